This is an optimization exercise on Yosys and OpenROAD, whose aim is small area, a short achievable clock period and few clock cycles per item, not a production implementation.
RTL that was checked went through simulation tests only; none was proved equivalent to the original.
Order is by start time. A run may have started before the one above it ended, and the first run may already hold edits.
Not every run is shown, and edits may drop behaviour that the tests do not exercise.
No functional check of the RTL was part of runs 5 to 13 and 18.
No driver is modelled on the clock port, so clocking that relies on it looks cheaper here than on a real chip.
Power and IR drop assume default switching activity.

<file path="design/flow/run.sh">
#!/bin/bash
# synth_recipe.tcl (not shown) runs the flow's synth.tcl, then flattens the netlist and writes it again
# the make line also repeats each setting of config.mk as NAME=value (left out here)
make -C /OpenROAD-flow-scripts/flow DESIGN_CONFIG=/design/flow/config.mk WORK_HOME=/design/flow/orfs CLKGATE_MAP_FILE= SYNTH_SCRIPT=/design/flow/synth_recipe.tcl finish
</file>
<file path="design/flow/config.mk">
export PLATFORM = sky130hd
export DESIGN_NAME = jam_top
export DESIGN_NICKNAME = jam_top
export VERILOG_FILES = /design/flow/design.v
export SDC_FILE = /design/flow/constraint.sdc
export NUM_CORES = 4
export LEC_CHECK = 0
export CAP_MARGIN = 20
export CORE_MARGIN = 2
export CORE_UTILIZATION = 40
export SLEW_MARGIN = 20
</file>
<file path="design/flow/constraint.sdc">
create_clock -name core_clock -period 15.0 [get_ports {clk}]
set_input_delay 3.0000 -clock core_clock [delete_from_list [all_inputs] [get_ports {clk}]]
set_output_delay 3.0000 -clock core_clock [all_outputs]
set_load 0.01 [all_outputs]
</file>
<file path="design/flow/design.v">
`default_nettype none
module cost_loader (
	input  logic        clk,
	input  logic        rst_n,
	input  logic        in_valid,
	input  logic [6:0]  in_cost,
	input  logic        out_done,
	output logic        row_we,
	output logic [2:0]  row_idx,
	output logic [55:0] row_data,    
	output logic        load_done
);
	localparam logic [1:0] S_IDLE = 2'd0;
	localparam logic [1:0] S_LOAD = 2'd1;
	localparam logic [1:0] S_WAIT = 2'd2;
	logic [1:0]  state;
	logic [5:0]  in_cnt;    
	logic        take;
	logic [6:0]  cost_q;
	logic        cost_v;
	logic [55:0] row_buf;   
	logic [6:0]  run_min;
	logic [2:0]  col_cnt;
	logic [2:0]  row_cnt;
	logic [55:0] row_full;
	logic [6:0]  row_min;
	assign take = in_valid && (state != S_WAIT);   
	always_ff @(posedge clk or negedge rst_n) begin
		if (!rst_n) begin
			state  <= S_IDLE;
			in_cnt <= 6'd0;
			cost_v <= 1'b0;
		end else begin
			cost_v <= take;
			if (take)
				in_cnt <= in_cnt + 6'd1;   
			case (state)
				S_IDLE: if (in_valid) state <= S_LOAD;
				S_LOAD: if (take && in_cnt == 6'd63) state <= S_WAIT;
				S_WAIT: if (out_done) state <= S_IDLE;
				default: state <= S_IDLE;
			endcase
		end
	end
	always_ff @(posedge clk) begin
		if (take)
			cost_q <= in_cost;
	end
	always_comb begin
		row_full = {cost_q, row_buf[55:7]};   
		row_min  = (col_cnt == 3'd0 || cost_q < run_min) ? cost_q : run_min;
	end
	always_ff @(posedge clk or negedge rst_n) begin
		if (!rst_n) begin
			col_cnt   <= 3'd0;
			row_cnt   <= 3'd0;
			row_we    <= 1'b0;
			load_done <= 1'b0;
		end else begin
			row_we    <= cost_v && (col_cnt == 3'd7);
			load_done <= row_we && (row_idx == 3'd7);
			if (cost_v) begin
				col_cnt <= col_cnt + 3'd1;
				if (col_cnt == 3'd7)
					row_cnt <= row_cnt + 3'd1;
			end
		end
	end
	always_ff @(posedge clk) begin
		if (cost_v) begin
			row_buf <= row_full;
			run_min <= row_min;
		end
		if (cost_v && col_cnt == 3'd7) begin
			row_idx <= row_cnt;
			for (int c = 0; c < 8; c++)
				row_data[c*7 +: 7] <= row_full[c*7 +: 7] - row_min;
		end
	end
endmodule
`default_nettype wire
`default_nettype none
module cost_matrix (
	input  logic         clk,
	input  logic         rst_n,
	input  logic         row_we,
	input  logic [2:0]   row_idx,
	input  logic [55:0]  row_data,    
	input  logic         col_we,
	input  logic [2:0]   col_idx,
	input  logic [55:0]  col_data,    
	output logic [447:0] matrix
);
	logic [447:0] store;
	always_ff @(posedge clk or negedge rst_n) begin
		if (!rst_n) begin
			store <= '0;
		end else if (row_we) begin
			for (int r = 0; r < 8; r++)
				if (row_idx == r[2:0])
					for (int c = 0; c < 8; c++)
						store[(r*8+c)*7 +: 7] <= row_data[c*7 +: 7];
		end else if (col_we) begin
			for (int c = 0; c < 8; c++)
				if (col_idx == c[2:0])
					for (int r = 0; r < 8; r++)
						store[(r*8+c)*7 +: 7] <= col_data[r*7 +: 7];
		end
	end
	assign matrix = store;
endmodule
`default_nettype wire
`default_nettype none
module col_reducer (
	input  logic         clk,
	input  logic         rst_n,
	input  logic         start,
	input  logic [447:0] matrix,
	output logic         col_we,
	output logic [2:0]   col_idx,
	output logic [55:0]  col_data,    
	output logic         done
);
	logic       active;
	logic [2:0] col;       
	logic [55:0] col_val;  
	logic [6:0] col_min;
	always_comb begin
		col_val = '0;
		for (int c = 0; c < 8; c++)
			if (col == c[2:0])
				for (int r = 0; r < 8; r++)
					col_val[r*7 +: 7] = matrix[(r*8+c)*7 +: 7];
		col_min = col_val[6:0];
		for (int r = 1; r < 8; r++) begin
			if (col_val[r*7 +: 7] < col_min)
				col_min = col_val[r*7 +: 7];
		end
	end
	always_comb begin
		col_idx = col;
		for (int r = 0; r < 8; r++)
			col_data[r*7 +: 7] = col_val[r*7 +: 7] - col_min;   
	end
	assign col_we = active;
	always_ff @(posedge clk or negedge rst_n) begin
		if (!rst_n) begin
			active <= 1'b0;
			col    <= 3'd0;
			done   <= 1'b0;
		end else begin
			done <= 1'b0;
			if (start) begin
				active <= 1'b1;
				col    <= 3'd0;
			end else if (active) begin
				col <= col + 3'd1;
				if (col == 3'd7) begin
					active <= 1'b0;
					done   <= 1'b1;   
				end
			end
		end
	end
endmodule
`default_nettype wire
`default_nettype none
module line_cover (
	input  logic         clk,
	input  logic         rst_n,
	input  logic         start,
	input  logic [447:0] matrix,
	output logic         done,
	output logic [3:0]   lines
);
	logic        busy;
	logic [3:0]  drawn;
	logic [31:0] row_cnt, col_cnt;     
	logic [31:0] row_init, col_init;
	logic [31:0] row_nxt, col_nxt;
	logic [63:0] zero;                 
	logic [3:0]  row_max, col_max;
	logic [2:0]  row_sel, col_sel;
	logic        take_col;
	logic        all_clear;
	always_comb begin
		row_init = '0;
		col_init = '0;
		for (int r = 0; r < 8; r++) begin
			for (int c = 0; c < 8; c++) begin
				zero[r*8+c] = (matrix[(r*8+c)*7 +: 7] == 7'd0);
				if (zero[r*8+c]) begin
					row_init[r*4 +: 4] = row_init[r*4 +: 4] + 4'd1;
					col_init[c*4 +: 4] = col_init[c*4 +: 4] + 4'd1;
				end
			end
		end
	end
	always_comb begin
		row_max = 4'd0;
		row_sel = 3'd0;
		col_max = 4'd0;
		col_sel = 3'd0;
		for (int i = 0; i < 8; i++) begin
			if (row_cnt[i*4 +: 4] > row_max) begin
				row_max = row_cnt[i*4 +: 4];
				row_sel = i[2:0];
			end
			if (col_cnt[i*4 +: 4] > col_max) begin
				col_max = col_cnt[i*4 +: 4];
				col_sel = i[2:0];
			end
		end
		take_col = (col_max > row_max);   
	end
	always_comb begin
		row_nxt = row_cnt;
		col_nxt = col_cnt;
		if (take_col) begin
			for (int c = 0; c < 8; c++)
				if (col_sel == c[2:0]) begin
					col_nxt[c*4 +: 4] = 4'd0;
					for (int r = 0; r < 8; r++)
						if (zero[r*8+c] && row_cnt[r*4 +: 4] != 4'd0)
							row_nxt[r*4 +: 4] = row_cnt[r*4 +: 4] - 4'd1;
				end
		end else begin
			for (int r = 0; r < 8; r++)
				if (row_sel == r[2:0]) begin
					row_nxt[r*4 +: 4] = 4'd0;
					for (int c = 0; c < 8; c++)
						if (zero[r*8+c] && col_cnt[c*4 +: 4] != 4'd0)
							col_nxt[c*4 +: 4] = col_cnt[c*4 +: 4] - 4'd1;
				end
		end
		all_clear = (row_nxt == '0) && (col_nxt == '0);
	end
	always_ff @(posedge clk or negedge rst_n) begin
		if (!rst_n) begin
			busy    <= 1'b0;
			drawn   <= 4'd0;
			row_cnt <= '0;
			col_cnt <= '0;
			done    <= 1'b0;
			lines   <= 4'd0;
		end else begin
			done <= 1'b0;
			if (start) begin
				busy    <= 1'b1;
				drawn   <= 4'd0;
				row_cnt <= row_init;
				col_cnt <= col_init;
			end else if (busy) begin   
				row_cnt <= row_nxt;
				col_cnt <= col_nxt;
				drawn   <= drawn + 4'd1;
				if (all_clear) begin
					busy  <= 1'b0;
					done  <= 1'b1;
					lines <= drawn + 4'd1;   
				end
			end
		end
	end
endmodule
`default_nettype wire
`default_nettype none
module result_streamer (
	input  logic         clk,
	input  logic         rst_n,
	input  logic         start,
	input  logic [447:0] matrix,
	input  logic [3:0]   lines,
	output logic         out_valid,
	output logic [59:0]  out_data,    
	output logic         out_done
);
	logic [2:0] beat;       
	logic [2:0] next_row;
	logic [3:0] lines_q;
	assign next_row = beat + 3'd1;
	assign out_done = out_valid && (beat == 3'd7);   
	always_ff @(posedge clk or negedge rst_n) begin
		if (!rst_n) begin
			out_valid <= 1'b0;
			beat      <= 3'd0;
		end else if (start) begin
			out_valid <= 1'b1;
			beat      <= 3'd0;
		end else if (out_valid) begin
			if (beat == 3'd7)
				out_valid <= 1'b0;
			else
				beat <= next_row;
		end
	end
	always_ff @(posedge clk) begin
		if (start) begin
			lines_q  <= lines;
			out_data <= {matrix[55:0], lines};
		end else if (out_valid && beat != 3'd7) begin
			out_data[3:0] <= lines_q;
			for (int r = 1; r < 8; r++)
				if (next_row == r[2:0])
					out_data[59:4] <= matrix[r*56 +: 56];
		end
	end
endmodule
`default_nettype wire
`default_nettype none
module jam_top (
	input  logic        clk,
	input  logic        rst_n,
	input  logic        in_valid,
	input  logic [6:0]  in_cost,
	output logic        out_valid,
	output logic [59:0] out_data    
);
	logic         row_we;
	logic [2:0]   row_idx;
	logic [55:0]  row_data;
	logic         load_done;
	logic         col_we;
	logic [2:0]   col_idx;
	logic [55:0]  col_data;
	logic         reduce_done;
	logic         cover_done;
	logic [3:0]   lines;
	logic         out_done;
	logic [447:0] matrix;    
	cost_loader u_loader (
		.clk       (clk),
		.rst_n     (rst_n),
		.in_valid  (in_valid),
		.in_cost   (in_cost),
		.out_done  (out_done),
		.row_we    (row_we),
		.row_idx   (row_idx),
		.row_data  (row_data),
		.load_done (load_done)
	);
	cost_matrix u_matrix (
		.clk      (clk),
		.rst_n    (rst_n),
		.row_we   (row_we),
		.row_idx  (row_idx),
		.row_data (row_data),
		.col_we   (col_we),
		.col_idx  (col_idx),
		.col_data (col_data),
		.matrix   (matrix)
	);
	col_reducer u_reducer (
		.clk      (clk),
		.rst_n    (rst_n),
		.start    (load_done),
		.matrix   (matrix),
		.col_we   (col_we),
		.col_idx  (col_idx),
		.col_data (col_data),
		.done     (reduce_done)
	);
	line_cover u_cover (
		.clk    (clk),
		.rst_n  (rst_n),
		.start  (reduce_done),
		.matrix (matrix),
		.done   (cover_done),
		.lines  (lines)
	);
	result_streamer u_streamer (
		.clk       (clk),
		.rst_n     (rst_n),
		.start     (cover_done),
		.matrix    (matrix),
		.lines     (lines),
		.out_valid (out_valid),
		.out_data  (out_data),
		.out_done  (out_done)
	);
endmodule
`default_nettype wire
</file>
==> summary.txt, run 1 <==
Yosys
  • Xor and xnor area share after synthesis: about 5.5%
  • Post-synth EDFFs: around 190
  • Mapped Area: ~55000 um^2
  • Top-area cell type share of the netlist area: roughly a quarter
  • Mux contribution to synthesized area: ~2.4%
  • Synth unique cells: roughly 130
  • Post-Syn Nets: between 7000 and 8000
  • Synth top area cells: dfrtp_1 25%, edfxtp_1 10%, ha_1 7.6%, nor2_1 7.2%, nand2_1 5.2%
  • Sequential area share after synthesis: 34.8%
  • Largest family of logic cells by synthesized area: compound AO/OA/AOI/OAI gates
  • Async set-or-reset flop fraction in the synthesized netlist: 74.7%
  • Dominant synthesized flop cell: dfrtp_1
  • Synthesized-area fraction occupied by adder cells: between 8 and 9%
  • YS warnings: 5
  • Area fraction in compound gates after synthesis: about 25%
  • Gate count after technology mapping: 6783
  • Simple-Gate Fraction of Synth Area: approximately a fifth
  • Dominant cell type by area after synthesis: dfrtp_1
  • Synthesized flop and latch total: 734
  • Synthesized area per cell: 8.17 um^2

Setup path
  • Worst EP required: 15.62 ns
  • Kind of critical path: reg2reg
  • Worst path arrival time: about 15 ns
  • Crit path capture type: register
  • Critical Path Most Common Cell: a21oi_2
  • Crit-path slowest cell: dfrtp_2
  • Largest stage delay, worst path: 0.46 ns
  • CP Max Fanout: 8
  • Startpoint types: register
  • FF-to-FF path depth: 86

Floorplan
  • Initial Utilization: between 40% and 50%
  • Die W: roughly 380 um
  • # IOs: 71
  • Num rows: roughly 140
  • Die Ht: about 380 um
  • Die area: between 100000 and 150000 um^2
  • Core Area: 137000 um^2

Timing
  • Final Skew: between 0.06 and 0.07 ns
  • Post-layout min period: 14.45 ns
  • Hold_ws: around 0.45 ns
  • Slew Viols, Final: 0
  • FMAX: approximately 0.069 GHz
  • PnR worst setup slack: around 0.55 ns
  • Final worst path period share: roughly 96%
  • Slew headroom: approximately 11%
  • Final setup fails: 0
  • Final hold vios: 0
  • Worst-Margin Slew: 1.32 ns

GRT
  • GRT Residual Overflow: 0
  • Number of global-route vias before repair: approximately 54000
  • GRT Overall Usage: a little over a third
  • Largest net degree at the start of global routing: 137
  • First-pass GRT wire length: 374000 um
  • Initial antenna violation count: 1

Clock tree
  • Clk sinks: roughly 730
  • Clock buffer depth: 3
  • Worst skew pair latency: ~0.74 ns
  • H-tree depth: 3
  • TritonCTS Buffers: between 80 and 90
  • Clk pin slew, worst setup/hold paths: around 0.060 ns
  • CTS tree: done
  • CTS root buffer: clkbuf_16

Hold path
  • Hold Path Stages: 0
  • Hold crit path type: reg2reg

Finish
  • Most frequent cells in the layout: 1056 x nor2_1, 756 x nand2_1, 622 x buf_4, 542 x dfrtp_1, 423 x a21oi_1
  • Nets@finish: ~7600
  • Non-filler cells, final: ~9100
  • Ratio of cells with drive above 1 in the final layout: between 10% and 20%
  • Design Area, Final: 67300 um^2
  • P&R area growth vs syn: 21.5%
  • # fillers: around 13000
  • Commonest non-fill, non-tap cell in the layout: nor2_1

Placed design
  • GPL Wtd Cong: roughly 1.1
  • Area after DPL: around 63000 um^2
  • Dpl cells: 8881
  • Dpl ws: -0.728 ns
  • Port Buffers: 70
  • Hpwl dp: approximately 200000 um

Routing
  • Routed vias: roughly 57000
  • DR iter-0 viols: 6746
  • Antenna Violating Nets Remaining: 0
  • Via density: approximately 6.3
  • WL/cell: around 29 um
  • Drt pass-1 iters: 8
  • WL final: between 200000 and 300000 um
  • Post-route DRC: 0

Run status
  • Status: no timing/DRC/antenna violations

Run
  • Max-capacitance violation count: 0
## layout make-up
type	count	area, um^2	area share, %
Multi-Input combinational cell	5383	35200	52.3
Antenna cell	1	2.50	0.00372
Sequential cell	734	19300	28.7
Clock inverter	38	597	0.886
Tap cell	1794	2240	3.33
Clock buffer	119	2420	3.59
Timing Repair Buffer	764	6610	9.82
Inverter	257	967	1.44
## routing by layer
layer	wire length, um	part of all wire, %	up-vias	GRT usage (%)
met5	15	0.0057	-	0
met4	23900	9.1	2	26.7
met3	22200	8.5	928	6.35
met2	117000	45	3074	56.7
met1	98500	38	27750	43.6
li1	-	-	25679	-
## worst max-delay path, delay by kind of cell, from the launching register on
| kind | cells | cell delay (ns) |
|---|---|---|
| compound gates | 37 | 5.95 |
| xor+xnor | 2 | 0.33 |
| fa+ha+maj | 10 | 2.53 |
| buf+inv | 13 | 1.88 |
| flops | 1 | 0.46 |
| mux | 3 | 0.76 |
| simple gates | 21 | 2.39 |
## flip-flops by register name, indices dropped and copies added (netlist names), 4 cells and up
register,cells
u_matrix.store,448
u_streamer.out_data,60
u_loader.row_data,56
u_loader.row_buf,49
u_cover.col_cnt,32
u_cover.row_cnt,32
u_loader.cost_q,7
u_loader.run_min,7
u_loader.in_cnt,6
u_cover.drawn,4
u_cover.lines,4
u_streamer.lines_q,4
## path summary, 6_finish.rpt
path | start | end | slack (ns)
max | u_reducer.col[0] | u_matrix.store[293] | 0.55
min | u_loader.row_buf[49] | u_loader.row_buf[42] | 0.45
max reg2reg | u_reducer.col[0] | u_matrix.store[293] | 0.55
min reg2reg | u_loader.row_buf[49] | u_loader.row_buf[42] | 0.45
max in group asynchronous | rst_n | u_loader.cost_v | 10.54
min in group asynchronous | rst_n | u_cover.row_cnt[29] | 2.33
## synth_stat cells (all sizes together) (67+ instances only)
master and instances:
a221oi 78, nand3 154, xor2 94, dfrtp 548, nor2 1073, o311ai 70
nand2 771, nor4 93, xnor2 253, mux2i 74, a21o 67, nor3 114
clkbuf 350, a31oi 384, edfxtp 186, a21oi 480, inv 252, ha 338
o211ai 84, o21ai 440, a211oi 92
## cells by family (layout without fill, tap and decap cells)
kind of cell,count (synthesis),in the layout
muxes,125,125
buffers and inverters,668,1178
DFF,734,734
and+or+nand+nor,2479,2479
other,0,1
xor gates and xnor gates,347,347
AOI/OAI and AO/OA,2072,2074
adders and majority gates,358,358
## through the flow
stage	TNS (ns)	util [%]
after global routing	-16.36	49.0
after detailed placement	-50.22	45.5
final	0	49.0
after CTS	0	47.8
after global placement	-41.26	45.5
after floorplan	0	-
## repair_timing
| item | 4_1_cts | 5_1_grt |
|---|---|---|
| gates cloned | 0 | 4 |
| setup buffers | 3 | 43 |
| hold buffers | 0 | 0 |
| resized for setup | 41 | 283 |
| setup endpoints to repair | 255 | 442 |
| pin swaps | 1 | 133 |
Testbench counts, summed over its fixed seeds: cycles 17,622, matrices 192.
Power of run 1 is not shown: default switching activity piles up to over one toggle a cycle in this logic, so the estimate is an artifact.
==> run 2, diff against run 1 <==
==> design/flow/design.v (replaced) <==
`default_nettype none
module jam_top (
	input  logic        clk,
	input  logic        rst_n,
	input  logic        in_valid,
	input  logic [6:0]  in_cost,
	output logic        out_valid,
	output logic [59:0] out_data    
);
	localparam logic [2:0] TAP = 3'd0;   
	logic        xv;
	logic [6:0]  x;
	logic [5:0]  k;         
	logic [55:0] A;         
	logic [6:0]  m;         
	logic        rdy;       
	logic [2:0]  r;         
	logic [55:0] rr;        
	always_ff @(posedge clk or negedge rst_n) begin
		if (!rst_n) begin
			xv  <= 1'b0;
			k   <= 6'd0;
			rdy <= 1'b0;
		end else begin
			xv  <= in_valid;
			rdy <= xv && (k[2:0] == 3'd7);
			if (xv)
				k <= k + 6'd1;
		end
	end
	always_ff @(posedge clk) begin
		x <= in_cost;
		if (xv) begin
			A <= {x, A[55:7]};
			m <= (k[2:0] == 3'd0 || x < m) ? x : m;
		end
	end
	assign r = k[5:3] - 3'd1;
	always_comb
		for (int c = 0; c < 8; c++)
			rr[c*7 +: 7] = A[c*7 +: 7] - m;
	logic [55:0] ring [7];
	logic [2:0]  ph;        
	logic        inj;
	assign inj = rdy && (r != 3'd7);
	always_ff @(posedge clk) begin
		ring[0] <= inj ? rr : ring[6];
		for (int i = 1; i < 7; i++)
			ring[i] <= ring[i-1];
	end
	always_ff @(posedge clk or negedge rst_n) begin
		if (!rst_n)
			ph <= 3'd0;
		else if ((inj && r == 3'd0) || ph == 3'd6)
			ph <= 3'd0;
		else
			ph <= ph + 3'd1;
	end
	logic [55:0] cmin;
	logic [63:0] z;         
	logic [7:0]  lt, le;
	logic [7:0]  roh;
	always_comb begin
		for (int c = 0; c < 8; c++) begin
			lt[c] = rdy && (r == 3'd0 || rr[c*7 +: 7] < cmin[c*7 +: 7]);
			le[c] = rdy && (r == 3'd0 || rr[c*7 +: 7] <= cmin[c*7 +: 7]);
		end
		for (int i = 0; i < 8; i++)
			roh[i] = (r == i[2:0]);
	end
	always_ff @(posedge clk) begin
		for (int c = 0; c < 8; c++) begin
			if (lt[c])
				cmin[c*7 +: 7] <= rr[c*7 +: 7];
			for (int i = 0; i < 8; i++)
				z[i*8+c] <= (z[i*8+c] && !lt[c]) || (roh[i] && le[c]);
		end
	end
	logic        pc;        
	logic        busy;      
	logic        done;      
	logic [3:0]  drawn;
	logic [31:0] rc, cc;    
	logic [31:0] rc_init, rc_n, cc_n;
	logic [7:0]  rsel, csel, rcand, ccand, hit;
	logic [3:0]  rmax, cmax;
	logic        take_col;
	logic [7:0]  zc, zr;    
	logic        all_clear;
	always_comb begin
		for (int i = 0; i < 8; i++) begin
			rc_init[i*4 +: 4] = 4'd0;
			for (int c = 0; c < 8; c++)
				rc_init[i*4 +: 4] = rc_init[i*4 +: 4] + {3'd0, z[i*8+c]};
		end
	end
	always_comb begin
		rcand = 8'hff;
		ccand = 8'hff;
		for (int b = 3; b >= 0; b--) begin
			for (int i = 0; i < 8; i++)
				hit[i] = rcand[i] && rc[i*4+b];
			rmax[b] = |hit;
			if (|hit)
				rcand = hit;
			for (int i = 0; i < 8; i++)
				hit[i] = ccand[i] && cc[i*4+b];
			cmax[b] = |hit;
			if (|hit)
				ccand = hit;
		end
		rsel = rcand & (~rcand + 8'd1);
		csel = ccand & (~ccand + 8'd1);
		take_col = (cmax > rmax);   
		for (int i = 0; i < 8; i++) begin
			zc[i] = |(z[i*8 +: 8] & csel);
			zr[i] = 1'b0;
			for (int j = 0; j < 8; j++)
				zr[i] = zr[i] | (z[j*8+i] & rsel[j]);
		end
	end
	always_comb begin
		all_clear = 1'b1;
		for (int i = 0; i < 8; i++) begin
			if (take_col) begin
				rc_n[i*4 +: 4] = rc[i*4 +: 4] - {3'd0, zc[i] && rc[i*4 +: 4] != 4'd0};
				cc_n[i*4 +: 4] = csel[i] ? 4'd0 : cc[i*4 +: 4];
				if (!(rc[i*4 +: 4] == 4'd0 || (rc[i*4 +: 4] == 4'd1 && zc[i])))
					all_clear = 1'b0;
			end else begin
				rc_n[i*4 +: 4] = rsel[i] ? 4'd0 : rc[i*4 +: 4];
				cc_n[i*4 +: 4] = cc[i*4 +: 4] - {3'd0, zr[i] && cc[i*4 +: 4] != 4'd0};
				if (!(rc[i*4 +: 4] == 4'd0 || rsel[i]))
					all_clear = 1'b0;
			end
		end
	end
	always_ff @(posedge clk) begin
		if (pc)
			rc <= rc_init;
		else if (busy)
			rc <= rc_n;
		for (int c = 0; c < 8; c++) begin
			if (lt[c])
				cc[c*4 +: 4] <= 4'd1;
			else if (le[c])
				cc[c*4 +: 4] <= cc[c*4 +: 4] + 4'd1;
			else if (busy)
				cc[c*4 +: 4] <= cc_n[c*4 +: 4];
		end
		if (pc)
			drawn <= 4'd0;
		else if (busy)
			drawn <= drawn + 4'd1;
	end
	logic       go;
	logic       fin;
	logic [2:0] beat;
	logic [55:0] sel, src, row_q;
	assign fin = done || (busy && all_clear);
	assign go  = fin && (ph == TAP);
	always_ff @(posedge clk or negedge rst_n) begin
		if (!rst_n) begin
			pc        <= 1'b0;
			busy      <= 1'b0;
			done      <= 1'b0;
			out_valid <= 1'b0;
			beat      <= 3'd0;
		end else begin
			pc   <= rdy && (r == 3'd7);
			busy <= pc || (busy && !all_clear);
			done <= fin && !go;
			if (go) begin
				out_valid <= 1'b1;
				beat      <= 3'd0;
			end else if (out_valid) begin
				beat <= beat + 3'd1;
				if (beat == 3'd7)
					out_valid <= 1'b0;
			end
		end
	end
	always_comb begin
		sel = (out_valid && beat == 3'd6) ? rr : ring[TAP];
		for (int c = 0; c < 8; c++)
			src[c*7 +: 7] = sel[c*7 +: 7] - cmin[c*7 +: 7];
	end
	always_ff @(posedge clk)
		row_q <= src;
	assign out_data = {row_q, drawn};
endmodule
`default_nettype wire
==> run 2 against run 1 <==
  * Sequential share of layout area increased by 18 points
  * Fmax increased by 91%
  * Critical path type unchanged
  * Global-route usage decreased by 16 points
  * Clock skew decreased by 0.019 ns
  * Critical path depth decreased by 61
  * Non-clock buffer count decreased by 676
  * Largest cell class is now sequential cells
  * Synthesized cell count decreased by 58%
  * Hold slack got worse by 0.15 ns
==> summary.txt, run 2 <==
Run
  • Max-capacitance violation count: 0

Clock tree
  • Clk sinks: slightly above 700
  • CTS Hold Bufs: 0
  • CTS tree: done
  • Worst skew pair latency: approximately 0.64 ns
  • Setup bufs post-CTS: 0
  • CTS root buffer: clkbuf_16
  • Cts repair resizes: 0
  • H-tree depth: 3
  • TritonCTS Buffers: 74
  • Clock buffer depth: 3
  • Clk pin slew, worst setup/hold paths: around 0.07 ns

Timing
  • Worst-Margin Slew: between 1 and 1.5 ns
  • Post-layout min period: 7.57 ns
  • Final hold vios: 0
  • Slew Viols, Final: 0
  • Hold_ws: between 0.3 and 0.4 ns
  • Final worst path period share: between 50% and 60%
  • Final Skew: between 0.04 and 0.05 ns
  • Final setup fails: 0
  • Slew headroom: between 10% and 20%
  • RSZ-0062 raised after global routing: false
  • FMAX: roughly 0.13 GHz
  • Setup TNS: 0 ns

Setup path
  • Crit path capture type: register
  • Family with the most delay on the worst path: compound AO/OA/AOI/OAI gates
  • CP Max Fanout: 39
  • Crit-path slowest cell: nor2b_1
  • Worst EP required: around 16 ns
  • Kind of critical path: reg2reg
  • Largest stage delay, worst path: 0.85 ns
  • Flop2flop setup slack: around 7.4 ns
  • CP Buf/Inv Count: 3
  • Worst path arrival time: between 8 and 9 ns
  • Startpoint types: register

GRT
  • Number of global-route vias before repair: ~21000
  • Largest net degree at the start of global routing: a little over 70
  • GRT Overall Usage: roughly 20%
  • Initial antenna violation count: 0
  • First-pass GRT wire length: about 120000 um
  • GRT Residual Overflow: 0

Finish
  • Ratio of cells with drive above 1 in the final layout: about 6.8%
  • Multi-input logic area: approximately 13000 um^2
  • Top Registers: ring x392, z x64
  • Sequential Area: between 15000 and 20000 um^2
  • Nets@finish: about 3200
  • P&R area growth vs syn: 13.7%
  • Largest Register: ring
  • Number of flip-flops in the largest register: between 300 and 400
  • Most frequent cells in the layout: 555 x dfxtp_1, 289 x inv_1, 246 x ha_1, 214 x nand2_1, 198 x o21ai_0
  • Design Area, Final: 34800 um^2
  • Final core utilization: about 46%
  • Commonest non-fill, non-tap cell in the layout: dfxtp_1
  • # fillers: roughly 7000

Yosys
  • Dominant cell type by area after synthesis: dfxtp_1
  • Synth unique cells: 99
  • Dominant synthesized flop cell: dfxtp_1
  • Synthesized area per cell: about 11 um^2
  • YS warnings: 2
  • Mapped Area: 30600 um^2
  • Synth top area cells: dfxtp_1 36%, edfxtp_1 15%, ha_1 10%, inv_1 3.5%, o21ai_0 3.2%
  • Top-area cell type share of the netlist area: a little over a third
  • Count leader, synth: dfxtp_1
  • Sequential area share after synthesis: a little over half
  • Post-Syn Nets: ~3100
  • Most frequent cells after synthesis: 555 x dfxtp_1, 289 x inv_1, 246 x ha_1, 215 x nand2_1, 198 x o21ai_0
  • Synthesized flop and latch total: ~720
  • Post-synth EDFFs: roughly 150
  • Gate count after technology mapping: approximately 2800
  • Async set-or-reset flop fraction in the synthesized netlist: approximately 2.5%

Routing
  • DR iter-0 viols: between 1500 and 2000
  • Antenna Violating Nets Remaining: 0
  • Drt pass-1 iters: 5
  • Routed vias: ~21000
  • WL/cell: around 20 um
  • Post-route DRC: 0
  • WL final: 79200 um
  • Via density: approximately 5.3

Floorplan
  • Core Area: about 76000 um^2
  • Die W: approximately 280 um
  • Num rows: slightly above 100
  • # IOs: 71
  • Initial Utilization: between 40% and 50%
  • Die area: between 70000 and 80000 um^2
  • Die Ht: ~280 um

Hold path
  • Hold crit path type: reg2reg

Placed design
  • GPL Wtd Cong: a little under 1
  • Hpwl dp: between 50000 and 60000 um
  • Port Buffers: 70
  • Area after DPL: 32300 um^2

Run status
  • Status: no timing/DRC/antenna violations
## run 2: layout make-up
| type | instances | area share, % |
|---|---|---|
| antenna | 2 | 0.0144 |
| clock buffer | 105 | 6.19 |
| clock inverter | 33 | 1.08 |
| inverter | 291 | 3.14 |
| multi-input combinational | 1726 | 37.5 |
| sequential | 724 | 46.2 |
| tap | 978 | 3.51 |
| timing repair buffer | 88 | 2.40 |
## run 2: path summary, 6_finish.rpt
check	startpoint	to	cells past startpoint
min in group asynchronous	rst_n	beat[2]	1
min reg2reg	ring[3][13]	ring[4][13]	0
max reg2reg	rc[31]	beat[1]	25
max	rc[31]	beat[1]	25
max in group asynchronous	rst_n	pc	1
min	ring[3][13]	ring[4][13]	0
## run 2: worst reg2reg max path, stage by stage (launching register included)
cell and delay [ns]:
edfxtp_1 0.52, or4_1 0.61, nor2b_1 0.85, o21ai_0 0.25
a311oi_1 0.33, a211oi_1 0.10, nand3_2 0.18, inv_2 0.11
o211a_1 0.21, a2111o_1 0.34, nor2_1 0.33, inv_2 0.12
ha_1 0.20, nor2b_1 0.10, o21ai_0 0.08, nand2b_1 0.07
a21oi_1 0.09, a41o_1 0.37, buf_4 0.35, a2111oi_0 0.52
or3b_1 0.39, a21oi_1 0.16, o2111ai_1 0.18, a2111oi_4 0.51
nand3_2 0.21, o211a_1 0.27
## run 2: layer usage
metal | up-vias | part of all wire [%] | global-route usage (%)
met5 | - | 0 | 0
met4 | 0 | 3.0 | 6.66
met3 | 130 | 4.3 | 2.99
met2 | 519 | 46 | 32.8
met1 | 10338 | 46 | 27.2
li1 | 10080 | - | -
## run 2: cells by family (layout without fill, tap and decap cells)
| group | after synthesis | in the layout | synth area share (%) |
|---|---|---|---|
| and+or+nand+nor | 544 | 544 | 8.65 |
| buffers and inverters | 395 | 517 | 5.02 |
| other | 0 | 2 | 0 |
| AOI/OAI and AO/OA | 736 | 736 | 16.1 |
| muxes | 20 | 20 | 0.727 |
| adders and majority gates | 294 | 294 | 13.2 |
| DFF | 724 | 724 | 52.5 |
| xor gates and xnor gates | 132 | 132 | 3.77 |
## run 2: metrics by stage
stage / worst slack (ns) / std cells
finish: 7.43 / 3947
floorplan: 9.57 / 2845
CTS: 7.57 / 3945
global route: 6.98 / 3945
detailed placement: 7.59 / 3807
global placement: 7.67 / 3807
Testbench counts for the RTL of run 2, summed over its fixed seeds: cycles 15,919, matrices 192.
Power of run 2 is not shown: the default activity estimate is doubtful for this run.
==> run 3, diff against run 2 <==
==> design/flow/design.v (replaced) <==
`default_nettype none
module jam_top (
	input  logic        clk,
	input  logic        rst_n,
	input  logic        in_valid,
	input  logic [6:0]  in_cost,
	output logic        out_valid,
	output logic [59:0] out_data    
);
	logic        xv;
	logic [6:0]  x;
	logic [5:0]  k;         
	logic [55:0] A;         
	logic [6:0]  m;         
	logic        rdy;       
	logic [2:0]  r;         
	logic        last;      
	always_ff @(posedge clk or negedge rst_n) begin
		if (!rst_n) begin
			xv  <= 1'b0;
			k   <= 6'd0;
			rdy <= 1'b0;
		end else begin
			xv  <= in_valid;
			rdy <= xv && (k[2:0] == 3'd7);
			if (xv)
				k <= k + 6'd1;
		end
	end
	assign r    = k[5:3] - 3'd1;
	assign last = rdy && (r == 3'd7);
	logic [55:0] ring [7];
	logic [55:0] cmin;
	logic [55:0] sx, sy, d;
	logic        ins;       
	logic        pass;      
	logic        put7;      
	logic        use_sub;   
	always_comb begin
		sx = ins ? A : ring[6];
		for (int c = 0; c < 8; c++) begin
			sy[c*7 +: 7] = rdy ? m : cmin[c*7 +: 7];
			d[c*7 +: 7]  = sx[c*7 +: 7] - sy[c*7 +: 7];
		end
	end
	assign ins     = rdy || put7;
	assign use_sub = (rdy && !last) || pass || put7;
	always_ff @(posedge clk) begin
		x <= in_cost;
		if (xv) begin
			A <= {x, A[55:7]};
			m <= (k[2:0] == 3'd0 || x < m) ? x : m;
		end else if (last) begin
			A <= d;   
		end
	end
	logic [2:0] ph;         
	always_ff @(posedge clk) begin
		ring[0] <= use_sub ? d : ring[6];
		for (int i = 1; i < 7; i++)
			ring[i] <= ring[i-1];
	end
	always_ff @(posedge clk or negedge rst_n) begin
		if (!rst_n)
			ph <= 3'd0;
		else if ((rdy && r == 3'd0) || ph == 3'd6)
			ph <= 3'd0;
		else
			ph <= ph + 3'd1;
	end
	logic [63:0] z;         
	logic [7:0]  lt, le;
	logic [7:0]  roh;
	logic [63:0] tr, tc;    
	always_comb begin
		for (int c = 0; c < 8; c++) begin
			lt[c] = rdy && (r == 3'd0 || d[c*7 +: 7] < cmin[c*7 +: 7]);
			le[c] = lt[c] || (rdy && d[c*7 +: 7] == cmin[c*7 +: 7]);
		end
		for (int i = 0; i < 8; i++)
			roh[i] = (r == i[2:0]);
	end
	always_ff @(posedge clk) begin
		for (int c = 0; c < 8; c++) begin
			if (lt[c])
				cmin[c*7 +: 7] <= d[c*7 +: 7];
			for (int i = 0; i < 8; i++)
				z[i*8+c] <= (z[i*8+c] && !lt[c]) || (roh[i] && le[c]);
		end
	end
	logic        pc;        
	logic        busy;      
	logic        done;      
	logic [3:0]  drawn;
	logic [63:0] tr_init;
	logic [7:0]  mr, mc;    
	logic [7:0]  hr, hc;    
	logic [7:0]  rsel, csel;
	logic        take_col;
	logic [7:0]  zc, zr;    
	logic        clr_c, clr_r, all_clear;
	logic [3:0]  pop;
	always_comb begin
		for (int i = 0; i < 8; i++) begin
			pop = 4'd0;
			for (int c = 0; c < 8; c++)
				pop = pop + {3'd0, z[i*8+c]};
			for (int n = 0; n < 8; n++)
				tr_init[i*8+n] = (pop > n[3:0]);
		end
	end
	always_comb begin
		mr = 8'd0;
		mc = 8'd0;
		for (int i = 0; i < 8; i++) begin
			mr = mr | tr[i*8 +: 8];
			mc = mc | tc[i*8 +: 8];
		end
		take_col = |(mc & ~mr);   
		for (int i = 0; i < 8; i++) begin
			hr[i] = &(tr[i*8 +: 8] | ~mr);
			hc[i] = &(tc[i*8 +: 8] | ~mc);
		end
		rsel = hr & (~hr + 8'd1);   
		csel = hc & (~hc + 8'd1);
		for (int i = 0; i < 8; i++) begin
			zc[i] = |(z[i*8 +: 8] & csel);
			zr[i] = 1'b0;
			for (int j = 0; j < 8; j++)
				zr[i] = zr[i] | (z[j*8+i] & rsel[j]);
		end
		clr_c = 1'b1;
		clr_r = 1'b1;
		for (int i = 0; i < 8; i++) begin
			if (tr[i*8] && !(zc[i] && !tr[i*8+1]))
				clr_c = 1'b0;
			if (tr[i*8] && !rsel[i])
				clr_r = 1'b0;
		end
		all_clear = take_col ? clr_c : clr_r;
	end
	always_ff @(posedge clk) begin
		for (int i = 0; i < 8; i++) begin
			if (pc)
				tr[i*8 +: 8] <= tr_init[i*8 +: 8];
			else if (busy) begin
				if (take_col) begin
					if (zc[i])
						tr[i*8 +: 8] <= {1'b0, tr[i*8+1 +: 7]};
				end else if (rsel[i])
					tr[i*8 +: 8] <= 8'd0;
			end
			if (lt[i])
				tc[i*8 +: 8] <= 8'd1;
			else if (le[i])
				tc[i*8 +: 8] <= {tc[i*8 +: 7], 1'b1};
			else if (busy) begin
				if (take_col) begin
					if (csel[i])
						tc[i*8 +: 8] <= 8'd0;
				end else if (zr[i])
					tc[i*8 +: 8] <= {1'b0, tc[i*8+1 +: 7]};
			end
		end
		if (pc)
			drawn <= 4'd0;
		else if (busy)
			drawn <= drawn + 4'd1;
	end
	logic       go;
	logic       fin;
	logic [2:0] beat;
	logic [2:0] pcnt;       
	assign fin  = done || (busy && all_clear);
	assign go   = fin && (ph == 3'd0);   
	assign pass = (pcnt != 3'd0);
	assign put7 = out_valid && (beat == 3'd5);   
	always_ff @(posedge clk or negedge rst_n) begin
		if (!rst_n) begin
			pc        <= 1'b0;
			busy      <= 1'b0;
			done      <= 1'b0;
			pcnt      <= 3'd0;
			out_valid <= 1'b0;
			beat      <= 3'd0;
		end else begin
			pc   <= last;
			busy <= pc || (busy && !all_clear);
			done <= fin && !go;
			if (last)
				pcnt <= 3'd7;
			else if (pass)
				pcnt <= pcnt - 3'd1;
			if (go) begin
				out_valid <= 1'b1;
				beat      <= 3'd0;
			end else if (out_valid) begin
				beat <= beat + 3'd1;
				if (beat == 3'd7)
					out_valid <= 1'b0;
			end
		end
	end
	assign out_data = {ring[1], drawn};
endmodule
`default_nettype wire
==> run 3 against run 2 <==
  * Non-clock buffer count increased by 13
  * Synthesized cell count decreased by 0.95%
  * Critical path depth shrank 7
  * Flip-flop and latch count grew 11
  * Via count rose by 4.8%
  * Highest routed layer unchanged
  * Register-to-register slack gained 1.2 ns
  * First-iteration DRC count increased by 10%
  * Fmax grew 19%
  * Largest cell class unchanged
==> summary.txt, run 3 <==
Yosys
  • Mapped Area: between 30000 and 40000 um^2
  • Post-synth EDFFs: around 180
  • YS warnings: 2
  • Async set-or-reset flop fraction in the synthesized netlist: under 10%
  • Synth unique cells: 93
  • Dominant synthesized flop cell: dfxtp_1
  • Top-area cell type share of the netlist area: 35.1%
  • Sequential area share after synthesis: between 50% and 60%
  • Synth top area cells: dfxtp_1 35%, edfxtp_1 18%, ha_1 6.0%, nand2_1 3.4%, o21ai_0 3.1%
  • Synthesized area per cell: between 10 and 15 um^2
  • Dominant cell type by area after synthesis: dfxtp_1
  • Most frequent cells after synthesis: 531 x dfxtp_1, 271 x nand2_1, 241 x inv_1, 187 x o21ai_0, 183 x edfxtp_1
  • Synthesized flop and latch total: between 700 and 800
  • Count leader, synth: dfxtp_1
  • Gate count after technology mapping: approximately 2800
  • Post-Syn Nets: between 3000 and 4000

Placed design
  • Hpwl dp: 68700 um
  • GPL Wtd Cong: 0.994
  • Port Buffers: 70

Clock tree
  • Clk pin slew, worst setup/hold paths: 0.07 ns
  • Clock buffer depth: 3
  • CTS Hold Bufs: 0
  • CTS tree: done
  • H-tree depth: 3
  • Cts repair resizes: 0
  • Clk sinks: between 700 and 800
  • Setup bufs post-CTS: 0
  • TritonCTS Buffers: 77
  • CTS root buffer: clkbuf_16
  • Worst skew pair latency: 0.66 ns

Floorplan
  • Die W: 279 um
  • Initial Utilization: 40.6%
  • Num rows: 100
  • Core Area: 74700 um^2
  • Die Ht: ~280 um
  • # IOs: around 70
  • Die area: just under 80000 um^2

Run
  • Max-capacitance violation count: 0

GRT
  • Gr busiest metal: met2
  • Met2 usage: 38.6%
  • Grt met1 use: between 30 and 40%
  • GRT Overall Usage: between 20% and 30%
  • Met3 GRT Util: 3.25%
  • GRT Residual Overflow: 0
  • Largest net degree at the start of global routing: 84
  • Initial antenna violation count: 3
  • Number of global-route vias before repair: approximately 22000
  • First-pass GRT wire length: 140000 um

Finish
  • Commonest non-fill, non-tap cell in the layout: dfxtp_1
  • P&R area growth vs syn: 14.9%
  • Largest Register: ring
  • Ratio of cells with drive above 1 in the final layout: a little under a tenth
  • Number of flip-flops in the largest register: between 300 and 400
  • Nets@finish: between 3000 and 4000
  • Most frequent cells in the layout: 531 x dfxtp_1, 271 x nand2_1, 241 x inv_1, 187 x o21ai_0, 183 x edfxtp_1

Routing
  • WL/cell: 23.6 um
  • Drt pass-1 iters: 6
  • Post-route DRC: 0
  • WL final: ~93000 um
  • Antenna Violating Nets Remaining: 0
  • Via density: about 5.6
  • Routed vias: 22074
  • DR iter-0 viols: about 1800

Timing
  • Slew headroom: about 29%
  • Setup TNS: 0 ns
  • Worst-Margin Slew: ~1.1 ns
  • Post-layout min period: between 6 and 7 ns
  • Slew Viols, Final: 0
  • Final setup fails: 0
  • Final hold vios: 0
  • FMAX: approximately 0.16 GHz
  • Final worst path period share: ~43%
  • RSZ-0062 raised after global routing: false
  • Final Skew: approximately 0.040 ns

Setup path
  • Crit path capture type: register
  • Worst path arrival time: approximately 6.9 ns
  • CP Max Fanout: 37
  • Worst EP required: between 15 and 20 ns
  • Kind of critical path: reg2reg
  • Startpoint types: register

Run status
  • Status: no timing/DRC/antenna violations

Hold path
  • Hold crit path type: reg2reg
==> run 3: changes by cell type in the layout (fill, tap and decap cells not counted), sizes merged, moves of 41 or more <==
cell   delta
a21o     -57
and2     +41
ha      -100
inv      -47
nand2    +56
xnor2    -42
==> run 3: metal layers <==
metal,share of wire [%],vias up
met5,0,-
met4,3.2,0
met3,5.9,166
met2,46,792
met1,45,10883
li1,-,10233
==> run 3: logic make-up (layout without fill, tap and decap cells) <==
| kind of cell | count (synthesis) | count (layout) | synth area share, % |
|---|---|---|---|
| DFF | 735 | 735 | 54.9 |
| and+or+nand+nor | 707 | 707 | 12.0 |
| AOI/OAI and AO/OA | 683 | 683 | 14.7 |
| buffers and inverters | 345 | 490 | 4.42 |
| adders and majority gates | 186 | 186 | 8.67 |
| muxes | 97 | 97 | 3.44 |
| xor gates and xnor gates | 65 | 65 | 1.88 |
| other | 0 | 1 | 0 |
==> run 3: critical path, stage by stage (launching register included) <==
cell	delay (ns)
dfrtp_1	0.41
ha_1	0.20
and3_1	0.25
nor2_4	0.09
buf_4	0.38
buf_4	0.54
mux2_2	0.40
ha_1	0.32
nor2b_1	0.14
o21ai_0	0.16
nand2b_1	0.11
a21o_1	0.19
a21oi_1	0.25
xnor2_1	0.20
ha_1	0.38
o21ai_0	0.24
a31oi_1	0.58
clkinv_1	0.82
o22ai_1	0.51
==> run 3: path summary, 6_finish.rpt <==
path | start | to | slack, ns | depth (start not counted)
setup / recovery | beat[0] | z[44] | 8.62 | 18
hold / removal | ring[2][10] | ring[3][10] | 0.31 | 0
setup reg to reg | beat[0] | z[44] | 8.62 | 18
hold reg to reg | ring[2][10] | ring[3][10] | 0.31 | 0
max in group asynchronous | rst_n | xv | 11.42 | 1
min in group asynchronous | rst_n | beat[0] | 2.89 | 1
==> run 3: cell type report <==
cell class                      instances  area, um^2
Sequential cell                       735       16700
Fill cell                            6914       39900
Inverter                              246         923
Timing Repair Buffer                  101         933
Tap cell                              969        1210
Clock inverter                         39         552
Antenna cell                            1        2.50
Multi-Input combinational cell       1738       12400
Clock buffer                          104        2170
==> run 3: per-stage QoR <==
stage | instances | hold slack, ns | setup WS (ns) | area (um^2) | util [%]
floorplan | 2818 | 0.310 | 9.51 | 30300 | -
global placement | 3789 | 0.310 | 8.69 | 32100 | 43.0
detailed placement | 3789 | 0.312 | 8.62 | 32100 | 43.0
CTS | 3932 | 0.312 | 8.58 | 34800 | 46.6
global route | 3932 | 0.319 | 8.13 | 34800 | 46.6
finish | 3933 | 0.312 | 8.62 | 34800 | 46.6
Testbench counts for the RTL of run 3, summed over its fixed seeds: cycles 15,919, matrices 192.
Power of run 3 is not shown: the default activity estimate is doubtful for this run.
==> run 4, diff against run 3 <==
==> design/flow/flow/run.sh (new file) <==
#!/bin/bash
# Standard layout, with timing repair aiming for extra setup slack.
set -euo pipefail
bash standard.sh SETUP_SLACK_MARGIN=11 finish > make.log 2>&1
==> design/flow/standard.sh (new file) <==
#!/bin/bash
# synth_recipe.tcl (not shown) runs the flow's synth.tcl, then flattens the netlist and writes it again
# the make line also repeats each setting of config.mk as NAME=value (left out here)
make -C /OpenROAD-flow-scripts/flow DESIGN_CONFIG=/design/flow/config.mk WORK_HOME=/design/flow/orfs CLKGATE_MAP_FILE= SYNTH_SCRIPT=/design/flow/synth_recipe.tcl "${@:-finish}"
removed: design/flow/run.sh
==> run 4 against run 3 <==
  * Still clean on timing, DRC and antenna
  * Clock-buffer cell count stayed put
  * Core utilization is 6.7 points higher
  * Area after synthesis stayed put
  * Sequential share of layout area is 5.8 points lower
  * Largest cell class unchanged
  * Highest routed layer unchanged
==> summary.txt, run 4 <==
Run status
  • Status: no timing/DRC/antenna violations

Timing
  • Final setup fails: 0
  • RSZ-0062 raised after global routing: true
  • Final Skew: ~0.041 ns
  • Final hold vios: 0
  • Post-layout min period: about 4.6 ns
  • Setup TNS: 0 ns
  • Worst-Margin Slew: 0.956 ns
  • FMAX: about 0.22 GHz
  • Slew Viols, Final: 0
  • Slew headroom: a little over a third
  • Final worst path period share: a little over 30%

Yosys
  • Post-Syn Nets: 3014
  • Mapped Area: 30300 um^2
  • Most frequent cells after synthesis: 531 x dfxtp_1, 271 x nand2_1, 241 x inv_1, 187 x o21ai_0, 183 x edfxtp_1
  • Synth top area cells: dfxtp_1 35%, edfxtp_1 18%, ha_1 6.0%, nand2_1 3.4%, o21ai_0 3.1%
  • Sequential area share after synthesis: a little over half
  • Post-synth EDFFs: ~180
  • Dominant synthesized flop cell: dfxtp_1
  • Async set-or-reset flop fraction in the synthesized netlist: about 2.9%
  • Gate count after technology mapping: around 2800
  • Top-area cell type share of the netlist area: 35.1%
  • Dominant cell type by area after synthesis: dfxtp_1
  • YS warnings: 2
  • Synth unique cells: 93
  • Count leader, synth: dfxtp_1
  • Synthesized flop and latch total: roughly 740
  • Synthesized area per cell: approximately 11 um^2

Finish
  • Commonest non-fill, non-tap cell in the layout: dfxtp_1
  • Final core utilization: ~53%
  • Ratio of cells with drive above 1 in the final layout: a little over 30%
  • Non-filler cells, final: 4180
  • # fillers: 6249
  • Most frequent cells in the layout: 471 x dfxtp_1, 257 x nand2_1, 223 x inv_1, 183 x edfxtp_1, 181 x buf_4
  • P&R area growth vs syn: 31.4%
  • Number of flip-flops in the largest register: roughly 390
  • Nets@finish: approximately 3300
  • Largest Register: ring

Floorplan
  • Initial Utilization: 40.6%
  • Num rows: 100
  • Die area: between 70000 and 80000 um^2
  • Die Ht: about 280 um
  • Core Area: 74700 um^2
  • # IOs: 71
  • Die W: about 280 um

Setup path
  • Critical Path Most Common Cell: buf_4
  • Kind of critical path: reg2reg
  • Crit-path slowest cell: dfrtp_1
  • CP Buf/Inv Count: 32
  • Worst path arrival time: 5.19 ns
  • Crit path capture type: register
  • Family with the most delay on the worst path: buffers and inverters
  • Startpoint types: register
  • Worst EP required: between 15 and 20 ns
  • Largest stage delay, worst path: approximately 0.38 ns
  • CP Max Fanout: 2

Routing
  • Drt pass-1 iters: 7
  • Antenna Violating Nets Remaining: 0
  • Via density: ~5.6
  • WL/cell: roughly 23 um
  • DR iter-0 viols: roughly 2100
  • Routed vias: about 23000
  • Post-route DRC: 0
  • WL final: a little under 100000 um

Clock tree
  • CTS root buffer: clkbuf_16
  • Clk sinks: between 700 and 800
  • Clock buffer depth: 3
  • H-tree depth: 3
  • CTS Hold Bufs: 0
  • CTS tree: done
  • Worst skew pair latency: roughly 0.65 ns
  • Clk pin slew, worst setup/hold paths: roughly 0.06 ns
  • TritonCTS Buffers: 78

GRT
  • Largest net degree at the start of global routing: 86
  • Number of global-route vias before repair: 23470
  • Initial antenna violation count: 0
  • GRT Residual Overflow: 0
  • GRT Overall Usage: 24.7%
  • First-pass GRT wire length: 147000 um

Hold path
  • Hold crit path type: reg2reg

Run
  • Max-capacitance violation count: 0

Placed design
  • GPL Wtd Cong: slightly below 1
  • Hpwl dp: between 60000 and 70000 um
  • Port Buffers: 70
  • Dpl cells: between 3000 and 4000
[run 4: worst paths after layout]
| kind | slack [ns] | start | cells past startpoint | endpoint |
|---|---|---|---|---|
| min in group asynchronous | 2.34 | rst_n | 1 | pcnt[1] |
| setup reg to reg | 10.36 | beat[1] | 34 | beat[1] |
| max in group asynchronous | 12.28 | rst_n | 1 | pc |
| setup / recovery | 10.36 | beat[1] | 34 | beat[1] |
| hold reg to reg | 0.31 | ring[2][46] | 0 | ring[3][46] |
| hold / removal | 0.31 | ring[2][46] | 0 | ring[3][46] |
[run 4: layer usage]
layer / GRT usage [%] / wire (um)
met1: 34.6 / 44700
met2: 39.1 / 44700
met3: 3.64 / 5760
met4: 8.35 / 2990
met5: 0 / 0
[run 4: area by class of cell]
type	count	area (um^2)	share of cell area [%]
Timing Repair Buffer	348	3670	9.23
Inverter	246	986	2.48
Clock inverter	37	454	1.14
Clock buffer	104	2260	5.66
Antenna cell	1	2.50	0.00628
Timing Repair inverter	1	6.26	0.0157
Multi-Input combinational cell	1739	14500	36.4
Tap cell	969	1210	3.04
Sequential cell	735	16700	42.0
[run 4: cells by family (layout without fill, tap and decap cells)]
group,count (synthesis),in the layout,synth area share (%)
AO/OA/AOI/OAI,683,683,14.7
XOR/XNOR,65,65,1.88
adder cells (fa/ha/maj),186,186,8.67
buffers and inverters,345,736,4.42
flip-flops,735,735,54.9
multiplexers,97,97,3.44
other,0,1,0
AND/OR/NAND/NOR,707,708,12.0
[run 4: stage by stage]
stage               area [um^2]  setup slack, ns  hold WS (ns)
finish                    39800            10.36         0.311
global route              39800            10.29         0.318
CTS                       38500            10.64         0.309
detailed placement        32300             8.83         0.312
global placement          32300             9.02         0.310
floorplan                 30600            10.45         0.310
[run 4: worst register-to-register path: cells and delay by family, from the launching register on]
kind                   cells  cell delay (ns)
muxes                      1             0.28
and+or+nand+nor            1             0.14
buffers and inverters     32             3.80
DFF                        1             0.38
[run 4: timing repair]
action / 4_1_cts / 5_1_grt
setup endpoints to repair: 327 / 306
pin swaps: 127 / 116
cloned: 12 / 1
setup buffers: 177 / 56
gates resized for setup: 742 / 196
Power of run 4 is not shown: the default activity estimate is doubtful for this run.
==> run 5, diff against run 4 <==
--- a/design/flow/design.v
+++ b/design/flow/design.v
@@ -15,12 +15,30 @@
 	logic        rdy;       
+	logic        last;      
 	logic [2:0]  r;         
-	logic        last;      
+	logic        ins;       
+	logic        put7;      
+	logic        use_sub;   
+	logic        pass;      
+	logic [2:0]  pcnt;      
+	logic        out_v;
+	logic [2:0]  beat;
+	logic        row_end;
+	assign row_end = xv && (k[2:0] == 3'd7);
 	always_ff @(posedge clk or negedge rst_n) begin
 		if (!rst_n) begin
-			xv  <= 1'b0;
-			k   <= 6'd0;
-			rdy <= 1'b0;
+			xv      <= 1'b0;
+			k       <= 6'd0;
+			rdy     <= 1'b0;
+			last    <= 1'b0;
+			ins     <= 1'b0;
+			put7    <= 1'b0;
+			use_sub <= 1'b0;
 		end else begin
-			xv  <= in_valid;
-			rdy <= xv && (k[2:0] == 3'd7);
+			xv      <= in_valid;
+			rdy     <= row_end;
+			last    <= row_end && (k[5:3] == 3'd7);
+			ins     <= row_end || (out_v && beat == 3'd4);
+			put7    <= out_v && beat == 3'd4;
+			use_sub <= (row_end && k[5:3] != 3'd7) || last || (pcnt > 3'd1)
+			           || (out_v && beat == 3'd4);
 			if (xv)
@@ -29,4 +47,3 @@
 	end
-	assign r    = k[5:3] - 3'd1;
-	assign last = rdy && (r == 3'd7);
+	assign r = k[5:3] - 3'd1;
 	logic [55:0] ring [7];
@@ -34,6 +51,2 @@
 	logic [55:0] sx, sy, d;
-	logic        ins;       
-	logic        pass;      
-	logic        put7;      
-	logic        use_sub;   
 	always_comb begin
@@ -45,4 +58,2 @@
 	end
-	assign ins     = rdy || put7;
-	assign use_sub = (rdy && !last) || pass || put7;
 	always_ff @(posedge clk) begin
@@ -100,3 +111,4 @@
 	logic [7:0]  zc, zr;    
-	logic        clr_c, clr_r, all_clear;
+	logic [63:0] zt;        
+	logic        all_clear;
 	logic [3:0]  pop;
@@ -110,3 +122,31 @@
 		end
-	end
+		for (int i = 0; i < 8; i++)
+			for (int c = 0; c < 8; c++)
+				zt[c*8+i] = z[i*8+c];
+	end
+	function automatic logic [7:0] first_word(input logic [7:0] f, input logic [63:0] w);
+		logic [3:0]  f1;
+		logic [31:0] w1;
+		logic [1:0]  f2;
+		logic [15:0] w2;
+		for (int p = 0; p < 4; p++) begin
+			f1[p]         = f[2*p] | f[2*p+1];
+			w1[p*8 +: 8]  = f[2*p] ? w[2*p*8 +: 8] : w[(2*p+1)*8 +: 8];
+		end
+		for (int q = 0; q < 2; q++) begin
+			f2[q]         = f1[2*q] | f1[2*q+1];
+			w2[q*8 +: 8]  = f1[2*q] ? w1[2*q*8 +: 8] : w1[(2*q+1)*8 +: 8];
+		end
+		first_word = f2[0] ? w2[7:0] : w2[15:8];
+	endfunction
+	function automatic logic one_or_none(input logic [7:0] v);
+		logic seen, two;
+		seen = 1'b0;
+		two  = 1'b0;
+		for (int i = 0; i < 8; i++) begin
+			two  = two | (seen & v[i]);
+			seen = seen | v[i];
+		end
+		one_or_none = !two;
+	endfunction
 	always_comb begin
@@ -125,17 +165,12 @@
 		csel = hc & (~hc + 8'd1);
-		for (int i = 0; i < 8; i++) begin
-			zc[i] = |(z[i*8 +: 8] & csel);
-			zr[i] = 1'b0;
-			for (int j = 0; j < 8; j++)
-				zr[i] = zr[i] | (z[j*8+i] & rsel[j]);
-		end
-		clr_c = 1'b1;
-		clr_r = 1'b1;
-		for (int i = 0; i < 8; i++) begin
-			if (tr[i*8] && !(zc[i] && !tr[i*8+1]))
-				clr_c = 1'b0;
-			if (tr[i*8] && !rsel[i])
-				clr_r = 1'b0;
-		end
-		all_clear = take_col ? clr_c : clr_r;
+		zr = first_word(hr, z);     
+		zc = first_word(hc, zt);    
+	end
+	logic [7:0] nzr, nzc;   
+	always_comb begin
+		for (int i = 0; i < 8; i++) begin
+			nzr[i] = tr[i*8];
+			nzc[i] = tc[i*8];
+		end
+		all_clear = one_or_none(nzr) || one_or_none(nzc);
 	end
@@ -169,6 +204,4 @@
 	end
-	logic       go;
-	logic       fin;
-	logic [2:0] beat;
-	logic [2:0] pcnt;       
+	logic go;
+	logic fin;
 	assign fin  = done || (busy && all_clear);
@@ -176,11 +209,10 @@
 	assign pass = (pcnt != 3'd0);
-	assign put7 = out_valid && (beat == 3'd5);   
 	always_ff @(posedge clk or negedge rst_n) begin
 		if (!rst_n) begin
-			pc        <= 1'b0;
-			busy      <= 1'b0;
-			done      <= 1'b0;
-			pcnt      <= 3'd0;
-			out_valid <= 1'b0;
-			beat      <= 3'd0;
+			pc    <= 1'b0;
+			busy  <= 1'b0;
+			done  <= 1'b0;
+			pcnt  <= 3'd0;
+			out_v <= 1'b0;
+			beat  <= 3'd0;
 		end else begin
@@ -194,8 +226,8 @@
 			if (go) begin
-				out_valid <= 1'b1;
-				beat      <= 3'd0;
-			end else if (out_valid) begin
+				out_v <= 1'b1;
+				beat  <= 3'd0;
+			end else if (out_v) begin
 				beat <= beat + 3'd1;
 				if (beat == 3'd7)
-					out_valid <= 1'b0;
+					out_v <= 1'b0;
 			end
@@ -203,3 +235,4 @@
 	end
-	assign out_data = {ring[1], drawn};
+	assign out_valid = out_v;
+	assign out_data  = {ring[1], drawn};
 endmodule
==> run 5 against run 4 <==
  * Sequential share of layout area increased by 1.9 points
  * Critical path type unchanged
  * Synthesized cell count decreased by 4.1%
  * Clock skew decreased by 0.0056 ns
  * Register-to-register slack improved by 0.39 ns
  * Highest routed layer unchanged
  * Largest cell class unchanged
  * Hold slack improved by 0.0086 ns
  * Final cell count decreased by 4.5%
==> summary.txt, run 5 <==
Run status
  • Status: no timing/DRC/antenna violations

Setup path
  • Family with the most delay on the worst path: compound AO/OA/AOI/OAI gates
  • FF-to-FF path depth: 20
  • Kind of critical path: reg2reg
  • Flop2flop setup slack: 10.76 ns
  • Crit-path slowest cell: dfrtp_4
  • CP Buf/Inv Count: 4
  • Startpoint types: register
  • Largest stage delay, worst path: 0.57 ns
  • FF-to-FF End: tc[34]
  • CP Max Fanout: 6
  • Worst path arrival time: approximately 4.8 ns
  • Worst-path cell chain: buf_12 > buf_16 > buf_12 > mux2_4 > ha_4 > a21o_1 > a21oi_2 > o21bai_1 > a21oi_2 > xnor2_2 > ha_1 > o21a_1 > nor2_1 > a31o_2 > nor2_4 > clkinvlp_4 > nor2_4 > a32o_2 > a22oi_2 > o2bb2ai_1
  • Worst EP required: 15.55 ns
  • Crit path capture type: register
  • R2R Path Start: ins

Yosys
  • Dominant cell type by area after synthesis: dfxtp_1
  • Synthesized area per cell: 11.3 um^2
  • Count leader, synth: dfxtp_1
  • Synth top area cells: dfxtp_1 35%, edfxtp_1 18%, ha_1 6.1%, mux2_2 5.5%, a21oi_1 3.2%
  • Sequential area share after synthesis: a little over half
  • Mapped Area: between 30000 and 40000 um^2
  • Dominant synthesized flop cell: dfxtp_1
  • Most frequent cells after synthesis: 531 x dfxtp_1, 215 x inv_1, 197 x a21oi_1, 183 x edfxtp_1, 167 x nand2_1
  • Synthesized flop and latch total: about 740
  • YS warnings: 2
  • Async set-or-reset flop fraction in the synthesized netlist: 3.25%
  • Top-area cell type share of the netlist area: 34.8%
  • Gate count after technology mapping: ~2700
  • Synth unique cells: 94
  • Post-Syn Nets: 2902
  • Post-synth EDFFs: 183

GRT
  • Largest net degree at the start of global routing: 98
  • Number of global-route vias before repair: ~22000
  • First-pass GRT wire length: roughly 130000 um
  • GRT Overall Usage: between 20 and 25%
  • GRT Residual Overflow: 0
  • Initial antenna violation count: 0

Floorplan
  • Num rows: roughly 100
  • Die Ht: between 200 and 300 um
  • Die W: 280 um
  • Die area: just under 80000 um^2
  • # IOs: 71
  • Core Area: between 70000 and 80000 um^2
  • Initial Utilization: approximately 40%

Finish
  • Commonest non-fill, non-tap cell in the layout: dfxtp_1
  • Ant. Diodes: 0
  • Number of flip-flops in the largest register: just under 400
  • # fillers: around 6600
  • Ratio of cells with drive above 1 in the final layout: 28.8%
  • Multi-input logic area: roughly 14000 um^2
  • Nets@finish: 3149
  • Largest Register: ring
  • Sequential Area: about 17000 um^2
  • Most frequent cells in the layout: 471 x dfxtp_1, 200 x inv_1, 183 x edfxtp_1, 165 x a21oi_1, 148 x nand2_1
  • Non-filler cells, final: between 3000 and 4000
  • P&R area growth vs syn: 25.4%

Clock tree
  • Worst skew pair latency: approximately 0.64 ns
  • Clk sinks: between 700 and 800
  • CTS Hold Bufs: 0
  • TritonCTS Buffers: between 70 and 80
  • H-tree depth: 3
  • Clk pin slew, worst setup/hold paths: 0.07 ns
  • CTS root buffer: clkbuf_16
  • Clock buffer depth: 3
  • CTS tree: done

Placed design
  • Hpwl dp: ~63000 um
  • GPL Wtd Cong: around 0.95
  • Port Buffers: 70
  • Dpl ws: slightly above 9 ns
  • Dpl cells: between 3000 and 4000

Timing
  • Post-layout min period: between 4 and 5 ns
  • Slew Viols, Final: 0
  • RSZ-0062 raised after global routing: true
  • Final worst path period share: between 20% and 30%
  • Final setup fails: 0
  • Final hold vios: 0
  • Setup TNS: 0 ns
  • Final Skew: between 0.03 and 0.04 ns
  • Hold_ws: 0.319 ns
  • PnR worst setup slack: 10.76 ns
  • FMAX: between 0.2 and 0.25 GHz
  • Worst-Margin Slew: approximately 1.2 ns
  • Slew headroom: slightly above 20%

Routing
  • Antenna Violating Nets Remaining: 0
  • Routed vias: about 22000
  • Drt pass-1 iters: 8
  • Via density: between 5 and 6
  • DR iter-0 viols: 1736
  • WL/cell: between 20 and 25 um
  • WL final: 90900 um
  • Post-route DRC: 0

Hold path
  • Hold crit path type: reg2reg
  • Min-Delay Endpoint: ring[6][29]
  • Hold Path Stages: 0
  • Start point of the worst min-delay path: ring[5][29]

Run
  • Max-capacitance violation count: 0
==> run 5: per-layer routing <==
layer	GRT usage (%)	share of wire (%)
met4	9.06	4.5
met2	36.6	46
met5	0	0
met1	29.8	43
met3	4.01	6.4
==> run 5: final cells by class <==
type	instances	share of cell area [%]
inverters	218	2.27
flip-flops and latches	738	43.9
repair buffers	260	7.01
multi-input cells	1652	36.7
well taps	978	3.20
repair inverters	3	0.0916
clock inverters	34	0.945
clock buffers	108	5.85
==> run 5: metrics by stage <==
| stage | utilization, % | instance area, um^2 |
|---|---|---|
| final | 50.5 | 38300 |
| after detailed placement | 42.7 | 32300 |
| after floorplan | - | 30700 |
| after global placement | 42.7 | 32300 |
| after CTS | 48.6 | 36800 |
| after global routing | 50.5 | 38300 |
==> run 5: worst max path at each step <==
stage	slack (ns)	endpoint	cells past startpoint	start
floorplan	10.88	tc[29]	20	ins
detailed placement	9.11	tc[38]	21	rdy
global placement	9.29	tc[35]	21	rdy
finish	10.76	tc[34]	20	ins
global route	10.61	tc[34]	20	ins
CTS	10.80	tc[27]	19	ins
==> run 5: kinds of logic after synthesis <==
kind of cell	share of synthesized area [%]
AO/OA/AOI/OAI	14.3
XOR/XNOR	1.87
adder cells (fa/ha/maj)	8.80
buffers and inverters	3.98
flip-flops	54.8
multiplexers	6.71
AND/OR/NAND/NOR	9.50
==> run 5: worst register-to-register path, cell delays in order, from the launching register on <==
cell and delay [ns]:
dfrtp_4 0.57, buf_12 0.17, buf_16 0.14, buf_12 0.13, mux2_4 0.31, ha_4 0.22, a21o_1 0.18, a21oi_2 0.18
o21bai_1 0.09, a21oi_2 0.21, xnor2_2 0.11, ha_1 0.31, o21a_1 0.13, nor2_1 0.04, a31o_2 0.25, nor2_4 0.19
clkinvlp_4 0.17, nor2_4 0.18, a32o_2 0.32, a22oi_2 0.08, o2bb2ai_1 0.18
==> run 5: timing repair <==
action,CTS,global route
setup endpoints to repair,301,306
pin swaps,82,117
gates resized for setup,551,204
gates cloned,7,3
setup buffers,90,69
Power of run 5 is not shown: the default activity estimate is doubtful for this run.
==> run 6, diff against run 5 <==
==> design/flow/run.sh (new file) <==
#!/bin/bash
# synth_recipe.tcl (not shown) runs the flow's synth.tcl, then flattens the netlist and writes it again
# the make line also repeats each setting of config.mk as NAME=value (left out here)
make -C /OpenROAD-flow-scripts/flow DESIGN_CONFIG=/design/flow/config.mk WORK_HOME=/design/flow/orfs CLKGATE_MAP_FILE= SYNTH_SCRIPT=/design/flow/synth_recipe.tcl finish
removed: design/flow/flow/run.sh
removed: design/flow/standard.sh
==> run 6 against run 5 <==
  * Still clean
  * Sequential share of layout area increased by 4.0 points
  * Cell area decreased by 8.7%
  * Clock-buffer cell count decreased by 13
  * Non-clock buffer count decreased by 168
  * First-iteration DRC count decreased by 3.8%
  * Area after synthesis unchanged
  * Setup slack got worse by 2.1 ns
  * Core utilization decreased by 4.4 points
  * Critical endpoint is now tc[58]
==> summary.txt, run 6 <==
Yosys
  • Dominant cell type by area after synthesis: dfxtp_1
  • Most frequent cells after synthesis: 531 x dfxtp_1, 215 x inv_1, 197 x a21oi_1, 183 x edfxtp_1, 167 x nand2_1
  • Sequential area share after synthesis: a little over half
  • Async set-or-reset flop fraction in the synthesized netlist: 3.25%
  • Synthesized area per cell: ~11 um^2
  • Synthesized flop and latch total: 738
  • Synth top area cells: dfxtp_1 35%, edfxtp_1 18%, ha_1 6.1%, mux2_2 5.5%, a21oi_1 3.2%
  • Synth unique cells: 94
  • Post-Syn Nets: around 2900
  • Mapped Area: 30500 um^2
  • Dominant synthesized flop cell: dfxtp_1
  • Post-synth EDFFs: 183
  • Count leader, synth: dfxtp_1
  • YS warnings: 2
  • Top-area cell type share of the netlist area: between 30% and 40%
  • Gate count after technology mapping: around 2700

Timing
  • Final worst path period share: approximately 42%
  • Final setup fails: 0
  • Final hold vios: 0
  • Final Skew: 0.0531 ns
  • PnR worst setup slack: 8.66 ns
  • Slew headroom: 21.3%
  • Post-layout min period: 6.34 ns
  • Setup TNS: 0 ns
  • Slew Viols, Final: 0
  • RSZ-0062 raised after global routing: false
  • Worst-Margin Slew: ~1.2 ns
  • FMAX: about 0.16 GHz

Setup path
  • Worst path arrival time: between 6 and 7 ns
  • Worst EP required: around 15 ns
  • CP Max Fanout: 60
  • Critical Path Start: rdy
  • R2R Path Start: rdy
  • Startpoint types: register
  • Crit path capture type: register
  • Kind of critical path: reg2reg

Run
  • Max-capacitance violation count: 0

Power
  • Pint: roughly 5700 uW
  • Psw: about 3400 uW
  • Leak: around 0.014 uW
  • Logic pwr share: about two fifths
  • Overall Power: slightly above 9000 uW
  • Clock share of power: a little over a fifth
  • Reg power frac: a little under two fifths
  • Pwr dens: between 200 and 300 nW/um^2
  • Maximum VDD drop: approximately 0.15 mV
  • Switching part of the total: 37.3%

Clock tree
  • CTS root buffer: clkbuf_16
  • TritonCTS Buffers: slightly below 80
  • Clock buffer depth: 3
  • Cts repair resizes: 0
  • CTS tree: done
  • Worst skew pair latency: 0.66 ns
  • Setup bufs post-CTS: 0
  • Clk sinks: 738
  • H-tree depth: 3
  • CTS Hold Bufs: 0
  • Clk pin slew, worst setup/hold paths: 0.06 ns

Placed design
  • Hpwl dp: roughly 64000 um
  • Port Buffers: 70
  • Dpl ws: between 8 and 9 ns
  • GPL Wtd Cong: between 0.9 and 1

Floorplan
  • Core Area: about 76000 um^2
  • Die W: approximately 280 um
  • Die area: 78500 um^2
  • Die Ht: about 280 um
  • Num rows: slightly above 100
  • Initial Utilization: between 40 and 50%
  • # IOs: just over 70

Routing
  • Via density: about 5.6
  • Antenna Violating Nets Remaining: 0
  • Routed vias: between 20000 and 25000
  • Post-route DRC: 0
  • WL final: about 86000 um
  • Drt pass-1 iters: 6
  • DR iter-0 viols: about 1700
  • WL/cell: 22.5 um

Finish
  • Nets@finish: between 2000 and 3000
  • P&R area growth vs syn: 14.5%
  • Largest Register: ring
  • Ant. Diodes: 0
  • Most frequent cells in the layout: 531 x dfxtp_1, 214 x inv_1, 196 x a21oi_1, 183 x edfxtp_1, 167 x nand2_1
  • Final core utilization: 46.1%
  • Sequential Area: between 15000 and 20000 um^2
  • Number of flip-flops in the largest register: 392
  • Commonest non-fill, non-tap cell in the layout: dfxtp_1
  • # fillers: 6858
  • Multi-input logic area: 12600 um^2
  • Ratio of cells with drive above 1 in the final layout: roughly an eighth

GRT
  • Initial antenna violation count: 2
  • First-pass GRT wire length: 131000 um
  • Largest net degree at the start of global routing: between 60 and 70
  • GRT Residual Overflow: 0
  • GRT Overall Usage: a little over a fifth
  • Number of global-route vias before repair: approximately 21000

Hold path
  • Hold crit path type: reg2reg
  • Start point of the worst min-delay path: ring[5][3]

Run status
  • Status: no timing/DRC/antenna violations
[run 6: changes by cell type in the layout (fill, tap and decap cells not counted), moves of 28 or more]
cell / delta
a21oi_2: -28
a21oi_1: +31
o21ai_0: +28
clkdlybuf4s50_1: +60
dfxtp_1: +60
buf_6: -100
buf_4: -105
dfxtp_2: -60
[run 6: stage by stage]
step	instances	hold WS (ns)	area, um^2
after global routing	3819	0.319	34900
after global placement	3677	0.310	32200
after CTS	3819	0.315	34900
after floorplan	2703	0.310	30500
final	3819	0.318	34900
after detailed placement	3677	0.312	32200
[run 6: cell families (layout without fill, tap and decap cells)]
group,after synthesis,after routing,share of synthesized area [%]
muxes,186,186,6.71
DFF,738,738,54.8
buffers and inverters,314,452,3.98
xor gates and xnor gates,65,65,1.87
adders and majority gates,191,191,8.80
and+or+nand+nor,563,563,9.50
AOI/OAI and AO/OA,646,646,14.3
[run 6: power by group through the flow]
stage | logic (uW) | registers (uW) | clock network [uW]
after floorplan | 2480 | 3290 | 0
after global placement | 3550 | 3430 | 0
after detailed placement | 3650 | 3450 | 0
after CTS | 3680 | 3420 | 2020
after global routing | 4100 | 3500 | 2100
final | 3710 | 3410 | 1980
[run 6: worst max-delay path, cell delays in order, from the launching register on]
cell and delay, ns:
dfrtp_1 0.32, buf_4 0.27, clkinv_1 0.11, buf_4 0.34, nor2_1 0.77, a21oi_1 0.18, fa_1 0.48, a21o_1 0.18
a21oi_1 0.25, o21bai_1 0.10, a21oi_1 0.17, xnor2_1 0.14, ha_1 0.32, nand4_1 0.14, a21oi_1 0.16, nor4_1 0.09
nor2_1 0.37, inv_1 0.45, nor2_1 0.48, o31ai_1 0.14, nor3_1 0.52, a221oi_1 0.19
[run 6: path summary, 6_finish.rpt]
path	slack, ns	depth (start not counted)	endpoint
setup / recovery	8.66	21	tc[58]
hold / removal	0.32	0	ring[6][3]
setup reg to reg	8.66	21	tc[58]
hold reg to reg	0.32	0	ring[6][3]
max in group asynchronous	12.22	1	use_sub
min in group asynchronous	2.37	1	busy
[run 6: area by class of cell]
class	count	share of cell area [%]
tap	978	3.50
sequential	738	47.9
clock inverter	47	1.62
inverter	218	2.34
timing repair buffer	92	2.46
multi-input combinational	1651	36.0
clock buffer	95	6.12
[run 6: per-layer routing]
metal	share of wire (%)	GRT usage [%]
met2	46	35.0
met3	6.5	4.02
met4	3.7	8.16
met5	0.034	0
met1	44	29.3
==> run 7, diff against run 6 <==
--- a/design/flow/design.v
+++ b/design/flow/design.v
@@ -16,7 +16,8 @@
 	logic        last;      
+	logic        cmp;       
+	logic        cmp7;      
 	logic [2:0]  r;         
 	logic        ins;       
-	logic        put7;      
 	logic        use_sub;   
-	logic        pass;      
+	logic        a_ld;      
 	logic [2:0]  pcnt;      
@@ -25,3 +26,5 @@
 	logic        row_end;
+	logic        put7_n;    
 	assign row_end = xv && (k[2:0] == 3'd7);
+	assign put7_n  = out_v && (beat == 3'd3);
 	always_ff @(posedge clk or negedge rst_n) begin
@@ -32,5 +35,7 @@
 			last    <= 1'b0;
+			cmp     <= 1'b0;
+			cmp7    <= 1'b0;
 			ins     <= 1'b0;
-			put7    <= 1'b0;
 			use_sub <= 1'b0;
+			a_ld    <= 1'b0;
 		end else begin
@@ -39,6 +44,7 @@
 			last    <= row_end && (k[5:3] == 3'd7);
-			ins     <= row_end || (out_v && beat == 3'd4);
-			put7    <= out_v && beat == 3'd4;
-			use_sub <= (row_end && k[5:3] != 3'd7) || last || (pcnt > 3'd1)
-			           || (out_v && beat == 3'd4);
+			cmp     <= rdy;
+			cmp7    <= last;
+			ins     <= row_end || (pcnt == 3'd3) || put7_n;
+			use_sub <= row_end || cmp7 || (pcnt > 3'd1) || put7_n;
+			a_ld    <= (row_end && k[5:3] == 3'd7) || (pcnt == 3'd3);
 			if (xv)
@@ -63,4 +69,4 @@
 			m <= (k[2:0] == 3'd0 || x < m) ? x : m;
-		end else if (last) begin
-			A <= d;   
+		end else if (a_ld) begin
+			A <= ring[6];
 		end
@@ -87,4 +93,4 @@
 		for (int c = 0; c < 8; c++) begin
-			lt[c] = rdy && (r == 3'd0 || d[c*7 +: 7] < cmin[c*7 +: 7]);
-			le[c] = lt[c] || (rdy && d[c*7 +: 7] == cmin[c*7 +: 7]);
+			lt[c] = cmp && (r == 3'd0 || ring[0][c*7 +: 7] < cmin[c*7 +: 7]);
+			le[c] = lt[c] || (cmp && ring[0][c*7 +: 7] == cmin[c*7 +: 7]);
 		end
@@ -96,3 +102,3 @@
 			if (lt[c])
-				cmin[c*7 +: 7] <= d[c*7 +: 7];
+				cmin[c*7 +: 7] <= ring[0][c*7 +: 7];
 			for (int i = 0; i < 8; i++)
@@ -207,4 +213,3 @@
 	assign fin  = done || (busy && all_clear);
-	assign go   = fin && (ph == 3'd0);   
-	assign pass = (pcnt != 3'd0);
+	assign go   = fin && (ph == 3'd1);   
 	always_ff @(posedge clk or negedge rst_n) begin
@@ -218,8 +223,8 @@
 		end else begin
-			pc   <= last;
+			pc   <= cmp7;
 			busy <= pc || (busy && !all_clear);
 			done <= fin && !go;
-			if (last)
+			if (cmp7)
 				pcnt <= 3'd7;
-			else if (pass)
+			else if (pcnt != 3'd0)
 				pcnt <= pcnt - 3'd1;
@@ -236,3 +241,3 @@
 	assign out_valid = out_v;
-	assign out_data  = {ring[1], drawn};
+	assign out_data  = {ring[2], drawn};
 endmodule
==> design/flow/flow/run.sh (new file) <==
#!/bin/bash
# Standard layout, with timing repair aiming for extra setup slack.
set -euo pipefail
bash standard.sh SETUP_SLACK_MARGIN=11 finish > make.log 2>&1
==> design/flow/standard.sh (new file) <==
#!/bin/bash
# synth_recipe.tcl (not shown) runs the flow's synth.tcl, then flattens the netlist and writes it again
# the make line also repeats each setting of config.mk as NAME=value (left out here)
make -C /OpenROAD-flow-scripts/flow DESIGN_CONFIG=/design/flow/config.mk WORK_HOME=/design/flow/orfs CLKGATE_MAP_FILE= SYNTH_SCRIPT=/design/flow/synth_recipe.tcl "${@:-finish}"
removed: design/flow/run.sh
==> run 7 against run 6 <==
  * Still clean
  * Clock power rose by 3%
  * Non-clock buffer count rose by 20
  * Hold slack got worse by 0.0080 ns
  * Combinational power fell by 22%
  * Register-to-register slack improved by 2.4 ns
  * Fmax rose by 52%
  * Critical endpoint is now out_valid
  * Highest routed layer is now met4
==> summary.txt, run 7 <==
Run status
  • Status: no timing/DRC/antenna violations

Yosys
  • Count leader, synth: dfxtp_1
  • Synth unique cells: roughly 110
  • Sequential area share after synthesis: between 50% and 60%
  • Most frequent cells after synthesis: 531 x dfxtp_1, 229 x inv_1, 214 x a21oi_1, 188 x nand2_1, 183 x edfxtp_1
  • Top-area cell type share of the netlist area: 33.7%
  • Dominant cell type by area after synthesis: dfxtp_1
  • Synthesized-area fraction occupied by adder cells: approximately 8.5%
  • Xor and xnor area share after synthesis: around 1.6%
  • YS warnings: 2
  • Synthesized flop and latch total: 741
  • Gate count after technology mapping: ~2900
  • Synth top area cells: dfxtp_1 34%, edfxtp_1 17%, ha_1 5.9%, mux2_2 4.5%, a21oi_1 3.4%
  • Mux contribution to synthesized area: about 5.6%
  • Post-synth EDFFs: approximately 180
  • Dominant synthesized flop cell: dfxtp_1
  • Simple-Gate Fraction of Synth Area: between 10% and 20%
  • Mapped Area: roughly 32000 um^2
  • Post-Syn Nets: a little over 3000
  • Synthesized area per cell: between 10 and 15 um^2
  • Async set-or-reset flop fraction in the synthesized netlist: 3.64%
  • Area fraction in compound gates after synthesis: 14.8%
  • Largest family of logic cells by synthesized area: compound AO/OA/AOI/OAI gates

Floorplan
  • Die area: around 81000 um^2
  • Initial Utilization: 40.6%
  • Die W: between 200 and 300 um
  • Die Ht: ~280 um
  • Core Area: approximately 80000 um^2
  • Num rows: around 100
  • # IOs: a little over 70

Hold path
  • Hold Path Stages: 0
  • Hold crit path type: reg2reg

Setup path
  • Critical Path Start: out_v
  • Kind of critical path: reg2out
  • Crit-path slowest cell: dfrtp_2
  • Crit path capture type: primary output
  • Largest stage delay, worst path: around 0.4 ns
  • R2R Path Start: tr[7]
  • CP Buf/Inv Count: 1
  • Family with the most delay on the worst path: flip-flops
  • FF-to-FF End: tc[52]
  • FF-to-FF path depth: 9
  • CP Max Fanout: 2
  • Critical Path Sink: out_valid
  • Crit. path cell count: 1
  • Worst EP required: 12.00 ns
  • Startpoint types: register
  • Flop2flop setup slack: roughly 11 ns
  • Worst-path cell chain: buf_6
  • Worst path arrival time: about 1.2 ns

Placed design
  • GPL Wtd Cong: around 1
  • Dpl cells: 3905
  • Area after DPL: roughly 33000 um^2
  • Hpwl dp: between 60000 and 70000 um
  • Port Buffers: 70

Clock tree
  • TritonCTS Buffers: 79
  • CTS Hold Bufs: 0
  • CTS tree: done
  • Clk sinks: ~740
  • Clock buffer depth: 3
  • Worst skew pair latency: roughly 0.65 ns
  • CTS root buffer: clkbuf_16
  • Clk pin slew, worst setup/hold paths: around 0.060 ns
  • H-tree depth: 3

Timing
  • FMAX: about 0.24 GHz
  • Worst-Margin Slew: around 1.2 ns
  • Final Skew: around 0.045 ns
  • Post-layout min period: 4.17 ns
  • Final worst path period share: between 20% and 30%
  • RSZ-0062 raised after global routing: true
  • Hold_ws: 0.310 ns
  • Slew Viols, Final: 0
  • Final hold vios: 0
  • Final setup fails: 0
  • Slew headroom: roughly 22%
  • Setup TNS: 0 ns

Finish
  • P&R area growth vs syn: 15.5%
  • Nets@finish: between 3000 and 4000
  • Largest Register: ring
  • Most frequent cells in the layout: 471 x dfxtp_1, 229 x inv_1, 214 x a21oi_1, 188 x nand2_1, 183 x edfxtp_1
  • Number of flip-flops in the largest register: slightly below 400
  • Design Area, Final: 36500 um^2
  • Non-filler cells, final: a little over 4000
  • Commonest non-fill, non-tap cell in the layout: dfxtp_1
  • Ratio of cells with drive above 1 in the final layout: around 17%

Power
  • Maximum VDD drop: ~0.16 mV
  • Leak: ~0.015 uW
  • Pwr dens: between 200 and 250 nW/um^2
  • Overall Power: around 8500 uW

Routing
  • Routed vias: 22630
  • Antenna Violating Nets Remaining: 0
  • WL/cell: around 23 um
  • DR iter-0 viols: about 1800
  • Post-route DRC: 0
  • Via density: ~5.6
  • WL final: around 93000 um
  • Drt pass-1 iters: 6

GRT
  • Met2 usage: a little under two fifths
  • Initial antenna violation count: 1
  • GRT Residual Overflow: 0
  • Grt met1 use: 29.5%
  • Gr busiest metal: met2
  • Met3 GRT Util: under 10%
  • First-pass GRT wire length: ~140000 um
  • GRT Overall Usage: 22.8%
  • Number of global-route vias before repair: around 23000
  • Largest net degree at the start of global routing: a little under 70

Run
  • Max-capacitance violation count: 0
-- run 7: cell families after synthesis --
| family | count (synthesis) |
|---|---|
| adders and majority gates | 190 |
| muxes | 160 |
| xor gates and xnor gates | 59 |
| AOI/OAI and AO/OA | 708 |
| DFF | 741 |
| buffers and inverters | 346 |
| and+or+nand+nor | 673 |
-- run 7: power breakdown --
| part | internal (uW) | switching [uW] | total [uW] |
|---|---|---|---|
| Combinational | 1320 | 1570 | 2900 |
| Clock | 1180 | 852 | 2030 |
| Sequential | 2930 | 598 | 3530 |
-- run 7: layout make-up --
| class | instances | area (um^2) |
|---|---|---|
| diodes | 1 | 2.50 |
| clock buffers | 114 | 2420 |
| clock inverters | 33 | 384 |
| fillers | 6972 | 41300 |
| inverters | 235 | 882 |
| multi-input cells | 1792 | 13500 |
| flip-flops and latches | 741 | 16900 |
| well taps | 1040 | 1300 |
| repair buffers | 112 | 1100 |
-- run 7: routing by layer --
metal	up-vias	share of wire [%]
met3	231	5.8
met2	800	47
met5	-	0
met1	11115	43
met4	0	4.9
li1	10484	-
-- run 7: how the worst min path moves through the flow --
stage / start / end / slack, ns
final: ring[1][46] / ring[2][46] / 0.31
after floorplan: ring[1][0] / ring[2][0] / 0.31
after detailed placement: ring[1][21] / ring[2][21] / 0.31
after global routing: ring[4][25] / ring[5][25] / 0.32
after CTS: ring[1][46] / ring[2][46] / 0.31
after global placement: ring[4][23] / ring[5][23] / 0.31
-- run 7: worst reg2reg max path: cells and delay by family, from the launching register on --
kind | cells | cell delay (ns)
AOI/OAI and AO/OA | 4 | 1.80
DFF | 1 | 0.50
and+or+nand+nor | 5 | 1.48
-- run 7: repair_timing --
item                                    CTS  global route
resized for setup                       366            26
endpoints found under the setup margin  124           153
pin swaps                                 2             0
cloned                                    2             0
setup buffers                            11             2
-- run 7: metrics by stage --
step | setup slack [ns] | util, %
after global placement | 10.66 | 42.8
final | 10.83 | 46.9
after floorplan | 11.60 | -
after detailed placement | 10.77 | 42.8
after CTS | 10.79 | 46.8
after global routing | 10.79 | 46.9
==> run 8, diff against run 7 <==
--- a/design/flow/design.v
+++ b/design/flow/design.v
@@ -54,2 +54,17 @@
 	assign r = k[5:3] - 3'd1;
+	function automatic logic [6:0] sub7(input logic [6:0] a, input logic [6:0] b);
+		logic bw;
+		bw = 1'b0;
+		for (int i = 0; i < 7; i++) begin
+			sub7[i] = a[i] ^ b[i] ^ bw;
+			bw      = (~a[i] & b[i]) | (~(a[i] ^ b[i]) & bw);
+		end
+	endfunction
+	function automatic logic less7(input logic [6:0] a, input logic [6:0] b);
+		logic l;
+		l = 1'b0;
+		for (int i = 0; i < 7; i++)
+			l = (~a[i] & b[i]) | (~(a[i] & ~b[i]) & l);
+		less7 = l;
+	endfunction
 	logic [55:0] ring [7];
@@ -61,3 +76,3 @@
 			sy[c*7 +: 7] = rdy ? m : cmin[c*7 +: 7];
-			d[c*7 +: 7]  = sx[c*7 +: 7] - sy[c*7 +: 7];
+			d[c*7 +: 7]  = sub7(sx[c*7 +: 7], sy[c*7 +: 7]);
 		end
@@ -93,3 +108,3 @@
 		for (int c = 0; c < 8; c++) begin
-			lt[c] = cmp && (r == 3'd0 || ring[0][c*7 +: 7] < cmin[c*7 +: 7]);
+			lt[c] = cmp && (r == 3'd0 || less7(ring[0][c*7 +: 7], cmin[c*7 +: 7]));
 			le[c] = lt[c] || (cmp && ring[0][c*7 +: 7] == cmin[c*7 +: 7]);
==> run 8 against run 7 <==
  * Still clean on timing, DRC and antenna
  * Die area is 2.4% lower
  * Sequential power barely moved
  * Core utilization is 0.41 points higher
  * Register-to-register slack improved by 0.03 ns
  * Global-route usage fell by 0.89 points
  * Wire length down 7.0%
  * Final cell count shrank 2.0%
  * Clock skew up 0.0069 ns
  * Via count down 3.7%
  * Area after synthesis fell by 2.5%
  * Largest cell class unchanged
==> summary.txt, run 8 <==
Power
  • Maximum VDD drop: between 0.2 and 0.25 mV
  • Pwr dens: approximately 220 nW/um^2
  • Leak: ~0.015 uW

Timing
  • FMAX: 0.240 GHz
  • Hold_ws: approximately 0.31 ns
  • Slew headroom: between 20% and 30%
  • Final setup fails: 0
  • Final hold vios: 0
  • RSZ-0062 raised after global routing: true
  • Slew Viols, Final: 0
  • Worst-Margin Slew: around 1.1 ns
  • Setup TNS: 0 ns
  • Final Skew: approximately 0.052 ns
  • Post-layout min period: 4.17 ns
  • PnR worst setup slack: ~11 ns
  • Final worst path period share: 27.8%

Yosys
  • Async set-or-reset flop fraction in the synthesized netlist: under 10%
  • Post-synth EDFFs: ~180
  • Synth unique cells: 96
  • Count leader, synth: dfxtp_1
  • Synthesized flop and latch total: approximately 740
  • Synthesized area per cell: 11.0 um^2
  • Sequential area share after synthesis: between 50% and 60%
  • Gate count after technology mapping: between 2000 and 3000
  • Most frequent cells after synthesis: 531 x dfxtp_1, 300 x inv_1, 207 x nand2_1, 190 x a21oi_1, 183 x edfxtp_1
  • Dominant cell type by area after synthesis: dfxtp_1
  • Dominant synthesized flop cell: dfxtp_1
  • Synth top area cells: dfxtp_1 35%, edfxtp_1 18%, ha_1 6.3%, fa_1 4.7%, inv_1 3.7%
  • Top-area cell type share of the netlist area: approximately 35%
  • Post-Syn Nets: 3031
  • Mapped Area: approximately 30000 um^2
  • YS warnings: 2

Routing
  • Routed vias: 21797
  • DR iter-0 viols: around 1800
  • Antenna Violating Nets Remaining: 0
  • Drt pass-1 iters: 8
  • WL/cell: around 22 um
  • Post-route DRC: 0
  • Via density: 5.47
  • WL final: approximately 87000 um

Floorplan
  • Core Area: 76100 um^2
  • Initial Utilization: 40.5%
  • # IOs: 71
  • Die area: 79200 um^2
  • Die Ht: 281 um
  • Num rows: about 100
  • Die W: ~280 um

Setup path
  • Startpoint types: register
  • Largest stage delay, worst path: slightly above 0.4 ns
  • Crit path capture type: primary output
  • Kind of critical path: reg2out
  • CP Max Fanout: 2
  • CP Buf/Inv Count: 1
  • Family with the most delay on the worst path: flip-flops
  • Worst-path cell chain: buf_6
  • Worst EP required: ~12 ns
  • Worst path arrival time: roughly 1.2 ns
  • Crit-path slowest cell: dfrtp_2

Placed design
  • Dpl ws: a little under 10 ns
  • GPL Wtd Cong: approximately 0.9
  • Hpwl dp: roughly 62000 um
  • Dpl cells: approximately 3800
  • Port Buffers: 70

Clock tree
  • Clk sinks: 741
  • Worst skew pair latency: 0.66 ns
  • TritonCTS Buffers: 78
  • CTS tree: done
  • Clock buffer depth: 3
  • Clk pin slew, worst setup/hold paths: 0.06 ns
  • H-tree depth: 3
  • CTS root buffer: clkbuf_16

GRT
  • First-pass GRT wire length: between 100000 and 150000 um
  • GRT Residual Overflow: 0
  • Largest net degree at the start of global routing: between 100 and 150
  • Initial antenna violation count: 1
  • GRT Overall Usage: around 22%
  • Number of global-route vias before repair: roughly 22000

Finish
  • Most frequent cells in the layout: 471 x dfxtp_1, 300 x inv_1, 204 x nand2_1, 189 x a21oi_1, 183 x edfxtp_1
  • Number of flip-flops in the largest register: 392
  • Nets@finish: between 3000 and 4000
  • P&R area growth vs syn: 17.0%
  • Commonest non-fill, non-tap cell in the layout: dfxtp_1
  • Largest Register: ring
  • Non-filler cells, final: 3986
  • Ratio of cells with drive above 1 in the final layout: ~15%
  • # fillers: about 6900

Run
  • Max-capacitance violation count: 0

Run status
  • Status: no timing/DRC/antenna violations

Hold path
  • Hold crit path type: reg2reg
==> run 8: cell types whose count changed after synthesis, moves of 25 or more <==
cell / before / now
fa_1: 40 / 72
mux2_2: 126 / 57
inv_1: 229 / 300
o21ai_0: 175 / 150
a21o_1: 45 / 14
mux2i_1: 34 / 77
a22o_1: 42 / 11
==> run 8: kinds of logic after synthesis <==
kind of cell             Yosys count  share of synthesized area, %
flip-flops                       741                          54.6
AO/OA/AOI/OAI                    635                          13.4
AND/OR/NAND/NOR                  621                          10.5
buffers and inverters            405                          5.08
adder cells (fa/ha/maj)          230                          11.1
multiplexers                     134                          4.59
XOR/XNOR                          27                         0.768
==> run 8: report_power, final <==
part | internal (uW) | total (uW) | switching [uW]
Clock | 1150 | 2000 | 848
Combinational | 1120 | 2550 | 1440
Sequential | 2940 | 3540 | 600
Total | 5210 | 8090 | 2890
==> run 8: per-layer routing <==
layer  vias up  part of all wire, %  GRT usage (%)
met3       188                  5.9           3.33
li1      10041                    -              -
met5         -                    0              0
met2       746                   48           36.6
met4         0                  3.9           8.87
met1     10822                   43           28.5
==> run 8: timing repair <==
action	4_1_cts	5_1_grt
setup buffers	9	17
setup endpoints to repair	213	173
resized for setup	405	33
hold buffers	0	0
cloned	1	1
pin swaps	1	7
hold endpoints to repair	0	0
==> run 8: final timing paths <==
check / startpoint / end / slack (ns) / depth (start not counted)
hold reg to reg: ring[1][35] / ring[2][35] / 0.31 / 0
min in group asynchronous: rst_n / beat[2] / 2.74 / 2
setup reg to reg: tr[7] / tc[30] / 11.11 / 10
setup / recovery: out_v / out_valid / 10.83 / 1
hold / removal: ring[1][35] / ring[2][35] / 0.31 / 0
max in group asynchronous: rst_n / ins / 11.94 / 2
==> run 8: cell type report <==
cell class	count	area, um^2	area share (%)
flip-flops and latches	741	16900	46.9
clock buffers	110	2280	6.33
well taps	1030	1290	3.58
inverters	303	1150	3.20
clock inverters	35	437	1.21
diodes	1	2.50	0.00695
multi-input cells	1648	12700	35.4
repair buffers	118	1190	3.31
==> run 8: per-stage QoR <==
stage          utilization [%]  total power [uW]  instance area [um^2]
2_1_floorplan                -              4940                 30800
3_3_place_gp              42.7              5930                 32500
3_5_place_dp              42.7              5990                 32500
4_1_cts                   46.9              8110                 35700
5_1_grt                   47.3              8610                 36000
6_report                  47.3              8090                 36000
==> run 9, diff against run 8 <==
--- a/design/flow/config.mk
+++ b/design/flow/config.mk
@@ -10,2 +10,4 @@
 export CORE_UTILIZATION = 40
+export CTS_CLUSTER_DIAMETER = 60
+export CTS_CLUSTER_SIZE = 30
 export SLEW_MARGIN = 20
==> run 9 against run 8 <==
  * Still clean on timing, DRC and antenna
  * Die area unchanged
  * Register-to-register slack about the same
  * Non-clock buffer count increased by 1
  * Combinational power about the same
  * Critical path type unchanged
  * Largest cell class unchanged
  * Largest power group unchanged
==> summary.txt, run 9 <==
Setup path
  • Crit-path slowest cell: dfrtp_2
  • CP Buf/Inv Count: 1
  • Worst-path cell chain: buf_6
  • Worst path arrival time: roughly 1.2 ns
  • Family with the most delay on the worst path: flip-flops
  • Startpoint types: register
  • Largest stage delay, worst path: 0.42 ns
  • Crit path capture type: primary output
  • CP Max Fanout: 2
  • Kind of critical path: reg2out
  • Worst EP required: 12.00 ns

Routing
  • Drt pass-1 iters: 6
  • Via density: 5.48
  • Antenna Violating Nets Remaining: 0
  • WL/cell: around 22 um
  • Post-route DRC: 0
  • DR iter-0 viols: about 1800
  • WL final: ~86000 um
  • Routed vias: around 22000

Placed design
  • Port Buffers: 70
  • GPL Wtd Cong: just over 0.9
  • Dpl ws: 9.91 ns
  • Dpl cells: 3812
  • Hpwl dp: 62300 um

Clock tree
  • Clk pin slew, worst setup/hold paths: about 0.1 ns
  • Worst skew pair latency: 0.67 ns
  • Clock buffer depth: 3
  • Clk sinks: roughly 740
  • CTS tree: done
  • TritonCTS Buffers: between 50 and 60
  • CTS root buffer: clkbuf_16
  • H-tree depth: 2

Timing
  • Setup TNS: 0 ns
  • Final worst path period share: around 28%
  • Final Skew: between 0.04 and 0.05 ns
  • RSZ-0062 raised after global routing: true
  • FMAX: approximately 0.24 GHz
  • PnR worst setup slack: between 10 and 15 ns
  • Slew headroom: 26.6%
  • Worst-Margin Slew: approximately 1.1 ns
  • Slew Viols, Final: 0
  • Final hold vios: 0
  • Final setup fails: 0
  • Post-layout min period: 4.18 ns

Power
  • Pwr dens: 219 nW/um^2
  • Maximum VDD drop: 0.219 mV
  • Leak: about 0.015 uW
  • Overall Power: 7750 uW

GRT
  • Number of global-route vias before repair: approximately 22000
  • GRT Residual Overflow: 0
  • Largest net degree at the start of global routing: 101
  • Initial antenna violation count: 1
  • First-pass GRT wire length: ~130000 um
  • GRT Overall Usage: about 22%

Yosys
  • Dominant cell type by area after synthesis: dfxtp_1
  • Count leader, synth: dfxtp_1
  • Mapped Area: 30800 um^2
  • Synthesized flop and latch total: roughly 740
  • Top-area cell type share of the netlist area: about a third
  • Dominant synthesized flop cell: dfxtp_1
  • Synth unique cells: 96
  • Synth top area cells: dfxtp_1 35%, edfxtp_1 18%, ha_1 6.3%, fa_1 4.7%, inv_1 3.7%
  • Sequential area share after synthesis: between 50% and 60%
  • Gate count after technology mapping: about 2800
  • YS warnings: 2
  • Synthesized area per cell: approximately 11 um^2
  • Async set-or-reset flop fraction in the synthesized netlist: 3.64%
  • Post-synth EDFFs: ~180
  • Post-Syn Nets: 3031
  • Most frequent cells after synthesis: 531 x dfxtp_1, 300 x inv_1, 207 x nand2_1, 190 x a21oi_1, 183 x edfxtp_1

Floorplan
  • Die Ht: 281 um
  • Num rows: 101
  • Die W: roughly 280 um
  • Initial Utilization: 40.5%
  • # IOs: 71
  • Die area: slightly below 80000 um^2
  • Core Area: between 70000 and 80000 um^2

Finish
  • Number of flip-flops in the largest register: between 300 and 400
  • Most frequent cells in the layout: 471 x dfxtp_1, 300 x inv_1, 204 x nand2_1, 188 x a21oi_1, 183 x edfxtp_1
  • Non-filler cells, final: ~3900
  • Ant. Diodes: 0
  • Nets@finish: slightly above 3000
  • P&R area growth vs syn: 15.0%
  • Ratio of cells with drive above 1 in the final layout: between 10% and 20%
  • Largest Register: ring
  • Commonest non-fill, non-tap cell in the layout: dfxtp_1

Run status
  • Status: no timing/DRC/antenna violations

Run
  • Max-capacitance violation count: 0

Hold path
  • Hold crit path type: reg2reg
-- run 9: cell types whose count changed in the layout (fill, tap and decap cells not counted), moves of 3 or more --
cell       delta
inv_4         -5
clkbuf_16    -30
inv_16        +9
inv_12        +5
clkinv_8      +3
inv_8         +6
inv_6         +5
clkinv_2     -12
clkbuf_1     -15
clkbuf_8      -8
clkinv_4      -4
-- run 9: logic make-up after synthesis --
group | after synthesis | share of synthesized area (%)
compound gates | 635 | 13.4
xor+xnor | 27 | 0.768
fa+ha+maj | 230 | 11.1
buf+inv | 405 | 5.08
flops | 741 | 54.6
mux | 134 | 4.59
simple gates | 621 | 10.5
-- run 9: worst paths after layout --
path	to	startpoint	cells past startpoint	slack [ns]
max in group asynchronous	use_sub	rst_n	2	11.98
min in group asynchronous	beat[2]	rst_n	2	2.73
setup / recovery	out_valid	out_v	1	10.82
hold / removal	ring[2][53]	ring[1][53]	0	0.30
hold reg to reg	ring[2][53]	ring[1][53]	0	0.30
setup reg to reg	ring[0][55]	rdy	14	11.11
-- run 9: report_power, final --
group          leakage (uW)  switching (uW)  total (uW)  internal (uW)
Combinational       0.00715            1430        2550           1120
Sequential          0.00650             598        3530           2930
Clock              0.000992             884        1670            786
-- run 9: repair_timing --
item	CTS	global route
setup endpoints to repair	212	181
cloned	0	1
setup buffers	13	15
hold buffers	0	0
pin swaps	1	10
resized for setup	406	39
-- run 9: through the flow --
stage	hold slack [ns]	cell area [um^2]	utilization (%)
finish	0.299	35400	46.5
global route	0.299	35400	46.5
CTS	0.290	35100	46.1
detailed placement	0.312	32500	42.7
global placement	0.310	32500	42.7
floorplan	0.310	30800	-
-- run 9: area by class of cell --
class	instances	area, um^2
Clock buffer	57	1360
Fill cell	7002	40700
Timing Repair Buffer	119	1180
Tap cell	1030	1290
Sequential cell	741	16900
Inverter	303	1150
Clock inverter	43	718
Multi-Input combinational cell	1648	12800
-- run 9: routing by layer --
| layer | GRT usage [%] | share of wire, % | up-vias |
|---|---|---|---|
| li1 | - | - | 9967 |
| met1 | 28.6 | 43 | 10677 |
| met2 | 36.1 | 47 | 745 |
| met3 | 2.75 | 5.8 | 190 |
| met4 | 7.88 | 3.7 | 0 |
| met5 | 0 | 0 | - |
==> run 10, diff against run 9 <==
--- a/design/flow/config.mk
+++ b/design/flow/config.mk
@@ -9,5 +9,6 @@
 export CORE_MARGIN = 2
-export CORE_UTILIZATION = 40
+export CORE_UTILIZATION = 65
 export CTS_CLUSTER_DIAMETER = 60
 export CTS_CLUSTER_SIZE = 30
+export PLACE_DENSITY = 0.75
 export SLEW_MARGIN = 20
==> run 10 against run 9 <==
  * Still clean
  * Non-clock buffer count increased by 3
  * Clock power is 17% lower
  * Die area fell by 38%
  * Register-to-register slack got worse by 0.02 ns
  * Core utilization increased by 27 points
  * Clock skew fell by 0.018 ns
  * Critical endpoint unchanged
==> summary.txt, run 10 <==
Power
  • Clock share of power: between 15 and 20%
  • Psw: ~2700 uW
  • Pint: between 4000 and 5000 uW
  • Logic pwr share: around a third
  • Leak: 0.0144 uW
  • Switching part of the total: a little under two fifths
  • Reg power frac: ~48%
  • Pwr dens: ~220 nW/um^2
  • Maximum VDD drop: between 0.15 and 0.2 mV

Timing
  • Slew headroom: roughly 20%
  • Post-layout min period: between 4 and 5 ns
  • Setup TNS: 0 ns
  • Final worst path period share: 27.8%
  • Final Skew: between 0.02 and 0.03 ns
  • Final hold vios: 0
  • RSZ-0062 raised after global routing: true
  • FMAX: 0.240 GHz
  • Final setup fails: 0
  • Worst-Margin Slew: roughly 1.2 ns
  • Slew Viols, Final: 0

Run status
  • Status: no timing/DRC/antenna violations

Setup path
  • FF-to-FF path depth: 10
  • Flop2flop setup slack: about 11 ns
  • Kind of critical path: reg2out
  • Startpoint types: register
  • Worst path arrival time: between 1 and 1.5 ns
  • Largest stage delay, worst path: approximately 0.44 ns
  • CP Max Fanout: 2
  • R2R Path Start: tr[15]
  • Crit-path slowest cell: dfrtp_2
  • Family with the most delay on the worst path: flip-flops
  • Crit. path cell count: 1
  • CP Buf/Inv Count: 1
  • Crit path capture type: primary output
  • Critical Path Sink: out_valid
  • FF-to-FF End: tc[19]
  • Critical Path Start: out_v
  • Worst-path cell chain: buf_6
  • Worst EP required: 12.00 ns

Routing
  • Met3 routed wirelength: approximately 8000 um
  • WL final: ~81000 um
  • WL/cell: approximately 23 um
  • DR iter-0 viols: 2527
  • Wl on met1: between 30000 and 40000 um
  • Metal2 WL: 36800 um
  • Max Used Layer: met5
  • Post-route DRC: 0
  • Drt pass-1 iters: 17
  • Routed vias: roughly 22000
  • Via density: ~6.3
  • Antenna Violating Nets Remaining: 0

Floorplan
  • # IOs: 71
  • Num rows: just under 80
  • Die area: about 50000 um^2
  • Die W: 222 um
  • Initial Utilization: 66.0%
  • Die Ht: ~220 um
  • Core Area: ~47000 um^2

Finish
  • Ant. Diodes: 0
  • Final core utilization: 73.8%
  • P&R area growth vs syn: 11.8%
  • Ratio of cells with drive above 1 in the final layout: around 14%
  • Commonest non-fill, non-tap cell in the layout: dfxtp_1
  • Nets@finish: slightly above 3000
  • # fillers: approximately 3200
  • Largest Register: ring
  • Design Area, Final: 34400 um^2
  • Most frequent cells in the layout: 471 x dfxtp_1, 299 x inv_1, 205 x nand2_1, 185 x a21oi_1, 183 x edfxtp_1
  • Number of flip-flops in the largest register: 392

GRT
  • First-pass GRT wire length: 124000 um
  • GRT Overall Usage: between 30% and 40%
  • Largest net degree at the start of global routing: ~100
  • Number of global-route vias before repair: 21439
  • Initial antenna violation count: 2
  • GRT Residual Overflow: 0

Run
  • Max-capacitance violation count: 0

Yosys
  • YS warnings: 2
  • Most frequent cells after synthesis: 531 x dfxtp_1, 300 x inv_1, 207 x nand2_1, 190 x a21oi_1, 183 x edfxtp_1
  • Synthesized flop and latch total: 741
  • Sequential area share after synthesis: 54.6%
  • Gate count after technology mapping: between 2000 and 3000
  • Dominant cell type by area after synthesis: dfxtp_1
  • Synthesized area per cell: approximately 11 um^2
  • Post-Syn Nets: approximately 3000
  • Post-synth EDFFs: about 180
  • Synth top area cells: dfxtp_1 35%, edfxtp_1 18%, ha_1 6.3%, fa_1 4.7%, inv_1 3.7%
  • Count leader, synth: dfxtp_1
  • Async set-or-reset flop fraction in the synthesized netlist: around 3.6%
  • Top-area cell type share of the netlist area: 34.5%
  • Dominant synthesized flop cell: dfxtp_1
  • Synth unique cells: 96
  • Mapped Area: around 31000 um^2

Hold path
  • Hold crit path type: reg2reg

Clock tree
  • Clock buffer depth: 3
  • TritonCTS Buffers: 42
  • CTS root buffer: clkbuf_16
  • Worst skew pair latency: roughly 0.62 ns
  • H-tree depth: 2
  • Clk sinks: ~740
  • Clk pin slew, worst setup/hold paths: about 0.11 ns
  • CTS tree: done

Placed design
  • Area after DPL: ~32000 um^2
  • Hpwl dp: 58300 um
  • Port Buffers: 70
  • GPL Wtd Cong: ~1.0
-- run 10: stage by stage --
step | total power (uW) | hold WS, ns | setup slack [ns] | instances
5_1_grt | 7900 | 0.318 | 10.80 | 3499
2_1_floorplan | 4940 | 0.310 | 10.97 | 2793
3_3_place_gp | 5780 | 0.311 | 10.25 | 3390
6_report | 7440 | 0.324 | 10.83 | 3499
4_1_cts | 7390 | 0.323 | 10.80 | 3479
3_5_place_dp | 5910 | 0.312 | 10.19 | 3390
-- run 10: repair_timing --
item	4_1_cts	5_1_grt
setup buffers	10	19
hold endpoints to repair	0	0
pin swaps	1	8
gates resized for setup	402	43
hold buffers	0	0
cloned	1	1
endpoints found under the setup margin	205	149
-- run 10: worst min path at each step --
| stage | startpoint | end | slack (ns) | depth (start not counted) |
|---|---|---|---|---|
| after floorplan | ring[1][0] | ring[2][0] | 0.31 | 0 |
| after detailed placement | ring[5][10] | ring[6][10] | 0.31 | 0 |
| final | ring[4][25] | ring[5][25] | 0.32 | 0 |
| after global placement | ring[3][39] | ring[4][39] | 0.31 | 0 |
| after CTS | ring[4][55] | ring[5][55] | 0.32 | 0 |
| after global routing | ring[4][55] | ring[5][55] | 0.32 | 0 |
-- run 10: logic make-up (layout without fill, tap and decap cells) --
| group | Yosys count | in the layout | share of synthesized area, % |
|---|---|---|---|
| AOI/OAI and AO/OA | 635 | 636 | 13.4 |
| xor gates and xnor gates | 27 | 27 | 0.768 |
| adders and majority gates | 230 | 230 | 11.1 |
| buffers and inverters | 405 | 503 | 5.08 |
| DFF | 741 | 741 | 54.6 |
| muxes | 134 | 134 | 4.59 |
| and+or+nand+nor | 621 | 621 | 10.5 |
-- run 10: cell type report --
class	instances	area [um^2]	area share [%]
flip-flops and latches	741	16900	49.1
multi-input cells	1648	12800	37.2
repair buffers	122	1220	3.55
clock buffers	51	1190	3.46
inverters	303	1160	3.36
well taps	607	759	2.21
clock inverters	27	380	1.11
-- run 10: routing by layer --
metal	up-vias	track usage, %
met5	-	0
li1	9955	-
met1	10738	46.2
met4	2	11.5
met2	1061	50.9
met3	173	6.28
-- run 10: power groups by stage --
stage                     Combinational (uW)  Sequential [uW]  Clock (uW)
after floorplan                         1650             3290           0
after global placement                  2280             3510           0
after detailed placement                2380             3530           0
after CTS                               2460             3540        1390
after global routing                    2820             3620        1460
final                                   2520             3540        1380
==> run 11, diff against run 10 <==
--- a/design/flow/design.v
+++ b/design/flow/design.v
@@ -9,4 +9,2 @@
 );
-	logic        xv;
-	logic [6:0]  x;
 	logic [5:0]  k;         
@@ -20,3 +18,3 @@
 	logic        ins;       
-	logic        use_sub;   
+	logic        subc;      
 	logic        a_ld;      
@@ -27,7 +25,6 @@
 	logic        put7_n;    
-	assign row_end = xv && (k[2:0] == 3'd7);
-	assign put7_n  = out_v && (beat == 3'd3);
+	assign row_end = in_valid && (k[2:0] == 3'd7);
+	assign put7_n  = out_v && (beat == 3'd4);
 	always_ff @(posedge clk or negedge rst_n) begin
 		if (!rst_n) begin
-			xv      <= 1'b0;
 			k       <= 6'd0;
@@ -38,6 +35,5 @@
 			ins     <= 1'b0;
-			use_sub <= 1'b0;
+			subc    <= 1'b0;
 			a_ld    <= 1'b0;
 		end else begin
-			xv      <= in_valid;
 			rdy     <= row_end;
@@ -47,5 +43,5 @@
 			ins     <= row_end || (pcnt == 3'd3) || put7_n;
-			use_sub <= row_end || cmp7 || (pcnt > 3'd1) || put7_n;
+			subc    <= cmp7 || (pcnt > 3'd1) || put7_n;
 			a_ld    <= (row_end && k[5:3] == 3'd7) || (pcnt == 3'd3);
-			if (xv)
+			if (in_valid)
 				k <= k + 6'd1;
@@ -75,3 +71,3 @@
 		for (int c = 0; c < 8; c++) begin
-			sy[c*7 +: 7] = rdy ? m : cmin[c*7 +: 7];
+			sy[c*7 +: 7] = (m & {7{rdy}}) | (cmin[c*7 +: 7] & {7{subc}});
 			d[c*7 +: 7]  = sub7(sx[c*7 +: 7], sy[c*7 +: 7]);
@@ -80,6 +76,5 @@
 	always_ff @(posedge clk) begin
-		x <= in_cost;
-		if (xv) begin
-			A <= {x, A[55:7]};
-			m <= (k[2:0] == 3'd0 || x < m) ? x : m;
+		if (in_valid) begin
+			A <= {in_cost, A[55:7]};
+			m <= (k[2:0] == 3'd0 || less7(in_cost, m)) ? in_cost : m;
 		end else if (a_ld) begin
@@ -90,3 +85,3 @@
 	always_ff @(posedge clk) begin
-		ring[0] <= use_sub ? d : ring[6];
+		ring[0] <= d;   
 		for (int i = 1; i < 7; i++)
@@ -114,11 +109,13 @@
 	end
-	always_ff @(posedge clk) begin
-		for (int c = 0; c < 8; c++) begin
+	logic [63:0] z_n;
+	always_comb
+		for (int c = 0; c < 8; c++)
+			for (int i = 0; i < 8; i++)
+				z_n[i*8+c] = (z[i*8+c] && !lt[c]) || (roh[i] && le[c]);
+	always_ff @(posedge clk) begin
+		z <= z_n;
+		for (int c = 0; c < 8; c++)
 			if (lt[c])
 				cmin[c*7 +: 7] <= ring[0][c*7 +: 7];
-			for (int i = 0; i < 8; i++)
-				z[i*8+c] <= (z[i*8+c] && !lt[c]) || (roh[i] && le[c]);
-		end
-	end
-	logic        pc;        
+	end
 	logic        busy;      
@@ -139,3 +136,3 @@
 			for (int c = 0; c < 8; c++)
-				pop = pop + {3'd0, z[i*8+c]};
+				pop = pop + {3'd0, z_n[i*8+c]};
 			for (int n = 0; n < 8; n++)
@@ -199,3 +196,3 @@
 		for (int i = 0; i < 8; i++) begin
-			if (pc)
+			if (cmp7)
 				tr[i*8 +: 8] <= tr_init[i*8 +: 8];
@@ -220,3 +217,3 @@
 		end
-		if (pc)
+		if (cmp7)
 			drawn <= 4'd0;
@@ -228,6 +225,5 @@
 	assign fin  = done || (busy && all_clear);
-	assign go   = fin && (ph == 3'd1);   
+	assign go   = fin && (ph == 3'd0);   
 	always_ff @(posedge clk or negedge rst_n) begin
 		if (!rst_n) begin
-			pc    <= 1'b0;
 			busy  <= 1'b0;
@@ -238,4 +234,3 @@
 		end else begin
-			pc   <= cmp7;
-			busy <= pc || (busy && !all_clear);
+			busy <= cmp7 || (busy && !all_clear);
 			done <= fin && !go;
@@ -256,3 +251,3 @@
 	assign out_valid = out_v;
-	assign out_data  = {ring[2], drawn};
+	assign out_data  = {ring[1], drawn};
 endmodule
--- a/design/flow/config.mk
+++ b/design/flow/config.mk
@@ -9,6 +9,5 @@
 export CORE_MARGIN = 2
-export CORE_UTILIZATION = 65
+export CORE_UTILIZATION = 40
 export CTS_CLUSTER_DIAMETER = 60
 export CTS_CLUSTER_SIZE = 30
-export PLACE_DENSITY = 0.75
 export SLEW_MARGIN = 20
==> run 11 against run 10 <==
  * Sequential share of layout area shrank 2.3 points
  * Largest cell class unchanged
  * Critical endpoint is now tr[57]
  * Highest routed layer is now met4
  * Core utilization fell by 26 points
  * Hold slack worse by 0.024 ns
  * Final cell count rose by 7.9%
==> summary.txt, run 11 <==
Clock tree
  • Clk sinks: approximately 730
  • TritonCTS Buffers: between 50 and 60
  • Clk pin slew, worst setup/hold paths: about 0.09 ns
  • CTS root buffer: clkbuf_16
  • H-tree depth: 2
  • CTS Hold Bufs: 0
  • Clock buffer depth: 3
  • Worst skew pair latency: between 0.6 and 0.7 ns
  • CTS tree: done

Floorplan
  • Initial Utilization: 40.5%
  • Die Ht: 279 um
  • # IOs: 71
  • Core Area: 74600 um^2
  • Die area: 77600 um^2
  • Die W: approximately 280 um
  • Num rows: 100

Timing
  • FMAX: 0.196 GHz
  • Slew Viols, Final: 0
  • Final Skew: between 0.06 and 0.07 ns
  • Final worst path period share: 34.1%
  • Post-layout min period: just over 5 ns
  • Worst-Margin Slew: approximately 0.87 ns
  • Setup TNS: 0 ns
  • Final setup fails: 0
  • Slew headroom: 41.5%
  • RSZ-0062 raised after global routing: true
  • Final hold vios: 0

Setup path
  • CP Max Fanout: 7
  • Critical Path Start: cmin[8]
  • Kind of critical path: reg2reg
  • R2R Path Start: cmin[8]
  • Crit path capture type: register
  • Family with the most delay on the worst path: adder cells
  • Worst-path cell chain: inv_1 > ha_2 > nand2b_4 > a21oi_2 > o21bai_1 > a21oi_1 > o21bai_1 > a21oi_2 > o31ai_4 > buf_6 > buf_12 > nand2_8 > a22oi_2 > fa_1 > inv_1 > fa_1 > inv_2 > fa_1 > inv_1 > ha_2 > fa_2 > xor2_4 > o21ai_4 > o211ai_1
  • CP Buf/Inv Count: 6
  • Startpoint types: register
  • Worst path arrival time: between 5 and 6 ns
  • Crit-path slowest cell: fa_1
  • Worst EP required: 15.34 ns
  • Largest stage delay, worst path: 0.57 ns

Yosys
  • Post-synth EDFFs: roughly 180
  • Sequential area share after synthesis: ~55%
  • Post-Syn Nets: 2890
  • Count leader, synth: dfxtp_1
  • Synth unique cells: between 80 and 90
  • Dominant synthesized flop cell: dfxtp_1
  • Most frequent cells after synthesis: 524 x dfxtp_1, 250 x inv_1, 183 x edfxtp_1, 180 x nand2_1, 175 x a21oi_1
  • Synth top area cells: dfxtp_1 35%, edfxtp_1 18%, ha_1 6.2%, fa_1 4.8%, mux2_2 3.5%
  • Top-area cell type share of the netlist area: between 30% and 40%
  • Gate count after technology mapping: between 2000 and 3000
  • Synthesized flop and latch total: 732
  • YS warnings: 2
  • Dominant cell type by area after synthesis: dfxtp_1
  • Synthesized area per cell: roughly 11 um^2
  • Mapped Area: 30200 um^2
  • Async set-or-reset flop fraction in the synthesized netlist: 3.42%

GRT
  • GRT Residual Overflow: 0
  • GRT Overall Usage: between 20% and 30%
  • Met3 GRT Util: under 10%
  • Gr busiest metal: met2
  • Grt met1 use: 28.8%
  • Largest net degree at the start of global routing: 68
  • Initial antenna violation count: 0
  • First-pass GRT wire length: around 130000 um
  • Met2 usage: about a third
  • Number of global-route vias before repair: around 20000

Hold path
  • Start point of the worst min-delay path: ring[4][12]
  • Hold crit path type: reg2reg

Power
  • Leak: between 0.01 and 0.015 uW
  • Psw: between 3000 and 4000 uW
  • Switching part of the total: about two fifths
  • Reg power frac: roughly two fifths
  • Overall Power: roughly 8000 uW
  • Maximum VDD drop: ~0.15 mV
  • Logic pwr share: 39.2%
  • Pwr dens: 229 nW/um^2
  • Pint: 5070 uW
  • Clock share of power: roughly a fifth

Routing
  • Drt pass-1 iters: 6
  • WL/cell: between 20 and 25 um
  • Antenna Violating Nets Remaining: 0
  • DR iter-0 viols: between 1500 and 2000
  • Routed vias: roughly 21000
  • Via density: roughly 5.5
  • WL final: between 80000 and 90000 um
  • Post-route DRC: 0

Finish
  • Largest Register: ring
  • Most frequent cells in the layout: 462 x dfxtp_1, 236 x inv_1, 183 x edfxtp_1, 175 x nand2_1, 153 x a21oi_1
  • Number of flip-flops in the largest register: roughly 390
  • Nets@finish: about 3000
  • Ant. Diodes: 0
  • Ratio of cells with drive above 1 in the final layout: a little over a fifth
  • P&R area growth vs syn: 18.4%
  • Commonest non-fill, non-tap cell in the layout: dfxtp_1

Placed design
  • GPL Wtd Cong: between 0.9 and 1
  • Hpwl dp: around 58000 um
  • Port Buffers: 70

Run
  • Max-capacitance violation count: 0

Run status
  • Status: no timing/DRC/antenna violations
-- run 11: cell count changes after synthesis, sizes merged, moves of 15 or more --
cell | before | now
a21oi | 190 | 175
a22oi | 11 | 29
mux2i | 77 | 61
nand2b | 31 | 13
mux2 | 57 | 94
o21ai | 155 | 104
a22o | 11 | 41
o221ai | 33 | 8
clkbuf | 75 | 95
inv | 300 | 250
nand2 | 208 | 180
nor2 | 107 | 60
and2 | 17 | 39
-- run 11: layout make-up --
type                       count  area (um^2)
sequential                   732        16700
timing repair buffer         159         1560
fill                        6679        38800
inverter                     252          950
clock inverter                38          569
tap                          969         1210
clock buffer                  62         1410
multi-input combinational   1565        13300
-- run 11: metal layers --
layer	wire, um	vias to the layer above
li1	-	9661
met1	36700	10151
met2	40000	663
met3	4270	148
met4	2620	0
met5	0	-
-- run 11: kinds of logic after synthesis --
kind of cell	Yosys count	synth area share [%]
AND/OR/NAND/NOR	554	9.77
multiplexers	155	5.53
buffers and inverters	367	4.65
adder cells (fa/ha/maj)	229	11.2
AO/OA/AOI/OAI	588	12.8
flip-flops	732	55.1
XOR/XNOR	33	0.958
-- run 11: final timing paths --
kind	cells after the start	to	slack, ns
min in group asynchronous	1	pcnt[2]	2.34
max in group asynchronous	1	cmp7	12.19
worst max register to register	24	tr[57]	9.89
worst min-delay path	0	ring[5][12]	0.30
worst max-delay path	24	tr[57]	9.89
worst min register to register	0	ring[5][12]	0.30
-- run 11: what timing repair did --
item	CTS	global route
cloned	8	0
endpoints found under the hold margin	0	0
pin swaps	75	37
endpoints found under the setup margin	323	216
gates resized for setup	494	69
setup buffers	40	14
-- run 11: through the flow --
step	std cells	setup slack, ns	hold WS [ns]	area, um^2	utilization [%]
6_report	3777	9.89	0.299	35700	47.9
5_1_grt	3777	9.64	0.303	35700	47.9
4_1_cts	3763	9.91	0.292	35300	47.3
3_5_place_dp	3615	9.03	0.312	32200	43.2
3_3_place_gp	3614	9.17	0.310	32200	43.1
2_1_floorplan	2658	9.79	0.310	30500	-
-- run 11: power by group through the flow --
stage / logic, uW / clock network (uW) / registers [uW]
3_5_place_dp: 2810 / 0 / 3370
2_1_floorplan: 1920 / 0 / 3190
3_3_place_gp: 2760 / 0 / 3360
5_1_grt: 3540 / 1720 / 3470
6_report: 3210 / 1600 / 3380
4_1_cts: 3090 / 1650 / 3390
==> run 12, diff against run 11 <==
--- a/design/flow/design.v
+++ b/design/flow/design.v
@@ -58,9 +58,2 @@
 	endfunction
-	function automatic logic less7(input logic [6:0] a, input logic [6:0] b);
-		logic l;
-		l = 1'b0;
-		for (int i = 0; i < 7; i++)
-			l = (~a[i] & b[i]) | (~(a[i] & ~b[i]) & l);
-		less7 = l;
-	endfunction
 	logic [55:0] ring [7];
@@ -78,3 +71,3 @@
 			A <= {in_cost, A[55:7]};
-			m <= (k[2:0] == 3'd0 || less7(in_cost, m)) ? in_cost : m;
+			m <= (k[2:0] == 3'd0 || in_cost < m) ? in_cost : m;
 		end else if (a_ld) begin
@@ -103,3 +96,3 @@
 		for (int c = 0; c < 8; c++) begin
-			lt[c] = cmp && (r == 3'd0 || less7(ring[0][c*7 +: 7], cmin[c*7 +: 7]));
+			lt[c] = cmp && (r == 3'd0 || ring[0][c*7 +: 7] < cmin[c*7 +: 7]);
 			le[c] = lt[c] || (cmp && ring[0][c*7 +: 7] == cmin[c*7 +: 7]);
@@ -132,7 +125,11 @@
 	logic [3:0]  pop;
-	always_comb begin
-		for (int i = 0; i < 8; i++) begin
-			pop = 4'd0;
-			for (int c = 0; c < 8; c++)
-				pop = pop + {3'd0, z_n[i*8+c]};
+	logic [7:0]  p2;
+	logic [5:0]  p3;
+	always_comb begin
+		for (int i = 0; i < 8; i++) begin
+			for (int p = 0; p < 4; p++)
+				p2[p*2 +: 2] = {1'b0, z_n[i*8+2*p]} + {1'b0, z_n[i*8+2*p+1]};
+			for (int q = 0; q < 2; q++)
+				p3[q*3 +: 3] = {1'b0, p2[q*4 +: 2]} + {1'b0, p2[q*4+2 +: 2]};
+			pop = {1'b0, p3[2:0]} + {1'b0, p3[5:3]};   
 			for (int n = 0; n < 8; n++)
==> run 12 against run 11 <==
  * Sequential share of layout area up 0.69 points
  * Clock power hardly changed
  * Synthesized cell count shrank 2.6%
  * Via count decreased by 0.36%
  * Wire length rose by 0.38%
  * Critical path depth fell by 1
  * Cell area decreased by 1.4%
  * Clock-buffer cell count shrank 6
  * Final cell count decreased by 1.5%
  * Still clean
  * Core utilization down 0.36 points
  * Clock skew is 0.0072 ns lower
==> summary.txt, run 12 <==
Yosys
  • Post-synth EDFFs: around 180
  • Dominant synthesized flop cell: dfxtp_1
  • Count leader, synth: dfxtp_1
  • Synthesized area per cell: 11.5 um^2
  • Synthesized flop and latch total: 732
  • Dominant cell type by area after synthesis: dfxtp_1
  • Top-area cell type share of the netlist area: 35.2%
  • Most frequent cells after synthesis: 524 x dfxtp_1, 195 x inv_1, 192 x nand2_1, 183 x edfxtp_1, 161 x a21oi_1
  • Sequential area share after synthesis: around 56%
  • Synth top area cells: dfxtp_1 35%, edfxtp_1 18%, fa_1 4.8%, ha_1 4.5%, mux2_2 3.6%
  • YS warnings: 2
  • Synth unique cells: 94
  • Async set-or-reset flop fraction in the synthesized netlist: roughly 3.4%
  • Gate count after technology mapping: 2588
  • Mapped Area: 29800 um^2
  • Post-Syn Nets: 2778

Timing
  • Post-layout min period: ~5.3 ns
  • Final Skew: 0.0587 ns
  • Setup TNS: 0 ns
  • Slew headroom: a little under 30%
  • Final hold vios: 0
  • Final worst path period share: 35.6%
  • Final setup fails: 0
  • PnR worst setup slack: slightly below 10 ns
  • FMAX: 0.187 GHz
  • RSZ-0062 raised after global routing: true
  • Hold_ws: between 0.2 and 0.3 ns
  • Slew Viols, Final: 0
  • Worst-Margin Slew: approximately 1.1 ns

Finish
  • Non-filler cells, final: between 3000 and 4000
  • Number of flip-flops in the largest register: slightly below 400
  • Ratio of cells with drive above 1 in the final layout: 21.9%
  • Commonest non-fill, non-tap cell in the layout: dfxtp_1
  • P&R area growth vs syn: 18.3%
  • Nets@finish: 2900
  • Most frequent cells in the layout: 462 x dfxtp_1, 185 x nand2_1, 183 x edfxtp_1, 182 x inv_1, 142 x a21oi_1
  • Largest Register: ring
  • Ant. Diodes: 0

GRT
  • Initial antenna violation count: 0
  • Number of global-route vias before repair: between 20000 and 25000
  • GRT Overall Usage: 21.6%
  • GRT Residual Overflow: 0
  • Largest net degree at the start of global routing: 89
  • First-pass GRT wire length: 127000 um

Placed design
  • Dpl ws: around 9 ns
  • GPL Wtd Cong: about 0.96
  • Dpl cells: roughly 3500
  • Port Buffers: 70
  • Hpwl dp: slightly below 60000 um

Routing
  • Via density: ~5.5
  • Routed vias: between 20000 and 25000
  • DR iter-0 viols: around 2000
  • WL/cell: between 20 and 25 um
  • WL final: approximately 84000 um
  • Post-route DRC: 0
  • Antenna Violating Nets Remaining: 0
  • Drt pass-1 iters: 6

Floorplan
  • Die W: roughly 280 um
  • Die Ht: around 280 um
  • Die area: roughly 77000 um^2
  • Initial Utilization: about two fifths
  • Core Area: 74100 um^2
  • # IOs: 71
  • Num rows: 100

Power
  • Maximum VDD drop: about 0.19 mV
  • Pwr dens: 219 nW/um^2
  • Leak: between 0.01 and 0.015 uW

Clock tree
  • Clk pin slew, worst setup/hold paths: around 0.10 ns
  • Clock buffer depth: 3
  • CTS tree: done
  • H-tree depth: 2
  • Worst skew pair latency: between 0.6 and 0.7 ns
  • CTS root buffer: clkbuf_16
  • Clk sinks: approximately 730
  • TritonCTS Buffers: 51

Setup path
  • Kind of critical path: reg2reg
  • CP Max Fanout: 8
  • Worst path arrival time: roughly 5.7 ns
  • Crit path capture type: register
  • Startpoint types: register
  • Worst EP required: approximately 15 ns

Hold path
  • Hold crit path type: reg2reg

Run status
  • Status: no timing/DRC/antenna violations

Run
  • Max-capacitance violation count: 0
[run 12: cells by family after synthesis]
kind of cell	Yosys count	synth area share (%)
buffers and inverters	305	4.02
xor gates and xnor gates	33	0.971
DFF	732	55.8
AOI/OAI and AO/OA	562	12.9
adders and majority gates	182	9.45
and+or+nand+nor	609	10.9
muxes	165	5.95
[run 12: final timing paths]
path,start,to,slack [ns],cells past startpoint
setup / recovery,cmin[22],tr[33],9.66,23
hold / removal,ring[2][4],ring[3][4],0.28,0
setup reg to reg,cmin[22],tr[33],9.66,23
hold reg to reg,ring[2][4],ring[3][4],0.28,0
max in group asynchronous,rst_n,ins,12.22,1
min in group asynchronous,rst_n,out_v,2.36,1
[run 12: critical path: stages, from the launching register on]
cell,delay (ns)
edfxtp_1,0.41
inv_2,0.09
ha_4,0.20
nor2b_4,0.12
o21a_1,0.15
o21a_1,0.16
o21a_1,0.16
o21a_1,0.20
o21ai_4,0.18
a211oi_4,0.10
nor2_4,0.14
buf_12,0.17
a22oi_2,0.07
fa_1,0.50
inv_1,0.05
fa_1,0.49
inv_2,0.04
fa_1,0.55
inv_1,0.07
ha_2,0.21
fa_2,0.40
xor2_4,0.18
o21ai_4,0.21
o211ai_1,0.13
[run 12: per-stage QoR]
| stage | power, uW | cell area (um^2) | util, % |
|---|---|---|---|
| floorplan | 4840 | 30100 | - |
| global placement | 5700 | 31700 | 42.7 |
| detailed placement | 5770 | 31700 | 42.7 |
| CTS | 7620 | 34600 | 46.7 |
| global route | 8190 | 35200 | 47.6 |
| finish | 7700 | 35200 | 47.6 |
[run 12: per-layer routing]
metal / up-vias / global-route usage (%) / part of all wire, %
li1: 9541 / - / -
met1: 10189 / 28.6 / 43
met2: 644 / 35.1 / 47
met3: 174 / 3.58 / 5.7
met4: 0 / 8.84 / 4.2
met5: - / 0 / 0
[run 12: power breakdown]
part | switching (uW) | total (uW) | internal [uW]
registers | 511 | 3420 | 2910
logic | 1440 | 2710 | 1270
clock network | 821 | 1570 | 745
total | 2780 | 7700 | 4920
[run 12: layout make-up]
| cell class | instances | area (um^2) |
|---|---|---|
| timing repair buffer | 174 | 1730 |
| inverter | 200 | 756 |
| clock inverter | 40 | 569 |
| fill | 6663 | 38800 |
| multi-input combinational | 1551 | 12900 |
| tap | 969 | 1210 |
| clock buffer | 56 | 1340 |
| sequential | 732 | 16700 |
[run 12: timing repair]
action,CTS,global route
pin swaps,53,42
resized for setup,482,83
hold buffers,0,0
setup buffers,54,23
cloned,2,0
endpoints found under the setup margin,367,230
==> run 13, diff against run 12 <==
--- a/design/flow/config.mk
+++ b/design/flow/config.mk
@@ -9,5 +9,6 @@
 export CORE_MARGIN = 2
-export CORE_UTILIZATION = 40
+export CORE_UTILIZATION = 65
 export CTS_CLUSTER_DIAMETER = 60
 export CTS_CLUSTER_SIZE = 30
+export PLACE_DENSITY = 0.75
 export SLEW_MARGIN = 20
==> run 13 against run 12 <==
  * Still clean on timing, DRC and antenna
  * Hold slack improved by 0.043 ns
  * Fmax down 3.2%
  * Clock power fell by 11%
  * Combinational power up 8.1%
  * Synthesized cell count stayed put
  * Critical path type unchanged
  * Highest routed layer is now met5
==> summary.txt, run 13 <==
Setup path
  • R2R Path Start: cmin[22]
  • Startpoint types: register
  • Crit path capture type: register
  • Flop2flop setup slack: approximately 9.5 ns
  • CP Max Fanout: 7
  • FF-to-FF End: tr[18]
  • Kind of critical path: reg2reg
  • FF-to-FF path depth: 24
  • Worst EP required: between 15 and 20 ns
  • Worst path arrival time: 5.84 ns

Timing
  • Post-layout min period: 5.51 ns
  • FMAX: around 0.18 GHz
  • Slew headroom: roughly a quarter
  • RSZ-0062 raised after global routing: true
  • PnR worst setup slack: 9.49 ns
  • Final Skew: between 0.03 and 0.04 ns
  • Worst-Margin Slew: approximately 1.1 ns
  • Final setup fails: 0
  • Slew Viols, Final: 0
  • Setup TNS: 0 ns
  • Final hold vios: 0
  • Final worst path period share: between 30 and 40%

Floorplan
  • Die W: 218 um
  • Die Ht: 218 um
  • Num rows: 78
  • # IOs: 71
  • Core Area: 45300 um^2
  • Die area: ~48000 um^2
  • Initial Utilization: 65.7%

Finish
  • Ant. Diodes: 0
  • Number of flip-flops in the largest register: roughly 390
  • Nets@finish: slightly below 3000
  • P&R area growth vs syn: 15.2%
  • Commonest non-fill, non-tap cell in the layout: dfxtp_1
  • Largest Register: ring
  • Design Area, Final: between 30000 and 40000 um^2
  • Most frequent cells in the layout: 463 x dfxtp_1, 187 x nand2_1, 183 x edfxtp_1, 180 x inv_1, 143 x a21oi_1
  • Ratio of cells with drive above 1 in the final layout: 21.2%
  • Non-filler cells, final: about 3300

GRT
  • GRT Residual Overflow: 0
  • Largest net degree at the start of global routing: 107
  • Initial antenna violation count: 1
  • First-pass GRT wire length: ~130000 um
  • Number of global-route vias before repair: approximately 22000
  • Gr busiest metal: met2
  • Grt met1 use: between 40% and 50%
  • Met2 usage: 63.0%
  • GRT Overall Usage: 37.7%
  • Met3 GRT Util: ~6.8%

Routing
  • DR iter-0 viols: between 2000 and 2500
  • Drt pass-1 iters: 8
  • Antenna Violating Nets Remaining: 0
  • Routed vias: between 20000 and 25000
  • WL/cell: 26.6 um
  • Post-route DRC: 0
  • Via density: 6.44
  • WL final: a little under 90000 um

Clock tree
  • CTS Hold Bufs: 0
  • Clk pin slew, worst setup/hold paths: ~0.11 ns
  • Clk sinks: around 730
  • CTS root buffer: clkbuf_16
  • Worst skew pair latency: about 0.63 ns
  • H-tree depth: 2
  • Clock buffer depth: 3
  • TritonCTS Buffers: between 40 and 50
  • CTS tree: done

Yosys
  • Count leader, synth: dfxtp_1
  • Synthesized flop and latch total: between 700 and 800
  • Dominant cell type by area after synthesis: dfxtp_1
  • Dominant synthesized flop cell: dfxtp_1
  • Post-synth EDFFs: between 150 and 200
  • Gate count after technology mapping: about 2600
  • Top-area cell type share of the netlist area: about a third
  • Post-Syn Nets: around 2800
  • YS warnings: 2
  • Sequential area share after synthesis: between 50% and 60%
  • Synth top area cells: dfxtp_1 35%, edfxtp_1 18%, fa_1 4.8%, ha_1 4.5%, mux2_2 3.6%
  • Mapped Area: roughly 30000 um^2
  • Async set-or-reset flop fraction in the synthesized netlist: under 10%
  • Synth unique cells: 94
  • Synthesized area per cell: between 10 and 15 um^2
  • Most frequent cells after synthesis: 524 x dfxtp_1, 195 x inv_1, 192 x nand2_1, 183 x edfxtp_1, 161 x a21oi_1

Placed design
  • Area after DPL: about 31000 um^2
  • GPL Wtd Cong: 1.03
  • Dpl ws: 9.23 ns
  • Hpwl dp: ~59000 um
  • Dpl cells: 3184
  • Port Buffers: 70

Power
  • Leak: around 0.014 uW
  • Maximum VDD drop: 0.260 mV
  • Pwr dens: 227 nW/um^2

Hold path
  • Start point of the worst min-delay path: ring[4][25]
  • Hold crit path type: reg2reg
  • Hold Path Stages: 0
  • Min-Delay Endpoint: ring[5][25]

Run
  • Max-capacitance violation count: 0

Run status
  • Status: no timing/DRC/antenna violations
-- run 13: cell counts after synthesis --
Identical to the previous run, type by type.
-- run 13: critical path, cell delays in order (launching register included) --
cell and delay, ns:
edfxtp_1 0.44, inv_2 0.09, ha_4 0.20, nor2b_4 0.12, o21a_1 0.19, o21a_1 0.20, o21a_1 0.17, o21a_1 0.18
o21ai_2 0.18, buf_4 0.15, a211oi_4 0.07, nor2_4 0.18, buf_12 0.17, a22oi_2 0.07, fa_1 0.54, inv_1 0.06
fa_1 0.50, inv_2 0.04, fa_1 0.50, inv_2 0.06, ha_4 0.17, fa_2 0.40, xor2_4 0.19, o21ai_4 0.22
o211ai_1 0.12
-- run 13: stage by stage --
| step | power, uW | hold WS (ns) | util [%] |
|---|---|---|---|
| after floorplan | 4840 | 0.310 | - |
| after global placement | 5620 | 0.310 | 69.0 |
| after detailed placement | 5790 | 0.312 | 69.0 |
| after CTS | 7480 | 0.325 | 74.7 |
| after global routing | 8160 | 0.334 | 75.7 |
| final | 7780 | 0.321 | 75.7 |
-- run 13: layout make-up --
cell class | count | area [um^2]
Clock buffer | 47 | 1110
Clock inverter | 30 | 453
Fill cell | 2755 | 11000
Inverter | 200 | 756
Multi-Input combinational cell | 1552 | 12800
Sequential cell | 732 | 16700
Tap cell | 600 | 751
Timing Repair Buffer | 181 | 1740
-- run 13: timing repair --
action	in CTS	in global routing
pin swaps	59	38
resized for setup	470	68
gates cloned	2	0
endpoints found under the setup margin	366	264
setup buffers	54	25
-- run 13: logic make-up after synthesis --
family                   count (synthesis)  synth area share [%]
XOR/XNOR                                33                 0.971
AND/OR/NAND/NOR                        609                  10.9
multiplexers                           165                  5.95
adder cells (fa/ha/maj)                182                  9.45
flip-flops                             732                  55.8
AO/OA/AOI/OAI                          562                  12.9
buffers and inverters                  305                  4.02
-- run 13: worst max path at each step --
stage	cells after the start	start	to
after global routing	24	cmin[22]	tr[8]
after global placement	22	cmin[8]	tr[50]
after floorplan	24	cmin[22]	tr[20]
after CTS	24	cmin[22]	tr[18]
final	24	cmin[22]	tr[18]
after detailed placement	22	cmin[8]	tr[6]
-- run 13: report_power, final --
group / leakage, uW / internal, uW / total, uW / switching (uW)
sequential: 0.00645 / 2910 / 3470 / 558
combinational: 0.00684 / 1340 / 2930 / 1590
clock: 0.000755 / 617 / 1390 / 772
total: 0.0140 / 4860 / 7780 / 2920
-- run 13: layer usage --
layer | part of all wire (%) | up-vias
met4 | 6.6 | 2
met2 | 49 | 1097
met3 | 7.8 | 324
met5 | 0.019 | -
met1 | 37 | 10582
li1 | - | 9531
==> run 14, diff against run 13 <==
--- a/design/flow/design.v
+++ b/design/flow/design.v
@@ -124,14 +124,16 @@
 	logic        all_clear;
-	logic [3:0]  pop;
-	logic [7:0]  p2;
-	logic [5:0]  p3;
-	always_comb begin
-		for (int i = 0; i < 8; i++) begin
-			for (int p = 0; p < 4; p++)
-				p2[p*2 +: 2] = {1'b0, z_n[i*8+2*p]} + {1'b0, z_n[i*8+2*p+1]};
-			for (int q = 0; q < 2; q++)
-				p3[q*3 +: 3] = {1'b0, p2[q*4 +: 2]} + {1'b0, p2[q*4+2 +: 2]};
-			pop = {1'b0, p3[2:0]} + {1'b0, p3[5:3]};   
-			for (int n = 0; n < 8; n++)
-				tr_init[i*8+n] = (pop > n[3:0]);
+	function automatic logic [7:0] sort8(input logic [7:0] v);
+		logic [7:0] s;
+		s = v;
+		{s[0], s[1]} = {s[0] | s[1], s[0] & s[1]}; {s[2], s[3]} = {s[2] | s[3], s[2] & s[3]}; {s[4], s[5]} = {s[4] | s[5], s[4] & s[5]}; {s[6], s[7]} = {s[6] | s[7], s[6] & s[7]};
+		{s[0], s[2]} = {s[0] | s[2], s[0] & s[2]}; {s[1], s[3]} = {s[1] | s[3], s[1] & s[3]}; {s[4], s[6]} = {s[4] | s[6], s[4] & s[6]}; {s[5], s[7]} = {s[5] | s[7], s[5] & s[7]};
+		{s[1], s[2]} = {s[1] | s[2], s[1] & s[2]}; {s[5], s[6]} = {s[5] | s[6], s[5] & s[6]};
+		{s[0], s[4]} = {s[0] | s[4], s[0] & s[4]}; {s[1], s[5]} = {s[1] | s[5], s[1] & s[5]}; {s[2], s[6]} = {s[2] | s[6], s[2] & s[6]}; {s[3], s[7]} = {s[3] | s[7], s[3] & s[7]};
+		{s[2], s[4]} = {s[2] | s[4], s[2] & s[4]}; {s[3], s[5]} = {s[3] | s[5], s[3] & s[5]};
+		{s[1], s[2]} = {s[1] | s[2], s[1] & s[2]}; {s[3], s[4]} = {s[3] | s[4], s[3] & s[4]}; {s[5], s[6]} = {s[5] | s[6], s[5] & s[6]};
+		sort8 = s;
+	endfunction
+	always_comb begin
+		for (int i = 0; i < 8; i++) begin
+			tr_init[i*8 +: 8] = sort8(z_n[i*8 +: 8]);
 		end
==> run 14 against run 13 <==
  * Still clean on timing, DRC and antenna
  * Clock-buffer cell count rose by 5
  * Sequential power barely moved
  * Critical path depth is 23 lower
  * Non-clock buffer count down 35
  * Register-to-register slack better by 1.6 ns
  * Global-route usage is 2.4 points higher
  * Synthesized cell count rose by 0.50%
==> summary.txt, run 14 <==
Run status
  • Status: no timing/DRC/antenna violations

Yosys
  • YS warnings: 2
  • Synthesized flop and latch total: between 700 and 800
  • Synthesized-area fraction occupied by adder cells: 6.48%
  • Dominant synthesized flop cell: dfxtp_1
  • Dominant cell type by area after synthesis: dfxtp_1
  • Mux contribution to synthesized area: 5.01%
  • Post-Syn Nets: between 2000 and 3000
  • Mapped Area: 29300 um^2
  • Area fraction in compound gates after synthesis: between 10% and 20%
  • Sequential area share after synthesis: between 50% and 60%
  • Post-synth EDFFs: ~180
  • Synth unique cells: 96
  • Gate count after technology mapping: 2601
  • Most frequent cells after synthesis: 524 x dfxtp_1, 183 x edfxtp_1, 180 x nand2_1, 162 x inv_1, 147 x a21oi_1
  • Simple-Gate Fraction of Synth Area: between 10% and 20%
  • Synthesized area per cell: roughly 11 um^2
  • Async set-or-reset flop fraction in the synthesized netlist: around 3.4%
  • Count leader, synth: dfxtp_1
  • Top-area cell type share of the netlist area: 35.8%
  • Largest family of logic cells by synthesized area: compound AO/OA/AOI/OAI gates
  • Synth top area cells: dfxtp_1 36%, edfxtp_1 19%, ha_1 3.6%, mux2_2 3.6%, fa_1 2.7%
  • Xor and xnor area share after synthesis: less than 1%

Setup path
  • CP Max Fanout: 2
  • FF-to-FF path depth: 11
  • Kind of critical path: reg2out
  • Startpoint types: register
  • Crit-path slowest cell: dfxtp_4
  • Family with the most delay on the worst path: flip-flops
  • Critical Path Start: ring[1][18]
  • Largest stage delay, worst path: ~0.38 ns
  • FF-to-FF End: tr[25]
  • Worst path arrival time: around 1.1 ns
  • CP Buf/Inv Count: 1
  • R2R Path Start: cmin[24]
  • Flop2flop setup slack: 11.08 ns
  • Crit path capture type: primary output
  • Worst-path cell chain: buf_6
  • Worst EP required: 12.00 ns

Floorplan
  • Num rows: 77
  • Initial Utilization: about two thirds
  • Die Ht: between 200 and 250 um
  • Core Area: 44400 um^2
  • # IOs: 71
  • Die area: around 47000 um^2
  • Die W: between 200 and 250 um

Power
  • Pint: around 4500 uW
  • Maximum VDD drop: 0.174 mV
  • Psw: 2650 uW
  • Overall Power: between 7000 and 8000 uW
  • Pwr dens: between 200 and 250 nW/um^2
  • Logic pwr share: 32.4%
  • Reg power frac: between 40% and 50%
  • Clock share of power: roughly a fifth
  • Switching part of the total: around 37%
  • Leak: 0.0137 uW

Finish
  • Ant. Diodes: 0
  • Most frequent cells in the layout: 464 x dfxtp_1, 183 x edfxtp_1, 179 x nand2_1, 160 x inv_1, 144 x a21oi_1
  • Ratio of cells with drive above 1 in the final layout: roughly 18%
  • P&R area growth vs syn: 13.1%
  • Nets@finish: 2825
  • Number of flip-flops in the largest register: 392
  • # fillers: about 2800
  • Commonest non-fill, non-tap cell in the layout: dfxtp_1
  • Largest Register: ring

GRT
  • Number of global-route vias before repair: 22649
  • First-pass GRT wire length: ~140000 um
  • Met3 GRT Util: between 8 and 9%
  • Grt met1 use: between 40% and 50%
  • GRT Residual Overflow: 0
  • Met2 usage: 65.9%
  • Gr busiest metal: met2
  • GRT Overall Usage: about 40%
  • Largest net degree at the start of global routing: 65
  • Initial antenna violation count: 1

Hold path
  • Start point of the worst min-delay path: ring[2][6]
  • Min-Delay Endpoint: ring[3][6]
  • Hold Path Stages: 0
  • Hold crit path type: reg2reg

Clock tree
  • Worst skew pair latency: 0.63 ns
  • Clk sinks: approximately 730
  • Clk pin slew, worst setup/hold paths: around 0.11 ns
  • H-tree depth: 2
  • CTS root buffer: clkbuf_16
  • Clock buffer depth: 3
  • CTS tree: done
  • TritonCTS Buffers: 42
  • CTS Hold Bufs: 0

Timing
  • FMAX: around 0.24 GHz
  • Final Skew: 0.0461 ns
  • Setup TNS: 0 ns
  • RSZ-0062 raised after global routing: true
  • Slew Viols, Final: 0
  • Worst-Margin Slew: around 1.3 ns
  • Final setup fails: 0
  • Hold_ws: between 0.3 and 0.4 ns
  • Post-layout min period: 4.14 ns
  • Final worst path period share: between 20% and 30%
  • Slew headroom: 10.1%
  • Final hold vios: 0

Placed design
  • Hpwl dp: around 64000 um
  • Port Buffers: 70
  • GPL Wtd Cong: 1.02

Routing
  • Drt pass-1 iters: 6
  • Routed vias: 22616
  • Antenna Violating Nets Remaining: 0
  • DR iter-0 viols: between 2000 and 3000
  • WL/cell: around 29 um
  • Post-route DRC: 0
  • WL final: between 90000 and 100000 um
  • Via density: 6.82

Run
  • Max-capacitance violation count: 0
## run 14: cell count changes in the layout (fill, tap and decap cells not counted), moves of 24 or more
cell	delta
a221o_1	+24
and3_1	+32
fa_1	-24
mux2i_1	-28
nand3_1	+30
o21ai_0	+35
## run 14: worst max path at each step
| stage | to | cells past startpoint |
|---|---|---|
| CTS | out_valid | 1 |
| global route | m[1] | 10 |
| finish | out_data[22] | 1 |
| detailed placement | m[0] | 10 |
| global placement | m[1] | 10 |
| floorplan | m[0] | 9 |
## run 14: logic make-up (layout without fill, tap and decap cells)
kind of cell,count (synthesis),after routing
xor+xnor,26,26
fa+ha+maj,129,129
mux,135,135
buf+inv,266,390
flops,732,732
simple gates,660,660
compound gates,653,653
## run 14: worst reg2reg max path, stage by stage (launching register included)
cell and delay, ns:
edfxtp_1 0.39, inv_1 0.06, ha_1 0.34, a21o_1 0.19, a21oi_1 0.30, a211oi_1 0.16
or2_2 0.55, a22oi_1 0.53, nand3_1 0.17, a221oi_1 0.48, nand3_1 0.18, a221o_1 0.32
## run 14: routing by layer
layer  share of wire (%)  vias up
li1                    -     9819
met2                  47     1386
met3                 9.1      389
met4                 6.7        2
met1                  37    11020
met5               0.019        -
## run 14: final cells by class
cell class	instances	area (um^2)	area share, %
clock buffers	52	1190	3.60
clock inverters	26	307	0.924
inverters	166	637	1.92
multi-input cells	1603	12200	36.8
flip-flops and latches	732	16700	50.4
well taps	592	741	2.23
repair buffers	146	1360	4.08
## run 14: timing repair
action,CTS,global route
resized for setup,457,53
setup buffers,25,17
endpoints found under the setup margin,258,188
gates cloned,0,0
pin swaps,11,16
## run 14: power by group through the flow
stage               clock network, uW  logic [uW]  registers, uW
floorplan                           0        1310           3180
global placement                    0        1900           3360
detailed placement                  0        2000           3400
CTS                              1340        2160           3420
global route                     1420        2480           3510
finish                           1350        2300           3460
## run 14: through the flow
step                      area [um^2]  std cells  util (%)  setup WS (ns)
after global placement          30700       3197      69.0           9.85
final                           33200       3317      74.7          10.86
after CTS                       32800       3300      73.8          10.85
after floorplan                 29400       2601         -          10.55
after global routing            33200       3317      74.7          10.81
after detailed placement        30700       3197      69.1           9.77
Testbench counts for the RTL of run 14, summed over its fixed seeds: cycles 15,727, matrices 192.
==> run 15, diff against run 14 <==
--- a/design/flow/config.mk
+++ b/design/flow/config.mk
@@ -9,6 +9,5 @@
 export CORE_MARGIN = 2
-export CORE_UTILIZATION = 65
+export CORE_UTILIZATION = 40
 export CTS_CLUSTER_DIAMETER = 60
 export CTS_CLUSTER_SIZE = 30
-export PLACE_DENSITY = 0.75
 export SLEW_MARGIN = 20
==> run 15 against run 14 <==
  * Core utilization decreased by 28 points
  * Hold slack lost 0.015 ns
  * First-iteration DRC count shrank 31%
  * Global-route usage decreased by 16 points
  * Wire length down 3.9%
  * Highest routed layer is now met4
==> summary.txt, run 15 <==
Setup path
  • CP Max Fanout: 2
  • Family with the most delay on the worst path: flip-flops
  • Crit path capture type: primary output
  • Worst EP required: around 12 ns
  • Crit-path slowest cell: dfxtp_4
  • Crit. path cell count: 1
  • Worst path arrival time: between 1 and 1.5 ns
  • Startpoint types: register
  • Worst-path cell chain: buf_6
  • FF-to-FF path depth: 10
  • Kind of critical path: reg2out
  • Largest stage delay, worst path: ~0.37 ns
  • CP Buf/Inv Count: 1

Floorplan
  • Initial Utilization: between 40 and 50%
  • Num rows: slightly below 100
  • Die area: between 70000 and 80000 um^2
  • Core Area: 72800 um^2
  • # IOs: 71
  • Die W: 275 um
  • Die Ht: ~270 um

Power
  • Leak: around 0.014 uW
  • Psw: about 2600 uW
  • Logic pwr share: 29.4%
  • Clock share of power: a little under a quarter
  • Pwr dens: 212 nW/um^2
  • Switching part of the total: 35.9%
  • Reg power frac: 47.1%
  • Maximum VDD drop: around 0.16 mV
  • Pint: ~4600 uW

Clock tree
  • Clk sinks: 732
  • Worst skew pair latency: 0.68 ns
  • CTS tree: done
  • TritonCTS Buffers: 57
  • Clk pin slew, worst setup/hold paths: about 0.10 ns
  • CTS Hold Bufs: 0
  • CTS root buffer: clkbuf_16
  • Clock buffer depth: 3
  • H-tree depth: 2

Timing
  • Hold_ws: ~0.29 ns
  • Final setup fails: 0
  • Slew headroom: 39.0%
  • Worst-Margin Slew: just over 0.9 ns
  • Final Skew: between 0.05 and 0.06 ns
  • Setup TNS: 0 ns
  • Final worst path period share: 27.8%
  • FMAX: around 0.24 GHz
  • RSZ-0062 raised after global routing: true
  • Post-layout min period: ~4.2 ns
  • Slew Viols, Final: 0
  • Final hold vios: 0

Routing
  • DR iter-0 viols: approximately 1900
  • Drt pass-1 iters: 6
  • Via density: 5.81
  • Antenna Violating Nets Remaining: 0
  • Post-route DRC: 0
  • Routed vias: approximately 21000
  • WL/cell: 24.6 um
  • WL final: slightly above 90000 um

Finish
  • Nets@finish: 2825
  • Largest Register: ring
  • Ant. Diodes: 0
  • Number of flip-flops in the largest register: 392
  • P&R area growth vs syn: 16.6%
  • Final core utilization: 46.9%
  • Ratio of cells with drive above 1 in the final layout: between 10% and 20%
  • Most frequent cells in the layout: 464 x dfxtp_1, 183 x edfxtp_1, 178 x nand2_1, 161 x inv_1, 144 x a21oi_1
  • Commonest non-fill, non-tap cell in the layout: dfxtp_1

Yosys
  • Synthesized flop and latch total: approximately 730
  • Synthesized area per cell: between 10 and 15 um^2
  • Synth unique cells: 96
  • Async set-or-reset flop fraction in the synthesized netlist: roughly 3.4%
  • Top-area cell type share of the netlist area: between 30% and 40%
  • Post-Syn Nets: 2735
  • YS warnings: 2
  • Count leader, synth: dfxtp_1
  • Most frequent cells after synthesis: 524 x dfxtp_1, 183 x edfxtp_1, 180 x nand2_1, 162 x inv_1, 147 x a21oi_1
  • Gate count after technology mapping: 2601
  • Sequential area share after synthesis: a little under three fifths
  • Dominant synthesized flop cell: dfxtp_1
  • Synth top area cells: dfxtp_1 36%, edfxtp_1 19%, ha_1 3.6%, mux2_2 3.6%, fa_1 2.7%
  • Mapped Area: between 20000 and 30000 um^2
  • Dominant cell type by area after synthesis: dfxtp_1
  • Post-synth EDFFs: between 150 and 200

GRT
  • First-pass GRT wire length: 134000 um
  • GRT Overall Usage: between 20% and 30%
  • GRT Residual Overflow: 0
  • Largest net degree at the start of global routing: 57
  • Number of global-route vias before repair: 20902
  • Initial antenna violation count: 0

Placed design
  • Hpwl dp: approximately 67000 um
  • Port Buffers: 70
  • GPL Wtd Cong: around 0.95

Run status
  • Status: no timing/DRC/antenna violations

Run
  • Max-capacitance violation count: 0

Hold path
  • Hold Path Stages: 0
  • Hold crit path type: reg2reg
==> run 15: cell counts after synthesis <==
Identical to the previous run, type by type.
==> run 15: power by group through the flow <==
stage	registers [uW]	clock network, uW	logic [uW]
4_1_cts	3420	1740	2080
3_3_place_gp	3390	0	1950
5_1_grt	3500	1810	2340
6_report	3410	1700	2130
3_5_place_dp	3410	0	2000
2_1_floorplan	3180	0	1310
==> run 15: layout make-up <==
type                       count  area (um^2)
fill                        6598        38600
sequential                   732        16700
multi-input combinational   1604        12200
clock buffer                  60         1450
timing repair buffer         130         1250
tap                          959         1200
clock inverter                48          707
inverter                     166          637
==> run 15: timing repair <==
item                       in CTS  in global routing
hold endpoints to repair        0                  0
resized for setup             457                 63
setup buffers                  17                 10
cloned                          1                  0
setup endpoints to repair     358                255
pin swaps                      13                 14
==> run 15: path summary, 6_finish.rpt <==
| check | to | from | slack (ns) |
|---|---|---|---|
| worst min register to register | ring[3][47] | ring[2][47] | 0.29 |
| worst max-delay path | out_data[38] | ring[1][34] | 10.83 |
| min in group asynchronous | rdy | rst_n | 2.31 |
| worst max register to register | tc[25] | tr[16] | 11.02 |
| worst min-delay path | ring[3][47] | ring[2][47] | 0.29 |
| max in group asynchronous | k[5] | rst_n | 12.24 |
==> run 15: metrics by stage <==
step	setup WS (ns)	std cells	instance area, um^2	total power [uW]
floorplan	10.55	2601	29400	4500
global placement	9.87	3562	31100	5340
detailed placement	9.83	3563	31100	5410
CTS	10.78	3689	33900	7230
global route	10.78	3699	34200	7650
finish	10.83	3699	34200	7240
==> run 15: cell families (layout without fill, tap and decap cells) <==
family | after synthesis | count (layout) | share of synthesized area, %
AO/OA/AOI/OAI | 653 | 653 | 15.9
AND/OR/NAND/NOR | 660 | 661 | 11.7
multiplexers | 135 | 135 | 5.01
adder cells (fa/ha/maj) | 129 | 129 | 6.48
flip-flops | 732 | 732 | 56.6
XOR/XNOR | 26 | 26 | 0.776
buffers and inverters | 266 | 404 | 3.49
==> run 15: per-layer routing <==
metal | up-vias | GRT usage (%) | wire length (um)
li1 | 9853 | - | -
met1 | 10633 | 32.0 | 39900
met2 | 821 | 38.8 | 42300
met3 | 182 | 3.57 | 5620
met4 | 0 | 8.34 | 3210
met5 | - | 0 | 0
==> run 16, diff against run 15 <==
==> design/flow/flow/run.sh (replaced) <==
#!/bin/bash
# The standard layout, with timing repair aiming for extra setup slack and
# the clock tree's root buffer removed after CTS (flow/post_cts.tcl), so the
# clock port drives the tree's first level (four buffers) directly.
set -euo pipefail
bash standard.sh SETUP_SLACK_MARGIN=11 POST_CTS_TCL="$PWD/flow/post_cts.tcl" finish > make.log 2>&1
==> design/flow/flow/post_cts.tcl (new file) <==
proc bypass_root_buffer {} {
  set block [ord::get_db_block]
  set clknet [$block findNet clk]
  set its [$clknet getITerms]
  if {[llength $its] != 1} {
    puts "bypass: the clock port drives [llength $its] pins, tree left as is"
    return
  }
  set r [[lindex $its 0] getInst]
  set xo [$r findITerm X]
  if {$xo eq "NULL" || ![string match "*clkbuf*" [[$r getMaster] getName]]} {
    puts "bypass: no root clock buffer, tree left as is"
    return
  }
  set rn [$xo getNet]
  set sinks {}
  foreach s [$rn getITerms] {
    if {[$s getInst] ne $r} { lappend sinks $s }
  }
  if {[llength $sinks] > 4 || [llength [$rn getBTerms]] > 0} {
    puts "bypass: the root buffer drives [llength $sinks] pins, tree left as is"
    return
  }
  foreach s $sinks {
    $s disconnect
    $s connect $clknet
  }
  [lindex $its 0] disconnect
  $xo disconnect
  odb::dbInst_destroy $r
  odb::dbNet_destroy $rn
  puts "bypass: the clock port now drives [llength $sinks] clock buffers"
}

bypass_root_buffer
estimate_parasitics -placement
repair_timing_helper
report_clock_skew
==> run 16 against run 15 <==
  * The flow now stops in global routing
  * Area after synthesis did not move
  * Synthesized cell count did not move
==> summary.txt, run 16 <==
Yosys
  • Async set-or-reset flop fraction in the synthesized netlist: 3.42%
  • Dominant synthesized flop cell: dfxtp_1
  • Synthesized flop and latch total: 732
  • Count leader, synth: dfxtp_1
  • Post-Syn Nets: between 2000 and 3000
  • Synth top area cells: dfxtp_1 36%, edfxtp_1 19%, ha_1 3.6%, mux2_2 3.6%, fa_1 2.7%
  • Mapped Area: approximately 29000 um^2
  • Top-area cell type share of the netlist area: between 30% and 40%
  • Sequential area share after synthesis: about 57%
  • Post-synth EDFFs: between 150 and 200
  • YS warnings: 2
  • Synthesized area per cell: ~11 um^2
  • Gate count after technology mapping: around 2600
  • Dominant cell type by area after synthesis: dfxtp_1
  • Synth unique cells: 96
  • Most frequent cells after synthesis: 524 x dfxtp_1, 183 x edfxtp_1, 180 x nand2_1, 162 x inv_1, 147 x a21oi_1

Floorplan
  • Initial Utilization: 40.3%
  • Die Ht: 275 um
  • # IOs: about 70
  • Die W: 275 um
  • Num rows: 99

Placed design
  • GPL Wtd Cong: around 0.95
  • Port Buffers: 70
  • Hpwl dp: around 67000 um

Clock tree
  • Clk sinks: about 730

Run status
  • Status: aborted with a tool error
  • Fail Step: global routing
  • First Error: [ERROR DRT-0073] No access point for rebuffer140/A (sky130_fd_sc_hd__buf_4).
-- run 16: cells by family after synthesis --
kind of cell             share of synthesized area, %
AND/OR/NAND/NOR                                  11.7
buffers and inverters                            3.49
XOR/XNOR                                        0.776
AO/OA/AOI/OAI                                    15.9
multiplexers                                     5.01
flip-flops                                       56.6
adder cells (fa/ha/maj)                          6.48
-- run 16: worst max path at each step --
stage	startpoint	to	slack [ns]	cells after the start
after global placement	in_cost[1]	m[1]	9.87	10
after floorplan	in_cost[1]	m[0]	10.55	9
after detailed placement	in_cost[1]	m[1]	9.83	10
-- run 16: stage by stage --
stage                     instances  util (%)  hold WS, ns  setup slack [ns]  instance area [um^2]
after detailed placement       3563      42.8        0.312              9.83                 31100
after global placement         3562      42.7        0.310              9.87                 31100
after floorplan                2601         -        0.310             10.55                 29400
==> run 17, diff against run 16 <==
--- a/design/flow/flow/post_cts.tcl
+++ b/design/flow/flow/post_cts.tcl
@@ -37,2 +37,5 @@
 repair_timing_helper
+detailed_placement
+check_placement -verbose
+estimate_parasitics -placement
 report_clock_skew
==> run 17 against run 16 <==
  * Now clean on timing, DRC and antenna
  * Area after synthesis unchanged
  * Synthesized cell count unchanged
==> summary.txt, run 17 <==
Run status
  • Status: no timing/DRC/antenna violations

Timing
  • Worst-Margin Slew: around 0.92 ns
  • Setup TNS: 0 ns
  • Final Skew: approximately 0.062 ns
  • Final hold vios: 0
  • Final setup fails: 0
  • Final worst path period share: approximately 28%
  • Slew headroom: 38.6%
  • RSZ-0062 raised after global routing: true
  • Slew Viols, Final: 0
  • Post-layout min period: a little over 4 ns
  • FMAX: approximately 0.24 GHz

Power
  • Pint: between 4000 and 5000 uW
  • Overall Power: ~7200 uW
  • Pwr dens: around 210 nW/um^2
  • Psw: around 2600 uW
  • Reg power frac: 47.3%
  • Leak: roughly 0.014 uW
  • Switching part of the total: 35.8%
  • Clock share of power: 23.1%
  • Logic pwr share: between 20% and 30%
  • Maximum VDD drop: between 0.15 and 0.2 mV

Setup path
  • Worst-path cell chain: buf_8 > ha_4 > a21o_1 > a21o_1 > a21oi_2 > nor2b_1 > o21ai_1 > nand2b_1 > a21oi_2 > o21a_4
  • Largest stage delay, worst path: about 0.21 ns
  • CP Max Fanout: 7
  • Kind of critical path: in2reg
  • Worst path arrival time: between 4 and 5 ns
  • Crit path capture type: register
  • Crit-path slowest cell: o21a_4
  • Worst EP required: roughly 15 ns
  • Startpoint types: input port

Floorplan
  • Die Ht: ~270 um
  • Initial Utilization: 40.3%
  • Core Area: between 70000 and 80000 um^2
  • Die W: about 270 um
  • # IOs: 71
  • Num rows: ~100
  • Die area: 75500 um^2

Yosys
  • Xor and xnor area share after synthesis: less than 1%
  • Top-area cell type share of the netlist area: 35.8%
  • Post-Syn Nets: approximately 2700
  • YS warnings: 2
  • Dominant synthesized flop cell: dfxtp_1
  • Dominant cell type by area after synthesis: dfxtp_1
  • Post-synth EDFFs: roughly 180
  • Synth unique cells: 96
  • Count leader, synth: dfxtp_1
  • Gate count after technology mapping: between 2000 and 3000
  • Largest family of logic cells by synthesized area: compound AO/OA/AOI/OAI gates
  • Synthesized-area fraction occupied by adder cells: roughly 6.5%
  • Sequential area share after synthesis: 56.6%
  • Synthesized area per cell: 11.3 um^2
  • Most frequent cells after synthesis: 524 x dfxtp_1, 183 x edfxtp_1, 180 x nand2_1, 162 x inv_1, 147 x a21oi_1
  • Async set-or-reset flop fraction in the synthesized netlist: approximately 3.4%
  • Synthesized flop and latch total: about 730
  • Simple-Gate Fraction of Synth Area: between 10% and 20%
  • Area fraction in compound gates after synthesis: 15.9%
  • Mux contribution to synthesized area: ~5%
  • Mapped Area: just under 30000 um^2
  • Synth top area cells: dfxtp_1 36%, edfxtp_1 19%, ha_1 3.6%, mux2_2 3.6%, fa_1 2.7%

Finish
  • Number of flip-flops in the largest register: between 300 and 400
  • Ratio of cells with drive above 1 in the final layout: a little under a fifth
  • Nets@finish: around 2800
  • Commonest non-fill, non-tap cell in the layout: dfxtp_1
  • P&R area growth vs syn: 16.6%
  • # fillers: ~6600
  • Most frequent cells in the layout: 464 x dfxtp_1, 183 x edfxtp_1, 178 x nand2_1, 161 x inv_1, 144 x a21oi_1
  • Largest Register: ring

Clock tree
  • CTS tree: done
  • Clk sinks: around 730
  • Worst skew pair latency: 0.49 ns
  • Clk pin slew, worst setup/hold paths: roughly 0.090 ns

Placed design
  • Hpwl dp: roughly 67000 um
  • GPL Wtd Cong: 0.952
  • Port Buffers: 70

GRT
  • GRT Residual Overflow: 0
  • First-pass GRT wire length: 134000 um
  • GRT Overall Usage: between 20% and 30%
  • Largest net degree at the start of global routing: 57
  • Number of global-route vias before repair: 20882
  • Initial antenna violation count: 0

Routing
  • DR iter-0 viols: around 1900
  • WL/cell: 24.6 um
  • Antenna Violating Nets Remaining: 0
  • Routed vias: 21495
  • Post-route DRC: 0
  • Via density: 5.81
  • WL final: between 90000 and 100000 um
  • Drt pass-1 iters: 6

Run
  • Max-capacitance violation count: 0

Hold path
  • Hold crit path type: reg2reg
==> run 17: cell counts after synthesis <==
No cell type changed its count.
==> run 17: final cells by class <==
class / count / area, um^2 / share of cell area, %
Sequential cell: 732 / 16700 / 48.9
Multi-Input combinational cell: 1604 / 12300 / 35.8
Clock buffer: 59 / 1420 / 4.16
Timing Repair Buffer: 131 / 1260 / 3.70
Tap cell: 959 / 1200 / 3.51
Clock inverter: 48 / 707 / 2.07
Inverter: 166 / 637 / 1.86
Antenna cell: 1 / 2.50 / 0.00732
==> run 17: worst max-delay path: cells and delay by family <==
family | cells | cell delay, ns
buffers and inverters | 1 | 0.10
adders and majority gates | 1 | 0.20
and+or+nand+nor | 2 | 0.13
AOI/OAI and AO/OA | 6 | 0.90
==> run 17: final timing paths <==
check	start	to	slack [ns]	depth (start not counted)
worst max-delay path	in_cost[1]	m[1]	10.87	10
worst min-delay path	ring[2][47]	ring[3][47]	0.28	0
worst max register to register	tr[2]	tc[4]	10.99	11
worst min register to register	ring[2][47]	ring[3][47]	0.28	0
max in group asynchronous	rst_n	k[5]	12.04	1
min in group asynchronous	rst_n	rdy	2.51	1
==> run 17: cell families after synthesis <==
kind of cell,Yosys count
buf+inv,266
compound gates,653
flops,732
simple gates,660
mux,135
fa+ha+maj,129
xor+xnor,26
==> run 17: metrics by stage <==
stage | std cells | worst slack (ns) | cell area (um^2) | util [%] | hold WS (ns)
floorplan | 2601 | 10.55 | 29400 | - | 0.310
global placement | 3562 | 9.87 | 31100 | 42.7 | 0.310
detailed placement | 3563 | 9.83 | 31100 | 42.8 | 0.312
global route | 3699 | 10.79 | 34200 | 47.0 | 0.273
finish | 3700 | 10.87 | 34200 | 47.0 | 0.284
==> run 17: power groups by stage <==
stage	Clock [uW]	Sequential, uW	Combinational, uW
after global routing	1780	3500	2340
after floorplan	0	3180	1310
final	1670	3420	2130
after detailed placement	0	3410	2000
after global placement	0	3390	1950
==> run 17: layer usage <==
| layer | global-route usage [%] | vias up | wire length, um |
|---|---|---|---|
| li1 | - | 9849 | - |
| met1 | 32.0 | 10662 | 40200 |
| met2 | 38.9 | 793 | 42200 |
| met3 | 3.13 | 191 | 5300 |
| met4 | 8.02 | 0 | 3330 |
| met5 | 0 | - | 0 |
==> run 18, diff against run 17 <==
--- a/design/flow/design.v
+++ b/design/flow/design.v
@@ -58,2 +58,11 @@
 	endfunction
+	function automatic logic less7(input logic [6:0] a, input logic [6:0] b);
+		logic       l;
+		logic [6:0] e;
+		e = ~(a ^ b);
+		l = 1'b0;
+		for (int i = 6; i >= 0; i--)
+			l = l | (&(e | ~(7'h7f << (i + 1))) & ~a[i] & b[i]);
+		less7 = l;
+	endfunction
 	logic [55:0] ring [7];
@@ -71,3 +80,3 @@
 			A <= {in_cost, A[55:7]};
-			m <= (k[2:0] == 3'd0 || in_cost < m) ? in_cost : m;
+			m <= (k[2:0] == 3'd0 || less7(in_cost, m)) ? in_cost : m;
 		end else if (a_ld) begin
==> run 18 against run 17 <==
  * Via count fell by 3.6%
  * Die area is essentially flat
  * Largest cell class unchanged
  * Synthesized cell count fell by 1.4%
  * Setup slack worse by 0.61 ns
  * Clock skew decreased by 0.0097 ns
  * Core utilization fell by 0.31 points
  * Combinational power down 13%
==> summary.txt, run 18 <==
Routing
  • Via density: roughly 5.7
  • Antenna Violating Nets Remaining: 0
  • Post-route DRC: 0
  • WL/cell: roughly 23 um
  • WL final: about 85000 um
  • Drt pass-1 iters: 6
  • DR iter-0 viols: about 1800
  • Routed vias: around 21000

Finish
  • Number of flip-flops in the largest register: just under 400
  • Nets@finish: 2785
  • Largest Register: ring
  • # fillers: between 6000 and 7000
  • P&R area growth vs syn: 15.8%
  • Commonest non-fill, non-tap cell in the layout: dfxtp_1
  • Ant. Diodes: 0
  • Ratio of cells with drive above 1 in the final layout: 18.2%
  • Most frequent cells in the layout: 465 x dfxtp_1, 217 x inv_1, 183 x edfxtp_1, 174 x nand2_1, 163 x a21oi_1

Setup path
  • Worst path arrival time: 4.96 ns
  • Worst EP required: roughly 15 ns
  • Flop2flop setup slack: between 10 and 15 ns
  • Startpoint types: input port
  • FF-to-FF End: tc[49]
  • CP Max Fanout: 7
  • R2R Path Start: tr[3]
  • Critical Path Start: in_cost[0]
  • FF-to-FF path depth: 9
  • Kind of critical path: in2reg
  • Crit path capture type: register

Run
  • Max-capacitance violation count: 0

Clock tree
  • CTS tree: done
  • Clk sinks: 732
  • Worst skew pair latency: approximately 0.48 ns
  • Clk pin slew, worst setup/hold paths: 0.10 ns

GRT
  • Largest net degree at the start of global routing: 57
  • Number of global-route vias before repair: between 20000 and 25000
  • GRT Residual Overflow: 0
  • First-pass GRT wire length: about 130000 um
  • GRT Overall Usage: between 20% and 30%
  • Initial antenna violation count: 0

Run status
  • Status: no timing/DRC/antenna violations

Timing
  • Setup TNS: 0 ns
  • PnR worst setup slack: between 10 and 15 ns
  • Post-layout min period: 4.75 ns
  • Slew Viols, Final: 0
  • Final Skew: 0.0522 ns
  • Final setup fails: 0
  • Final hold vios: 0
  • Final worst path period share: a little under a third
  • FMAX: roughly 0.21 GHz
  • Worst-Margin Slew: between 1 and 1.5 ns
  • RSZ-0062 raised after global routing: true
  • Slew headroom: between 20 and 30%

Hold path
  • Hold Path Stages: 0
  • Start point of the worst min-delay path: ring[2][48]
  • Min-Delay Endpoint: ring[3][48]
  • Hold crit path type: reg2reg

Yosys
  • Mapped Area: between 20000 and 30000 um^2
  • Count leader, synth: dfxtp_1
  • Dominant synthesized flop cell: dfxtp_1
  • Async set-or-reset flop fraction in the synthesized netlist: under 10%
  • Synthesized area per cell: about 11 um^2
  • Dominant cell type by area after synthesis: dfxtp_1
  • Synth unique cells: between 100 and 150
  • Post-synth EDFFs: between 150 and 200
  • Sequential area share after synthesis: 56.6%
  • Post-Syn Nets: ~2700
  • YS warnings: 2
  • Gate count after technology mapping: 2564
  • Synthesized flop and latch total: 732
  • Synth top area cells: dfxtp_1 36%, edfxtp_1 19%, mux2_2 3.4%, ha_1 3.3%, a21oi_1 2.8%
  • Most frequent cells after synthesis: 524 x dfxtp_1, 219 x inv_1, 183 x edfxtp_1, 176 x nand2_1, 165 x a21oi_1
  • Top-area cell type share of the netlist area: 35.8%

Placed design
  • Port Buffers: 70
  • GPL Wtd Cong: approximately 0.95
  • Hpwl dp: between 60000 and 70000 um
  • Dpl ws: just over 9 ns

Floorplan
  • Die Ht: 275 um
  • Num rows: between 90 and 100
  • # IOs: between 70 and 80
  • Die area: 75500 um^2
  • Core Area: 72800 um^2
  • Initial Utilization: around two fifths
  • Die W: 275 um

Power
  • Pwr dens: between 200 and 250 nW/um^2
  • Leak: between 0.01 and 0.015 uW
  • Maximum VDD drop: roughly 0.17 mV
==> run 18: changes by cell type after synthesis, sizes merged, moves of 21 or more <==
cell    delta
and3      -23
a22oi     +29
clkbuf    -35
a22o      -31
inv       +56
a221o     -21
==> run 18: through the flow <==
stage	cell area (um^2)	power (uW)	std cells	hold WS [ns]	utilization [%]
final	34000	6880	3664	0.313	46.7
after global routing	34000	7290	3664	0.311	46.7
after detailed placement	31100	5130	3537	0.312	42.7
after global placement	31100	5060	3537	0.310	42.7
after floorplan	29400	4330	2564	0.310	-
==> run 18: kinds of logic after synthesis <==
| group | after synthesis | share of synthesized area [%] |
|---|---|---|
| adders and majority gates | 139 | 6.77 |
| DFF | 732 | 56.6 |
| AOI/OAI and AO/OA | 600 | 14.4 |
| xor gates and xnor gates | 25 | 0.746 |
| muxes | 139 | 5.12 |
| and+or+nand+nor | 628 | 12.4 |
| buffers and inverters | 301 | 4.02 |
==> run 18: final cells by class <==
class	instances	area [um^2]	share of cell area, %
Sequential cell	732	16700	49.2
Multi-Input combinational cell	1532	11900	35.1
Clock buffer	60	1420	4.16
Tap cell	959	1200	3.53
Timing Repair Buffer	117	1160	3.41
Inverter	219	826	2.43
Clock inverter	45	756	2.22
==> run 18: per-layer routing <==
metal  vias up  wire (um)  part of all wire, %  global-route usage [%]
met4         0       2810                  3.3                    7.17
met3       160       4700                  5.5                    3.27
li1       9598          -                    -                       -
met1     10264      37700                   44                    29.9
met2       709      39600                   47                    37.0
met5         -          0                    0                       0
==> run 18: worst max-delay path: stages <==
cell and delay (ns):
buf_8 0.08, nor2b_4 0.03, maj3_2 0.30, maj3_2 0.32, maj3_2 0.36, nor2_4 0.11
o21ai_2 0.06, maj3_2 0.33, a221oi_4 0.26, nor2b_4 0.11
==> run 18: worst max path at each step <==
stage	to	cells past startpoint
2_1_floorplan	m[0]	9
3_3_place_gp	m[0]	10
3_5_place_dp	m[0]	10
5_1_grt	m[5]	10
6_report	m[6]	10
==> run 18: report_power, final <==
| group | internal (uW) | total [uW] | switching (uW) |
|---|---|---|---|
| Sequential | 2870 | 3340 | 469 |
| Combinational | 810 | 1860 | 1050 |
| Clock | 811 | 1680 | 872 |
==> run 19, diff against run 18 <==
--- a/design/flow/design.v
+++ b/design/flow/design.v
@@ -9,2 +9,4 @@
 );
+	logic        xv;
+	logic [6:0]  x;         
 	logic [5:0]  k;         
@@ -25,3 +27,3 @@
 	logic        put7_n;    
-	assign row_end = in_valid && (k[2:0] == 3'd7);
+	assign row_end = xv && (k[2:0] == 3'd7);
 	assign put7_n  = out_v && (beat == 3'd4);
@@ -29,2 +31,3 @@
 		if (!rst_n) begin
+			xv      <= 1'b0;
 			k       <= 6'd0;
@@ -38,2 +41,3 @@
 		end else begin
+			xv      <= in_valid;
 			rdy     <= row_end;
@@ -45,3 +49,3 @@
 			a_ld    <= (row_end && k[5:3] == 3'd7) || (pcnt == 3'd3);
-			if (in_valid)
+			if (xv)
 				k <= k + 6'd1;
@@ -58,11 +62,2 @@
 	endfunction
-	function automatic logic less7(input logic [6:0] a, input logic [6:0] b);
-		logic       l;
-		logic [6:0] e;
-		e = ~(a ^ b);
-		l = 1'b0;
-		for (int i = 6; i >= 0; i--)
-			l = l | (&(e | ~(7'h7f << (i + 1))) & ~a[i] & b[i]);
-		less7 = l;
-	endfunction
 	logic [55:0] ring [7];
@@ -78,5 +73,6 @@
 	always_ff @(posedge clk) begin
-		if (in_valid) begin
-			A <= {in_cost, A[55:7]};
-			m <= (k[2:0] == 3'd0 || less7(in_cost, m)) ? in_cost : m;
+		x <= in_cost;
+		if (xv) begin
+			A <= {x, A[55:7]};
+			m <= (k[2:0] == 3'd0 || x < m) ? x : m;
 		end else if (a_ld) begin
--- a/design/flow/config.mk
+++ b/design/flow/config.mk
@@ -10,4 +10,4 @@
 export CORE_UTILIZATION = 40
-export CTS_CLUSTER_DIAMETER = 60
-export CTS_CLUSTER_SIZE = 30
+export CTS_CLUSTER_DIAMETER = 70
+export CTS_CLUSTER_SIZE = 35
 export SLEW_MARGIN = 20
==> run 19 against run 18 <==
  * Area after synthesis shrank 1.5%
  * Clock-buffer cell count shrank 15
  * Sequential share of layout area grew 1.7 points
  * Combinational power grew 4%
  * Register-to-register slack gained 0.03 ns
  * Non-clock buffer count grew 14
  * Die area shrank 1.5%
  * Setup slack gained 0.78 ns
  * Critical path depth shrank 9
  * Largest cell class unchanged
==> summary.txt, run 19 <==
Run status
  • Status: no timing/DRC/antenna violations

Power
  • Switching part of the total: 35.5%
  • Pint: ~4300 uW
  • Logic pwr share: 28.7%
  • Pwr dens: just over 200 nW/um^2
  • Leak: about 0.013 uW
  • Psw: about 2400 uW
  • Maximum VDD drop: roughly 0.12 mV
  • Clock share of power: 20.7%
  • Reg power frac: approximately half

Finish
  • Largest Register: ring
  • Ant. Diodes: 0
  • P&R area growth vs syn: 14.8%
  • Most frequent cells in the layout: 471 x dfxtp_1, 209 x inv_1, 183 x edfxtp_1, 152 x nand2_1, 133 x a21oi_1
  • Non-filler cells, final: approximately 3600
  • Number of flip-flops in the largest register: 392
  • Ratio of cells with drive above 1 in the final layout: ~17%
  • Nets@finish: 2738
  • # fillers: ~6400
  • Commonest non-fill, non-tap cell in the layout: dfxtp_1

GRT
  • Initial antenna violation count: 1
  • GRT Overall Usage: between 20% and 30%
  • GRT Residual Overflow: 0
  • First-pass GRT wire length: roughly 130000 um
  • Number of global-route vias before repair: around 20000
  • Largest net degree at the start of global routing: between 50 and 60

Setup path
  • Startpoint types: register
  • Family with the most delay on the worst path: flip-flops
  • CP Buf/Inv Count: 1
  • Crit-path slowest cell: dfrtp_2
  • CP Max Fanout: 2
  • Worst path arrival time: slightly below 1 ns
  • Worst EP required: between 10 and 15 ns
  • Flop2flop setup slack: 11.10 ns
  • Crit path capture type: primary output
  • Largest stage delay, worst path: between 0.4 and 0.5 ns
  • Kind of critical path: reg2out
  • Worst-path cell chain: buf_6

Yosys
  • Synthesized flop and latch total: between 700 and 800
  • Synth unique cells: 89
  • Synthesized area per cell: around 11 um^2
  • Synth top area cells: dfxtp_1 37%, edfxtp_1 19%, ha_1 3.6%, mux2_2 3.5%, fa_1 2.8%
  • Dominant cell type by area after synthesis: dfxtp_1
  • Gate count after technology mapping: roughly 2500
  • Most frequent cells after synthesis: 531 x dfxtp_1, 210 x inv_1, 183 x edfxtp_1, 155 x nand2_1, 134 x a21oi_1
  • Mapped Area: 28900 um^2
  • Async set-or-reset flop fraction in the synthesized netlist: under 10%
  • YS warnings: 2
  • Post-Syn Nets: ~2700
  • Post-synth EDFFs: about 180
  • Sequential area share after synthesis: between 50% and 60%
  • Top-area cell type share of the netlist area: a little under two fifths
  • Dominant synthesized flop cell: dfxtp_1
  • Count leader, synth: dfxtp_1

Timing
  • Final worst path period share: roughly a quarter
  • FMAX: between 0.2 and 0.3 GHz
  • RSZ-0062 raised after global routing: true
  • Slew headroom: roughly 25%
  • Worst-Margin Slew: roughly 1.1 ns
  • Final hold vios: 0
  • Slew Viols, Final: 0
  • Final Skew: just over 0.05 ns
  • Final setup fails: 0
  • Post-layout min period: 3.97 ns
  • Setup TNS: 0 ns

Placed design
  • Hpwl dp: roughly 63000 um
  • Port Buffers: 70
  • GPL Wtd Cong: between 0.9 and 1
  • Dpl cells: 3486

Run
  • Max-capacitance violation count: 0

Floorplan
  • Die area: between 70000 and 80000 um^2
  • Num rows: a little under 100
  • Core Area: a little over 70000 um^2
  • Die Ht: 273 um
  • Die W: 273 um
  • # IOs: just over 70
  • Initial Utilization: between 40% and 50%

Clock tree
  • CTS tree: done
  • Worst skew pair latency: between 0.4 and 0.5 ns
  • Clk pin slew, worst setup/hold paths: between 0.1 and 0.15 ns
  • Clk sinks: 740

Routing
  • Drt pass-1 iters: 8
  • DR iter-0 viols: between 1500 and 2000
  • WL final: between 80000 and 90000 um
  • Post-route DRC: 0
  • WL/cell: ~24 um
  • Antenna Violating Nets Remaining: 0
  • Routed vias: between 20000 and 25000
  • Via density: approximately 5.7

Hold path
  • Hold crit path type: reg2reg
-- run 19: cell types whose count changed after synthesis, sizes merged, moves of 10 or more --
cell,previous run,this run
nand3,93,56
a21oi,166,134
clkbuf,50,77
nand2,178,155
a221o,17,38
a22o,7,25
and3,30,47
buf,32,15
nor2,78,61
a21boi,16,1
a21o,19,29
-- run 19: power groups by stage --
| stage | combinational, uW | clock (uW) | sequential [uW] |
|---|---|---|---|
| after detailed placement | 1880 | 0 | 3420 |
| after global routing | 2140 | 1500 | 3490 |
| final | 1940 | 1400 | 3410 |
| after global placement | 1840 | 0 | 3400 |
| after floorplan | 1210 | 0 | 3200 |
-- run 19: metrics by stage --
step | utilization, % | setup WS, ns | hold WS, ns | total power [uW] | cell area (um^2)
after floorplan | - | 11.30 | 0.310 | 4410 | 28900
after global placement | 43.0 | 10.28 | 0.310 | 5240 | 30800
after detailed placement | 43.0 | 10.06 | 0.312 | 5300 | 30800
after global routing | 46.4 | 10.99 | 0.329 | 7140 | 33200
final | 46.4 | 11.03 | 0.319 | 6740 | 33200
-- run 19: cell type report --
class,instances,area (um^2),share of cell area [%]
Sequential cell,740,16900,50.8
Timing Repair Buffer,131,1250,3.77
Clock buffer,45,1070,3.23
Tap cell,950,1190,3.58
Inverter,210,792,2.39
Multi-Input combinational cell,1479,11400,34.4
Clock inverter,33,579,1.75
-- run 19: logic make-up after synthesis --
| logic type | Yosys count | share of synthesized area [%] |
|---|---|---|
| flip-flops | 740 | 58.0 |
| XOR/XNOR | 25 | 0.758 |
| buffers and inverters | 302 | 3.97 |
| adder cells (fa/ha/maj) | 139 | 6.93 |
| multiplexers | 133 | 5.00 |
| AO/OA/AOI/OAI | 592 | 14.5 |
| AND/OR/NAND/NOR | 589 | 10.8 |
-- run 19: path summary, 6_finish.rpt --
kind	start	to	depth (start not counted)
min in group asynchronous	rst_n	xv	2
min reg2reg	ring[2][5]	ring[3][5]	0
max in group asynchronous	rst_n	cmp7	2
max	out_v	out_valid	1
max reg2reg	tr[0]	tc[30]	8
min	ring[2][5]	ring[3][5]	0
-- run 19: layer usage --
| layer | vias up | part of all wire (%) | global-route usage, % |
|---|---|---|---|
| li1 | 9440 | - | - |
| met1 | 10086 | 44 | 30.2 |
| met2 | 716 | 47 | 37.5 |
| met3 | 158 | 5.8 | 2.97 |
| met4 | 0 | 3.3 | 7.66 |
| met5 | - | 0 | 0 |
Testbench counts for the RTL of run 19, summed over its fixed seeds: cycles 15,919, matrices 192.
==> run 20, diff against run 19 <==
--- a/design/flow/config.mk
+++ b/design/flow/config.mk
@@ -9,5 +9,6 @@
 export CORE_MARGIN = 2
-export CORE_UTILIZATION = 40
-export CTS_CLUSTER_DIAMETER = 70
-export CTS_CLUSTER_SIZE = 35
+export CORE_UTILIZATION = 60
+export CTS_CLUSTER_DIAMETER = 50
+export CTS_CLUSTER_SIZE = 25
+export PLACE_DENSITY = 0.7
 export SLEW_MARGIN = 20
==> run 20 against run 19 <==
  * Register-to-register slack got worse by 0.11 ns
  * Global-route usage increased by 12 points
  * Still clean
  * Cell area decreased by 0.44%
  * First-iteration DRC count increased by 28%
  * Non-clock buffer count unchanged
  * Area after synthesis unchanged
  * Power increased by 4.6%
  * Via count increased by 3.9%
==> summary.txt, run 20 <==
Timing
  • Final worst path period share: between 20% and 30%
  • Worst-Margin Slew: roughly 1.2 ns
  • Final Skew: 0.0275 ns
  • Final setup fails: 0
  • Slew Viols, Final: 0
  • FMAX: between 0.2 and 0.25 GHz
  • Slew headroom: between 20% and 30%
  • PnR worst setup slack: 10.99 ns
  • Setup TNS: 0 ns
  • Final hold vios: 0
  • RSZ-0062 raised after global routing: true
  • Post-layout min period: approximately 4 ns

GRT
  • Initial antenna violation count: 0
  • GRT Residual Overflow: 0
  • First-pass GRT wire length: roughly 130000 um
  • Largest net degree at the start of global routing: between 60 and 70
  • GRT Overall Usage: around 34%
  • Number of global-route vias before repair: 20850

Routing
  • Antenna Violating Nets Remaining: 0
  • Via density: about 6.5
  • WL/cell: about 26 um
  • WL final: 85900 um
  • Post-route DRC: 0
  • DR iter-0 viols: roughly 2200
  • Drt pass-1 iters: 6
  • Routed vias: about 21000

Finish
  • Largest Register: ring
  • Sequential Area: roughly 17000 um^2
  • Number of flip-flops in the largest register: 392
  • Ratio of cells with drive above 1 in the final layout: 17.0%
  • Most frequent cells in the layout: 471 x dfxtp_1, 209 x inv_1, 183 x edfxtp_1, 152 x nand2_1, 133 x a21oi_1
  • P&R area growth vs syn: 14.3%
  • Multi-input logic area: 11300 um^2
  • Design Area, Final: about 33000 um^2
  • Commonest non-fill, non-tap cell in the layout: dfxtp_1
  • # fillers: 3334
  • Ant. Diodes: 0
  • Nets@finish: 2749

Yosys
  • Post-synth EDFFs: around 180
  • Sequential area share after synthesis: 58.0%
  • Most frequent cells after synthesis: 531 x dfxtp_1, 210 x inv_1, 183 x edfxtp_1, 155 x nand2_1, 134 x a21oi_1
  • Synthesized area per cell: approximately 11 um^2
  • Post-Syn Nets: between 2000 and 3000
  • Gate count after technology mapping: 2520
  • Synth unique cells: between 80 and 90
  • Mapped Area: between 20000 and 30000 um^2
  • Count leader, synth: dfxtp_1
  • Synthesized flop and latch total: 740
  • Async set-or-reset flop fraction in the synthesized netlist: under 10%
  • Top-area cell type share of the netlist area: 36.8%
  • Dominant cell type by area after synthesis: dfxtp_1
  • Dominant synthesized flop cell: dfxtp_1
  • Synth top area cells: dfxtp_1 37%, edfxtp_1 19%, ha_1 3.6%, mux2_2 3.5%, fa_1 2.8%
  • YS warnings: 2

Floorplan
  • # IOs: 71
  • Core Area: between 40000 and 50000 um^2
  • Num rows: 80
  • Die Ht: 223 um
  • Initial Utilization: between 60% and 70%
  • Die W: around 220 um
  • Die area: ~50000 um^2

Setup path
  • Startpoint types: register
  • CP Buf/Inv Count: 2
  • Worst-path cell chain: or4_4 > or2_1 > a2111o_1 > nor4_1 > buf_4 > nor4_2 > buf_4 > o21ai_2 > a22oi_2 > and2b_1 > a221o_1
  • Worst EP required: about 15 ns
  • R2R Path Start: tr[24]
  • Family with the most delay on the worst path: simple AND/OR/NAND/NOR gates
  • Crit path capture type: register
  • Crit-path slowest cell: or4_4
  • Critical Path Most Common Cell: buf_4
  • FF-to-FF path depth: 11
  • FF-to-FF End: tc[25]
  • Kind of critical path: reg2reg
  • Worst path arrival time: ~4.4 ns
  • Flop2flop setup slack: roughly 11 ns
  • CP Max Fanout: 11
  • Largest stage delay, worst path: 0.59 ns

Power
  • Maximum VDD drop: about 0.18 mV
  • Pwr dens: between 200 and 250 nW/um^2
  • Leak: 0.0137 uW

Placed design
  • Hpwl dp: ~62000 um
  • Area after DPL: approximately 30000 um^2
  • Dpl ws: 10.19 ns
  • Port Buffers: 70
  • GPL Wtd Cong: slightly above 1

Clock tree
  • Clk sinks: 740
  • Worst skew pair latency: 0.45 ns
  • Clk pin slew, worst setup/hold paths: approximately 0.09 ns
  • CTS tree: done

Hold path
  • Start point of the worst min-delay path: ring[5][51]
  • Hold crit path type: reg2reg
  • Min-Delay Endpoint: ring[6][51]
  • Hold Path Stages: 0

Run status
  • Status: no timing/DRC/antenna violations

Run
  • Max-capacitance violation count: 0
## run 20: changes by cell type in the layout (fill, tap and decap cells not counted), moves of 3 or more
| cell | previous run | this run |
|---|---|---|
| inv_16 | 6 | 2 |
| and2_2 | 3 | 0 |
| nor4_2 | 10 | 14 |
| clkbuf_16 | 42 | 57 |
| clkinv_8 | 5 | 11 |
| clkbuf_8 | 1 | 5 |
| nor4_4 | 8 | 2 |
| inv_12 | 5 | 8 |
| clkinv_16 | 7 | 0 |
| or4_4 | 6 | 3 |
| inv_6 | 3 | 6 |
## run 20: cell type report
cell class,count,area share [%]
Tap cell,615,2.33
Clock buffer,65,4.56
Timing Repair Buffer,131,3.81
Multi-Input combinational cell,1478,34.3
Sequential cell,740,51.0
Clock inverter,37,1.53
Inverter,210,2.40
## run 20: how the worst max path moves through the flow
stage                        endpoint  cells after the start  slack [ns]  startpoint
final                          tc[25]                     11       10.99      tr[24]
after global routing           tc[61]                      9       10.91      tr[47]
after floorplan           ring[0][55]                     12       11.30         ins
after global placement         tc[25]                     11       10.14      tr[24]
after detailed placement       tc[30]                     11       10.19      tr[24]
## run 20: metal layers
layer / wire, um / up-vias / GRT usage [%]
met2: 39900 / 985 / 56.2
met5: 0 / - / 0
met1: 34900 / 10484 / 45.5
li1: - / 9475 / -
met3: 6250 / 259 / 4.56
met4: 4730 / 0 / 16.0
## run 20: stage by stage
| stage | total power [uW] | hold WS, ns | cells | util [%] |
|---|---|---|---|---|
| floorplan | 4410 | 0.310 | 2520 | - |
| global placement | 5190 | 0.309 | 3151 | 63.7 |
| detailed placement | 5300 | 0.312 | 3151 | 63.7 |
| global route | 7390 | 0.313 | 3276 | 69.3 |
| finish | 7050 | 0.320 | 3276 | 69.3 |
## run 20: kinds of logic after synthesis
family	Yosys count	synth area share [%]
flip-flops	740	58.0
XOR/XNOR	25	0.758
AO/OA/AOI/OAI	592	14.5
adder cells (fa/ha/maj)	139	6.93
AND/OR/NAND/NOR	589	10.8
multiplexers	133	5.00
buffers and inverters	302	3.97
## run 20: where the power goes
part	switching (uW)	internal, uW	total [uW]
clock network	799	793	1590
registers	538	2910	3450
logic	1150	861	2010
total	2490	4560	7050
==> run 21, diff against run 20 <==
--- a/design/flow/flow/run.sh
+++ b/design/flow/flow/run.sh
@@ -5,2 +5,2 @@
 set -euo pipefail
-bash standard.sh SETUP_SLACK_MARGIN=11 POST_CTS_TCL="$PWD/flow/post_cts.tcl" finish > make.log 2>&1
+bash standard.sh SETUP_SLACK_MARGIN=11.1 POST_CTS_TCL="$PWD/flow/post_cts.tcl" finish > make.log 2>&1
--- a/design/flow/config.mk
+++ b/design/flow/config.mk
@@ -9,6 +9,5 @@
 export CORE_MARGIN = 2
-export CORE_UTILIZATION = 60
-export CTS_CLUSTER_DIAMETER = 50
-export CTS_CLUSTER_SIZE = 25
-export PLACE_DENSITY = 0.7
+export CORE_UTILIZATION = 40
+export CTS_CLUSTER_DIAMETER = 70
+export CTS_CLUSTER_SIZE = 35
 export SLEW_MARGIN = 20
==> run 21 against run 20 <==
  * Area after synthesis did not move
  * Flip-flop and latch count did not move
  * First-iteration DRC count fell by 24%
  * Register-to-register slack improved by 0.16 ns
  * Critical path depth fell by 10
  * Clock power fell by 13%
  * Global-route usage fell by 12 points
  * Hold slack got worse by 0.00067 ns
  * Clock-buffer cell count fell by 20
  * Final cell count rose by 10%
  * Cell area rose by 0.99%
  * Wire length fell by 0.14%
  * Critical path type is now reg2out
==> summary.txt, run 21 <==
Run status
  • Status: no timing/DRC/antenna violations

Power
  • Maximum VDD drop: ~0.12 mV
  • Pwr dens: between 200 and 250 nW/um^2
  • Logic pwr share: between 20% and 30%
  • Psw: between 2000 and 2500 uW
  • Clock share of power: between 20% and 30%
  • Pint: approximately 4400 uW
  • Switching part of the total: between 30 and 40%
  • Leak: about 0.014 uW
  • Overall Power: about 6800 uW
  • Reg power frac: around half

Routing
  • Max Used Layer: met4
  • Wl on met1: between 30000 and 40000 um
  • DR iter-0 viols: around 1700
  • WL final: approximately 86000 um
  • Via density: 5.67
  • WL/cell: 23.8 um
  • Post-route DRC: 0
  • Routed vias: between 20000 and 25000
  • Drt pass-1 iters: 5
  • Metal2 WL: roughly 41000 um
  • Antenna Violating Nets Remaining: 0
  • Met3 routed wirelength: roughly 4600 um

Placed design
  • GPL Wtd Cong: around 0.94
  • Area after DPL: between 30000 and 40000 um^2
  • Port Buffers: 70
  • Hpwl dp: 63400 um

Timing
  • Final setup fails: 0
  • Final hold vios: 0
  • RSZ-0062 raised after global routing: true
  • Setup TNS: 0 ns
  • Final worst path period share: between 20% and 30%
  • Final Skew: around 0.053 ns
  • Slew headroom: about 22%
  • Worst-Margin Slew: between 1 and 1.5 ns
  • Post-layout min period: about 4 ns
  • FMAX: ~0.25 GHz
  • Slew Viols, Final: 0

Run
  • Max-capacitance violation count: 0

Finish
  • Largest Register: ring
  • Most frequent cells in the layout: 471 x dfxtp_1, 209 x inv_1, 183 x edfxtp_1, 152 x nand2_1, 133 x a21oi_1
  • Ratio of cells with drive above 1 in the final layout: 17.6%
  • Commonest non-fill, non-tap cell in the layout: dfxtp_1
  • P&R area growth vs syn: 15.4%
  • Final core utilization: between 40 and 50%
  • Number of flip-flops in the largest register: slightly below 400
  • # fillers: around 6400
  • Nets@finish: about 2800
  • Ant. Diodes: 0
  • Design Area, Final: between 30000 and 40000 um^2

GRT
  • Number of global-route vias before repair: around 20000
  • Largest net degree at the start of global routing: 57
  • GRT Residual Overflow: 0
  • GRT Overall Usage: between 20% and 30%
  • First-pass GRT wire length: 127000 um
  • Initial antenna violation count: 1

Yosys
  • Dominant synthesized flop cell: dfxtp_1
  • Post-Syn Nets: 2654
  • Sequential area share after synthesis: 58.0%
  • Count leader, synth: dfxtp_1
  • Mapped Area: ~29000 um^2
  • Post-synth EDFFs: between 150 and 200
  • YS warnings: 2
  • Synth unique cells: slightly below 90
  • Dominant cell type by area after synthesis: dfxtp_1
  • Synth top area cells: dfxtp_1 37%, edfxtp_1 19%, ha_1 3.6%, mux2_2 3.5%, fa_1 2.8%
  • Most frequent cells after synthesis: 531 x dfxtp_1, 210 x inv_1, 183 x edfxtp_1, 155 x nand2_1, 134 x a21oi_1
  • Synthesized area per cell: about 11 um^2
  • Synthesized flop and latch total: 740
  • Async set-or-reset flop fraction in the synthesized netlist: 3.51%
  • Gate count after technology mapping: around 2500
  • Top-area cell type share of the netlist area: between 30% and 40%

Floorplan
  • # IOs: between 70 and 80
  • Die area: between 70000 and 80000 um^2
  • Initial Utilization: about 40%
  • Num rows: a little under 100
  • Core Area: ~70000 um^2
  • Die Ht: between 200 and 300 um
  • Die W: about 270 um

Setup path
  • Worst path arrival time: between 0.9 and 1 ns
  • Largest stage delay, worst path: 0.42 ns
  • Worst-path cell chain: buf_6
  • FF-to-FF path depth: 11
  • CP Max Fanout: 2
  • Kind of critical path: reg2out
  • Crit-path slowest cell: dfrtp_2
  • Crit path capture type: primary output
  • Crit. path cell count: 1
  • FF-to-FF End: tc[30]
  • Worst EP required: 12.00 ns
  • CP Buf/Inv Count: 1
  • Flop2flop setup slack: 11.15 ns
  • Family with the most delay on the worst path: flip-flops
  • R2R Path Start: tr[16]
  • Startpoint types: register

Clock tree
  • CTS tree: done
  • Clk sinks: between 700 and 800
  • Worst skew pair latency: 0.44 ns
  • Clk pin slew, worst setup/hold paths: 0.11 ns

Hold path
  • Min-Delay Endpoint: ring[3][5]
  • Hold crit path type: reg2reg
  • Start point of the worst min-delay path: ring[2][5]
  • Hold Path Stages: 0
==> run 21: changes by cell type in the layout (fill, tap and decap cells not counted), moves of 4 or more <==
cell	before	now
inv_16	2	6
clkinv_8	11	5
buf_4	59	73
clkbuf_16	57	42
clkinv_16	0	7
nor4_4	2	6
and2_2	0	4
nor3_4	0	4
clkbuf_8	5	1
==> run 21: worst max path at each step <==
stage	from	end	slack, ns
6_report	out_v	out_valid	11.03
5_1_grt	out_v	out_valid	10.99
3_5_place_dp	tc[16]	tr[30]	10.06
3_3_place_gp	tc[16]	tr[28]	10.28
2_1_floorplan	ins	ring[0][55]	11.30
==> run 21: layer usage <==
layer / vias up / track usage [%]
met3: 149 / 2.99
met4: 0 / 7.63
met5: - / 0
met2: 693 / 37.5
met1: 10084 / 30.2
li1: 9483 / -
==> run 21: logic make-up (layout without fill, tap and decap cells) <==
group | count (synthesis) | after routing | share of synthesized area (%)
xor+xnor | 25 | 25 | 0.758
mux | 133 | 133 | 5.00
simple gates | 589 | 590 | 10.8
flops | 740 | 740 | 58.0
fa+ha+maj | 139 | 139 | 6.93
compound gates | 592 | 592 | 14.5
buf+inv | 302 | 433 | 3.97
==> run 21: final cells by class <==
type | instances | area (um^2) | area share [%]
clock inverter | 33 | 579 | 1.74
sequential | 740 | 16900 | 50.6
clock buffer | 45 | 1070 | 3.21
multi-input combinational | 1479 | 11500 | 34.5
timing repair buffer | 145 | 1360 | 4.06
tap | 950 | 1190 | 3.56
inverter | 210 | 792 | 2.37
==> run 21: through the flow <==
stage | setup slack [ns] | hold slack (ns) | cells
finish | 11.03 | 0.319 | 3602
global route | 10.99 | 0.329 | 3602
global placement | 10.28 | 0.310 | 3486
floorplan | 11.30 | 0.310 | 2520
detailed placement | 10.06 | 0.312 | 3486
==> run 21: power groups by stage <==
stage | combinational (uW) | clock, uW | sequential, uW
6_report | 1960 | 1390 | 3400
3_5_place_dp | 1880 | 0 | 3420
3_3_place_gp | 1840 | 0 | 3400
5_1_grt | 2160 | 1500 | 3490
2_1_floorplan | 1210 | 0 | 3200
==> run 22, diff against run 21 <==
--- a/design/flow/flow/run.sh
+++ b/design/flow/flow/run.sh
@@ -5,2 +5,2 @@
 set -euo pipefail
-bash standard.sh SETUP_SLACK_MARGIN=11.1 POST_CTS_TCL="$PWD/flow/post_cts.tcl" finish > make.log 2>&1
+bash standard.sh SETUP_SLACK_MARGIN=11 POST_CTS_TCL="$PWD/flow/post_cts.tcl" finish > make.log 2>&1
--- a/design/flow/config.mk
+++ b/design/flow/config.mk
@@ -9,3 +9,3 @@
 export CORE_MARGIN = 2
-export CORE_UTILIZATION = 40
+export CORE_UTILIZATION = 50
 export CTS_CLUSTER_DIAMETER = 70
==> run 22 against run 21 <==
  * Clock power fell by 3%
  * Sequential power about the same
  * Clock skew decreased by 0.022 ns
  * Hold slack better by 0.0031 ns
  * Global-route usage is 5.5 points higher
  * Critical path depth did not move
  * Die area is 20% lower
  * Sequential share of layout area grew 0.71 points
  * Clock-buffer cell count rose by 1
==> summary.txt, run 22 <==
Routing
  • Antenna Violating Nets Remaining: 0
  • Drt pass-1 iters: 5
  • Post-route DRC: 0
  • WL/cell: roughly 25 um
  • WL final: about 84000 um
  • DR iter-0 viols: 1548
  • Routed vias: ~20000
  • Via density: around 6.0

Yosys
  • Xor and xnor area share after synthesis: less than 1%
  • YS warnings: 2
  • Synth top area cells: dfxtp_1 37%, edfxtp_1 19%, ha_1 3.6%, mux2_2 3.5%, fa_1 2.8%
  • Dominant cell type by area after synthesis: dfxtp_1
  • Largest family of logic cells by synthesized area: compound AO/OA/AOI/OAI gates
  • Synthesized-area fraction occupied by adder cells: 6.93%
  • Synthesized flop and latch total: 740
  • Count leader, synth: dfxtp_1
  • Post-Syn Nets: between 2000 and 3000
  • Gate count after technology mapping: 2520
  • Synth unique cells: 89
  • Area fraction in compound gates after synthesis: around 15%
  • Mapped Area: 28900 um^2
  • Async set-or-reset flop fraction in the synthesized netlist: under 10%
  • Top-area cell type share of the netlist area: between 30% and 40%
  • Simple-Gate Fraction of Synth Area: 10.8%
  • Synthesized area per cell: ~11 um^2
  • Dominant synthesized flop cell: dfxtp_1
  • Mux contribution to synthesized area: under 10%
  • Post-synth EDFFs: 183
  • Most frequent cells after synthesis: 531 x dfxtp_1, 210 x inv_1, 183 x edfxtp_1, 155 x nand2_1, 134 x a21oi_1
  • Sequential area share after synthesis: roughly 58%

Timing
  • Final setup fails: 0
  • Worst-Margin Slew: about 1.1 ns
  • Final worst path period share: about a quarter
  • Slew headroom: between 20% and 30%
  • FMAX: about 0.25 GHz
  • RSZ-0062 raised after global routing: true
  • Final Skew: ~0.03 ns
  • Post-layout min period: around 4 ns
  • Setup TNS: 0 ns
  • Slew Viols, Final: 0
  • Final hold vios: 0

Setup path
  • Kind of critical path: reg2out
  • CP Max Fanout: 2
  • Crit path capture type: primary output
  • Largest stage delay, worst path: 0.43 ns
  • Worst path arrival time: about 0.96 ns
  • Worst EP required: approximately 12 ns
  • FF-to-FF End: tc[42]
  • R2R Path Start: tr[16]
  • Family with the most delay on the worst path: flip-flops
  • Flop2flop setup slack: 11.07 ns
  • Crit. path cell count: 1
  • CP Buf/Inv Count: 1
  • Worst-path cell chain: buf_6
  • FF-to-FF path depth: 9
  • Crit-path slowest cell: dfrtp_2
  • Startpoint types: register

GRT
  • Met2 usage: between 40% and 50%
  • First-pass GRT wire length: approximately 130000 um
  • Initial antenna violation count: 2
  • GRT Residual Overflow: 0
  • Largest net degree at the start of global routing: 57
  • Number of global-route vias before repair: about 20000
  • GRT Overall Usage: between 20% and 30%
  • Met3 GRT Util: between 3 and 4%
  • Gr busiest metal: met2
  • Grt met1 use: 37.1%

Power
  • Clock share of power: 20.1%
  • Reg power frac: between 50% and 60%
  • Pint: about 4400 uW
  • Switching part of the total: a little over a third
  • Psw: approximately 2400 uW
  • Pwr dens: 205 nW/um^2
  • Logic pwr share: roughly 30%
  • Leak: 0.0135 uW
  • Maximum VDD drop: around 0.15 mV

Finish
  • Ratio of cells with drive above 1 in the final layout: 16.5%
  • Number of flip-flops in the largest register: about 400
  • # fillers: between 4000 and 5000
  • P&R area growth vs syn: 13.7%
  • Nets@finish: around 2700
  • Commonest non-fill, non-tap cell in the layout: dfxtp_1
  • Final core utilization: 57.2%
  • Most frequent cells in the layout: 471 x dfxtp_1, 209 x inv_1, 183 x edfxtp_1, 152 x nand2_1, 133 x a21oi_1
  • Largest Register: ring
  • Ant. Diodes: 0
  • Design Area, Final: roughly 33000 um^2

Placed design
  • Area after DPL: 30500 um^2
  • GPL Wtd Cong: between 0.9 and 1
  • Port Buffers: 70
  • Hpwl dp: about 63000 um

Clock tree
  • Clk pin slew, worst setup/hold paths: 0.12 ns
  • CTS tree: done
  • Clk sinks: 740
  • Worst skew pair latency: roughly 0.42 ns

Floorplan
  • # IOs: 71
  • Num rows: 88
  • Die Ht: ~240 um
  • Initial Utilization: between 50 and 60%
  • Core Area: 57500 um^2
  • Die area: around 60000 um^2
  • Die W: around 240 um

Hold path
  • Min-Delay Endpoint: ring[5][33]
  • Hold crit path type: reg2reg
  • Start point of the worst min-delay path: ring[4][33]
  • Hold Path Stages: 0

Run
  • Max-capacitance violation count: 0

Run status
  • Status: no timing/DRC/antenna violations
==> run 22: worst max path at each step <==
| stage | startpoint | to |
|---|---|---|
| 2_1_floorplan | ins | ring[0][55] |
| 3_3_place_gp | tc[12] | tr[27] |
| 3_5_place_dp | tc[12] | tr[61] |
| 5_1_grt | cmp | tr[60] |
| 6_report | out_v | out_valid |
==> run 22: final cells by class <==
type / count / area, um^2 / area share [%]
clock buffer: 46 / 1090 / 3.30
clock inverter: 24 / 465 / 1.42
inverter: 210 / 792 / 2.41
multi-input combinational: 1478 / 11500 / 34.9
sequential: 740 / 16900 / 51.3
tap: 765 / 957 / 2.91
timing repair buffer: 129 / 1250 / 3.79
==> run 22: kinds of logic (layout without fill, tap and decap cells) <==
| kind of cell | after synthesis | count (layout) |
|---|---|---|
| buf+inv | 302 | 409 |
| simple gates | 589 | 589 |
| compound gates | 592 | 592 |
| flops | 740 | 740 |
| fa+ha+maj | 139 | 139 |
| xor+xnor | 25 | 25 |
| mux | 133 | 133 |
==> run 22: stage by stage <==
step	hold slack (ns)	setup WS (ns)	std cells	total power, uW
finish	0.322	11.04	3392	6740
detailed placement	0.312	10.21	3295	5290
global placement	0.310	10.13	3295	5220
global route	0.322	10.98	3392	7130
floorplan	0.310	11.30	2520	4410
==> run 22: per-layer routing <==
| metal | vias up | part of all wire, % |
|---|---|---|
| li1 | 9424 | - |
| met1 | 10016 | 43 |
| met2 | 713 | 46 |
| met3 | 193 | 5.4 |
| met4 | 2 | 5.0 |
| met5 | - | 0.012 |
==> run 22: power by group through the flow <==
stage | sequential, uW | combinational [uW] | clock (uW)
floorplan | 3200 | 1210 | 0
global placement | 3390 | 1830 | 0
detailed placement | 3410 | 1880 | 0
global route | 3480 | 2190 | 1450
finish | 3400 | 1990 | 1350
==> run 23, diff against run 22 <==
--- a/design/flow/config.mk
+++ b/design/flow/config.mk
@@ -9,5 +9,6 @@
 export CORE_MARGIN = 2
-export CORE_UTILIZATION = 50
+export CORE_UTILIZATION = 45
 export CTS_CLUSTER_DIAMETER = 70
 export CTS_CLUSTER_SIZE = 35
+export PLACE_DENSITY = 0.8
 export SLEW_MARGIN = 20
==> run 23 against run 22 <==
  * First-iteration DRC count up 58%
  * Power down 2.7%
  * Sequential power about the same
  * Wire length down 1.2%
  * Setup slack better by 0.0011 ns
  * Combinational power about the same
  * Critical path depth unchanged
  * Global-route usage down 3.4 points
  * Register-to-register slack about the same
  * Clock skew up 0.020 ns
  * Fmax about the same
  * Cell area down 1.0%
==> summary.txt, run 23 <==
Power
  • Leak: between 0.01 and 0.015 uW
  • Maximum VDD drop: 0.116 mV
  • Pwr dens: around 200 nW/um^2

Routing
  • Via density: roughly 6.1
  • Post-route DRC: 0
  • Routed vias: ~21000
  • DR iter-0 viols: 2450
  • WL final: 82900 um
  • Antenna Violating Nets Remaining: 0
  • Drt pass-1 iters: 8
  • WL/cell: roughly 24 um

Setup path
  • Startpoint types: register
  • CP Buf/Inv Count: 1
  • Crit-path slowest cell: dfrtp_2
  • Largest stage delay, worst path: approximately 0.42 ns
  • Kind of critical path: reg2out
  • Family with the most delay on the worst path: flip-flops
  • Worst-path cell chain: buf_2
  • Worst path arrival time: 0.96 ns
  • Worst EP required: roughly 12 ns
  • Crit path capture type: primary output
  • CP Max Fanout: 2

Timing
  • Final hold vios: 0
  • FMAX: about 0.25 GHz
  • Final worst path period share: 26.4%
  • Final Skew: between 0.05 and 0.06 ns
  • Worst-Margin Slew: between 1 and 1.5 ns
  • Setup TNS: 0 ns
  • Slew Viols, Final: 0
  • Post-layout min period: just under 4 ns
  • Slew headroom: between 20 and 30%
  • Final setup fails: 0
  • PnR worst setup slack: around 11 ns
  • RSZ-0062 raised after global routing: false

Yosys
  • Synthesized flop and latch total: 740
  • Most frequent cells after synthesis: 531 x dfxtp_1, 210 x inv_1, 183 x edfxtp_1, 155 x nand2_1, 134 x a21oi_1
  • YS warnings: 2
  • Sequential area share after synthesis: between 50% and 60%
  • Top-area cell type share of the netlist area: between 30 and 40%
  • Count leader, synth: dfxtp_1
  • Synth unique cells: a little under 90
  • Post-Syn Nets: about 2700
  • Dominant synthesized flop cell: dfxtp_1
  • Post-synth EDFFs: around 180
  • Mapped Area: a little under 30000 um^2
  • Async set-or-reset flop fraction in the synthesized netlist: under 10%
  • Synthesized area per cell: ~11 um^2
  • Synth top area cells: dfxtp_1 37%, edfxtp_1 19%, ha_1 3.6%, mux2_2 3.5%, fa_1 2.8%
  • Gate count after technology mapping: between 2000 and 3000
  • Dominant cell type by area after synthesis: dfxtp_1

Finish
  • Ant. Diodes: 0
  • Non-filler cells, final: about 3500
  • Commonest non-fill, non-tap cell in the layout: dfxtp_1
  • # fillers: between 5000 and 6000
  • Design Area, Final: between 30000 and 40000 um^2
  • Number of flip-flops in the largest register: a little under 400
  • Ratio of cells with drive above 1 in the final layout: between 10% and 20%
  • Largest Register: ring
  • P&R area growth vs syn: 12.6%
  • Nets@finish: 2725
  • Most frequent cells in the layout: 471 x dfxtp_1, 209 x inv_1, 183 x edfxtp_1, 154 x nand2_1, 133 x a21oi_1

Floorplan
  • Die W: 257 um
  • Die Ht: 257 um
  • Core Area: approximately 63000 um^2
  • Initial Utilization: approximately 46%
  • Die area: approximately 66000 um^2
  • Num rows: 92
  • # IOs: 71

Placed design
  • Port Buffers: 70
  • Hpwl dp: between 60000 and 70000 um
  • Dpl ws: around 10 ns
  • Area after DPL: between 30000 and 40000 um^2
  • Dpl cells: 3375
  • GPL Wtd Cong: ~1.0

GRT
  • GRT Overall Usage: roughly 25%
  • Initial antenna violation count: 2
  • Number of global-route vias before repair: roughly 21000
  • Largest net degree at the start of global routing: 57
  • First-pass GRT wire length: roughly 130000 um
  • GRT Residual Overflow: 0

Clock tree
  • Clk sinks: between 700 and 800
  • Worst skew pair latency: about 0.43 ns
  • CTS tree: done
  • Clk pin slew, worst setup/hold paths: between 0.1 and 0.15 ns

Run
  • Max-capacitance violation count: 0

Hold path
  • Hold crit path type: reg2reg

Run status
  • Status: no timing/DRC/antenna violations
==> run 23: cells by family after synthesis <==
family / count (synthesis) / synth area share, %
and+or+nand+nor: 589 / 10.8
DFF: 740 / 58.0
adders and majority gates: 139 / 6.93
AOI/OAI and AO/OA: 592 / 14.5
muxes: 133 / 5.00
buffers and inverters: 302 / 3.97
xor gates and xnor gates: 25 / 0.758
==> run 23: layer usage <==
metal,vias to the layer above,global-route usage (%),share of wire (%)
met5,-,0,0.016
met4,2,8.86,3.8
met3,210,3.66,8.8
met2,1094,39.5,46
met1,10332,33.9,42
li1,9399,-,-
==> run 23: cell type report <==
cell class	instances	area, um^2	share of cell area (%)
Clock buffer	41	898	2.76
Clock inverter	22	318	0.977
Inverter	210	792	2.43
Multi-Input combinational cell	1478	11400	34.9
Sequential cell	740	16900	51.8
Tap cell	846	1060	3.25
Timing Repair Buffer	127	1240	3.82
==> run 23: final timing paths <==
| check | start | end | slack, ns | depth (start not counted) |
|---|---|---|---|---|
| setup / recovery | out_v | out_valid | 11.04 | 1 |
| hold / removal | ring[5][6] | ring[6][6] | 0.33 | 0 |
| setup reg to reg | tr[0] | tc[44] | 11.08 | 9 |
| hold reg to reg | ring[5][6] | ring[6][6] | 0.33 | 0 |
| max in group asynchronous | rst_n | ins | 11.79 | 2 |
| min in group asynchronous | rst_n | beat[1] | 2.94 | 2 |
==> run 23: power by group <==
part	switching [uW]	internal, uW
combinational	1120	851
sequential	519	2910
clock	683	478
total	2320	4240
==> run 23: through the flow <==
step | total power (uW) | util [%] | hold slack, ns
2_1_floorplan | 4410 | - | 0.310
3_3_place_gp | 5160 | 48.3 | 0.310
3_5_place_dp | 5280 | 48.3 | 0.312
5_1_grt | 6910 | 51.4 | 0.334
6_report | 6560 | 51.4 | 0.329

re-timing with driven ports:
In the flow no input, the clock included, has a driving cell. The finished layouts below were timed again as built, in two steps. Step 1: set_driving_cell puts a clkbuf_16 on clk and a buf_2 on each other input, an assumption about the parent block. Step 2, shift: input delay + t, output delay - t, t = (earliest + latest rising clock arrival at the registers) / 2. This alone moves slack from input paths to output paths. Slacks: ideal ports / drivers / drivers and shift; pairs: ideal ports / drivers.
run	t (ns)	setup slack, ns	worst register clock-pin slew, ns	cell pins on the clock port's net
run 1	0.789	0.554 / 0.554 / 0.554	0.08 / 0.08	1
run 2	0.682	7.431 / 7.431 / 7.431	0.07 / 0.07	1
run 3	0.708	8.615 / 8.615 / 8.615	0.07 / 0.07	1
run 4	0.691	10.364 / 10.364 / 10.364	0.07 / 0.07	1
run 5	0.688	10.756 / 10.756 / 10.756	0.07 / 0.07	1
run 6	0.699	8.664 / 8.664 / 8.664	0.07 / 0.07	1
run 7	0.690	10.835 / 10.770 / 11.079	0.07 / 0.07	1
run 8	0.694	10.829 / 10.766 / 11.107	0.07 / 0.07	1
run 9	0.710	10.825 / 10.760 / 11.110	0.11 / 0.11	1
run 10	0.667	10.832 / 10.767 / 11.093	0.11 / 0.11	1
run 11	0.702	9.886 / 9.886 / 9.648	0.11 / 0.11	1
run 12	0.710	9.662 / 9.662 / 9.662	0.10 / 0.10	1
run 13	0.668	9.486 / 9.486 / 9.486	0.11 / 0.11	1
run 14	0.667	10.864 / 10.806 / 10.204	0.12 / 0.12	1
run 15	0.713	10.827 / 10.764 / 10.378	0.10 / 0.10	1
run 17	0.579	10.865 / 10.897 / 10.370	0.10 / 0.10	4
run 18	0.576	10.252 / 10.306 / 9.730	0.10 / 0.10	4
run 19	0.538	11.032 / 10.909 / 11.098	0.12 / 0.12	4
run 20	0.565	10.993 / 10.905 / 10.993	0.09 / 0.09	4
run 21	0.538	11.028 / 10.904 / 11.151	0.12 / 0.12	4
run 22	0.538	11.041 / 10.910 / 11.069	0.12 / 0.12	4
run 23	0.522	11.042 / 10.919 / 11.076	0.13 / 0.13	4
After both steps setup and hold are still met in every run listed. The setup slack of run 14, which loses most, moves by -0.058 ns with the drivers and by -0.660 ns with both steps.
